This is an optimization exercise on Yosys and OpenROAD, whose aim is a short achievable clock period and few clock cycles, not a production implementation.
The RTL was checked by simulation tests, not by an equivalence proof against the original design.
The runs stand in the order in which they began. Some may have run side by side, so a run need not build on the results above it, and the first need not be the original design.
The series may have gaps, and a smaller design here may also do less where the tests do not look.
The flow treats the clock pin as an ideal source, which a real chip does not have.

==> design/flow/design.v <==
package isaPkg;
    typedef enum logic [5-1:0] {
        opLdi  = 5'd0,
        opAdd  = 5'd3,
        opSub  = 5'd4,
        opAnd  = 5'd5,
        opOr   = 5'd6,
        opMul  = 5'd15,   
        opMfhi = 5'd16,
        opMflo = 5'd17
    } opcodeT;
    parameter int opcodeHi = 31;
    parameter int opcodeLo = opcodeHi - 5 + 1;
    parameter int raHi = 26;
    parameter int raLo = raHi - 4 + 1;
    parameter int rbHi = 22;
    parameter int rbLo = rbHi - 4 + 1;
    parameter int rcHi = 18;
    parameter int rcLo = rcHi - 4 + 1;
    parameter int immHi = 19 - 1;   
    parameter int immLo = 0;
endpackage
package ctrlPkg;
    typedef enum logic [2:0] {
        stIdle    = 3'd0,
        stDecode  = 3'd1,
        stReadA   = 3'd2,
        stCompute = 3'd3,
        stWriteLo = 3'd4,
        stWriteHi = 3'd5,
        stMove    = 3'd6
    } stepT;
    typedef enum logic [2:0] {
        srcNone  = 3'd0,
        srcMdr   = 3'd1,
        srcReg   = 3'd2,
        srcZLow  = 3'd3,
        srcZHigh = 3'd4,
        srcHi    = 3'd5,
        srcLo    = 3'd6,
        srcImm   = 3'd7
    } busSrcT;
endpackage
`timescale 1ns/1ps
module registerFile (
    input  logic                       Clock,
    input  logic                       rst,
    input  logic                       we,
    input  logic [4-1:0] wa,
    input  logic [32-1:0]     wd,
    input  logic [4-1:0] raA,
    input  logic [4-1:0] raB,
    output logic [32-1:0]     rdA,
    output logic [32-1:0]     rdB
);
    logic [32-1:0] regs [16];
    always_ff @(posedge Clock) begin
        if (rst) begin
            for (int i = 0; i < 16; i++) begin
                regs[i] <= '0;
            end
        end else if (we) begin
            regs[wa] <= wd;
        end
    end
    assign rdA = regs[raA];
    assign rdB = regs[raB];
endmodule
`timescale 1ns/1ps
module aluUnit (
    input  logic        Clock,
    input  logic [31:0] a,
    input  logic [31:0] b,
    output logic [63:0] p
);
    logic [15:0] neg, s1, s2;
    logic pp1;
    logic pp2;
    logic pp3;
    logic pp4;
    logic pp5;
    logic pp6;
    logic pp7;
    logic pp8;
    logic pp9;
    logic pp10;
    logic pp11;
    logic pp12;
    logic pp13;
    logic pp14;
    logic pp15;
    logic pp16;
    logic pp17;
    logic pp18;
    logic pp19;
    logic pp20;
    logic pp21;
    logic pp22;
    logic pp23;
    logic pp24;
    logic pp25;
    logic pp26;
    logic pp27;
    logic pp28;
    logic pp29;
    logic pp30;
    logic pp31;
    logic pp32;
    logic pp33;
    logic pp34;
    logic pp35;
    logic pp36;
    logic pp37;
    logic pp38;
    logic pp39;
    logic pp40;
    logic pp41;
    logic pp42;
    logic pp43;
    logic pp44;
    logic pp45;
    logic pp46;
    logic pp47;
    logic pp48;
    logic pp49;
    logic pp50;
    logic pp51;
    logic pp52;
    logic pp53;
    logic pp54;
    logic pp55;
    logic pp56;
    logic pp57;
    logic pp58;
    logic pp59;
    logic pp60;
    logic pp61;
    logic pp62;
    logic pp63;
    logic pp64;
    logic pp65;
    logic pp66;
    logic pp67;
    logic pp68;
    logic pp69;
    logic pp70;
    logic pp71;
    logic pp72;
    logic pp73;
    logic pp74;
    logic pp75;
    logic pp76;
    logic pp77;
    logic pp78;
    logic pp79;
    logic pp80;
    logic pp81;
    logic pp82;
    logic pp83;
    logic pp84;
    logic pp85;
    logic pp86;
    logic pp87;
    logic pp88;
    logic pp89;
    logic pp90;
    logic pp91;
    logic pp92;
    logic pp93;
    logic pp94;
    logic pp95;
    logic pp96;
    logic pp97;
    logic pp98;
    logic pp99;
    logic pp100;
    logic pp101;
    logic pp102;
    logic pp103;
    logic pp104;
    logic pp105;
    logic pp106;
    logic pp107;
    logic pp108;
    logic pp109;
    logic pp110;
    logic pp111;
    logic pp112;
    logic pp113;
    logic pp114;
    logic pp115;
    logic pp116;
    logic pp117;
    logic pp118;
    logic pp119;
    logic pp120;
    logic pp121;
    logic pp122;
    logic pp123;
    logic pp124;
    logic pp125;
    logic pp126;
    logic pp127;
    logic pp128;
    logic pp129;
    logic pp130;
    logic pp131;
    logic pp132;
    logic pp133;
    logic pp134;
    logic pp135;
    logic pp136;
    logic pp137;
    logic pp138;
    logic pp139;
    logic pp140;
    logic pp141;
    logic pp142;
    logic pp143;
    logic pp144;
    logic pp145;
    logic pp146;
    logic pp147;
    logic pp148;
    logic pp149;
    logic pp150;
    logic pp151;
    logic pp152;
    logic pp153;
    logic pp154;
    logic pp155;
    logic pp156;
    logic pp157;
    logic pp158;
    logic pp159;
    logic pp160;
    logic pp161;
    logic pp162;
    logic pp163;
    logic pp164;
    logic pp165;
    logic pp166;
    logic pp167;
    logic pp168;
    logic pp169;
    logic pp170;
    logic pp171;
    logic pp172;
    logic pp173;
    logic pp174;
    logic pp175;
    logic pp176;
    logic pp177;
    logic pp178;
    logic pp179;
    logic pp180;
    logic pp181;
    logic pp182;
    logic pp183;
    logic pp184;
    logic pp185;
    logic pp186;
    logic pp187;
    logic pp188;
    logic pp189;
    logic pp190;
    logic pp191;
    logic pp192;
    logic pp193;
    logic pp194;
    logic pp195;
    logic pp196;
    logic pp197;
    logic pp198;
    logic pp199;
    logic pp200;
    logic pp201;
    logic pp202;
    logic pp203;
    logic pp204;
    logic pp205;
    logic pp206;
    logic pp207;
    logic pp208;
    logic pp209;
    logic pp210;
    logic pp211;
    logic pp212;
    logic pp213;
    logic pp214;
    logic pp215;
    logic pp216;
    logic pp217;
    logic pp218;
    logic pp219;
    logic pp220;
    logic pp221;
    logic pp222;
    logic pp223;
    logic pp224;
    logic pp225;
    logic pp226;
    logic pp227;
    logic pp228;
    logic pp229;
    logic pp230;
    logic pp231;
    logic pp232;
    logic pp233;
    logic pp234;
    logic pp235;
    logic pp236;
    logic pp237;
    logic pp238;
    logic pp239;
    logic pp240;
    logic pp241;
    logic pp242;
    logic pp243;
    logic pp244;
    logic pp245;
    logic pp246;
    logic pp247;
    logic pp248;
    logic pp249;
    logic pp250;
    logic pp251;
    logic pp252;
    logic pp253;
    logic pp254;
    logic pp255;
    logic pp256;
    logic pp257;
    logic pp258;
    logic pp259;
    logic pp260;
    logic pp261;
    logic pp262;
    logic pp263;
    logic pp264;
    logic pp265;
    logic pp266;
    logic pp267;
    logic pp268;
    logic pp269;
    logic pp270;
    logic pp271;
    logic pp272;
    logic pp273;
    logic pp274;
    logic pp275;
    logic pp276;
    logic pp277;
    logic pp278;
    logic pp279;
    logic pp280;
    logic pp281;
    logic pp282;
    logic pp283;
    logic pp284;
    logic pp285;
    logic pp286;
    logic pp287;
    logic pp288;
    logic pp289;
    logic pp290;
    logic pp291;
    logic pp292;
    logic pp293;
    logic pp294;
    logic pp295;
    logic pp296;
    logic pp297;
    logic pp298;
    logic pp299;
    logic pp300;
    logic pp301;
    logic pp302;
    logic pp303;
    logic pp304;
    logic pp305;
    logic pp306;
    logic pp307;
    logic pp308;
    logic pp309;
    logic pp310;
    logic pp311;
    logic pp312;
    logic pp313;
    logic pp314;
    logic pp315;
    logic pp316;
    logic pp317;
    logic pp318;
    logic pp319;
    logic pp320;
    logic pp321;
    logic pp322;
    logic pp323;
    logic pp324;
    logic pp325;
    logic pp326;
    logic pp327;
    logic pp328;
    logic pp329;
    logic pp330;
    logic pp331;
    logic pp332;
    logic pp333;
    logic pp334;
    logic pp335;
    logic pp336;
    logic pp337;
    logic pp338;
    logic pp339;
    logic pp340;
    logic pp341;
    logic pp342;
    logic pp343;
    logic pp344;
    logic pp345;
    logic pp346;
    logic pp347;
    logic pp348;
    logic pp349;
    logic pp350;
    logic pp351;
    logic pp352;
    logic pp353;
    logic pp354;
    logic pp355;
    logic pp356;
    logic pp357;
    logic pp358;
    logic pp359;
    logic pp360;
    logic pp361;
    logic pp362;
    logic pp363;
    logic pp364;
    logic pp365;
    logic pp366;
    logic pp367;
    logic pp368;
    logic pp369;
    logic pp370;
    logic pp371;
    logic pp372;
    logic pp373;
    logic pp374;
    logic pp375;
    logic pp376;
    logic pp377;
    logic pp378;
    logic pp379;
    logic pp380;
    logic pp381;
    logic pp382;
    logic pp383;
    logic pp384;
    logic pp385;
    logic pp386;
    logic pp387;
    logic pp388;
    logic pp389;
    logic pp390;
    logic pp391;
    logic pp392;
    logic pp393;
    logic pp394;
    logic pp395;
    logic pp396;
    logic pp397;
    logic pp398;
    logic pp399;
    logic pp400;
    logic pp401;
    logic pp402;
    logic pp403;
    logic pp404;
    logic pp405;
    logic pp406;
    logic pp407;
    logic pp408;
    logic pp409;
    logic pp410;
    logic pp411;
    logic pp412;
    logic pp413;
    logic pp414;
    logic pp415;
    logic pp416;
    logic pp417;
    logic pp418;
    logic pp419;
    logic pp420;
    logic pp421;
    logic pp422;
    logic pp423;
    logic pp424;
    logic pp425;
    logic pp426;
    logic pp427;
    logic pp428;
    logic pp429;
    logic pp430;
    logic pp431;
    logic pp432;
    logic pp433;
    logic pp434;
    logic pp435;
    logic pp436;
    logic pp437;
    logic pp438;
    logic pp439;
    logic pp440;
    logic pp441;
    logic pp442;
    logic pp443;
    logic pp444;
    logic pp445;
    logic pp446;
    logic pp447;
    logic pp448;
    logic pp449;
    logic pp450;
    logic pp451;
    logic pp452;
    logic pp453;
    logic pp454;
    logic pp455;
    logic pp456;
    logic pp457;
    logic pp458;
    logic pp459;
    logic pp460;
    logic pp461;
    logic pp462;
    logic pp463;
    logic pp464;
    logic pp465;
    logic pp466;
    logic pp467;
    logic pp468;
    logic pp469;
    logic pp470;
    logic pp471;
    logic pp472;
    logic pp473;
    logic pp474;
    logic pp475;
    logic pp476;
    logic pp477;
    logic pp478;
    logic pp479;
    logic pp480;
    logic pp481;
    logic pp482;
    logic pp483;
    logic pp484;
    logic pp485;
    logic pp486;
    logic pp487;
    logic pp488;
    logic pp489;
    logic pp490;
    logic pp491;
    logic pp492;
    logic pp493;
    logic pp494;
    logic pp495;
    logic pp496;
    logic pp497;
    logic pp498;
    logic pp499;
    logic pp500;
    logic pp501;
    logic pp502;
    logic pp503;
    logic pp504;
    logic pp505;
    logic pp506;
    logic pp507;
    logic pp508;
    logic pp509;
    logic pp510;
    logic pp511;
    logic pp512;
    logic pp513;
    logic pp514;
    logic pp515;
    logic pp516;
    logic pp517;
    logic pp518;
    logic pp519;
    logic pp520;
    logic pp521;
    logic pp522;
    logic pp523;
    logic pp524;
    logic pp525;
    logic pp526;
    logic pp527;
    logic pp528;
    logic hs529;
    logic hc530;
    logic hs531;
    logic hc532;
    logic fs533;
    logic fc534;
    logic hs535;
    logic hc536;
    logic fs537;
    logic fc538;
    logic hs539;
    logic hc540;
    logic fs541;
    logic fc542;
    logic fs543;
    logic fc544;
    logic hs545;
    logic hc546;
    logic fs547;
    logic fc548;
    logic fs549;
    logic fc550;
    logic hs551;
    logic hc552;
    logic fs553;
    logic fc554;
    logic fs555;
    logic fc556;
    logic fs557;
    logic fc558;
    logic hs559;
    logic hc560;
    logic fs561;
    logic fc562;
    logic fs563;
    logic fc564;
    logic fs565;
    logic fc566;
    logic hs567;
    logic hc568;
    logic fs569;
    logic fc570;
    logic fs571;
    logic fc572;
    logic fs573;
    logic fc574;
    logic fs575;
    logic fc576;
    logic fs577;
    logic fc578;
    logic fs579;
    logic fc580;
    logic fs581;
    logic fc582;
    logic hs583;
    logic hc584;
    logic fs585;
    logic fc586;
    logic fs587;
    logic fc588;
    logic fs589;
    logic fc590;
    logic fs591;
    logic fc592;
    logic fs593;
    logic fc594;
    logic hs595;
    logic hc596;
    logic fs597;
    logic fc598;
    logic fs599;
    logic fc600;
    logic fs601;
    logic fc602;
    logic hs603;
    logic hc604;
    logic fs605;
    logic fc606;
    logic hs607;
    logic hc608;
    logic hs609;
    logic hc610;
    logic hs611;
    logic hc612;
    logic fs613;
    logic fc614;
    logic hs615;
    logic hc616;
    logic fs617;
    logic fc618;
    logic hs619;
    logic hc620;
    logic fs621;
    logic fc622;
    logic fs623;
    logic fc624;
    logic hs625;
    logic hc626;
    logic fs627;
    logic fc628;
    logic fs629;
    logic fc630;
    logic hs631;
    logic hc632;
    logic fs633;
    logic fc634;
    logic fs635;
    logic fc636;
    logic fs637;
    logic fc638;
    logic hs639;
    logic hc640;
    logic fs641;
    logic fc642;
    logic fs643;
    logic fc644;
    logic fs645;
    logic fc646;
    logic hs647;
    logic hc648;
    logic fs649;
    logic fc650;
    logic fs651;
    logic fc652;
    logic fs653;
    logic fc654;
    logic fs655;
    logic fc656;
    logic fs657;
    logic fc658;
    logic fs659;
    logic fc660;
    logic fs661;
    logic fc662;
    logic fs663;
    logic fc664;
    logic fs665;
    logic fc666;
    logic fs667;
    logic fc668;
    logic fs669;
    logic fc670;
    logic fs671;
    logic fc672;
    logic fs673;
    logic fc674;
    logic fs675;
    logic fc676;
    logic fs677;
    logic fc678;
    logic fs679;
    logic fc680;
    logic fs681;
    logic fc682;
    logic fs683;
    logic fc684;
    logic fs685;
    logic fc686;
    logic fs687;
    logic fc688;
    logic fs689;
    logic fc690;
    logic fs691;
    logic fc692;
    logic fs693;
    logic fc694;
    logic fs695;
    logic fc696;
    logic fs697;
    logic fc698;
    logic fs699;
    logic fc700;
    logic fs701;
    logic fc702;
    logic fs703;
    logic fc704;
    logic fs705;
    logic fc706;
    logic fs707;
    logic fc708;
    logic fs709;
    logic fc710;
    logic fs711;
    logic fc712;
    logic fs713;
    logic fc714;
    logic fs715;
    logic fc716;
    logic fs717;
    logic fc718;
    logic fs719;
    logic fc720;
    logic fs721;
    logic fc722;
    logic fs723;
    logic fc724;
    logic fs725;
    logic fc726;
    logic fs727;
    logic fc728;
    logic fs729;
    logic fc730;
    logic fs731;
    logic fc732;
    logic fs733;
    logic fc734;
    logic fs735;
    logic fc736;
    logic fs737;
    logic fc738;
    logic fs739;
    logic fc740;
    logic fs741;
    logic fc742;
    logic fs743;
    logic fc744;
    logic fs745;
    logic fc746;
    logic fs747;
    logic fc748;
    logic fs749;
    logic fc750;
    logic fs751;
    logic fc752;
    logic fs753;
    logic fc754;
    logic fs755;
    logic fc756;
    logic fs757;
    logic fc758;
    logic fs759;
    logic fc760;
    logic fs761;
    logic fc762;
    logic fs763;
    logic fc764;
    logic fs765;
    logic fc766;
    logic fs767;
    logic fc768;
    logic fs769;
    logic fc770;
    logic fs771;
    logic fc772;
    logic fs773;
    logic fc774;
    logic fs775;
    logic fc776;
    logic fs777;
    logic fc778;
    logic fs779;
    logic fc780;
    logic fs781;
    logic fc782;
    logic fs783;
    logic fc784;
    logic fs785;
    logic fc786;
    logic fs787;
    logic fc788;
    logic fs789;
    logic fc790;
    logic hs791;
    logic hc792;
    logic fs793;
    logic fc794;
    logic fs795;
    logic fc796;
    logic fs797;
    logic fc798;
    logic fs799;
    logic fc800;
    logic fs801;
    logic fc802;
    logic hs803;
    logic hc804;
    logic fs805;
    logic fc806;
    logic fs807;
    logic fc808;
    logic fs809;
    logic fc810;
    logic hs811;
    logic hc812;
    logic fs813;
    logic fc814;
    logic hs815;
    logic hc816;
    logic r817;
    logic r818;
    logic r819;
    logic r820;
    logic r821;
    logic r822;
    logic r823;
    logic r824;
    logic r825;
    logic r826;
    logic r827;
    logic r828;
    logic r829;
    logic r830;
    logic r831;
    logic r832;
    logic r833;
    logic r834;
    logic r835;
    logic r836;
    logic r837;
    logic r838;
    logic r839;
    logic r840;
    logic r841;
    logic r842;
    logic r843;
    logic r844;
    logic r845;
    logic r846;
    logic r847;
    logic r848;
    logic r849;
    logic r850;
    logic r851;
    logic r852;
    logic r853;
    logic r854;
    logic r855;
    logic r856;
    logic r857;
    logic r858;
    logic r859;
    logic r860;
    logic r861;
    logic r862;
    logic r863;
    logic r864;
    logic r865;
    logic r866;
    logic r867;
    logic r868;
    logic r869;
    logic r870;
    logic r871;
    logic r872;
    logic r873;
    logic r874;
    logic r875;
    logic r876;
    logic r877;
    logic r878;
    logic r879;
    logic r880;
    logic r881;
    logic r882;
    logic r883;
    logic r884;
    logic r885;
    logic r886;
    logic r887;
    logic r888;
    logic r889;
    logic r890;
    logic r891;
    logic r892;
    logic r893;
    logic r894;
    logic r895;
    logic r896;
    logic r897;
    logic r898;
    logic r899;
    logic r900;
    logic r901;
    logic r902;
    logic r903;
    logic r904;
    logic r905;
    logic r906;
    logic r907;
    logic r908;
    logic r909;
    logic r910;
    logic r911;
    logic r912;
    logic r913;
    logic r914;
    logic r915;
    logic r916;
    logic r917;
    logic r918;
    logic r919;
    logic r920;
    logic r921;
    logic r922;
    logic r923;
    logic r924;
    logic r925;
    logic r926;
    logic r927;
    logic r928;
    logic r929;
    logic r930;
    logic r931;
    logic r932;
    logic r933;
    logic r934;
    logic r935;
    logic r936;
    logic r937;
    logic r938;
    logic r939;
    logic r940;
    logic r941;
    logic r942;
    logic r943;
    logic r944;
    logic r945;
    logic r946;
    logic r947;
    logic r948;
    logic r949;
    logic r950;
    logic r951;
    logic r952;
    logic r953;
    logic r954;
    logic r955;
    logic r956;
    logic r957;
    logic r958;
    logic r959;
    logic r960;
    logic r961;
    logic r962;
    logic r963;
    logic r964;
    logic r965;
    logic r966;
    logic r967;
    logic r968;
    logic r969;
    logic r970;
    logic r971;
    logic r972;
    logic r973;
    logic r974;
    logic r975;
    logic r976;
    logic r977;
    logic r978;
    logic r979;
    logic r980;
    logic r981;
    logic r982;
    logic r983;
    logic r984;
    logic r985;
    logic r986;
    logic r987;
    logic r988;
    logic r989;
    logic r990;
    logic r991;
    logic r992;
    logic r993;
    logic r994;
    logic r995;
    logic r996;
    logic r997;
    logic r998;
    logic r999;
    logic r1000;
    logic r1001;
    logic r1002;
    logic r1003;
    logic r1004;
    logic r1005;
    logic r1006;
    logic r1007;
    logic r1008;
    logic r1009;
    logic r1010;
    logic r1011;
    logic r1012;
    logic r1013;
    logic r1014;
    logic r1015;
    logic r1016;
    logic r1017;
    logic r1018;
    logic r1019;
    logic r1020;
    logic r1021;
    logic r1022;
    logic r1023;
    logic r1024;
    logic r1025;
    logic r1026;
    logic r1027;
    logic r1028;
    logic r1029;
    logic r1030;
    logic r1031;
    logic r1032;
    logic r1033;
    logic r1034;
    logic r1035;
    logic r1036;
    logic r1037;
    logic r1038;
    logic r1039;
    logic r1040;
    logic r1041;
    logic r1042;
    logic r1043;
    logic r1044;
    logic r1045;
    logic r1046;
    logic r1047;
    logic r1048;
    logic r1049;
    logic r1050;
    logic r1051;
    logic r1052;
    logic r1053;
    logic r1054;
    logic r1055;
    logic r1056;
    logic r1057;
    logic r1058;
    logic r1059;
    logic r1060;
    logic r1061;
    logic r1062;
    logic r1063;
    logic r1064;
    logic r1065;
    logic r1066;
    logic r1067;
    logic r1068;
    logic r1069;
    logic r1070;
    logic r1071;
    logic r1072;
    logic r1073;
    logic r1074;
    logic r1075;
    logic r1076;
    logic r1077;
    logic r1078;
    logic r1079;
    logic r1080;
    logic r1081;
    logic r1082;
    logic r1083;
    logic r1084;
    logic r1085;
    logic r1086;
    logic r1087;
    logic r1088;
    logic r1089;
    logic r1090;
    logic r1091;
    logic r1092;
    logic r1093;
    logic r1094;
    logic r1095;
    logic r1096;
    logic r1097;
    logic r1098;
    logic r1099;
    logic r1100;
    logic r1101;
    logic r1102;
    logic r1103;
    logic r1104;
    logic r1105;
    logic r1106;
    logic r1107;
    logic r1108;
    logic r1109;
    logic r1110;
    logic r1111;
    logic r1112;
    logic r1113;
    logic r1114;
    logic r1115;
    logic r1116;
    logic r1117;
    logic r1118;
    logic r1119;
    logic r1120;
    logic r1121;
    logic r1122;
    logic r1123;
    logic r1124;
    logic r1125;
    logic r1126;
    logic r1127;
    logic r1128;
    logic r1129;
    logic r1130;
    logic r1131;
    logic r1132;
    logic r1133;
    logic r1134;
    logic r1135;
    logic r1136;
    logic r1137;
    logic r1138;
    logic r1139;
    logic r1140;
    logic r1141;
    logic r1142;
    logic r1143;
    logic r1144;
    logic r1145;
    logic r1146;
    logic r1147;
    logic r1148;
    logic r1149;
    logic r1150;
    logic r1151;
    logic r1152;
    logic r1153;
    logic r1154;
    logic r1155;
    logic r1156;
    logic r1157;
    logic r1158;
    logic r1159;
    logic r1160;
    logic r1161;
    logic r1162;
    logic r1163;
    logic r1164;
    logic r1165;
    logic r1166;
    logic r1167;
    logic r1168;
    logic r1169;
    logic r1170;
    logic r1171;
    logic r1172;
    logic r1173;
    logic r1174;
    logic r1175;
    logic r1176;
    logic r1177;
    logic r1178;
    logic r1179;
    logic r1180;
    logic r1181;
    logic r1182;
    logic r1183;
    logic r1184;
    logic r1185;
    logic r1186;
    logic r1187;
    logic r1188;
    logic r1189;
    logic r1190;
    logic r1191;
    logic r1192;
    logic r1193;
    logic r1194;
    logic r1195;
    logic r1196;
    logic r1197;
    logic r1198;
    logic r1199;
    logic r1200;
    logic r1201;
    logic r1202;
    logic r1203;
    logic r1204;
    logic r1205;
    logic r1206;
    logic r1207;
    logic r1208;
    logic r1209;
    logic r1210;
    logic r1211;
    logic r1212;
    logic r1213;
    logic r1214;
    logic r1215;
    logic r1216;
    logic r1217;
    logic r1218;
    logic r1219;
    logic r1220;
    logic r1221;
    logic r1222;
    logic r1223;
    logic r1224;
    logic r1225;
    logic r1226;
    logic r1227;
    logic r1228;
    logic r1229;
    logic r1230;
    logic r1231;
    logic r1232;
    logic r1233;
    logic r1234;
    logic r1235;
    logic r1236;
    logic r1237;
    logic r1238;
    logic r1239;
    logic r1240;
    logic r1241;
    logic r1242;
    logic r1243;
    logic r1244;
    logic r1245;
    logic r1246;
    logic r1247;
    logic r1248;
    logic r1249;
    logic hs1250;
    logic hc1251;
    logic hs1252;
    logic hc1253;
    logic fs1254;
    logic fc1255;
    logic hs1256;
    logic hc1257;
    logic fs1258;
    logic fc1259;
    logic hs1260;
    logic hc1261;
    logic fs1262;
    logic fc1263;
    logic fs1264;
    logic fc1265;
    logic hs1266;
    logic hc1267;
    logic fs1268;
    logic fc1269;
    logic fs1270;
    logic fc1271;
    logic hs1272;
    logic hc1273;
    logic fs1274;
    logic fc1275;
    logic fs1276;
    logic fc1277;
    logic fs1278;
    logic fc1279;
    logic fs1280;
    logic fc1281;
    logic fs1282;
    logic fc1283;
    logic fs1284;
    logic fc1285;
    logic fs1286;
    logic fc1287;
    logic fs1288;
    logic fc1289;
    logic fs1290;
    logic fc1291;
    logic fs1292;
    logic fc1293;
    logic fs1294;
    logic fc1295;
    logic fs1296;
    logic fc1297;
    logic fs1298;
    logic fc1299;
    logic fs1300;
    logic fc1301;
    logic fs1302;
    logic fc1303;
    logic fs1304;
    logic fc1305;
    logic fs1306;
    logic fc1307;
    logic fs1308;
    logic fc1309;
    logic fs1310;
    logic fc1311;
    logic fs1312;
    logic fc1313;
    logic fs1314;
    logic fc1315;
    logic fs1316;
    logic fc1317;
    logic fs1318;
    logic fc1319;
    logic fs1320;
    logic fc1321;
    logic fs1322;
    logic fc1323;
    logic fs1324;
    logic fc1325;
    logic fs1326;
    logic fc1327;
    logic fs1328;
    logic fc1329;
    logic fs1330;
    logic fc1331;
    logic fs1332;
    logic fc1333;
    logic fs1334;
    logic fc1335;
    logic fs1336;
    logic fc1337;
    logic fs1338;
    logic fc1339;
    logic fs1340;
    logic fc1341;
    logic fs1342;
    logic fc1343;
    logic fs1344;
    logic fc1345;
    logic fs1346;
    logic fc1347;
    logic fs1348;
    logic fc1349;
    logic fs1350;
    logic fc1351;
    logic fs1352;
    logic fc1353;
    logic fs1354;
    logic fc1355;
    logic fs1356;
    logic fc1357;
    logic fs1358;
    logic fc1359;
    logic fs1360;
    logic fc1361;
    logic fs1362;
    logic fc1363;
    logic fs1364;
    logic fc1365;
    logic fs1366;
    logic fc1367;
    logic fs1368;
    logic fc1369;
    logic fs1370;
    logic fc1371;
    logic fs1372;
    logic fc1373;
    logic fs1374;
    logic fc1375;
    logic fs1376;
    logic fc1377;
    logic fs1378;
    logic fc1379;
    logic fs1380;
    logic fc1381;
    logic fs1382;
    logic fc1383;
    logic fs1384;
    logic fc1385;
    logic fs1386;
    logic fc1387;
    logic fs1388;
    logic fc1389;
    logic fs1390;
    logic fc1391;
    logic fs1392;
    logic fc1393;
    logic fs1394;
    logic fc1395;
    logic fs1396;
    logic fc1397;
    logic fs1398;
    logic fc1399;
    logic fs1400;
    logic fc1401;
    logic fs1402;
    logic fc1403;
    logic fs1404;
    logic fc1405;
    logic fs1406;
    logic fc1407;
    logic fs1408;
    logic fc1409;
    logic fs1410;
    logic fc1411;
    logic fs1412;
    logic fc1413;
    logic fs1414;
    logic fc1415;
    logic fs1416;
    logic fc1417;
    logic fs1418;
    logic fc1419;
    logic fs1420;
    logic fc1421;
    logic fs1422;
    logic fc1423;
    logic fs1424;
    logic fc1425;
    logic fs1426;
    logic fc1427;
    logic fs1428;
    logic fc1429;
    logic fs1430;
    logic fc1431;
    logic fs1432;
    logic fc1433;
    logic fs1434;
    logic fc1435;
    logic fs1436;
    logic fc1437;
    logic fs1438;
    logic fc1439;
    logic fs1440;
    logic fc1441;
    logic fs1442;
    logic fc1443;
    logic fs1444;
    logic fc1445;
    logic fs1446;
    logic fc1447;
    logic fs1448;
    logic fc1449;
    logic fs1450;
    logic fc1451;
    logic fs1452;
    logic fc1453;
    logic fs1454;
    logic fc1455;
    logic fs1456;
    logic fc1457;
    logic fs1458;
    logic fc1459;
    logic fs1460;
    logic fc1461;
    logic fs1462;
    logic fc1463;
    logic fs1464;
    logic fc1465;
    logic fs1466;
    logic fc1467;
    logic fs1468;
    logic fc1469;
    logic fs1470;
    logic fc1471;
    logic fs1472;
    logic fc1473;
    logic fs1474;
    logic fc1475;
    logic hs1476;
    logic hc1477;
    logic fs1478;
    logic fc1479;
    logic fs1480;
    logic fc1481;
    logic fs1482;
    logic fc1483;
    logic hs1484;
    logic hc1485;
    logic fs1486;
    logic fc1487;
    logic hs1488;
    logic hc1489;
    logic hs1490;
    logic hc1491;
    logic hs1492;
    logic hc1493;
    logic fs1494;
    logic fc1495;
    logic hs1496;
    logic hc1497;
    logic fs1498;
    logic fc1499;
    logic hs1500;
    logic hc1501;
    logic fs1502;
    logic fc1503;
    logic fs1504;
    logic fc1505;
    logic fs1506;
    logic fc1507;
    logic fs1508;
    logic fc1509;
    logic fs1510;
    logic fc1511;
    logic fs1512;
    logic fc1513;
    logic fs1514;
    logic fc1515;
    logic fs1516;
    logic fc1517;
    logic fs1518;
    logic fc1519;
    logic fs1520;
    logic fc1521;
    logic fs1522;
    logic fc1523;
    logic fs1524;
    logic fc1525;
    logic fs1526;
    logic fc1527;
    logic fs1528;
    logic fc1529;
    logic fs1530;
    logic fc1531;
    logic fs1532;
    logic fc1533;
    logic fs1534;
    logic fc1535;
    logic fs1536;
    logic fc1537;
    logic fs1538;
    logic fc1539;
    logic fs1540;
    logic fc1541;
    logic fs1542;
    logic fc1543;
    logic fs1544;
    logic fc1545;
    logic fs1546;
    logic fc1547;
    logic fs1548;
    logic fc1549;
    logic fs1550;
    logic fc1551;
    logic fs1552;
    logic fc1553;
    logic fs1554;
    logic fc1555;
    logic fs1556;
    logic fc1557;
    logic fs1558;
    logic fc1559;
    logic fs1560;
    logic fc1561;
    logic fs1562;
    logic fc1563;
    logic fs1564;
    logic fc1565;
    logic fs1566;
    logic fc1567;
    logic fs1568;
    logic fc1569;
    logic fs1570;
    logic fc1571;
    logic fs1572;
    logic fc1573;
    logic fs1574;
    logic fc1575;
    logic fs1576;
    logic fc1577;
    logic fs1578;
    logic fc1579;
    logic fs1580;
    logic fc1581;
    logic fs1582;
    logic fc1583;
    logic fs1584;
    logic fc1585;
    logic fs1586;
    logic fc1587;
    logic fs1588;
    logic fc1589;
    logic fs1590;
    logic fc1591;
    logic fs1592;
    logic fc1593;
    logic fs1594;
    logic fc1595;
    logic fs1596;
    logic fc1597;
    logic fs1598;
    logic fc1599;
    logic fs1600;
    logic fc1601;
    logic fs1602;
    logic fc1603;
    logic fs1604;
    logic fc1605;
    logic fs1606;
    logic fc1607;
    logic fs1608;
    logic fc1609;
    logic fs1610;
    logic fc1611;
    logic fs1612;
    logic fc1613;
    logic fs1614;
    logic fc1615;
    logic fs1616;
    logic fc1617;
    logic fs1618;
    logic fc1619;
    logic fs1620;
    logic fc1621;
    logic fs1622;
    logic fc1623;
    logic fs1624;
    logic fc1625;
    logic fs1626;
    logic fc1627;
    logic fs1628;
    logic fc1629;
    logic fs1630;
    logic fc1631;
    logic fs1632;
    logic fc1633;
    logic fs1634;
    logic fc1635;
    logic fs1636;
    logic fc1637;
    logic fs1638;
    logic fc1639;
    logic fs1640;
    logic fc1641;
    logic fs1642;
    logic fc1643;
    logic fs1644;
    logic fc1645;
    logic fs1646;
    logic fc1647;
    logic fs1648;
    logic fc1649;
    logic fs1650;
    logic fc1651;
    logic fs1652;
    logic fc1653;
    logic fs1654;
    logic fc1655;
    logic fs1656;
    logic fc1657;
    logic fs1658;
    logic fc1659;
    logic fs1660;
    logic fc1661;
    logic fs1662;
    logic fc1663;
    logic fs1664;
    logic fc1665;
    logic fs1666;
    logic fc1667;
    logic fs1668;
    logic fc1669;
    logic fs1670;
    logic fc1671;
    logic fs1672;
    logic fc1673;
    logic fs1674;
    logic fc1675;
    logic fs1676;
    logic fc1677;
    logic fs1678;
    logic fc1679;
    logic fs1680;
    logic fc1681;
    logic fs1682;
    logic fc1683;
    logic hs1684;
    logic hc1685;
    logic fs1686;
    logic fc1687;
    logic hs1688;
    logic hc1689;
    logic hs1690;
    logic hc1691;
    logic hs1692;
    logic hc1693;
    logic fs1694;
    logic fc1695;
    logic fs1696;
    logic fc1697;
    logic fs1698;
    logic fc1699;
    logic fs1700;
    logic fc1701;
    logic fs1702;
    logic fc1703;
    logic fs1704;
    logic fc1705;
    logic fs1706;
    logic fc1707;
    logic fs1708;
    logic fc1709;
    logic fs1710;
    logic fc1711;
    logic fs1712;
    logic fc1713;
    logic fs1714;
    logic fc1715;
    logic fs1716;
    logic fc1717;
    logic fs1718;
    logic fc1719;
    logic fs1720;
    logic fc1721;
    logic fs1722;
    logic fc1723;
    logic fs1724;
    logic fc1725;
    logic fs1726;
    logic fc1727;
    logic fs1728;
    logic fc1729;
    logic fs1730;
    logic fc1731;
    logic fs1732;
    logic fc1733;
    logic fs1734;
    logic fc1735;
    logic fs1736;
    logic fc1737;
    logic fs1738;
    logic fc1739;
    logic fs1740;
    logic fc1741;
    logic fs1742;
    logic fc1743;
    logic fs1744;
    logic fc1745;
    logic fs1746;
    logic fc1747;
    logic fs1748;
    logic fc1749;
    logic fs1750;
    logic fc1751;
    logic fs1752;
    logic fc1753;
    logic fs1754;
    logic fc1755;
    logic fs1756;
    logic fc1757;
    logic fs1758;
    logic fc1759;
    logic fs1760;
    logic fc1761;
    logic fs1762;
    logic fc1763;
    logic fs1764;
    logic fc1765;
    logic fs1766;
    logic fc1767;
    logic fs1768;
    logic fc1769;
    logic fs1770;
    logic fc1771;
    logic fs1772;
    logic fc1773;
    logic fs1774;
    logic fc1775;
    logic fs1776;
    logic fc1777;
    logic fs1778;
    logic fc1779;
    logic fs1780;
    logic fc1781;
    logic fs1782;
    logic fc1783;
    logic fs1784;
    logic fc1785;
    logic fs1786;
    logic fc1787;
    logic fs1788;
    logic fc1789;
    logic fs1790;
    logic fc1791;
    logic fs1792;
    logic fc1793;
    logic fs1794;
    logic fc1795;
    logic fs1796;
    logic fc1797;
    logic fs1798;
    logic fc1799;
    logic hs1800;
    logic hc1801;
    logic hs1802;
    logic hc1803;
    logic hs1804;
    logic hc1805;
    logic fs1806;
    logic fc1807;
    logic fs1808;
    logic fc1809;
    logic fs1810;
    logic fc1811;
    logic fs1812;
    logic fc1813;
    logic fs1814;
    logic fc1815;
    logic fs1816;
    logic fc1817;
    logic fs1818;
    logic fc1819;
    logic fs1820;
    logic fc1821;
    logic fs1822;
    logic fc1823;
    logic fs1824;
    logic fc1825;
    logic fs1826;
    logic fc1827;
    logic fs1828;
    logic fc1829;
    logic fs1830;
    logic fc1831;
    logic fs1832;
    logic fc1833;
    logic fs1834;
    logic fc1835;
    logic fs1836;
    logic fc1837;
    logic fs1838;
    logic fc1839;
    logic fs1840;
    logic fc1841;
    logic fs1842;
    logic fc1843;
    logic fs1844;
    logic fc1845;
    logic fs1846;
    logic fc1847;
    logic fs1848;
    logic fc1849;
    logic fs1850;
    logic fc1851;
    logic fs1852;
    logic fc1853;
    logic fs1854;
    logic fc1855;
    logic fs1856;
    logic fc1857;
    logic fs1858;
    logic fc1859;
    logic fs1860;
    logic fc1861;
    logic fs1862;
    logic fc1863;
    logic fs1864;
    logic fc1865;
    logic fs1866;
    logic fc1867;
    logic fs1868;
    logic fc1869;
    logic fs1870;
    logic fc1871;
    logic fs1872;
    logic fc1873;
    logic fs1874;
    logic fc1875;
    logic fs1876;
    logic fc1877;
    logic fs1878;
    logic fc1879;
    logic fs1880;
    logic fc1881;
    logic fs1882;
    logic fc1883;
    logic fs1884;
    logic fc1885;
    logic fs1886;
    logic fc1887;
    logic fs1888;
    logic fc1889;
    logic fs1890;
    logic fc1891;
    logic fs1892;
    logic fc1893;
    logic fs1894;
    logic fc1895;
    logic fs1896;
    logic fc1897;
    logic fs1898;
    logic fc1899;
    logic fs1900;
    logic fc1901;
    logic fs1902;
    logic fc1903;
    logic fs1904;
    logic fc1905;
    logic fs1906;
    logic fc1907;
    logic fs1908;
    logic fc1909;
    logic fs1910;
    logic fc1911;
    logic fs1912;
    logic fc1913;
    logic fs1914;
    logic fc1915;
    logic fs1916;
    logic fc1917;
    logic fs1918;
    logic fc1919;
    logic hs1920;
    logic hc1921;
    logic r1922;
    logic r1923;
    logic r1924;
    logic r1925;
    logic r1926;
    logic r1927;
    logic r1928;
    logic r1929;
    logic r1930;
    logic r1931;
    logic r1932;
    logic r1933;
    logic r1934;
    logic r1935;
    logic r1936;
    logic r1937;
    logic r1938;
    logic r1939;
    logic r1940;
    logic r1941;
    logic r1942;
    logic r1943;
    logic r1944;
    logic r1945;
    logic r1946;
    logic r1947;
    logic r1948;
    logic r1949;
    logic r1950;
    logic r1951;
    logic r1952;
    logic r1953;
    logic r1954;
    logic r1955;
    logic r1956;
    logic r1957;
    logic r1958;
    logic r1959;
    logic r1960;
    logic r1961;
    logic r1962;
    logic r1963;
    logic r1964;
    logic r1965;
    logic r1966;
    logic r1967;
    logic r1968;
    logic r1969;
    logic r1970;
    logic r1971;
    logic r1972;
    logic r1973;
    logic r1974;
    logic r1975;
    logic r1976;
    logic r1977;
    logic r1978;
    logic r1979;
    logic r1980;
    logic r1981;
    logic r1982;
    logic r1983;
    logic r1984;
    logic r1985;
    logic r1986;
    logic r1987;
    logic r1988;
    logic r1989;
    logic r1990;
    logic r1991;
    logic r1992;
    logic r1993;
    logic r1994;
    logic r1995;
    logic r1996;
    logic r1997;
    logic r1998;
    logic r1999;
    logic r2000;
    logic r2001;
    logic r2002;
    logic r2003;
    logic r2004;
    logic r2005;
    logic r2006;
    logic r2007;
    logic r2008;
    logic r2009;
    logic r2010;
    logic r2011;
    logic r2012;
    logic r2013;
    logic r2014;
    logic r2015;
    logic r2016;
    logic r2017;
    logic r2018;
    logic r2019;
    logic r2020;
    logic r2021;
    logic r2022;
    logic r2023;
    logic r2024;
    logic r2025;
    logic r2026;
    logic r2027;
    logic r2028;
    logic r2029;
    logic r2030;
    logic r2031;
    logic r2032;
    logic r2033;
    logic r2034;
    logic r2035;
    logic r2036;
    logic r2037;
    logic r2038;
    logic r2039;
    logic r2040;
    logic r2041;
    logic r2042;
    logic r2043;
    logic r2044;
    logic r2045;
    logic r2046;
    assign neg[0] = b[1];
    assign s1[0] = b[0] ^ 1'b0;
    assign s2[0] = (b[1] & ~b[0] & ~1'b0) | (~b[1] & b[0] & 1'b0);
    assign pp1 = ((s1[0] & a[0]) | (s2[0] & 1'b0)) ^ neg[0];
    assign pp2 = ((s1[0] & a[1]) | (s2[0] & a[0])) ^ neg[0];
    assign pp3 = ((s1[0] & a[2]) | (s2[0] & a[1])) ^ neg[0];
    assign pp4 = ((s1[0] & a[3]) | (s2[0] & a[2])) ^ neg[0];
    assign pp5 = ((s1[0] & a[4]) | (s2[0] & a[3])) ^ neg[0];
    assign pp6 = ((s1[0] & a[5]) | (s2[0] & a[4])) ^ neg[0];
    assign pp7 = ((s1[0] & a[6]) | (s2[0] & a[5])) ^ neg[0];
    assign pp8 = ((s1[0] & a[7]) | (s2[0] & a[6])) ^ neg[0];
    assign pp9 = ((s1[0] & a[8]) | (s2[0] & a[7])) ^ neg[0];
    assign pp10 = ((s1[0] & a[9]) | (s2[0] & a[8])) ^ neg[0];
    assign pp11 = ((s1[0] & a[10]) | (s2[0] & a[9])) ^ neg[0];
    assign pp12 = ((s1[0] & a[11]) | (s2[0] & a[10])) ^ neg[0];
    assign pp13 = ((s1[0] & a[12]) | (s2[0] & a[11])) ^ neg[0];
    assign pp14 = ((s1[0] & a[13]) | (s2[0] & a[12])) ^ neg[0];
    assign pp15 = ((s1[0] & a[14]) | (s2[0] & a[13])) ^ neg[0];
    assign pp16 = ((s1[0] & a[15]) | (s2[0] & a[14])) ^ neg[0];
    assign pp17 = ((s1[0] & a[16]) | (s2[0] & a[15])) ^ neg[0];
    assign pp18 = ((s1[0] & a[17]) | (s2[0] & a[16])) ^ neg[0];
    assign pp19 = ((s1[0] & a[18]) | (s2[0] & a[17])) ^ neg[0];
    assign pp20 = ((s1[0] & a[19]) | (s2[0] & a[18])) ^ neg[0];
    assign pp21 = ((s1[0] & a[20]) | (s2[0] & a[19])) ^ neg[0];
    assign pp22 = ((s1[0] & a[21]) | (s2[0] & a[20])) ^ neg[0];
    assign pp23 = ((s1[0] & a[22]) | (s2[0] & a[21])) ^ neg[0];
    assign pp24 = ((s1[0] & a[23]) | (s2[0] & a[22])) ^ neg[0];
    assign pp25 = ((s1[0] & a[24]) | (s2[0] & a[23])) ^ neg[0];
    assign pp26 = ((s1[0] & a[25]) | (s2[0] & a[24])) ^ neg[0];
    assign pp27 = ((s1[0] & a[26]) | (s2[0] & a[25])) ^ neg[0];
    assign pp28 = ((s1[0] & a[27]) | (s2[0] & a[26])) ^ neg[0];
    assign pp29 = ((s1[0] & a[28]) | (s2[0] & a[27])) ^ neg[0];
    assign pp30 = ((s1[0] & a[29]) | (s2[0] & a[28])) ^ neg[0];
    assign pp31 = ((s1[0] & a[30]) | (s2[0] & a[29])) ^ neg[0];
    assign pp32 = ((s1[0] & a[31]) | (s2[0] & a[30])) ^ neg[0];
    assign pp33 = ~(((s1[0] & a[31]) | (s2[0] & a[31])) ^ neg[0]);
    assign neg[1] = b[3];
    assign s1[1] = b[2] ^ b[1];
    assign s2[1] = (b[3] & ~b[2] & ~b[1]) | (~b[3] & b[2] & b[1]);
    assign pp34 = ((s1[1] & a[0]) | (s2[1] & 1'b0)) ^ neg[1];
    assign pp35 = ((s1[1] & a[1]) | (s2[1] & a[0])) ^ neg[1];
    assign pp36 = ((s1[1] & a[2]) | (s2[1] & a[1])) ^ neg[1];
    assign pp37 = ((s1[1] & a[3]) | (s2[1] & a[2])) ^ neg[1];
    assign pp38 = ((s1[1] & a[4]) | (s2[1] & a[3])) ^ neg[1];
    assign pp39 = ((s1[1] & a[5]) | (s2[1] & a[4])) ^ neg[1];
    assign pp40 = ((s1[1] & a[6]) | (s2[1] & a[5])) ^ neg[1];
    assign pp41 = ((s1[1] & a[7]) | (s2[1] & a[6])) ^ neg[1];
    assign pp42 = ((s1[1] & a[8]) | (s2[1] & a[7])) ^ neg[1];
    assign pp43 = ((s1[1] & a[9]) | (s2[1] & a[8])) ^ neg[1];
    assign pp44 = ((s1[1] & a[10]) | (s2[1] & a[9])) ^ neg[1];
    assign pp45 = ((s1[1] & a[11]) | (s2[1] & a[10])) ^ neg[1];
    assign pp46 = ((s1[1] & a[12]) | (s2[1] & a[11])) ^ neg[1];
    assign pp47 = ((s1[1] & a[13]) | (s2[1] & a[12])) ^ neg[1];
    assign pp48 = ((s1[1] & a[14]) | (s2[1] & a[13])) ^ neg[1];
    assign pp49 = ((s1[1] & a[15]) | (s2[1] & a[14])) ^ neg[1];
    assign pp50 = ((s1[1] & a[16]) | (s2[1] & a[15])) ^ neg[1];
    assign pp51 = ((s1[1] & a[17]) | (s2[1] & a[16])) ^ neg[1];
    assign pp52 = ((s1[1] & a[18]) | (s2[1] & a[17])) ^ neg[1];
    assign pp53 = ((s1[1] & a[19]) | (s2[1] & a[18])) ^ neg[1];
    assign pp54 = ((s1[1] & a[20]) | (s2[1] & a[19])) ^ neg[1];
    assign pp55 = ((s1[1] & a[21]) | (s2[1] & a[20])) ^ neg[1];
    assign pp56 = ((s1[1] & a[22]) | (s2[1] & a[21])) ^ neg[1];
    assign pp57 = ((s1[1] & a[23]) | (s2[1] & a[22])) ^ neg[1];
    assign pp58 = ((s1[1] & a[24]) | (s2[1] & a[23])) ^ neg[1];
    assign pp59 = ((s1[1] & a[25]) | (s2[1] & a[24])) ^ neg[1];
    assign pp60 = ((s1[1] & a[26]) | (s2[1] & a[25])) ^ neg[1];
    assign pp61 = ((s1[1] & a[27]) | (s2[1] & a[26])) ^ neg[1];
    assign pp62 = ((s1[1] & a[28]) | (s2[1] & a[27])) ^ neg[1];
    assign pp63 = ((s1[1] & a[29]) | (s2[1] & a[28])) ^ neg[1];
    assign pp64 = ((s1[1] & a[30]) | (s2[1] & a[29])) ^ neg[1];
    assign pp65 = ((s1[1] & a[31]) | (s2[1] & a[30])) ^ neg[1];
    assign pp66 = ~(((s1[1] & a[31]) | (s2[1] & a[31])) ^ neg[1]);
    assign neg[2] = b[5];
    assign s1[2] = b[4] ^ b[3];
    assign s2[2] = (b[5] & ~b[4] & ~b[3]) | (~b[5] & b[4] & b[3]);
    assign pp67 = ((s1[2] & a[0]) | (s2[2] & 1'b0)) ^ neg[2];
    assign pp68 = ((s1[2] & a[1]) | (s2[2] & a[0])) ^ neg[2];
    assign pp69 = ((s1[2] & a[2]) | (s2[2] & a[1])) ^ neg[2];
    assign pp70 = ((s1[2] & a[3]) | (s2[2] & a[2])) ^ neg[2];
    assign pp71 = ((s1[2] & a[4]) | (s2[2] & a[3])) ^ neg[2];
    assign pp72 = ((s1[2] & a[5]) | (s2[2] & a[4])) ^ neg[2];
    assign pp73 = ((s1[2] & a[6]) | (s2[2] & a[5])) ^ neg[2];
    assign pp74 = ((s1[2] & a[7]) | (s2[2] & a[6])) ^ neg[2];
    assign pp75 = ((s1[2] & a[8]) | (s2[2] & a[7])) ^ neg[2];
    assign pp76 = ((s1[2] & a[9]) | (s2[2] & a[8])) ^ neg[2];
    assign pp77 = ((s1[2] & a[10]) | (s2[2] & a[9])) ^ neg[2];
    assign pp78 = ((s1[2] & a[11]) | (s2[2] & a[10])) ^ neg[2];
    assign pp79 = ((s1[2] & a[12]) | (s2[2] & a[11])) ^ neg[2];
    assign pp80 = ((s1[2] & a[13]) | (s2[2] & a[12])) ^ neg[2];
    assign pp81 = ((s1[2] & a[14]) | (s2[2] & a[13])) ^ neg[2];
    assign pp82 = ((s1[2] & a[15]) | (s2[2] & a[14])) ^ neg[2];
    assign pp83 = ((s1[2] & a[16]) | (s2[2] & a[15])) ^ neg[2];
    assign pp84 = ((s1[2] & a[17]) | (s2[2] & a[16])) ^ neg[2];
    assign pp85 = ((s1[2] & a[18]) | (s2[2] & a[17])) ^ neg[2];
    assign pp86 = ((s1[2] & a[19]) | (s2[2] & a[18])) ^ neg[2];
    assign pp87 = ((s1[2] & a[20]) | (s2[2] & a[19])) ^ neg[2];
    assign pp88 = ((s1[2] & a[21]) | (s2[2] & a[20])) ^ neg[2];
    assign pp89 = ((s1[2] & a[22]) | (s2[2] & a[21])) ^ neg[2];
    assign pp90 = ((s1[2] & a[23]) | (s2[2] & a[22])) ^ neg[2];
    assign pp91 = ((s1[2] & a[24]) | (s2[2] & a[23])) ^ neg[2];
    assign pp92 = ((s1[2] & a[25]) | (s2[2] & a[24])) ^ neg[2];
    assign pp93 = ((s1[2] & a[26]) | (s2[2] & a[25])) ^ neg[2];
    assign pp94 = ((s1[2] & a[27]) | (s2[2] & a[26])) ^ neg[2];
    assign pp95 = ((s1[2] & a[28]) | (s2[2] & a[27])) ^ neg[2];
    assign pp96 = ((s1[2] & a[29]) | (s2[2] & a[28])) ^ neg[2];
    assign pp97 = ((s1[2] & a[30]) | (s2[2] & a[29])) ^ neg[2];
    assign pp98 = ((s1[2] & a[31]) | (s2[2] & a[30])) ^ neg[2];
    assign pp99 = ~(((s1[2] & a[31]) | (s2[2] & a[31])) ^ neg[2]);
    assign neg[3] = b[7];
    assign s1[3] = b[6] ^ b[5];
    assign s2[3] = (b[7] & ~b[6] & ~b[5]) | (~b[7] & b[6] & b[5]);
    assign pp100 = ((s1[3] & a[0]) | (s2[3] & 1'b0)) ^ neg[3];
    assign pp101 = ((s1[3] & a[1]) | (s2[3] & a[0])) ^ neg[3];
    assign pp102 = ((s1[3] & a[2]) | (s2[3] & a[1])) ^ neg[3];
    assign pp103 = ((s1[3] & a[3]) | (s2[3] & a[2])) ^ neg[3];
    assign pp104 = ((s1[3] & a[4]) | (s2[3] & a[3])) ^ neg[3];
    assign pp105 = ((s1[3] & a[5]) | (s2[3] & a[4])) ^ neg[3];
    assign pp106 = ((s1[3] & a[6]) | (s2[3] & a[5])) ^ neg[3];
    assign pp107 = ((s1[3] & a[7]) | (s2[3] & a[6])) ^ neg[3];
    assign pp108 = ((s1[3] & a[8]) | (s2[3] & a[7])) ^ neg[3];
    assign pp109 = ((s1[3] & a[9]) | (s2[3] & a[8])) ^ neg[3];
    assign pp110 = ((s1[3] & a[10]) | (s2[3] & a[9])) ^ neg[3];
    assign pp111 = ((s1[3] & a[11]) | (s2[3] & a[10])) ^ neg[3];
    assign pp112 = ((s1[3] & a[12]) | (s2[3] & a[11])) ^ neg[3];
    assign pp113 = ((s1[3] & a[13]) | (s2[3] & a[12])) ^ neg[3];
    assign pp114 = ((s1[3] & a[14]) | (s2[3] & a[13])) ^ neg[3];
    assign pp115 = ((s1[3] & a[15]) | (s2[3] & a[14])) ^ neg[3];
    assign pp116 = ((s1[3] & a[16]) | (s2[3] & a[15])) ^ neg[3];
    assign pp117 = ((s1[3] & a[17]) | (s2[3] & a[16])) ^ neg[3];
    assign pp118 = ((s1[3] & a[18]) | (s2[3] & a[17])) ^ neg[3];
    assign pp119 = ((s1[3] & a[19]) | (s2[3] & a[18])) ^ neg[3];
    assign pp120 = ((s1[3] & a[20]) | (s2[3] & a[19])) ^ neg[3];
    assign pp121 = ((s1[3] & a[21]) | (s2[3] & a[20])) ^ neg[3];
    assign pp122 = ((s1[3] & a[22]) | (s2[3] & a[21])) ^ neg[3];
    assign pp123 = ((s1[3] & a[23]) | (s2[3] & a[22])) ^ neg[3];
    assign pp124 = ((s1[3] & a[24]) | (s2[3] & a[23])) ^ neg[3];
    assign pp125 = ((s1[3] & a[25]) | (s2[3] & a[24])) ^ neg[3];
    assign pp126 = ((s1[3] & a[26]) | (s2[3] & a[25])) ^ neg[3];
    assign pp127 = ((s1[3] & a[27]) | (s2[3] & a[26])) ^ neg[3];
    assign pp128 = ((s1[3] & a[28]) | (s2[3] & a[27])) ^ neg[3];
    assign pp129 = ((s1[3] & a[29]) | (s2[3] & a[28])) ^ neg[3];
    assign pp130 = ((s1[3] & a[30]) | (s2[3] & a[29])) ^ neg[3];
    assign pp131 = ((s1[3] & a[31]) | (s2[3] & a[30])) ^ neg[3];
    assign pp132 = ~(((s1[3] & a[31]) | (s2[3] & a[31])) ^ neg[3]);
    assign neg[4] = b[9];
    assign s1[4] = b[8] ^ b[7];
    assign s2[4] = (b[9] & ~b[8] & ~b[7]) | (~b[9] & b[8] & b[7]);
    assign pp133 = ((s1[4] & a[0]) | (s2[4] & 1'b0)) ^ neg[4];
    assign pp134 = ((s1[4] & a[1]) | (s2[4] & a[0])) ^ neg[4];
    assign pp135 = ((s1[4] & a[2]) | (s2[4] & a[1])) ^ neg[4];
    assign pp136 = ((s1[4] & a[3]) | (s2[4] & a[2])) ^ neg[4];
    assign pp137 = ((s1[4] & a[4]) | (s2[4] & a[3])) ^ neg[4];
    assign pp138 = ((s1[4] & a[5]) | (s2[4] & a[4])) ^ neg[4];
    assign pp139 = ((s1[4] & a[6]) | (s2[4] & a[5])) ^ neg[4];
    assign pp140 = ((s1[4] & a[7]) | (s2[4] & a[6])) ^ neg[4];
    assign pp141 = ((s1[4] & a[8]) | (s2[4] & a[7])) ^ neg[4];
    assign pp142 = ((s1[4] & a[9]) | (s2[4] & a[8])) ^ neg[4];
    assign pp143 = ((s1[4] & a[10]) | (s2[4] & a[9])) ^ neg[4];
    assign pp144 = ((s1[4] & a[11]) | (s2[4] & a[10])) ^ neg[4];
    assign pp145 = ((s1[4] & a[12]) | (s2[4] & a[11])) ^ neg[4];
    assign pp146 = ((s1[4] & a[13]) | (s2[4] & a[12])) ^ neg[4];
    assign pp147 = ((s1[4] & a[14]) | (s2[4] & a[13])) ^ neg[4];
    assign pp148 = ((s1[4] & a[15]) | (s2[4] & a[14])) ^ neg[4];
    assign pp149 = ((s1[4] & a[16]) | (s2[4] & a[15])) ^ neg[4];
    assign pp150 = ((s1[4] & a[17]) | (s2[4] & a[16])) ^ neg[4];
    assign pp151 = ((s1[4] & a[18]) | (s2[4] & a[17])) ^ neg[4];
    assign pp152 = ((s1[4] & a[19]) | (s2[4] & a[18])) ^ neg[4];
    assign pp153 = ((s1[4] & a[20]) | (s2[4] & a[19])) ^ neg[4];
    assign pp154 = ((s1[4] & a[21]) | (s2[4] & a[20])) ^ neg[4];
    assign pp155 = ((s1[4] & a[22]) | (s2[4] & a[21])) ^ neg[4];
    assign pp156 = ((s1[4] & a[23]) | (s2[4] & a[22])) ^ neg[4];
    assign pp157 = ((s1[4] & a[24]) | (s2[4] & a[23])) ^ neg[4];
    assign pp158 = ((s1[4] & a[25]) | (s2[4] & a[24])) ^ neg[4];
    assign pp159 = ((s1[4] & a[26]) | (s2[4] & a[25])) ^ neg[4];
    assign pp160 = ((s1[4] & a[27]) | (s2[4] & a[26])) ^ neg[4];
    assign pp161 = ((s1[4] & a[28]) | (s2[4] & a[27])) ^ neg[4];
    assign pp162 = ((s1[4] & a[29]) | (s2[4] & a[28])) ^ neg[4];
    assign pp163 = ((s1[4] & a[30]) | (s2[4] & a[29])) ^ neg[4];
    assign pp164 = ((s1[4] & a[31]) | (s2[4] & a[30])) ^ neg[4];
    assign pp165 = ~(((s1[4] & a[31]) | (s2[4] & a[31])) ^ neg[4]);
    assign neg[5] = b[11];
    assign s1[5] = b[10] ^ b[9];
    assign s2[5] = (b[11] & ~b[10] & ~b[9]) | (~b[11] & b[10] & b[9]);
    assign pp166 = ((s1[5] & a[0]) | (s2[5] & 1'b0)) ^ neg[5];
    assign pp167 = ((s1[5] & a[1]) | (s2[5] & a[0])) ^ neg[5];
    assign pp168 = ((s1[5] & a[2]) | (s2[5] & a[1])) ^ neg[5];
    assign pp169 = ((s1[5] & a[3]) | (s2[5] & a[2])) ^ neg[5];
    assign pp170 = ((s1[5] & a[4]) | (s2[5] & a[3])) ^ neg[5];
    assign pp171 = ((s1[5] & a[5]) | (s2[5] & a[4])) ^ neg[5];
    assign pp172 = ((s1[5] & a[6]) | (s2[5] & a[5])) ^ neg[5];
    assign pp173 = ((s1[5] & a[7]) | (s2[5] & a[6])) ^ neg[5];
    assign pp174 = ((s1[5] & a[8]) | (s2[5] & a[7])) ^ neg[5];
    assign pp175 = ((s1[5] & a[9]) | (s2[5] & a[8])) ^ neg[5];
    assign pp176 = ((s1[5] & a[10]) | (s2[5] & a[9])) ^ neg[5];
    assign pp177 = ((s1[5] & a[11]) | (s2[5] & a[10])) ^ neg[5];
    assign pp178 = ((s1[5] & a[12]) | (s2[5] & a[11])) ^ neg[5];
    assign pp179 = ((s1[5] & a[13]) | (s2[5] & a[12])) ^ neg[5];
    assign pp180 = ((s1[5] & a[14]) | (s2[5] & a[13])) ^ neg[5];
    assign pp181 = ((s1[5] & a[15]) | (s2[5] & a[14])) ^ neg[5];
    assign pp182 = ((s1[5] & a[16]) | (s2[5] & a[15])) ^ neg[5];
    assign pp183 = ((s1[5] & a[17]) | (s2[5] & a[16])) ^ neg[5];
    assign pp184 = ((s1[5] & a[18]) | (s2[5] & a[17])) ^ neg[5];
    assign pp185 = ((s1[5] & a[19]) | (s2[5] & a[18])) ^ neg[5];
    assign pp186 = ((s1[5] & a[20]) | (s2[5] & a[19])) ^ neg[5];
    assign pp187 = ((s1[5] & a[21]) | (s2[5] & a[20])) ^ neg[5];
    assign pp188 = ((s1[5] & a[22]) | (s2[5] & a[21])) ^ neg[5];
    assign pp189 = ((s1[5] & a[23]) | (s2[5] & a[22])) ^ neg[5];
    assign pp190 = ((s1[5] & a[24]) | (s2[5] & a[23])) ^ neg[5];
    assign pp191 = ((s1[5] & a[25]) | (s2[5] & a[24])) ^ neg[5];
    assign pp192 = ((s1[5] & a[26]) | (s2[5] & a[25])) ^ neg[5];
    assign pp193 = ((s1[5] & a[27]) | (s2[5] & a[26])) ^ neg[5];
    assign pp194 = ((s1[5] & a[28]) | (s2[5] & a[27])) ^ neg[5];
    assign pp195 = ((s1[5] & a[29]) | (s2[5] & a[28])) ^ neg[5];
    assign pp196 = ((s1[5] & a[30]) | (s2[5] & a[29])) ^ neg[5];
    assign pp197 = ((s1[5] & a[31]) | (s2[5] & a[30])) ^ neg[5];
    assign pp198 = ~(((s1[5] & a[31]) | (s2[5] & a[31])) ^ neg[5]);
    assign neg[6] = b[13];
    assign s1[6] = b[12] ^ b[11];
    assign s2[6] = (b[13] & ~b[12] & ~b[11]) | (~b[13] & b[12] & b[11]);
    assign pp199 = ((s1[6] & a[0]) | (s2[6] & 1'b0)) ^ neg[6];
    assign pp200 = ((s1[6] & a[1]) | (s2[6] & a[0])) ^ neg[6];
    assign pp201 = ((s1[6] & a[2]) | (s2[6] & a[1])) ^ neg[6];
    assign pp202 = ((s1[6] & a[3]) | (s2[6] & a[2])) ^ neg[6];
    assign pp203 = ((s1[6] & a[4]) | (s2[6] & a[3])) ^ neg[6];
    assign pp204 = ((s1[6] & a[5]) | (s2[6] & a[4])) ^ neg[6];
    assign pp205 = ((s1[6] & a[6]) | (s2[6] & a[5])) ^ neg[6];
    assign pp206 = ((s1[6] & a[7]) | (s2[6] & a[6])) ^ neg[6];
    assign pp207 = ((s1[6] & a[8]) | (s2[6] & a[7])) ^ neg[6];
    assign pp208 = ((s1[6] & a[9]) | (s2[6] & a[8])) ^ neg[6];
    assign pp209 = ((s1[6] & a[10]) | (s2[6] & a[9])) ^ neg[6];
    assign pp210 = ((s1[6] & a[11]) | (s2[6] & a[10])) ^ neg[6];
    assign pp211 = ((s1[6] & a[12]) | (s2[6] & a[11])) ^ neg[6];
    assign pp212 = ((s1[6] & a[13]) | (s2[6] & a[12])) ^ neg[6];
    assign pp213 = ((s1[6] & a[14]) | (s2[6] & a[13])) ^ neg[6];
    assign pp214 = ((s1[6] & a[15]) | (s2[6] & a[14])) ^ neg[6];
    assign pp215 = ((s1[6] & a[16]) | (s2[6] & a[15])) ^ neg[6];
    assign pp216 = ((s1[6] & a[17]) | (s2[6] & a[16])) ^ neg[6];
    assign pp217 = ((s1[6] & a[18]) | (s2[6] & a[17])) ^ neg[6];
    assign pp218 = ((s1[6] & a[19]) | (s2[6] & a[18])) ^ neg[6];
    assign pp219 = ((s1[6] & a[20]) | (s2[6] & a[19])) ^ neg[6];
    assign pp220 = ((s1[6] & a[21]) | (s2[6] & a[20])) ^ neg[6];
    assign pp221 = ((s1[6] & a[22]) | (s2[6] & a[21])) ^ neg[6];
    assign pp222 = ((s1[6] & a[23]) | (s2[6] & a[22])) ^ neg[6];
    assign pp223 = ((s1[6] & a[24]) | (s2[6] & a[23])) ^ neg[6];
    assign pp224 = ((s1[6] & a[25]) | (s2[6] & a[24])) ^ neg[6];
    assign pp225 = ((s1[6] & a[26]) | (s2[6] & a[25])) ^ neg[6];
    assign pp226 = ((s1[6] & a[27]) | (s2[6] & a[26])) ^ neg[6];
    assign pp227 = ((s1[6] & a[28]) | (s2[6] & a[27])) ^ neg[6];
    assign pp228 = ((s1[6] & a[29]) | (s2[6] & a[28])) ^ neg[6];
    assign pp229 = ((s1[6] & a[30]) | (s2[6] & a[29])) ^ neg[6];
    assign pp230 = ((s1[6] & a[31]) | (s2[6] & a[30])) ^ neg[6];
    assign pp231 = ~(((s1[6] & a[31]) | (s2[6] & a[31])) ^ neg[6]);
    assign neg[7] = b[15];
    assign s1[7] = b[14] ^ b[13];
    assign s2[7] = (b[15] & ~b[14] & ~b[13]) | (~b[15] & b[14] & b[13]);
    assign pp232 = ((s1[7] & a[0]) | (s2[7] & 1'b0)) ^ neg[7];
    assign pp233 = ((s1[7] & a[1]) | (s2[7] & a[0])) ^ neg[7];
    assign pp234 = ((s1[7] & a[2]) | (s2[7] & a[1])) ^ neg[7];
    assign pp235 = ((s1[7] & a[3]) | (s2[7] & a[2])) ^ neg[7];
    assign pp236 = ((s1[7] & a[4]) | (s2[7] & a[3])) ^ neg[7];
    assign pp237 = ((s1[7] & a[5]) | (s2[7] & a[4])) ^ neg[7];
    assign pp238 = ((s1[7] & a[6]) | (s2[7] & a[5])) ^ neg[7];
    assign pp239 = ((s1[7] & a[7]) | (s2[7] & a[6])) ^ neg[7];
    assign pp240 = ((s1[7] & a[8]) | (s2[7] & a[7])) ^ neg[7];
    assign pp241 = ((s1[7] & a[9]) | (s2[7] & a[8])) ^ neg[7];
    assign pp242 = ((s1[7] & a[10]) | (s2[7] & a[9])) ^ neg[7];
    assign pp243 = ((s1[7] & a[11]) | (s2[7] & a[10])) ^ neg[7];
    assign pp244 = ((s1[7] & a[12]) | (s2[7] & a[11])) ^ neg[7];
    assign pp245 = ((s1[7] & a[13]) | (s2[7] & a[12])) ^ neg[7];
    assign pp246 = ((s1[7] & a[14]) | (s2[7] & a[13])) ^ neg[7];
    assign pp247 = ((s1[7] & a[15]) | (s2[7] & a[14])) ^ neg[7];
    assign pp248 = ((s1[7] & a[16]) | (s2[7] & a[15])) ^ neg[7];
    assign pp249 = ((s1[7] & a[17]) | (s2[7] & a[16])) ^ neg[7];
    assign pp250 = ((s1[7] & a[18]) | (s2[7] & a[17])) ^ neg[7];
    assign pp251 = ((s1[7] & a[19]) | (s2[7] & a[18])) ^ neg[7];
    assign pp252 = ((s1[7] & a[20]) | (s2[7] & a[19])) ^ neg[7];
    assign pp253 = ((s1[7] & a[21]) | (s2[7] & a[20])) ^ neg[7];
    assign pp254 = ((s1[7] & a[22]) | (s2[7] & a[21])) ^ neg[7];
    assign pp255 = ((s1[7] & a[23]) | (s2[7] & a[22])) ^ neg[7];
    assign pp256 = ((s1[7] & a[24]) | (s2[7] & a[23])) ^ neg[7];
    assign pp257 = ((s1[7] & a[25]) | (s2[7] & a[24])) ^ neg[7];
    assign pp258 = ((s1[7] & a[26]) | (s2[7] & a[25])) ^ neg[7];
    assign pp259 = ((s1[7] & a[27]) | (s2[7] & a[26])) ^ neg[7];
    assign pp260 = ((s1[7] & a[28]) | (s2[7] & a[27])) ^ neg[7];
    assign pp261 = ((s1[7] & a[29]) | (s2[7] & a[28])) ^ neg[7];
    assign pp262 = ((s1[7] & a[30]) | (s2[7] & a[29])) ^ neg[7];
    assign pp263 = ((s1[7] & a[31]) | (s2[7] & a[30])) ^ neg[7];
    assign pp264 = ~(((s1[7] & a[31]) | (s2[7] & a[31])) ^ neg[7]);
    assign neg[8] = b[17];
    assign s1[8] = b[16] ^ b[15];
    assign s2[8] = (b[17] & ~b[16] & ~b[15]) | (~b[17] & b[16] & b[15]);
    assign pp265 = ((s1[8] & a[0]) | (s2[8] & 1'b0)) ^ neg[8];
    assign pp266 = ((s1[8] & a[1]) | (s2[8] & a[0])) ^ neg[8];
    assign pp267 = ((s1[8] & a[2]) | (s2[8] & a[1])) ^ neg[8];
    assign pp268 = ((s1[8] & a[3]) | (s2[8] & a[2])) ^ neg[8];
    assign pp269 = ((s1[8] & a[4]) | (s2[8] & a[3])) ^ neg[8];
    assign pp270 = ((s1[8] & a[5]) | (s2[8] & a[4])) ^ neg[8];
    assign pp271 = ((s1[8] & a[6]) | (s2[8] & a[5])) ^ neg[8];
    assign pp272 = ((s1[8] & a[7]) | (s2[8] & a[6])) ^ neg[8];
    assign pp273 = ((s1[8] & a[8]) | (s2[8] & a[7])) ^ neg[8];
    assign pp274 = ((s1[8] & a[9]) | (s2[8] & a[8])) ^ neg[8];
    assign pp275 = ((s1[8] & a[10]) | (s2[8] & a[9])) ^ neg[8];
    assign pp276 = ((s1[8] & a[11]) | (s2[8] & a[10])) ^ neg[8];
    assign pp277 = ((s1[8] & a[12]) | (s2[8] & a[11])) ^ neg[8];
    assign pp278 = ((s1[8] & a[13]) | (s2[8] & a[12])) ^ neg[8];
    assign pp279 = ((s1[8] & a[14]) | (s2[8] & a[13])) ^ neg[8];
    assign pp280 = ((s1[8] & a[15]) | (s2[8] & a[14])) ^ neg[8];
    assign pp281 = ((s1[8] & a[16]) | (s2[8] & a[15])) ^ neg[8];
    assign pp282 = ((s1[8] & a[17]) | (s2[8] & a[16])) ^ neg[8];
    assign pp283 = ((s1[8] & a[18]) | (s2[8] & a[17])) ^ neg[8];
    assign pp284 = ((s1[8] & a[19]) | (s2[8] & a[18])) ^ neg[8];
    assign pp285 = ((s1[8] & a[20]) | (s2[8] & a[19])) ^ neg[8];
    assign pp286 = ((s1[8] & a[21]) | (s2[8] & a[20])) ^ neg[8];
    assign pp287 = ((s1[8] & a[22]) | (s2[8] & a[21])) ^ neg[8];
    assign pp288 = ((s1[8] & a[23]) | (s2[8] & a[22])) ^ neg[8];
    assign pp289 = ((s1[8] & a[24]) | (s2[8] & a[23])) ^ neg[8];
    assign pp290 = ((s1[8] & a[25]) | (s2[8] & a[24])) ^ neg[8];
    assign pp291 = ((s1[8] & a[26]) | (s2[8] & a[25])) ^ neg[8];
    assign pp292 = ((s1[8] & a[27]) | (s2[8] & a[26])) ^ neg[8];
    assign pp293 = ((s1[8] & a[28]) | (s2[8] & a[27])) ^ neg[8];
    assign pp294 = ((s1[8] & a[29]) | (s2[8] & a[28])) ^ neg[8];
    assign pp295 = ((s1[8] & a[30]) | (s2[8] & a[29])) ^ neg[8];
    assign pp296 = ((s1[8] & a[31]) | (s2[8] & a[30])) ^ neg[8];
    assign pp297 = ~(((s1[8] & a[31]) | (s2[8] & a[31])) ^ neg[8]);
    assign neg[9] = b[19];
    assign s1[9] = b[18] ^ b[17];
    assign s2[9] = (b[19] & ~b[18] & ~b[17]) | (~b[19] & b[18] & b[17]);
    assign pp298 = ((s1[9] & a[0]) | (s2[9] & 1'b0)) ^ neg[9];
    assign pp299 = ((s1[9] & a[1]) | (s2[9] & a[0])) ^ neg[9];
    assign pp300 = ((s1[9] & a[2]) | (s2[9] & a[1])) ^ neg[9];
    assign pp301 = ((s1[9] & a[3]) | (s2[9] & a[2])) ^ neg[9];
    assign pp302 = ((s1[9] & a[4]) | (s2[9] & a[3])) ^ neg[9];
    assign pp303 = ((s1[9] & a[5]) | (s2[9] & a[4])) ^ neg[9];
    assign pp304 = ((s1[9] & a[6]) | (s2[9] & a[5])) ^ neg[9];
    assign pp305 = ((s1[9] & a[7]) | (s2[9] & a[6])) ^ neg[9];
    assign pp306 = ((s1[9] & a[8]) | (s2[9] & a[7])) ^ neg[9];
    assign pp307 = ((s1[9] & a[9]) | (s2[9] & a[8])) ^ neg[9];
    assign pp308 = ((s1[9] & a[10]) | (s2[9] & a[9])) ^ neg[9];
    assign pp309 = ((s1[9] & a[11]) | (s2[9] & a[10])) ^ neg[9];
    assign pp310 = ((s1[9] & a[12]) | (s2[9] & a[11])) ^ neg[9];
    assign pp311 = ((s1[9] & a[13]) | (s2[9] & a[12])) ^ neg[9];
    assign pp312 = ((s1[9] & a[14]) | (s2[9] & a[13])) ^ neg[9];
    assign pp313 = ((s1[9] & a[15]) | (s2[9] & a[14])) ^ neg[9];
    assign pp314 = ((s1[9] & a[16]) | (s2[9] & a[15])) ^ neg[9];
    assign pp315 = ((s1[9] & a[17]) | (s2[9] & a[16])) ^ neg[9];
    assign pp316 = ((s1[9] & a[18]) | (s2[9] & a[17])) ^ neg[9];
    assign pp317 = ((s1[9] & a[19]) | (s2[9] & a[18])) ^ neg[9];
    assign pp318 = ((s1[9] & a[20]) | (s2[9] & a[19])) ^ neg[9];
    assign pp319 = ((s1[9] & a[21]) | (s2[9] & a[20])) ^ neg[9];
    assign pp320 = ((s1[9] & a[22]) | (s2[9] & a[21])) ^ neg[9];
    assign pp321 = ((s1[9] & a[23]) | (s2[9] & a[22])) ^ neg[9];
    assign pp322 = ((s1[9] & a[24]) | (s2[9] & a[23])) ^ neg[9];
    assign pp323 = ((s1[9] & a[25]) | (s2[9] & a[24])) ^ neg[9];
    assign pp324 = ((s1[9] & a[26]) | (s2[9] & a[25])) ^ neg[9];
    assign pp325 = ((s1[9] & a[27]) | (s2[9] & a[26])) ^ neg[9];
    assign pp326 = ((s1[9] & a[28]) | (s2[9] & a[27])) ^ neg[9];
    assign pp327 = ((s1[9] & a[29]) | (s2[9] & a[28])) ^ neg[9];
    assign pp328 = ((s1[9] & a[30]) | (s2[9] & a[29])) ^ neg[9];
    assign pp329 = ((s1[9] & a[31]) | (s2[9] & a[30])) ^ neg[9];
    assign pp330 = ~(((s1[9] & a[31]) | (s2[9] & a[31])) ^ neg[9]);
    assign neg[10] = b[21];
    assign s1[10] = b[20] ^ b[19];
    assign s2[10] = (b[21] & ~b[20] & ~b[19]) | (~b[21] & b[20] & b[19]);
    assign pp331 = ((s1[10] & a[0]) | (s2[10] & 1'b0)) ^ neg[10];
    assign pp332 = ((s1[10] & a[1]) | (s2[10] & a[0])) ^ neg[10];
    assign pp333 = ((s1[10] & a[2]) | (s2[10] & a[1])) ^ neg[10];
    assign pp334 = ((s1[10] & a[3]) | (s2[10] & a[2])) ^ neg[10];
    assign pp335 = ((s1[10] & a[4]) | (s2[10] & a[3])) ^ neg[10];
    assign pp336 = ((s1[10] & a[5]) | (s2[10] & a[4])) ^ neg[10];
    assign pp337 = ((s1[10] & a[6]) | (s2[10] & a[5])) ^ neg[10];
    assign pp338 = ((s1[10] & a[7]) | (s2[10] & a[6])) ^ neg[10];
    assign pp339 = ((s1[10] & a[8]) | (s2[10] & a[7])) ^ neg[10];
    assign pp340 = ((s1[10] & a[9]) | (s2[10] & a[8])) ^ neg[10];
    assign pp341 = ((s1[10] & a[10]) | (s2[10] & a[9])) ^ neg[10];
    assign pp342 = ((s1[10] & a[11]) | (s2[10] & a[10])) ^ neg[10];
    assign pp343 = ((s1[10] & a[12]) | (s2[10] & a[11])) ^ neg[10];
    assign pp344 = ((s1[10] & a[13]) | (s2[10] & a[12])) ^ neg[10];
    assign pp345 = ((s1[10] & a[14]) | (s2[10] & a[13])) ^ neg[10];
    assign pp346 = ((s1[10] & a[15]) | (s2[10] & a[14])) ^ neg[10];
    assign pp347 = ((s1[10] & a[16]) | (s2[10] & a[15])) ^ neg[10];
    assign pp348 = ((s1[10] & a[17]) | (s2[10] & a[16])) ^ neg[10];
    assign pp349 = ((s1[10] & a[18]) | (s2[10] & a[17])) ^ neg[10];
    assign pp350 = ((s1[10] & a[19]) | (s2[10] & a[18])) ^ neg[10];
    assign pp351 = ((s1[10] & a[20]) | (s2[10] & a[19])) ^ neg[10];
    assign pp352 = ((s1[10] & a[21]) | (s2[10] & a[20])) ^ neg[10];
    assign pp353 = ((s1[10] & a[22]) | (s2[10] & a[21])) ^ neg[10];
    assign pp354 = ((s1[10] & a[23]) | (s2[10] & a[22])) ^ neg[10];
    assign pp355 = ((s1[10] & a[24]) | (s2[10] & a[23])) ^ neg[10];
    assign pp356 = ((s1[10] & a[25]) | (s2[10] & a[24])) ^ neg[10];
    assign pp357 = ((s1[10] & a[26]) | (s2[10] & a[25])) ^ neg[10];
    assign pp358 = ((s1[10] & a[27]) | (s2[10] & a[26])) ^ neg[10];
    assign pp359 = ((s1[10] & a[28]) | (s2[10] & a[27])) ^ neg[10];
    assign pp360 = ((s1[10] & a[29]) | (s2[10] & a[28])) ^ neg[10];
    assign pp361 = ((s1[10] & a[30]) | (s2[10] & a[29])) ^ neg[10];
    assign pp362 = ((s1[10] & a[31]) | (s2[10] & a[30])) ^ neg[10];
    assign pp363 = ~(((s1[10] & a[31]) | (s2[10] & a[31])) ^ neg[10]);
    assign neg[11] = b[23];
    assign s1[11] = b[22] ^ b[21];
    assign s2[11] = (b[23] & ~b[22] & ~b[21]) | (~b[23] & b[22] & b[21]);
    assign pp364 = ((s1[11] & a[0]) | (s2[11] & 1'b0)) ^ neg[11];
    assign pp365 = ((s1[11] & a[1]) | (s2[11] & a[0])) ^ neg[11];
    assign pp366 = ((s1[11] & a[2]) | (s2[11] & a[1])) ^ neg[11];
    assign pp367 = ((s1[11] & a[3]) | (s2[11] & a[2])) ^ neg[11];
    assign pp368 = ((s1[11] & a[4]) | (s2[11] & a[3])) ^ neg[11];
    assign pp369 = ((s1[11] & a[5]) | (s2[11] & a[4])) ^ neg[11];
    assign pp370 = ((s1[11] & a[6]) | (s2[11] & a[5])) ^ neg[11];
    assign pp371 = ((s1[11] & a[7]) | (s2[11] & a[6])) ^ neg[11];
    assign pp372 = ((s1[11] & a[8]) | (s2[11] & a[7])) ^ neg[11];
    assign pp373 = ((s1[11] & a[9]) | (s2[11] & a[8])) ^ neg[11];
    assign pp374 = ((s1[11] & a[10]) | (s2[11] & a[9])) ^ neg[11];
    assign pp375 = ((s1[11] & a[11]) | (s2[11] & a[10])) ^ neg[11];
    assign pp376 = ((s1[11] & a[12]) | (s2[11] & a[11])) ^ neg[11];
    assign pp377 = ((s1[11] & a[13]) | (s2[11] & a[12])) ^ neg[11];
    assign pp378 = ((s1[11] & a[14]) | (s2[11] & a[13])) ^ neg[11];
    assign pp379 = ((s1[11] & a[15]) | (s2[11] & a[14])) ^ neg[11];
    assign pp380 = ((s1[11] & a[16]) | (s2[11] & a[15])) ^ neg[11];
    assign pp381 = ((s1[11] & a[17]) | (s2[11] & a[16])) ^ neg[11];
    assign pp382 = ((s1[11] & a[18]) | (s2[11] & a[17])) ^ neg[11];
    assign pp383 = ((s1[11] & a[19]) | (s2[11] & a[18])) ^ neg[11];
    assign pp384 = ((s1[11] & a[20]) | (s2[11] & a[19])) ^ neg[11];
    assign pp385 = ((s1[11] & a[21]) | (s2[11] & a[20])) ^ neg[11];
    assign pp386 = ((s1[11] & a[22]) | (s2[11] & a[21])) ^ neg[11];
    assign pp387 = ((s1[11] & a[23]) | (s2[11] & a[22])) ^ neg[11];
    assign pp388 = ((s1[11] & a[24]) | (s2[11] & a[23])) ^ neg[11];
    assign pp389 = ((s1[11] & a[25]) | (s2[11] & a[24])) ^ neg[11];
    assign pp390 = ((s1[11] & a[26]) | (s2[11] & a[25])) ^ neg[11];
    assign pp391 = ((s1[11] & a[27]) | (s2[11] & a[26])) ^ neg[11];
    assign pp392 = ((s1[11] & a[28]) | (s2[11] & a[27])) ^ neg[11];
    assign pp393 = ((s1[11] & a[29]) | (s2[11] & a[28])) ^ neg[11];
    assign pp394 = ((s1[11] & a[30]) | (s2[11] & a[29])) ^ neg[11];
    assign pp395 = ((s1[11] & a[31]) | (s2[11] & a[30])) ^ neg[11];
    assign pp396 = ~(((s1[11] & a[31]) | (s2[11] & a[31])) ^ neg[11]);
    assign neg[12] = b[25];
    assign s1[12] = b[24] ^ b[23];
    assign s2[12] = (b[25] & ~b[24] & ~b[23]) | (~b[25] & b[24] & b[23]);
    assign pp397 = ((s1[12] & a[0]) | (s2[12] & 1'b0)) ^ neg[12];
    assign pp398 = ((s1[12] & a[1]) | (s2[12] & a[0])) ^ neg[12];
    assign pp399 = ((s1[12] & a[2]) | (s2[12] & a[1])) ^ neg[12];
    assign pp400 = ((s1[12] & a[3]) | (s2[12] & a[2])) ^ neg[12];
    assign pp401 = ((s1[12] & a[4]) | (s2[12] & a[3])) ^ neg[12];
    assign pp402 = ((s1[12] & a[5]) | (s2[12] & a[4])) ^ neg[12];
    assign pp403 = ((s1[12] & a[6]) | (s2[12] & a[5])) ^ neg[12];
    assign pp404 = ((s1[12] & a[7]) | (s2[12] & a[6])) ^ neg[12];
    assign pp405 = ((s1[12] & a[8]) | (s2[12] & a[7])) ^ neg[12];
    assign pp406 = ((s1[12] & a[9]) | (s2[12] & a[8])) ^ neg[12];
    assign pp407 = ((s1[12] & a[10]) | (s2[12] & a[9])) ^ neg[12];
    assign pp408 = ((s1[12] & a[11]) | (s2[12] & a[10])) ^ neg[12];
    assign pp409 = ((s1[12] & a[12]) | (s2[12] & a[11])) ^ neg[12];
    assign pp410 = ((s1[12] & a[13]) | (s2[12] & a[12])) ^ neg[12];
    assign pp411 = ((s1[12] & a[14]) | (s2[12] & a[13])) ^ neg[12];
    assign pp412 = ((s1[12] & a[15]) | (s2[12] & a[14])) ^ neg[12];
    assign pp413 = ((s1[12] & a[16]) | (s2[12] & a[15])) ^ neg[12];
    assign pp414 = ((s1[12] & a[17]) | (s2[12] & a[16])) ^ neg[12];
    assign pp415 = ((s1[12] & a[18]) | (s2[12] & a[17])) ^ neg[12];
    assign pp416 = ((s1[12] & a[19]) | (s2[12] & a[18])) ^ neg[12];
    assign pp417 = ((s1[12] & a[20]) | (s2[12] & a[19])) ^ neg[12];
    assign pp418 = ((s1[12] & a[21]) | (s2[12] & a[20])) ^ neg[12];
    assign pp419 = ((s1[12] & a[22]) | (s2[12] & a[21])) ^ neg[12];
    assign pp420 = ((s1[12] & a[23]) | (s2[12] & a[22])) ^ neg[12];
    assign pp421 = ((s1[12] & a[24]) | (s2[12] & a[23])) ^ neg[12];
    assign pp422 = ((s1[12] & a[25]) | (s2[12] & a[24])) ^ neg[12];
    assign pp423 = ((s1[12] & a[26]) | (s2[12] & a[25])) ^ neg[12];
    assign pp424 = ((s1[12] & a[27]) | (s2[12] & a[26])) ^ neg[12];
    assign pp425 = ((s1[12] & a[28]) | (s2[12] & a[27])) ^ neg[12];
    assign pp426 = ((s1[12] & a[29]) | (s2[12] & a[28])) ^ neg[12];
    assign pp427 = ((s1[12] & a[30]) | (s2[12] & a[29])) ^ neg[12];
    assign pp428 = ((s1[12] & a[31]) | (s2[12] & a[30])) ^ neg[12];
    assign pp429 = ~(((s1[12] & a[31]) | (s2[12] & a[31])) ^ neg[12]);
    assign neg[13] = b[27];
    assign s1[13] = b[26] ^ b[25];
    assign s2[13] = (b[27] & ~b[26] & ~b[25]) | (~b[27] & b[26] & b[25]);
    assign pp430 = ((s1[13] & a[0]) | (s2[13] & 1'b0)) ^ neg[13];
    assign pp431 = ((s1[13] & a[1]) | (s2[13] & a[0])) ^ neg[13];
    assign pp432 = ((s1[13] & a[2]) | (s2[13] & a[1])) ^ neg[13];
    assign pp433 = ((s1[13] & a[3]) | (s2[13] & a[2])) ^ neg[13];
    assign pp434 = ((s1[13] & a[4]) | (s2[13] & a[3])) ^ neg[13];
    assign pp435 = ((s1[13] & a[5]) | (s2[13] & a[4])) ^ neg[13];
    assign pp436 = ((s1[13] & a[6]) | (s2[13] & a[5])) ^ neg[13];
    assign pp437 = ((s1[13] & a[7]) | (s2[13] & a[6])) ^ neg[13];
    assign pp438 = ((s1[13] & a[8]) | (s2[13] & a[7])) ^ neg[13];
    assign pp439 = ((s1[13] & a[9]) | (s2[13] & a[8])) ^ neg[13];
    assign pp440 = ((s1[13] & a[10]) | (s2[13] & a[9])) ^ neg[13];
    assign pp441 = ((s1[13] & a[11]) | (s2[13] & a[10])) ^ neg[13];
    assign pp442 = ((s1[13] & a[12]) | (s2[13] & a[11])) ^ neg[13];
    assign pp443 = ((s1[13] & a[13]) | (s2[13] & a[12])) ^ neg[13];
    assign pp444 = ((s1[13] & a[14]) | (s2[13] & a[13])) ^ neg[13];
    assign pp445 = ((s1[13] & a[15]) | (s2[13] & a[14])) ^ neg[13];
    assign pp446 = ((s1[13] & a[16]) | (s2[13] & a[15])) ^ neg[13];
    assign pp447 = ((s1[13] & a[17]) | (s2[13] & a[16])) ^ neg[13];
    assign pp448 = ((s1[13] & a[18]) | (s2[13] & a[17])) ^ neg[13];
    assign pp449 = ((s1[13] & a[19]) | (s2[13] & a[18])) ^ neg[13];
    assign pp450 = ((s1[13] & a[20]) | (s2[13] & a[19])) ^ neg[13];
    assign pp451 = ((s1[13] & a[21]) | (s2[13] & a[20])) ^ neg[13];
    assign pp452 = ((s1[13] & a[22]) | (s2[13] & a[21])) ^ neg[13];
    assign pp453 = ((s1[13] & a[23]) | (s2[13] & a[22])) ^ neg[13];
    assign pp454 = ((s1[13] & a[24]) | (s2[13] & a[23])) ^ neg[13];
    assign pp455 = ((s1[13] & a[25]) | (s2[13] & a[24])) ^ neg[13];
    assign pp456 = ((s1[13] & a[26]) | (s2[13] & a[25])) ^ neg[13];
    assign pp457 = ((s1[13] & a[27]) | (s2[13] & a[26])) ^ neg[13];
    assign pp458 = ((s1[13] & a[28]) | (s2[13] & a[27])) ^ neg[13];
    assign pp459 = ((s1[13] & a[29]) | (s2[13] & a[28])) ^ neg[13];
    assign pp460 = ((s1[13] & a[30]) | (s2[13] & a[29])) ^ neg[13];
    assign pp461 = ((s1[13] & a[31]) | (s2[13] & a[30])) ^ neg[13];
    assign pp462 = ~(((s1[13] & a[31]) | (s2[13] & a[31])) ^ neg[13]);
    assign neg[14] = b[29];
    assign s1[14] = b[28] ^ b[27];
    assign s2[14] = (b[29] & ~b[28] & ~b[27]) | (~b[29] & b[28] & b[27]);
    assign pp463 = ((s1[14] & a[0]) | (s2[14] & 1'b0)) ^ neg[14];
    assign pp464 = ((s1[14] & a[1]) | (s2[14] & a[0])) ^ neg[14];
    assign pp465 = ((s1[14] & a[2]) | (s2[14] & a[1])) ^ neg[14];
    assign pp466 = ((s1[14] & a[3]) | (s2[14] & a[2])) ^ neg[14];
    assign pp467 = ((s1[14] & a[4]) | (s2[14] & a[3])) ^ neg[14];
    assign pp468 = ((s1[14] & a[5]) | (s2[14] & a[4])) ^ neg[14];
    assign pp469 = ((s1[14] & a[6]) | (s2[14] & a[5])) ^ neg[14];
    assign pp470 = ((s1[14] & a[7]) | (s2[14] & a[6])) ^ neg[14];
    assign pp471 = ((s1[14] & a[8]) | (s2[14] & a[7])) ^ neg[14];
    assign pp472 = ((s1[14] & a[9]) | (s2[14] & a[8])) ^ neg[14];
    assign pp473 = ((s1[14] & a[10]) | (s2[14] & a[9])) ^ neg[14];
    assign pp474 = ((s1[14] & a[11]) | (s2[14] & a[10])) ^ neg[14];
    assign pp475 = ((s1[14] & a[12]) | (s2[14] & a[11])) ^ neg[14];
    assign pp476 = ((s1[14] & a[13]) | (s2[14] & a[12])) ^ neg[14];
    assign pp477 = ((s1[14] & a[14]) | (s2[14] & a[13])) ^ neg[14];
    assign pp478 = ((s1[14] & a[15]) | (s2[14] & a[14])) ^ neg[14];
    assign pp479 = ((s1[14] & a[16]) | (s2[14] & a[15])) ^ neg[14];
    assign pp480 = ((s1[14] & a[17]) | (s2[14] & a[16])) ^ neg[14];
    assign pp481 = ((s1[14] & a[18]) | (s2[14] & a[17])) ^ neg[14];
    assign pp482 = ((s1[14] & a[19]) | (s2[14] & a[18])) ^ neg[14];
    assign pp483 = ((s1[14] & a[20]) | (s2[14] & a[19])) ^ neg[14];
    assign pp484 = ((s1[14] & a[21]) | (s2[14] & a[20])) ^ neg[14];
    assign pp485 = ((s1[14] & a[22]) | (s2[14] & a[21])) ^ neg[14];
    assign pp486 = ((s1[14] & a[23]) | (s2[14] & a[22])) ^ neg[14];
    assign pp487 = ((s1[14] & a[24]) | (s2[14] & a[23])) ^ neg[14];
    assign pp488 = ((s1[14] & a[25]) | (s2[14] & a[24])) ^ neg[14];
    assign pp489 = ((s1[14] & a[26]) | (s2[14] & a[25])) ^ neg[14];
    assign pp490 = ((s1[14] & a[27]) | (s2[14] & a[26])) ^ neg[14];
    assign pp491 = ((s1[14] & a[28]) | (s2[14] & a[27])) ^ neg[14];
    assign pp492 = ((s1[14] & a[29]) | (s2[14] & a[28])) ^ neg[14];
    assign pp493 = ((s1[14] & a[30]) | (s2[14] & a[29])) ^ neg[14];
    assign pp494 = ((s1[14] & a[31]) | (s2[14] & a[30])) ^ neg[14];
    assign pp495 = ~(((s1[14] & a[31]) | (s2[14] & a[31])) ^ neg[14]);
    assign neg[15] = b[31];
    assign s1[15] = b[30] ^ b[29];
    assign s2[15] = (b[31] & ~b[30] & ~b[29]) | (~b[31] & b[30] & b[29]);
    assign pp496 = ((s1[15] & a[0]) | (s2[15] & 1'b0)) ^ neg[15];
    assign pp497 = ((s1[15] & a[1]) | (s2[15] & a[0])) ^ neg[15];
    assign pp498 = ((s1[15] & a[2]) | (s2[15] & a[1])) ^ neg[15];
    assign pp499 = ((s1[15] & a[3]) | (s2[15] & a[2])) ^ neg[15];
    assign pp500 = ((s1[15] & a[4]) | (s2[15] & a[3])) ^ neg[15];
    assign pp501 = ((s1[15] & a[5]) | (s2[15] & a[4])) ^ neg[15];
    assign pp502 = ((s1[15] & a[6]) | (s2[15] & a[5])) ^ neg[15];
    assign pp503 = ((s1[15] & a[7]) | (s2[15] & a[6])) ^ neg[15];
    assign pp504 = ((s1[15] & a[8]) | (s2[15] & a[7])) ^ neg[15];
    assign pp505 = ((s1[15] & a[9]) | (s2[15] & a[8])) ^ neg[15];
    assign pp506 = ((s1[15] & a[10]) | (s2[15] & a[9])) ^ neg[15];
    assign pp507 = ((s1[15] & a[11]) | (s2[15] & a[10])) ^ neg[15];
    assign pp508 = ((s1[15] & a[12]) | (s2[15] & a[11])) ^ neg[15];
    assign pp509 = ((s1[15] & a[13]) | (s2[15] & a[12])) ^ neg[15];
    assign pp510 = ((s1[15] & a[14]) | (s2[15] & a[13])) ^ neg[15];
    assign pp511 = ((s1[15] & a[15]) | (s2[15] & a[14])) ^ neg[15];
    assign pp512 = ((s1[15] & a[16]) | (s2[15] & a[15])) ^ neg[15];
    assign pp513 = ((s1[15] & a[17]) | (s2[15] & a[16])) ^ neg[15];
    assign pp514 = ((s1[15] & a[18]) | (s2[15] & a[17])) ^ neg[15];
    assign pp515 = ((s1[15] & a[19]) | (s2[15] & a[18])) ^ neg[15];
    assign pp516 = ((s1[15] & a[20]) | (s2[15] & a[19])) ^ neg[15];
    assign pp517 = ((s1[15] & a[21]) | (s2[15] & a[20])) ^ neg[15];
    assign pp518 = ((s1[15] & a[22]) | (s2[15] & a[21])) ^ neg[15];
    assign pp519 = ((s1[15] & a[23]) | (s2[15] & a[22])) ^ neg[15];
    assign pp520 = ((s1[15] & a[24]) | (s2[15] & a[23])) ^ neg[15];
    assign pp521 = ((s1[15] & a[25]) | (s2[15] & a[24])) ^ neg[15];
    assign pp522 = ((s1[15] & a[26]) | (s2[15] & a[25])) ^ neg[15];
    assign pp523 = ((s1[15] & a[27]) | (s2[15] & a[26])) ^ neg[15];
    assign pp524 = ((s1[15] & a[28]) | (s2[15] & a[27])) ^ neg[15];
    assign pp525 = ((s1[15] & a[29]) | (s2[15] & a[28])) ^ neg[15];
    assign pp526 = ((s1[15] & a[30]) | (s2[15] & a[29])) ^ neg[15];
    assign pp527 = ((s1[15] & a[31]) | (s2[15] & a[30])) ^ neg[15];
    assign pp528 = ~(((s1[15] & a[31]) | (s2[15] & a[31])) ^ neg[15]);
    assign hs529 = neg[12] ^ pp397;
    assign hc530 = neg[12] & pp397;
    assign hs531 = pp398 ^ pp367;
    assign hc532 = pp398 & pp367;
    assign fs533 = neg[13] ^ pp430 ^ pp399;
    assign fc534 = (neg[13] & pp430) | (neg[13] & pp399) | (pp430 & pp399);
    assign hs535 = pp368 ^ pp337;
    assign hc536 = pp368 & pp337;
    assign fs537 = pp431 ^ pp400 ^ pp369;
    assign fc538 = (pp431 & pp400) | (pp431 & pp369) | (pp400 & pp369);
    assign hs539 = pp338 ^ pp307;
    assign hc540 = pp338 & pp307;
    assign fs541 = neg[14] ^ pp463 ^ pp432;
    assign fc542 = (neg[14] & pp463) | (neg[14] & pp432) | (pp463 & pp432);
    assign fs543 = pp401 ^ pp370 ^ pp339;
    assign fc544 = (pp401 & pp370) | (pp401 & pp339) | (pp370 & pp339);
    assign hs545 = pp308 ^ pp277;
    assign hc546 = pp308 & pp277;
    assign fs547 = pp464 ^ pp433 ^ pp402;
    assign fc548 = (pp464 & pp433) | (pp464 & pp402) | (pp433 & pp402);
    assign fs549 = pp371 ^ pp340 ^ pp309;
    assign fc550 = (pp371 & pp340) | (pp371 & pp309) | (pp340 & pp309);
    assign hs551 = pp278 ^ pp247;
    assign hc552 = pp278 & pp247;
    assign fs553 = neg[15] ^ pp496 ^ pp465;
    assign fc554 = (neg[15] & pp496) | (neg[15] & pp465) | (pp496 & pp465);
    assign fs555 = pp434 ^ pp403 ^ pp372;
    assign fc556 = (pp434 & pp403) | (pp434 & pp372) | (pp403 & pp372);
    assign fs557 = pp341 ^ pp310 ^ pp279;
    assign fc558 = (pp341 & pp310) | (pp341 & pp279) | (pp310 & pp279);
    assign hs559 = pp248 ^ pp217;
    assign hc560 = pp248 & pp217;
    assign fs561 = pp497 ^ pp466 ^ pp435;
    assign fc562 = (pp497 & pp466) | (pp497 & pp435) | (pp466 & pp435);
    assign fs563 = pp404 ^ pp373 ^ pp342;
    assign fc564 = (pp404 & pp373) | (pp404 & pp342) | (pp373 & pp342);
    assign fs565 = pp311 ^ pp280 ^ pp249;
    assign fc566 = (pp311 & pp280) | (pp311 & pp249) | (pp280 & pp249);
    assign hs567 = pp218 ^ pp187;
    assign hc568 = pp218 & pp187;
    assign fs569 = 1'b1 ^ pp498 ^ pp467;
    assign fc570 = (1'b1 & pp498) | (1'b1 & pp467) | (pp498 & pp467);
    assign fs571 = pp436 ^ pp405 ^ pp374;
    assign fc572 = (pp436 & pp405) | (pp436 & pp374) | (pp405 & pp374);
    assign fs573 = pp343 ^ pp312 ^ pp281;
    assign fc574 = (pp343 & pp312) | (pp343 & pp281) | (pp312 & pp281);
    assign fs575 = pp250 ^ pp219 ^ pp188;
    assign fc576 = (pp250 & pp219) | (pp250 & pp188) | (pp219 & pp188);
    assign fs577 = 1'b1 ^ pp499 ^ pp468;
    assign fc578 = (1'b1 & pp499) | (1'b1 & pp468) | (pp499 & pp468);
    assign fs579 = pp437 ^ pp406 ^ pp375;
    assign fc580 = (pp437 & pp406) | (pp437 & pp375) | (pp406 & pp375);
    assign fs581 = pp344 ^ pp313 ^ pp282;
    assign fc582 = (pp344 & pp313) | (pp344 & pp282) | (pp313 & pp282);
    assign hs583 = pp251 ^ pp220;
    assign hc584 = pp251 & pp220;
    assign fs585 = pp500 ^ pp469 ^ pp438;
    assign fc586 = (pp500 & pp469) | (pp500 & pp438) | (pp469 & pp438);
    assign fs587 = pp407 ^ pp376 ^ pp345;
    assign fc588 = (pp407 & pp376) | (pp407 & pp345) | (pp376 & pp345);
    assign fs589 = pp314 ^ pp283 ^ pp252;
    assign fc590 = (pp314 & pp283) | (pp314 & pp252) | (pp283 & pp252);
    assign fs591 = 1'b1 ^ pp501 ^ pp470;
    assign fc592 = (1'b1 & pp501) | (1'b1 & pp470) | (pp501 & pp470);
    assign fs593 = pp439 ^ pp408 ^ pp377;
    assign fc594 = (pp439 & pp408) | (pp439 & pp377) | (pp408 & pp377);
    assign hs595 = pp346 ^ pp315;
    assign hc596 = pp346 & pp315;
    assign fs597 = pp502 ^ pp471 ^ pp440;
    assign fc598 = (pp502 & pp471) | (pp502 & pp440) | (pp471 & pp440);
    assign fs599 = pp409 ^ pp378 ^ pp347;
    assign fc600 = (pp409 & pp378) | (pp409 & pp347) | (pp378 & pp347);
    assign fs601 = 1'b1 ^ pp503 ^ pp472;
    assign fc602 = (1'b1 & pp503) | (1'b1 & pp472) | (pp503 & pp472);
    assign hs603 = pp441 ^ pp410;
    assign hc604 = pp441 & pp410;
    assign fs605 = pp504 ^ pp473 ^ pp442;
    assign fc606 = (pp504 & pp473) | (pp504 & pp442) | (pp473 & pp442);
    assign hs607 = 1'b1 ^ pp505;
    assign hc608 = 1'b1 & pp505;
    assign hs609 = neg[8] ^ pp265;
    assign hc610 = neg[8] & pp265;
    assign hs611 = pp266 ^ pp235;
    assign hc612 = pp266 & pp235;
    assign fs613 = neg[9] ^ pp298 ^ pp267;
    assign fc614 = (neg[9] & pp298) | (neg[9] & pp267) | (pp298 & pp267);
    assign hs615 = pp236 ^ pp205;
    assign hc616 = pp236 & pp205;
    assign fs617 = pp299 ^ pp268 ^ pp237;
    assign fc618 = (pp299 & pp268) | (pp299 & pp237) | (pp268 & pp237);
    assign hs619 = pp206 ^ pp175;
    assign hc620 = pp206 & pp175;
    assign fs621 = neg[10] ^ pp331 ^ pp300;
    assign fc622 = (neg[10] & pp331) | (neg[10] & pp300) | (pp331 & pp300);
    assign fs623 = pp269 ^ pp238 ^ pp207;
    assign fc624 = (pp269 & pp238) | (pp269 & pp207) | (pp238 & pp207);
    assign hs625 = pp176 ^ pp145;
    assign hc626 = pp176 & pp145;
    assign fs627 = pp332 ^ pp301 ^ pp270;
    assign fc628 = (pp332 & pp301) | (pp332 & pp270) | (pp301 & pp270);
    assign fs629 = pp239 ^ pp208 ^ pp177;
    assign fc630 = (pp239 & pp208) | (pp239 & pp177) | (pp208 & pp177);
    assign hs631 = pp146 ^ pp115;
    assign hc632 = pp146 & pp115;
    assign fs633 = neg[11] ^ pp364 ^ pp333;
    assign fc634 = (neg[11] & pp364) | (neg[11] & pp333) | (pp364 & pp333);
    assign fs635 = pp302 ^ pp271 ^ pp240;
    assign fc636 = (pp302 & pp271) | (pp302 & pp240) | (pp271 & pp240);
    assign fs637 = pp209 ^ pp178 ^ pp147;
    assign fc638 = (pp209 & pp178) | (pp209 & pp147) | (pp178 & pp147);
    assign hs639 = pp116 ^ pp85;
    assign hc640 = pp116 & pp85;
    assign fs641 = pp365 ^ pp334 ^ pp303;
    assign fc642 = (pp365 & pp334) | (pp365 & pp303) | (pp334 & pp303);
    assign fs643 = pp272 ^ pp241 ^ pp210;
    assign fc644 = (pp272 & pp241) | (pp272 & pp210) | (pp241 & pp210);
    assign fs645 = pp179 ^ pp148 ^ pp117;
    assign fc646 = (pp179 & pp148) | (pp179 & pp117) | (pp148 & pp117);
    assign hs647 = pp86 ^ pp55;
    assign hc648 = pp86 & pp55;
    assign fs649 = hs529 ^ pp366 ^ pp335;
    assign fc650 = (hs529 & pp366) | (hs529 & pp335) | (pp366 & pp335);
    assign fs651 = pp304 ^ pp273 ^ pp242;
    assign fc652 = (pp304 & pp273) | (pp304 & pp242) | (pp273 & pp242);
    assign fs653 = pp211 ^ pp180 ^ pp149;
    assign fc654 = (pp211 & pp180) | (pp211 & pp149) | (pp180 & pp149);
    assign fs655 = pp118 ^ pp87 ^ pp56;
    assign fc656 = (pp118 & pp87) | (pp118 & pp56) | (pp87 & pp56);
    assign fs657 = hs531 ^ hc530 ^ pp336;
    assign fc658 = (hs531 & hc530) | (hs531 & pp336) | (hc530 & pp336);
    assign fs659 = pp305 ^ pp274 ^ pp243;
    assign fc660 = (pp305 & pp274) | (pp305 & pp243) | (pp274 & pp243);
    assign fs661 = pp212 ^ pp181 ^ pp150;
    assign fc662 = (pp212 & pp181) | (pp212 & pp150) | (pp181 & pp150);
    assign fs663 = pp119 ^ pp88 ^ pp57;
    assign fc664 = (pp119 & pp88) | (pp119 & pp57) | (pp88 & pp57);
    assign fs665 = hs535 ^ fs533 ^ hc532;
    assign fc666 = (hs535 & fs533) | (hs535 & hc532) | (fs533 & hc532);
    assign fs667 = pp306 ^ pp275 ^ pp244;
    assign fc668 = (pp306 & pp275) | (pp306 & pp244) | (pp275 & pp244);
    assign fs669 = pp213 ^ pp182 ^ pp151;
    assign fc670 = (pp213 & pp182) | (pp213 & pp151) | (pp182 & pp151);
    assign fs671 = pp120 ^ pp89 ^ pp58;
    assign fc672 = (pp120 & pp89) | (pp120 & pp58) | (pp89 & pp58);
    assign fs673 = hs539 ^ fs537 ^ hc536;
    assign fc674 = (hs539 & fs537) | (hs539 & hc536) | (fs537 & hc536);
    assign fs675 = fc534 ^ pp276 ^ pp245;
    assign fc676 = (fc534 & pp276) | (fc534 & pp245) | (pp276 & pp245);
    assign fs677 = pp214 ^ pp183 ^ pp152;
    assign fc678 = (pp214 & pp183) | (pp214 & pp152) | (pp183 & pp152);
    assign fs679 = pp121 ^ pp90 ^ pp59;
    assign fc680 = (pp121 & pp90) | (pp121 & pp59) | (pp90 & pp59);
    assign fs681 = hs545 ^ fs543 ^ fs541;
    assign fc682 = (hs545 & fs543) | (hs545 & fs541) | (fs543 & fs541);
    assign fs683 = hc540 ^ fc538 ^ pp246;
    assign fc684 = (hc540 & fc538) | (hc540 & pp246) | (fc538 & pp246);
    assign fs685 = pp215 ^ pp184 ^ pp153;
    assign fc686 = (pp215 & pp184) | (pp215 & pp153) | (pp184 & pp153);
    assign fs687 = pp122 ^ pp91 ^ pp60;
    assign fc688 = (pp122 & pp91) | (pp122 & pp60) | (pp91 & pp60);
    assign fs689 = hs551 ^ fs549 ^ fs547;
    assign fc690 = (hs551 & fs549) | (hs551 & fs547) | (fs549 & fs547);
    assign fs691 = hc546 ^ fc544 ^ fc542;
    assign fc692 = (hc546 & fc544) | (hc546 & fc542) | (fc544 & fc542);
    assign fs693 = pp216 ^ pp185 ^ pp154;
    assign fc694 = (pp216 & pp185) | (pp216 & pp154) | (pp185 & pp154);
    assign fs695 = pp123 ^ pp92 ^ pp61;
    assign fc696 = (pp123 & pp92) | (pp123 & pp61) | (pp92 & pp61);
    assign fs697 = hs559 ^ fs557 ^ fs555;
    assign fc698 = (hs559 & fs557) | (hs559 & fs555) | (fs557 & fs555);
    assign fs699 = fs553 ^ hc552 ^ fc550;
    assign fc700 = (fs553 & hc552) | (fs553 & fc550) | (hc552 & fc550);
    assign fs701 = fc548 ^ pp186 ^ pp155;
    assign fc702 = (fc548 & pp186) | (fc548 & pp155) | (pp186 & pp155);
    assign fs703 = pp124 ^ pp93 ^ pp62;
    assign fc704 = (pp124 & pp93) | (pp124 & pp62) | (pp93 & pp62);
    assign fs705 = hs567 ^ fs565 ^ fs563;
    assign fc706 = (hs567 & fs565) | (hs567 & fs563) | (fs565 & fs563);
    assign fs707 = fs561 ^ hc560 ^ fc558;
    assign fc708 = (fs561 & hc560) | (fs561 & fc558) | (hc560 & fc558);
    assign fs709 = fc556 ^ fc554 ^ pp156;
    assign fc710 = (fc556 & fc554) | (fc556 & pp156) | (fc554 & pp156);
    assign fs711 = pp125 ^ pp94 ^ pp63;
    assign fc712 = (pp125 & pp94) | (pp125 & pp63) | (pp94 & pp63);
    assign fs713 = fs575 ^ fs573 ^ fs571;
    assign fc714 = (fs575 & fs573) | (fs575 & fs571) | (fs573 & fs571);
    assign fs715 = fs569 ^ hc568 ^ fc566;
    assign fc716 = (fs569 & hc568) | (fs569 & fc566) | (hc568 & fc566);
    assign fs717 = fc564 ^ fc562 ^ pp157;
    assign fc718 = (fc564 & fc562) | (fc564 & pp157) | (fc562 & pp157);
    assign fs719 = pp126 ^ pp95 ^ pp64;
    assign fc720 = (pp126 & pp95) | (pp126 & pp64) | (pp95 & pp64);
    assign fs721 = hs583 ^ fs581 ^ fs579;
    assign fc722 = (hs583 & fs581) | (hs583 & fs579) | (fs581 & fs579);
    assign fs723 = fs577 ^ fc576 ^ fc574;
    assign fc724 = (fs577 & fc576) | (fs577 & fc574) | (fc576 & fc574);
    assign fs725 = fc572 ^ fc570 ^ pp189;
    assign fc726 = (fc572 & fc570) | (fc572 & pp189) | (fc570 & pp189);
    assign fs727 = pp158 ^ pp127 ^ pp96;
    assign fc728 = (pp158 & pp127) | (pp158 & pp96) | (pp127 & pp96);
    assign fs729 = fs589 ^ fs587 ^ fs585;
    assign fc730 = (fs589 & fs587) | (fs589 & fs585) | (fs587 & fs585);
    assign fs731 = hc584 ^ fc582 ^ fc580;
    assign fc732 = (hc584 & fc582) | (hc584 & fc580) | (fc582 & fc580);
    assign fs733 = fc578 ^ pp221 ^ pp190;
    assign fc734 = (fc578 & pp221) | (fc578 & pp190) | (pp221 & pp190);
    assign fs735 = pp159 ^ pp128 ^ pp97;
    assign fc736 = (pp159 & pp128) | (pp159 & pp97) | (pp128 & pp97);
    assign fs737 = hs595 ^ fs593 ^ fs591;
    assign fc738 = (hs595 & fs593) | (hs595 & fs591) | (fs593 & fs591);
    assign fs739 = fc590 ^ fc588 ^ fc586;
    assign fc740 = (fc590 & fc588) | (fc590 & fc586) | (fc588 & fc586);
    assign fs741 = pp284 ^ pp253 ^ pp222;
    assign fc742 = (pp284 & pp253) | (pp284 & pp222) | (pp253 & pp222);
    assign fs743 = pp191 ^ pp160 ^ pp129;
    assign fc744 = (pp191 & pp160) | (pp191 & pp129) | (pp160 & pp129);
    assign fs745 = fs599 ^ fs597 ^ hc596;
    assign fc746 = (fs599 & fs597) | (fs599 & hc596) | (fs597 & hc596);
    assign fs747 = fc594 ^ fc592 ^ pp316;
    assign fc748 = (fc594 & fc592) | (fc594 & pp316) | (fc592 & pp316);
    assign fs749 = pp285 ^ pp254 ^ pp223;
    assign fc750 = (pp285 & pp254) | (pp285 & pp223) | (pp254 & pp223);
    assign fs751 = pp192 ^ pp161 ^ pp130;
    assign fc752 = (pp192 & pp161) | (pp192 & pp130) | (pp161 & pp130);
    assign fs753 = hs603 ^ fs601 ^ fc600;
    assign fc754 = (hs603 & fs601) | (hs603 & fc600) | (fs601 & fc600);
    assign fs755 = fc598 ^ pp379 ^ pp348;
    assign fc756 = (fc598 & pp379) | (fc598 & pp348) | (pp379 & pp348);
    assign fs757 = pp317 ^ pp286 ^ pp255;
    assign fc758 = (pp317 & pp286) | (pp317 & pp255) | (pp286 & pp255);
    assign fs759 = pp224 ^ pp193 ^ pp162;
    assign fc760 = (pp224 & pp193) | (pp224 & pp162) | (pp193 & pp162);
    assign fs761 = fs605 ^ hc604 ^ fc602;
    assign fc762 = (fs605 & hc604) | (fs605 & fc602) | (hc604 & fc602);
    assign fs763 = pp411 ^ pp380 ^ pp349;
    assign fc764 = (pp411 & pp380) | (pp411 & pp349) | (pp380 & pp349);
    assign fs765 = pp318 ^ pp287 ^ pp256;
    assign fc766 = (pp318 & pp287) | (pp318 & pp256) | (pp287 & pp256);
    assign fs767 = pp225 ^ pp194 ^ pp163;
    assign fc768 = (pp225 & pp194) | (pp225 & pp163) | (pp194 & pp163);
    assign fs769 = hs607 ^ fc606 ^ pp474;
    assign fc770 = (hs607 & fc606) | (hs607 & pp474) | (fc606 & pp474);
    assign fs771 = pp443 ^ pp412 ^ pp381;
    assign fc772 = (pp443 & pp412) | (pp443 & pp381) | (pp412 & pp381);
    assign fs773 = pp350 ^ pp319 ^ pp288;
    assign fc774 = (pp350 & pp319) | (pp350 & pp288) | (pp319 & pp288);
    assign fs775 = pp257 ^ pp226 ^ pp195;
    assign fc776 = (pp257 & pp226) | (pp257 & pp195) | (pp226 & pp195);
    assign fs777 = hc608 ^ pp506 ^ pp475;
    assign fc778 = (hc608 & pp506) | (hc608 & pp475) | (pp506 & pp475);
    assign fs779 = pp444 ^ pp413 ^ pp382;
    assign fc780 = (pp444 & pp413) | (pp444 & pp382) | (pp413 & pp382);
    assign fs781 = pp351 ^ pp320 ^ pp289;
    assign fc782 = (pp351 & pp320) | (pp351 & pp289) | (pp320 & pp289);
    assign fs783 = pp258 ^ pp227 ^ pp196;
    assign fc784 = (pp258 & pp227) | (pp258 & pp196) | (pp227 & pp196);
    assign fs785 = 1'b1 ^ pp507 ^ pp476;
    assign fc786 = (1'b1 & pp507) | (1'b1 & pp476) | (pp507 & pp476);
    assign fs787 = pp445 ^ pp414 ^ pp383;
    assign fc788 = (pp445 & pp414) | (pp445 & pp383) | (pp414 & pp383);
    assign fs789 = pp352 ^ pp321 ^ pp290;
    assign fc790 = (pp352 & pp321) | (pp352 & pp290) | (pp321 & pp290);
    assign hs791 = pp259 ^ pp228;
    assign hc792 = pp259 & pp228;
    assign fs793 = pp508 ^ pp477 ^ pp446;
    assign fc794 = (pp508 & pp477) | (pp508 & pp446) | (pp477 & pp446);
    assign fs795 = pp415 ^ pp384 ^ pp353;
    assign fc796 = (pp415 & pp384) | (pp415 & pp353) | (pp384 & pp353);
    assign fs797 = pp322 ^ pp291 ^ pp260;
    assign fc798 = (pp322 & pp291) | (pp322 & pp260) | (pp291 & pp260);
    assign fs799 = 1'b1 ^ pp509 ^ pp478;
    assign fc800 = (1'b1 & pp509) | (1'b1 & pp478) | (pp509 & pp478);
    assign fs801 = pp447 ^ pp416 ^ pp385;
    assign fc802 = (pp447 & pp416) | (pp447 & pp385) | (pp416 & pp385);
    assign hs803 = pp354 ^ pp323;
    assign hc804 = pp354 & pp323;
    assign fs805 = pp510 ^ pp479 ^ pp448;
    assign fc806 = (pp510 & pp479) | (pp510 & pp448) | (pp479 & pp448);
    assign fs807 = pp417 ^ pp386 ^ pp355;
    assign fc808 = (pp417 & pp386) | (pp417 & pp355) | (pp386 & pp355);
    assign fs809 = 1'b1 ^ pp511 ^ pp480;
    assign fc810 = (1'b1 & pp511) | (1'b1 & pp480) | (pp511 & pp480);
    assign hs811 = pp449 ^ pp418;
    assign hc812 = pp449 & pp418;
    assign fs813 = pp512 ^ pp481 ^ pp450;
    assign fc814 = (pp512 & pp481) | (pp512 & pp450) | (pp481 & pp450);
    assign hs815 = 1'b1 ^ pp513;
    assign hc816 = 1'b1 & pp513;
    assign hs1250 = r858 ^ r857;
    assign hc1251 = r858 & r857;
    assign hs1252 = r864 ^ r863;
    assign hc1253 = r864 & r863;
    assign fs1254 = r872 ^ r871 ^ r870;
    assign fc1255 = (r872 & r871) | (r872 & r870) | (r871 & r870);
    assign hs1256 = r869 ^ r868;
    assign hc1257 = r869 & r868;
    assign fs1258 = r879 ^ r878 ^ r877;
    assign fc1259 = (r879 & r878) | (r879 & r877) | (r878 & r877);
    assign hs1260 = r876 ^ r875;
    assign hc1261 = r876 & r875;
    assign fs1262 = r888 ^ r887 ^ r886;
    assign fc1263 = (r888 & r887) | (r888 & r886) | (r887 & r886);
    assign fs1264 = r885 ^ r884 ^ r883;
    assign fc1265 = (r885 & r884) | (r885 & r883) | (r884 & r883);
    assign hs1266 = r882 ^ r881;
    assign hc1267 = r882 & r881;
    assign fs1268 = r896 ^ r895 ^ r894;
    assign fc1269 = (r896 & r895) | (r896 & r894) | (r895 & r894);
    assign fs1270 = r893 ^ r892 ^ r891;
    assign fc1271 = (r893 & r892) | (r893 & r891) | (r892 & r891);
    assign hs1272 = r890 ^ r889;
    assign hc1273 = r890 & r889;
    assign fs1274 = r905 ^ r904 ^ r903;
    assign fc1275 = (r905 & r904) | (r905 & r903) | (r904 & r903);
    assign fs1276 = r902 ^ r901 ^ r900;
    assign fc1277 = (r902 & r901) | (r902 & r900) | (r901 & r900);
    assign fs1278 = r899 ^ r898 ^ r897;
    assign fc1279 = (r899 & r898) | (r899 & r897) | (r898 & r897);
    assign fs1280 = r914 ^ r913 ^ r912;
    assign fc1281 = (r914 & r913) | (r914 & r912) | (r913 & r912);
    assign fs1282 = r911 ^ r910 ^ r909;
    assign fc1283 = (r911 & r910) | (r911 & r909) | (r910 & r909);
    assign fs1284 = r908 ^ r907 ^ r906;
    assign fc1285 = (r908 & r907) | (r908 & r906) | (r907 & r906);
    assign fs1286 = r923 ^ r922 ^ r921;
    assign fc1287 = (r923 & r922) | (r923 & r921) | (r922 & r921);
    assign fs1288 = r920 ^ r919 ^ r918;
    assign fc1289 = (r920 & r919) | (r920 & r918) | (r919 & r918);
    assign fs1290 = r917 ^ r916 ^ r915;
    assign fc1291 = (r917 & r916) | (r917 & r915) | (r916 & r915);
    assign fs1292 = r932 ^ r931 ^ r930;
    assign fc1293 = (r932 & r931) | (r932 & r930) | (r931 & r930);
    assign fs1294 = r929 ^ r928 ^ r927;
    assign fc1295 = (r929 & r928) | (r929 & r927) | (r928 & r927);
    assign fs1296 = r926 ^ r925 ^ r924;
    assign fc1297 = (r926 & r925) | (r926 & r924) | (r925 & r924);
    assign fs1298 = r941 ^ r940 ^ r939;
    assign fc1299 = (r941 & r940) | (r941 & r939) | (r940 & r939);
    assign fs1300 = r938 ^ r937 ^ r936;
    assign fc1301 = (r938 & r937) | (r938 & r936) | (r937 & r936);
    assign fs1302 = r935 ^ r934 ^ r933;
    assign fc1303 = (r935 & r934) | (r935 & r933) | (r934 & r933);
    assign fs1304 = r950 ^ r949 ^ r948;
    assign fc1305 = (r950 & r949) | (r950 & r948) | (r949 & r948);
    assign fs1306 = r947 ^ r946 ^ r945;
    assign fc1307 = (r947 & r946) | (r947 & r945) | (r946 & r945);
    assign fs1308 = r944 ^ r943 ^ r942;
    assign fc1309 = (r944 & r943) | (r944 & r942) | (r943 & r942);
    assign fs1310 = r959 ^ r958 ^ r957;
    assign fc1311 = (r959 & r958) | (r959 & r957) | (r958 & r957);
    assign fs1312 = r956 ^ r955 ^ r954;
    assign fc1313 = (r956 & r955) | (r956 & r954) | (r955 & r954);
    assign fs1314 = r953 ^ r952 ^ r951;
    assign fc1315 = (r953 & r952) | (r953 & r951) | (r952 & r951);
    assign fs1316 = r968 ^ r967 ^ r966;
    assign fc1317 = (r968 & r967) | (r968 & r966) | (r967 & r966);
    assign fs1318 = r965 ^ r964 ^ r963;
    assign fc1319 = (r965 & r964) | (r965 & r963) | (r964 & r963);
    assign fs1320 = r962 ^ r961 ^ r960;
    assign fc1321 = (r962 & r961) | (r962 & r960) | (r961 & r960);
    assign fs1322 = r977 ^ r976 ^ r975;
    assign fc1323 = (r977 & r976) | (r977 & r975) | (r976 & r975);
    assign fs1324 = r974 ^ r973 ^ r972;
    assign fc1325 = (r974 & r973) | (r974 & r972) | (r973 & r972);
    assign fs1326 = r971 ^ r970 ^ r969;
    assign fc1327 = (r971 & r970) | (r971 & r969) | (r970 & r969);
    assign fs1328 = r986 ^ r985 ^ r984;
    assign fc1329 = (r986 & r985) | (r986 & r984) | (r985 & r984);
    assign fs1330 = r983 ^ r982 ^ r981;
    assign fc1331 = (r983 & r982) | (r983 & r981) | (r982 & r981);
    assign fs1332 = r980 ^ r979 ^ r978;
    assign fc1333 = (r980 & r979) | (r980 & r978) | (r979 & r978);
    assign fs1334 = r995 ^ r994 ^ r993;
    assign fc1335 = (r995 & r994) | (r995 & r993) | (r994 & r993);
    assign fs1336 = r992 ^ r991 ^ r990;
    assign fc1337 = (r992 & r991) | (r992 & r990) | (r991 & r990);
    assign fs1338 = r989 ^ r988 ^ r987;
    assign fc1339 = (r989 & r988) | (r989 & r987) | (r988 & r987);
    assign fs1340 = r1004 ^ r1003 ^ r1002;
    assign fc1341 = (r1004 & r1003) | (r1004 & r1002) | (r1003 & r1002);
    assign fs1342 = r1001 ^ r1000 ^ r999;
    assign fc1343 = (r1001 & r1000) | (r1001 & r999) | (r1000 & r999);
    assign fs1344 = r998 ^ r997 ^ r996;
    assign fc1345 = (r998 & r997) | (r998 & r996) | (r997 & r996);
    assign fs1346 = r1013 ^ r1012 ^ r1011;
    assign fc1347 = (r1013 & r1012) | (r1013 & r1011) | (r1012 & r1011);
    assign fs1348 = r1010 ^ r1009 ^ r1008;
    assign fc1349 = (r1010 & r1009) | (r1010 & r1008) | (r1009 & r1008);
    assign fs1350 = r1007 ^ r1006 ^ r1005;
    assign fc1351 = (r1007 & r1006) | (r1007 & r1005) | (r1006 & r1005);
    assign fs1352 = r1022 ^ r1021 ^ r1020;
    assign fc1353 = (r1022 & r1021) | (r1022 & r1020) | (r1021 & r1020);
    assign fs1354 = r1019 ^ r1018 ^ r1017;
    assign fc1355 = (r1019 & r1018) | (r1019 & r1017) | (r1018 & r1017);
    assign fs1356 = r1016 ^ r1015 ^ r1014;
    assign fc1357 = (r1016 & r1015) | (r1016 & r1014) | (r1015 & r1014);
    assign fs1358 = r1031 ^ r1030 ^ r1029;
    assign fc1359 = (r1031 & r1030) | (r1031 & r1029) | (r1030 & r1029);
    assign fs1360 = r1028 ^ r1027 ^ r1026;
    assign fc1361 = (r1028 & r1027) | (r1028 & r1026) | (r1027 & r1026);
    assign fs1362 = r1025 ^ r1024 ^ r1023;
    assign fc1363 = (r1025 & r1024) | (r1025 & r1023) | (r1024 & r1023);
    assign fs1364 = r1040 ^ r1039 ^ r1038;
    assign fc1365 = (r1040 & r1039) | (r1040 & r1038) | (r1039 & r1038);
    assign fs1366 = r1037 ^ r1036 ^ r1035;
    assign fc1367 = (r1037 & r1036) | (r1037 & r1035) | (r1036 & r1035);
    assign fs1368 = r1034 ^ r1033 ^ r1032;
    assign fc1369 = (r1034 & r1033) | (r1034 & r1032) | (r1033 & r1032);
    assign fs1370 = r1049 ^ r1048 ^ r1047;
    assign fc1371 = (r1049 & r1048) | (r1049 & r1047) | (r1048 & r1047);
    assign fs1372 = r1046 ^ r1045 ^ r1044;
    assign fc1373 = (r1046 & r1045) | (r1046 & r1044) | (r1045 & r1044);
    assign fs1374 = r1043 ^ r1042 ^ r1041;
    assign fc1375 = (r1043 & r1042) | (r1043 & r1041) | (r1042 & r1041);
    assign fs1376 = r1058 ^ r1057 ^ r1056;
    assign fc1377 = (r1058 & r1057) | (r1058 & r1056) | (r1057 & r1056);
    assign fs1378 = r1055 ^ r1054 ^ r1053;
    assign fc1379 = (r1055 & r1054) | (r1055 & r1053) | (r1054 & r1053);
    assign fs1380 = r1052 ^ r1051 ^ r1050;
    assign fc1381 = (r1052 & r1051) | (r1052 & r1050) | (r1051 & r1050);
    assign fs1382 = r1067 ^ r1066 ^ r1065;
    assign fc1383 = (r1067 & r1066) | (r1067 & r1065) | (r1066 & r1065);
    assign fs1384 = r1064 ^ r1063 ^ r1062;
    assign fc1385 = (r1064 & r1063) | (r1064 & r1062) | (r1063 & r1062);
    assign fs1386 = r1061 ^ r1060 ^ r1059;
    assign fc1387 = (r1061 & r1060) | (r1061 & r1059) | (r1060 & r1059);
    assign fs1388 = r1076 ^ r1075 ^ r1074;
    assign fc1389 = (r1076 & r1075) | (r1076 & r1074) | (r1075 & r1074);
    assign fs1390 = r1073 ^ r1072 ^ r1071;
    assign fc1391 = (r1073 & r1072) | (r1073 & r1071) | (r1072 & r1071);
    assign fs1392 = r1070 ^ r1069 ^ r1068;
    assign fc1393 = (r1070 & r1069) | (r1070 & r1068) | (r1069 & r1068);
    assign fs1394 = r1085 ^ r1084 ^ r1083;
    assign fc1395 = (r1085 & r1084) | (r1085 & r1083) | (r1084 & r1083);
    assign fs1396 = r1082 ^ r1081 ^ r1080;
    assign fc1397 = (r1082 & r1081) | (r1082 & r1080) | (r1081 & r1080);
    assign fs1398 = r1079 ^ r1078 ^ r1077;
    assign fc1399 = (r1079 & r1078) | (r1079 & r1077) | (r1078 & r1077);
    assign fs1400 = r1094 ^ r1093 ^ r1092;
    assign fc1401 = (r1094 & r1093) | (r1094 & r1092) | (r1093 & r1092);
    assign fs1402 = r1091 ^ r1090 ^ r1089;
    assign fc1403 = (r1091 & r1090) | (r1091 & r1089) | (r1090 & r1089);
    assign fs1404 = r1088 ^ r1087 ^ r1086;
    assign fc1405 = (r1088 & r1087) | (r1088 & r1086) | (r1087 & r1086);
    assign fs1406 = r1103 ^ r1102 ^ r1101;
    assign fc1407 = (r1103 & r1102) | (r1103 & r1101) | (r1102 & r1101);
    assign fs1408 = r1100 ^ r1099 ^ r1098;
    assign fc1409 = (r1100 & r1099) | (r1100 & r1098) | (r1099 & r1098);
    assign fs1410 = r1097 ^ r1096 ^ r1095;
    assign fc1411 = (r1097 & r1096) | (r1097 & r1095) | (r1096 & r1095);
    assign fs1412 = r1112 ^ r1111 ^ r1110;
    assign fc1413 = (r1112 & r1111) | (r1112 & r1110) | (r1111 & r1110);
    assign fs1414 = r1109 ^ r1108 ^ r1107;
    assign fc1415 = (r1109 & r1108) | (r1109 & r1107) | (r1108 & r1107);
    assign fs1416 = r1106 ^ r1105 ^ r1104;
    assign fc1417 = (r1106 & r1105) | (r1106 & r1104) | (r1105 & r1104);
    assign fs1418 = r1121 ^ r1120 ^ r1119;
    assign fc1419 = (r1121 & r1120) | (r1121 & r1119) | (r1120 & r1119);
    assign fs1420 = r1118 ^ r1117 ^ r1116;
    assign fc1421 = (r1118 & r1117) | (r1118 & r1116) | (r1117 & r1116);
    assign fs1422 = r1115 ^ r1114 ^ r1113;
    assign fc1423 = (r1115 & r1114) | (r1115 & r1113) | (r1114 & r1113);
    assign fs1424 = r1130 ^ r1129 ^ r1128;
    assign fc1425 = (r1130 & r1129) | (r1130 & r1128) | (r1129 & r1128);
    assign fs1426 = r1127 ^ r1126 ^ r1125;
    assign fc1427 = (r1127 & r1126) | (r1127 & r1125) | (r1126 & r1125);
    assign fs1428 = r1124 ^ r1123 ^ r1122;
    assign fc1429 = (r1124 & r1123) | (r1124 & r1122) | (r1123 & r1122);
    assign fs1430 = r1139 ^ r1138 ^ r1137;
    assign fc1431 = (r1139 & r1138) | (r1139 & r1137) | (r1138 & r1137);
    assign fs1432 = r1136 ^ r1135 ^ r1134;
    assign fc1433 = (r1136 & r1135) | (r1136 & r1134) | (r1135 & r1134);
    assign fs1434 = r1133 ^ r1132 ^ r1131;
    assign fc1435 = (r1133 & r1132) | (r1133 & r1131) | (r1132 & r1131);
    assign fs1436 = r1148 ^ r1147 ^ r1146;
    assign fc1437 = (r1148 & r1147) | (r1148 & r1146) | (r1147 & r1146);
    assign fs1438 = r1145 ^ r1144 ^ r1143;
    assign fc1439 = (r1145 & r1144) | (r1145 & r1143) | (r1144 & r1143);
    assign fs1440 = r1142 ^ r1141 ^ r1140;
    assign fc1441 = (r1142 & r1141) | (r1142 & r1140) | (r1141 & r1140);
    assign fs1442 = r1157 ^ r1156 ^ r1155;
    assign fc1443 = (r1157 & r1156) | (r1157 & r1155) | (r1156 & r1155);
    assign fs1444 = r1154 ^ r1153 ^ r1152;
    assign fc1445 = (r1154 & r1153) | (r1154 & r1152) | (r1153 & r1152);
    assign fs1446 = r1151 ^ r1150 ^ r1149;
    assign fc1447 = (r1151 & r1150) | (r1151 & r1149) | (r1150 & r1149);
    assign fs1448 = r1166 ^ r1165 ^ r1164;
    assign fc1449 = (r1166 & r1165) | (r1166 & r1164) | (r1165 & r1164);
    assign fs1450 = r1163 ^ r1162 ^ r1161;
    assign fc1451 = (r1163 & r1162) | (r1163 & r1161) | (r1162 & r1161);
    assign fs1452 = r1160 ^ r1159 ^ r1158;
    assign fc1453 = (r1160 & r1159) | (r1160 & r1158) | (r1159 & r1158);
    assign fs1454 = r1175 ^ r1174 ^ r1173;
    assign fc1455 = (r1175 & r1174) | (r1175 & r1173) | (r1174 & r1173);
    assign fs1456 = r1172 ^ r1171 ^ r1170;
    assign fc1457 = (r1172 & r1171) | (r1172 & r1170) | (r1171 & r1170);
    assign fs1458 = r1169 ^ r1168 ^ r1167;
    assign fc1459 = (r1169 & r1168) | (r1169 & r1167) | (r1168 & r1167);
    assign fs1460 = r1184 ^ r1183 ^ r1182;
    assign fc1461 = (r1184 & r1183) | (r1184 & r1182) | (r1183 & r1182);
    assign fs1462 = r1181 ^ r1180 ^ r1179;
    assign fc1463 = (r1181 & r1180) | (r1181 & r1179) | (r1180 & r1179);
    assign fs1464 = r1178 ^ r1177 ^ r1176;
    assign fc1465 = (r1178 & r1177) | (r1178 & r1176) | (r1177 & r1176);
    assign fs1466 = r1193 ^ r1192 ^ r1191;
    assign fc1467 = (r1193 & r1192) | (r1193 & r1191) | (r1192 & r1191);
    assign fs1468 = r1190 ^ r1189 ^ r1188;
    assign fc1469 = (r1190 & r1189) | (r1190 & r1188) | (r1189 & r1188);
    assign fs1470 = r1187 ^ r1186 ^ r1185;
    assign fc1471 = (r1187 & r1186) | (r1187 & r1185) | (r1186 & r1185);
    assign fs1472 = 1'b1 ^ r1200 ^ r1199;
    assign fc1473 = (1'b1 & r1200) | (1'b1 & r1199) | (r1200 & r1199);
    assign fs1474 = r1198 ^ r1197 ^ r1196;
    assign fc1475 = (r1198 & r1197) | (r1198 & r1196) | (r1197 & r1196);
    assign hs1476 = r1195 ^ r1194;
    assign hc1477 = r1195 & r1194;
    assign fs1478 = r1207 ^ r1206 ^ r1205;
    assign fc1479 = (r1207 & r1206) | (r1207 & r1205) | (r1206 & r1205);
    assign fs1480 = r1204 ^ r1203 ^ r1202;
    assign fc1481 = (r1204 & r1203) | (r1204 & r1202) | (r1203 & r1202);
    assign fs1482 = 1'b1 ^ r1213 ^ r1212;
    assign fc1483 = (1'b1 & r1213) | (1'b1 & r1212) | (r1213 & r1212);
    assign hs1484 = r1211 ^ r1210;
    assign hc1485 = r1211 & r1210;
    assign fs1486 = r1219 ^ r1218 ^ r1217;
    assign fc1487 = (r1219 & r1218) | (r1219 & r1217) | (r1218 & r1217);
    assign hs1488 = 1'b1 ^ r1224;
    assign hc1489 = 1'b1 & r1224;
    assign hs1490 = r836 ^ r835;
    assign hc1491 = r836 & r835;
    assign hs1492 = r840 ^ r839;
    assign hc1493 = r840 & r839;
    assign fs1494 = r846 ^ r845 ^ r844;
    assign fc1495 = (r846 & r845) | (r846 & r844) | (r845 & r844);
    assign hs1496 = r843 ^ r842;
    assign hc1497 = r843 & r842;
    assign fs1498 = r851 ^ r850 ^ r849;
    assign fc1499 = (r851 & r850) | (r851 & r849) | (r850 & r849);
    assign hs1500 = r848 ^ r847;
    assign hc1501 = r848 & r847;
    assign fs1502 = hs1250 ^ r856 ^ r855;
    assign fc1503 = (hs1250 & r856) | (hs1250 & r855) | (r856 & r855);
    assign fs1504 = r854 ^ r853 ^ r852;
    assign fc1505 = (r854 & r853) | (r854 & r852) | (r853 & r852);
    assign fs1506 = hs1252 ^ hc1251 ^ r862;
    assign fc1507 = (hs1252 & hc1251) | (hs1252 & r862) | (hc1251 & r862);
    assign fs1508 = r861 ^ r860 ^ r859;
    assign fc1509 = (r861 & r860) | (r861 & r859) | (r860 & r859);
    assign fs1510 = hs1256 ^ fs1254 ^ hc1253;
    assign fc1511 = (hs1256 & fs1254) | (hs1256 & hc1253) | (fs1254 & hc1253);
    assign fs1512 = r867 ^ r866 ^ r865;
    assign fc1513 = (r867 & r866) | (r867 & r865) | (r866 & r865);
    assign fs1514 = hs1260 ^ fs1258 ^ hc1257;
    assign fc1515 = (hs1260 & fs1258) | (hs1260 & hc1257) | (fs1258 & hc1257);
    assign fs1516 = fc1255 ^ r874 ^ r873;
    assign fc1517 = (fc1255 & r874) | (fc1255 & r873) | (r874 & r873);
    assign fs1518 = hs1266 ^ fs1264 ^ fs1262;
    assign fc1519 = (hs1266 & fs1264) | (hs1266 & fs1262) | (fs1264 & fs1262);
    assign fs1520 = hc1261 ^ fc1259 ^ r880;
    assign fc1521 = (hc1261 & fc1259) | (hc1261 & r880) | (fc1259 & r880);
    assign fs1522 = hs1272 ^ fs1270 ^ fs1268;
    assign fc1523 = (hs1272 & fs1270) | (hs1272 & fs1268) | (fs1270 & fs1268);
    assign fs1524 = hc1267 ^ fc1265 ^ fc1263;
    assign fc1525 = (hc1267 & fc1265) | (hc1267 & fc1263) | (fc1265 & fc1263);
    assign fs1526 = fs1278 ^ fs1276 ^ fs1274;
    assign fc1527 = (fs1278 & fs1276) | (fs1278 & fs1274) | (fs1276 & fs1274);
    assign fs1528 = hc1273 ^ fc1271 ^ fc1269;
    assign fc1529 = (hc1273 & fc1271) | (hc1273 & fc1269) | (fc1271 & fc1269);
    assign fs1530 = fs1284 ^ fs1282 ^ fs1280;
    assign fc1531 = (fs1284 & fs1282) | (fs1284 & fs1280) | (fs1282 & fs1280);
    assign fs1532 = fc1279 ^ fc1277 ^ fc1275;
    assign fc1533 = (fc1279 & fc1277) | (fc1279 & fc1275) | (fc1277 & fc1275);
    assign fs1534 = fs1290 ^ fs1288 ^ fs1286;
    assign fc1535 = (fs1290 & fs1288) | (fs1290 & fs1286) | (fs1288 & fs1286);
    assign fs1536 = fc1285 ^ fc1283 ^ fc1281;
    assign fc1537 = (fc1285 & fc1283) | (fc1285 & fc1281) | (fc1283 & fc1281);
    assign fs1538 = fs1296 ^ fs1294 ^ fs1292;
    assign fc1539 = (fs1296 & fs1294) | (fs1296 & fs1292) | (fs1294 & fs1292);
    assign fs1540 = fc1291 ^ fc1289 ^ fc1287;
    assign fc1541 = (fc1291 & fc1289) | (fc1291 & fc1287) | (fc1289 & fc1287);
    assign fs1542 = fs1302 ^ fs1300 ^ fs1298;
    assign fc1543 = (fs1302 & fs1300) | (fs1302 & fs1298) | (fs1300 & fs1298);
    assign fs1544 = fc1297 ^ fc1295 ^ fc1293;
    assign fc1545 = (fc1297 & fc1295) | (fc1297 & fc1293) | (fc1295 & fc1293);
    assign fs1546 = fs1308 ^ fs1306 ^ fs1304;
    assign fc1547 = (fs1308 & fs1306) | (fs1308 & fs1304) | (fs1306 & fs1304);
    assign fs1548 = fc1303 ^ fc1301 ^ fc1299;
    assign fc1549 = (fc1303 & fc1301) | (fc1303 & fc1299) | (fc1301 & fc1299);
    assign fs1550 = fs1314 ^ fs1312 ^ fs1310;
    assign fc1551 = (fs1314 & fs1312) | (fs1314 & fs1310) | (fs1312 & fs1310);
    assign fs1552 = fc1309 ^ fc1307 ^ fc1305;
    assign fc1553 = (fc1309 & fc1307) | (fc1309 & fc1305) | (fc1307 & fc1305);
    assign fs1554 = fs1320 ^ fs1318 ^ fs1316;
    assign fc1555 = (fs1320 & fs1318) | (fs1320 & fs1316) | (fs1318 & fs1316);
    assign fs1556 = fc1315 ^ fc1313 ^ fc1311;
    assign fc1557 = (fc1315 & fc1313) | (fc1315 & fc1311) | (fc1313 & fc1311);
    assign fs1558 = fs1326 ^ fs1324 ^ fs1322;
    assign fc1559 = (fs1326 & fs1324) | (fs1326 & fs1322) | (fs1324 & fs1322);
    assign fs1560 = fc1321 ^ fc1319 ^ fc1317;
    assign fc1561 = (fc1321 & fc1319) | (fc1321 & fc1317) | (fc1319 & fc1317);
    assign fs1562 = fs1332 ^ fs1330 ^ fs1328;
    assign fc1563 = (fs1332 & fs1330) | (fs1332 & fs1328) | (fs1330 & fs1328);
    assign fs1564 = fc1327 ^ fc1325 ^ fc1323;
    assign fc1565 = (fc1327 & fc1325) | (fc1327 & fc1323) | (fc1325 & fc1323);
    assign fs1566 = fs1338 ^ fs1336 ^ fs1334;
    assign fc1567 = (fs1338 & fs1336) | (fs1338 & fs1334) | (fs1336 & fs1334);
    assign fs1568 = fc1333 ^ fc1331 ^ fc1329;
    assign fc1569 = (fc1333 & fc1331) | (fc1333 & fc1329) | (fc1331 & fc1329);
    assign fs1570 = fs1344 ^ fs1342 ^ fs1340;
    assign fc1571 = (fs1344 & fs1342) | (fs1344 & fs1340) | (fs1342 & fs1340);
    assign fs1572 = fc1339 ^ fc1337 ^ fc1335;
    assign fc1573 = (fc1339 & fc1337) | (fc1339 & fc1335) | (fc1337 & fc1335);
    assign fs1574 = fs1350 ^ fs1348 ^ fs1346;
    assign fc1575 = (fs1350 & fs1348) | (fs1350 & fs1346) | (fs1348 & fs1346);
    assign fs1576 = fc1345 ^ fc1343 ^ fc1341;
    assign fc1577 = (fc1345 & fc1343) | (fc1345 & fc1341) | (fc1343 & fc1341);
    assign fs1578 = fs1356 ^ fs1354 ^ fs1352;
    assign fc1579 = (fs1356 & fs1354) | (fs1356 & fs1352) | (fs1354 & fs1352);
    assign fs1580 = fc1351 ^ fc1349 ^ fc1347;
    assign fc1581 = (fc1351 & fc1349) | (fc1351 & fc1347) | (fc1349 & fc1347);
    assign fs1582 = fs1362 ^ fs1360 ^ fs1358;
    assign fc1583 = (fs1362 & fs1360) | (fs1362 & fs1358) | (fs1360 & fs1358);
    assign fs1584 = fc1357 ^ fc1355 ^ fc1353;
    assign fc1585 = (fc1357 & fc1355) | (fc1357 & fc1353) | (fc1355 & fc1353);
    assign fs1586 = fs1368 ^ fs1366 ^ fs1364;
    assign fc1587 = (fs1368 & fs1366) | (fs1368 & fs1364) | (fs1366 & fs1364);
    assign fs1588 = fc1363 ^ fc1361 ^ fc1359;
    assign fc1589 = (fc1363 & fc1361) | (fc1363 & fc1359) | (fc1361 & fc1359);
    assign fs1590 = fs1374 ^ fs1372 ^ fs1370;
    assign fc1591 = (fs1374 & fs1372) | (fs1374 & fs1370) | (fs1372 & fs1370);
    assign fs1592 = fc1369 ^ fc1367 ^ fc1365;
    assign fc1593 = (fc1369 & fc1367) | (fc1369 & fc1365) | (fc1367 & fc1365);
    assign fs1594 = fs1380 ^ fs1378 ^ fs1376;
    assign fc1595 = (fs1380 & fs1378) | (fs1380 & fs1376) | (fs1378 & fs1376);
    assign fs1596 = fc1375 ^ fc1373 ^ fc1371;
    assign fc1597 = (fc1375 & fc1373) | (fc1375 & fc1371) | (fc1373 & fc1371);
    assign fs1598 = fs1386 ^ fs1384 ^ fs1382;
    assign fc1599 = (fs1386 & fs1384) | (fs1386 & fs1382) | (fs1384 & fs1382);
    assign fs1600 = fc1381 ^ fc1379 ^ fc1377;
    assign fc1601 = (fc1381 & fc1379) | (fc1381 & fc1377) | (fc1379 & fc1377);
    assign fs1602 = fs1392 ^ fs1390 ^ fs1388;
    assign fc1603 = (fs1392 & fs1390) | (fs1392 & fs1388) | (fs1390 & fs1388);
    assign fs1604 = fc1387 ^ fc1385 ^ fc1383;
    assign fc1605 = (fc1387 & fc1385) | (fc1387 & fc1383) | (fc1385 & fc1383);
    assign fs1606 = fs1398 ^ fs1396 ^ fs1394;
    assign fc1607 = (fs1398 & fs1396) | (fs1398 & fs1394) | (fs1396 & fs1394);
    assign fs1608 = fc1393 ^ fc1391 ^ fc1389;
    assign fc1609 = (fc1393 & fc1391) | (fc1393 & fc1389) | (fc1391 & fc1389);
    assign fs1610 = fs1404 ^ fs1402 ^ fs1400;
    assign fc1611 = (fs1404 & fs1402) | (fs1404 & fs1400) | (fs1402 & fs1400);
    assign fs1612 = fc1399 ^ fc1397 ^ fc1395;
    assign fc1613 = (fc1399 & fc1397) | (fc1399 & fc1395) | (fc1397 & fc1395);
    assign fs1614 = fs1410 ^ fs1408 ^ fs1406;
    assign fc1615 = (fs1410 & fs1408) | (fs1410 & fs1406) | (fs1408 & fs1406);
    assign fs1616 = fc1405 ^ fc1403 ^ fc1401;
    assign fc1617 = (fc1405 & fc1403) | (fc1405 & fc1401) | (fc1403 & fc1401);
    assign fs1618 = fs1416 ^ fs1414 ^ fs1412;
    assign fc1619 = (fs1416 & fs1414) | (fs1416 & fs1412) | (fs1414 & fs1412);
    assign fs1620 = fc1411 ^ fc1409 ^ fc1407;
    assign fc1621 = (fc1411 & fc1409) | (fc1411 & fc1407) | (fc1409 & fc1407);
    assign fs1622 = fs1422 ^ fs1420 ^ fs1418;
    assign fc1623 = (fs1422 & fs1420) | (fs1422 & fs1418) | (fs1420 & fs1418);
    assign fs1624 = fc1417 ^ fc1415 ^ fc1413;
    assign fc1625 = (fc1417 & fc1415) | (fc1417 & fc1413) | (fc1415 & fc1413);
    assign fs1626 = fs1428 ^ fs1426 ^ fs1424;
    assign fc1627 = (fs1428 & fs1426) | (fs1428 & fs1424) | (fs1426 & fs1424);
    assign fs1628 = fc1423 ^ fc1421 ^ fc1419;
    assign fc1629 = (fc1423 & fc1421) | (fc1423 & fc1419) | (fc1421 & fc1419);
    assign fs1630 = fs1434 ^ fs1432 ^ fs1430;
    assign fc1631 = (fs1434 & fs1432) | (fs1434 & fs1430) | (fs1432 & fs1430);
    assign fs1632 = fc1429 ^ fc1427 ^ fc1425;
    assign fc1633 = (fc1429 & fc1427) | (fc1429 & fc1425) | (fc1427 & fc1425);
    assign fs1634 = fs1440 ^ fs1438 ^ fs1436;
    assign fc1635 = (fs1440 & fs1438) | (fs1440 & fs1436) | (fs1438 & fs1436);
    assign fs1636 = fc1435 ^ fc1433 ^ fc1431;
    assign fc1637 = (fc1435 & fc1433) | (fc1435 & fc1431) | (fc1433 & fc1431);
    assign fs1638 = fs1446 ^ fs1444 ^ fs1442;
    assign fc1639 = (fs1446 & fs1444) | (fs1446 & fs1442) | (fs1444 & fs1442);
    assign fs1640 = fc1441 ^ fc1439 ^ fc1437;
    assign fc1641 = (fc1441 & fc1439) | (fc1441 & fc1437) | (fc1439 & fc1437);
    assign fs1642 = fs1452 ^ fs1450 ^ fs1448;
    assign fc1643 = (fs1452 & fs1450) | (fs1452 & fs1448) | (fs1450 & fs1448);
    assign fs1644 = fc1447 ^ fc1445 ^ fc1443;
    assign fc1645 = (fc1447 & fc1445) | (fc1447 & fc1443) | (fc1445 & fc1443);
    assign fs1646 = fs1458 ^ fs1456 ^ fs1454;
    assign fc1647 = (fs1458 & fs1456) | (fs1458 & fs1454) | (fs1456 & fs1454);
    assign fs1648 = fc1453 ^ fc1451 ^ fc1449;
    assign fc1649 = (fc1453 & fc1451) | (fc1453 & fc1449) | (fc1451 & fc1449);
    assign fs1650 = fs1464 ^ fs1462 ^ fs1460;
    assign fc1651 = (fs1464 & fs1462) | (fs1464 & fs1460) | (fs1462 & fs1460);
    assign fs1652 = fc1459 ^ fc1457 ^ fc1455;
    assign fc1653 = (fc1459 & fc1457) | (fc1459 & fc1455) | (fc1457 & fc1455);
    assign fs1654 = fs1470 ^ fs1468 ^ fs1466;
    assign fc1655 = (fs1470 & fs1468) | (fs1470 & fs1466) | (fs1468 & fs1466);
    assign fs1656 = fc1465 ^ fc1463 ^ fc1461;
    assign fc1657 = (fc1465 & fc1463) | (fc1465 & fc1461) | (fc1463 & fc1461);
    assign fs1658 = hs1476 ^ fs1474 ^ fs1472;
    assign fc1659 = (hs1476 & fs1474) | (hs1476 & fs1472) | (fs1474 & fs1472);
    assign fs1660 = fc1471 ^ fc1469 ^ fc1467;
    assign fc1661 = (fc1471 & fc1469) | (fc1471 & fc1467) | (fc1469 & fc1467);
    assign fs1662 = fs1480 ^ fs1478 ^ hc1477;
    assign fc1663 = (fs1480 & fs1478) | (fs1480 & hc1477) | (fs1478 & hc1477);
    assign fs1664 = fc1475 ^ fc1473 ^ r1201;
    assign fc1665 = (fc1475 & fc1473) | (fc1475 & r1201) | (fc1473 & r1201);
    assign fs1666 = hs1484 ^ fs1482 ^ fc1481;
    assign fc1667 = (hs1484 & fs1482) | (hs1484 & fc1481) | (fs1482 & fc1481);
    assign fs1668 = fc1479 ^ r1209 ^ r1208;
    assign fc1669 = (fc1479 & r1209) | (fc1479 & r1208) | (r1209 & r1208);
    assign fs1670 = fs1486 ^ hc1485 ^ fc1483;
    assign fc1671 = (fs1486 & hc1485) | (fs1486 & fc1483) | (hc1485 & fc1483);
    assign fs1672 = r1216 ^ r1215 ^ r1214;
    assign fc1673 = (r1216 & r1215) | (r1216 & r1214) | (r1215 & r1214);
    assign fs1674 = hs1488 ^ fc1487 ^ r1223;
    assign fc1675 = (hs1488 & fc1487) | (hs1488 & r1223) | (fc1487 & r1223);
    assign fs1676 = r1222 ^ r1221 ^ r1220;
    assign fc1677 = (r1222 & r1221) | (r1222 & r1220) | (r1221 & r1220);
    assign fs1678 = hc1489 ^ r1229 ^ r1228;
    assign fc1679 = (hc1489 & r1229) | (hc1489 & r1228) | (r1229 & r1228);
    assign fs1680 = r1227 ^ r1226 ^ r1225;
    assign fc1681 = (r1227 & r1226) | (r1227 & r1225) | (r1226 & r1225);
    assign fs1682 = 1'b1 ^ r1233 ^ r1232;
    assign fc1683 = (1'b1 & r1233) | (1'b1 & r1232) | (r1233 & r1232);
    assign hs1684 = r1231 ^ r1230;
    assign hc1685 = r1231 & r1230;
    assign fs1686 = r1237 ^ r1236 ^ r1235;
    assign fc1687 = (r1237 & r1236) | (r1237 & r1235) | (r1236 & r1235);
    assign hs1688 = 1'b1 ^ r1240;
    assign hc1689 = 1'b1 & r1240;
    assign hs1690 = r828 ^ r827;
    assign hc1691 = r828 & r827;
    assign hs1692 = r831 ^ r830;
    assign hc1693 = r831 & r830;
    assign fs1694 = hs1490 ^ r834 ^ r833;
    assign fc1695 = (hs1490 & r834) | (hs1490 & r833) | (r834 & r833);
    assign fs1696 = hs1492 ^ hc1491 ^ r838;
    assign fc1697 = (hs1492 & hc1491) | (hs1492 & r838) | (hc1491 & r838);
    assign fs1698 = hs1496 ^ fs1494 ^ hc1493;
    assign fc1699 = (hs1496 & fs1494) | (hs1496 & hc1493) | (fs1494 & hc1493);
    assign fs1700 = hs1500 ^ fs1498 ^ hc1497;
    assign fc1701 = (hs1500 & fs1498) | (hs1500 & hc1497) | (fs1498 & hc1497);
    assign fs1702 = fs1504 ^ fs1502 ^ hc1501;
    assign fc1703 = (fs1504 & fs1502) | (fs1504 & hc1501) | (fs1502 & hc1501);
    assign fs1704 = fs1508 ^ fs1506 ^ fc1505;
    assign fc1705 = (fs1508 & fs1506) | (fs1508 & fc1505) | (fs1506 & fc1505);
    assign fs1706 = fs1512 ^ fs1510 ^ fc1509;
    assign fc1707 = (fs1512 & fs1510) | (fs1512 & fc1509) | (fs1510 & fc1509);
    assign fs1708 = fs1516 ^ fs1514 ^ fc1513;
    assign fc1709 = (fs1516 & fs1514) | (fs1516 & fc1513) | (fs1514 & fc1513);
    assign fs1710 = fs1520 ^ fs1518 ^ fc1517;
    assign fc1711 = (fs1520 & fs1518) | (fs1520 & fc1517) | (fs1518 & fc1517);
    assign fs1712 = fs1524 ^ fs1522 ^ fc1521;
    assign fc1713 = (fs1524 & fs1522) | (fs1524 & fc1521) | (fs1522 & fc1521);
    assign fs1714 = fs1528 ^ fs1526 ^ fc1525;
    assign fc1715 = (fs1528 & fs1526) | (fs1528 & fc1525) | (fs1526 & fc1525);
    assign fs1716 = fs1532 ^ fs1530 ^ fc1529;
    assign fc1717 = (fs1532 & fs1530) | (fs1532 & fc1529) | (fs1530 & fc1529);
    assign fs1718 = fs1536 ^ fs1534 ^ fc1533;
    assign fc1719 = (fs1536 & fs1534) | (fs1536 & fc1533) | (fs1534 & fc1533);
    assign fs1720 = fs1540 ^ fs1538 ^ fc1537;
    assign fc1721 = (fs1540 & fs1538) | (fs1540 & fc1537) | (fs1538 & fc1537);
    assign fs1722 = fs1544 ^ fs1542 ^ fc1541;
    assign fc1723 = (fs1544 & fs1542) | (fs1544 & fc1541) | (fs1542 & fc1541);
    assign fs1724 = fs1548 ^ fs1546 ^ fc1545;
    assign fc1725 = (fs1548 & fs1546) | (fs1548 & fc1545) | (fs1546 & fc1545);
    assign fs1726 = fs1552 ^ fs1550 ^ fc1549;
    assign fc1727 = (fs1552 & fs1550) | (fs1552 & fc1549) | (fs1550 & fc1549);
    assign fs1728 = fs1556 ^ fs1554 ^ fc1553;
    assign fc1729 = (fs1556 & fs1554) | (fs1556 & fc1553) | (fs1554 & fc1553);
    assign fs1730 = fs1560 ^ fs1558 ^ fc1557;
    assign fc1731 = (fs1560 & fs1558) | (fs1560 & fc1557) | (fs1558 & fc1557);
    assign fs1732 = fs1564 ^ fs1562 ^ fc1561;
    assign fc1733 = (fs1564 & fs1562) | (fs1564 & fc1561) | (fs1562 & fc1561);
    assign fs1734 = fs1568 ^ fs1566 ^ fc1565;
    assign fc1735 = (fs1568 & fs1566) | (fs1568 & fc1565) | (fs1566 & fc1565);
    assign fs1736 = fs1572 ^ fs1570 ^ fc1569;
    assign fc1737 = (fs1572 & fs1570) | (fs1572 & fc1569) | (fs1570 & fc1569);
    assign fs1738 = fs1576 ^ fs1574 ^ fc1573;
    assign fc1739 = (fs1576 & fs1574) | (fs1576 & fc1573) | (fs1574 & fc1573);
    assign fs1740 = fs1580 ^ fs1578 ^ fc1577;
    assign fc1741 = (fs1580 & fs1578) | (fs1580 & fc1577) | (fs1578 & fc1577);
    assign fs1742 = fs1584 ^ fs1582 ^ fc1581;
    assign fc1743 = (fs1584 & fs1582) | (fs1584 & fc1581) | (fs1582 & fc1581);
    assign fs1744 = fs1588 ^ fs1586 ^ fc1585;
    assign fc1745 = (fs1588 & fs1586) | (fs1588 & fc1585) | (fs1586 & fc1585);
    assign fs1746 = fs1592 ^ fs1590 ^ fc1589;
    assign fc1747 = (fs1592 & fs1590) | (fs1592 & fc1589) | (fs1590 & fc1589);
    assign fs1748 = fs1596 ^ fs1594 ^ fc1593;
    assign fc1749 = (fs1596 & fs1594) | (fs1596 & fc1593) | (fs1594 & fc1593);
    assign fs1750 = fs1600 ^ fs1598 ^ fc1597;
    assign fc1751 = (fs1600 & fs1598) | (fs1600 & fc1597) | (fs1598 & fc1597);
    assign fs1752 = fs1604 ^ fs1602 ^ fc1601;
    assign fc1753 = (fs1604 & fs1602) | (fs1604 & fc1601) | (fs1602 & fc1601);
    assign fs1754 = fs1608 ^ fs1606 ^ fc1605;
    assign fc1755 = (fs1608 & fs1606) | (fs1608 & fc1605) | (fs1606 & fc1605);
    assign fs1756 = fs1612 ^ fs1610 ^ fc1609;
    assign fc1757 = (fs1612 & fs1610) | (fs1612 & fc1609) | (fs1610 & fc1609);
    assign fs1758 = fs1616 ^ fs1614 ^ fc1613;
    assign fc1759 = (fs1616 & fs1614) | (fs1616 & fc1613) | (fs1614 & fc1613);
    assign fs1760 = fs1620 ^ fs1618 ^ fc1617;
    assign fc1761 = (fs1620 & fs1618) | (fs1620 & fc1617) | (fs1618 & fc1617);
    assign fs1762 = fs1624 ^ fs1622 ^ fc1621;
    assign fc1763 = (fs1624 & fs1622) | (fs1624 & fc1621) | (fs1622 & fc1621);
    assign fs1764 = fs1628 ^ fs1626 ^ fc1625;
    assign fc1765 = (fs1628 & fs1626) | (fs1628 & fc1625) | (fs1626 & fc1625);
    assign fs1766 = fs1632 ^ fs1630 ^ fc1629;
    assign fc1767 = (fs1632 & fs1630) | (fs1632 & fc1629) | (fs1630 & fc1629);
    assign fs1768 = fs1636 ^ fs1634 ^ fc1633;
    assign fc1769 = (fs1636 & fs1634) | (fs1636 & fc1633) | (fs1634 & fc1633);
    assign fs1770 = fs1640 ^ fs1638 ^ fc1637;
    assign fc1771 = (fs1640 & fs1638) | (fs1640 & fc1637) | (fs1638 & fc1637);
    assign fs1772 = fs1644 ^ fs1642 ^ fc1641;
    assign fc1773 = (fs1644 & fs1642) | (fs1644 & fc1641) | (fs1642 & fc1641);
    assign fs1774 = fs1648 ^ fs1646 ^ fc1645;
    assign fc1775 = (fs1648 & fs1646) | (fs1648 & fc1645) | (fs1646 & fc1645);
    assign fs1776 = fs1652 ^ fs1650 ^ fc1649;
    assign fc1777 = (fs1652 & fs1650) | (fs1652 & fc1649) | (fs1650 & fc1649);
    assign fs1778 = fs1656 ^ fs1654 ^ fc1653;
    assign fc1779 = (fs1656 & fs1654) | (fs1656 & fc1653) | (fs1654 & fc1653);
    assign fs1780 = fs1660 ^ fs1658 ^ fc1657;
    assign fc1781 = (fs1660 & fs1658) | (fs1660 & fc1657) | (fs1658 & fc1657);
    assign fs1782 = fs1664 ^ fs1662 ^ fc1661;
    assign fc1783 = (fs1664 & fs1662) | (fs1664 & fc1661) | (fs1662 & fc1661);
    assign fs1784 = fs1668 ^ fs1666 ^ fc1665;
    assign fc1785 = (fs1668 & fs1666) | (fs1668 & fc1665) | (fs1666 & fc1665);
    assign fs1786 = fs1672 ^ fs1670 ^ fc1669;
    assign fc1787 = (fs1672 & fs1670) | (fs1672 & fc1669) | (fs1670 & fc1669);
    assign fs1788 = fs1676 ^ fs1674 ^ fc1673;
    assign fc1789 = (fs1676 & fs1674) | (fs1676 & fc1673) | (fs1674 & fc1673);
    assign fs1790 = fs1680 ^ fs1678 ^ fc1677;
    assign fc1791 = (fs1680 & fs1678) | (fs1680 & fc1677) | (fs1678 & fc1677);
    assign fs1792 = hs1684 ^ fs1682 ^ fc1681;
    assign fc1793 = (hs1684 & fs1682) | (hs1684 & fc1681) | (fs1682 & fc1681);
    assign fs1794 = fs1686 ^ hc1685 ^ fc1683;
    assign fc1795 = (fs1686 & hc1685) | (fs1686 & fc1683) | (hc1685 & fc1683);
    assign fs1796 = hs1688 ^ fc1687 ^ r1239;
    assign fc1797 = (hs1688 & fc1687) | (hs1688 & r1239) | (fc1687 & r1239);
    assign fs1798 = hc1689 ^ r1243 ^ r1242;
    assign fc1799 = (hc1689 & r1243) | (hc1689 & r1242) | (r1243 & r1242);
    assign hs1800 = 1'b1 ^ r1245;
    assign hc1801 = 1'b1 & r1245;
    assign hs1802 = r822 ^ r821;
    assign hc1803 = r822 & r821;
    assign hs1804 = r824 ^ r823;
    assign hc1805 = r824 & r823;
    assign fs1806 = hs1690 ^ r826 ^ r825;
    assign fc1807 = (hs1690 & r826) | (hs1690 & r825) | (r826 & r825);
    assign fs1808 = hs1692 ^ hc1691 ^ r829;
    assign fc1809 = (hs1692 & hc1691) | (hs1692 & r829) | (hc1691 & r829);
    assign fs1810 = fs1694 ^ hc1693 ^ r832;
    assign fc1811 = (fs1694 & hc1693) | (fs1694 & r832) | (hc1693 & r832);
    assign fs1812 = fs1696 ^ fc1695 ^ r837;
    assign fc1813 = (fs1696 & fc1695) | (fs1696 & r837) | (fc1695 & r837);
    assign fs1814 = fs1698 ^ fc1697 ^ r841;
    assign fc1815 = (fs1698 & fc1697) | (fs1698 & r841) | (fc1697 & r841);
    assign fs1816 = fs1700 ^ fc1699 ^ fc1495;
    assign fc1817 = (fs1700 & fc1699) | (fs1700 & fc1495) | (fc1699 & fc1495);
    assign fs1818 = fs1702 ^ fc1701 ^ fc1499;
    assign fc1819 = (fs1702 & fc1701) | (fs1702 & fc1499) | (fc1701 & fc1499);
    assign fs1820 = fs1704 ^ fc1703 ^ fc1503;
    assign fc1821 = (fs1704 & fc1703) | (fs1704 & fc1503) | (fc1703 & fc1503);
    assign fs1822 = fs1706 ^ fc1705 ^ fc1507;
    assign fc1823 = (fs1706 & fc1705) | (fs1706 & fc1507) | (fc1705 & fc1507);
    assign fs1824 = fs1708 ^ fc1707 ^ fc1511;
    assign fc1825 = (fs1708 & fc1707) | (fs1708 & fc1511) | (fc1707 & fc1511);
    assign fs1826 = fs1710 ^ fc1709 ^ fc1515;
    assign fc1827 = (fs1710 & fc1709) | (fs1710 & fc1515) | (fc1709 & fc1515);
    assign fs1828 = fs1712 ^ fc1711 ^ fc1519;
    assign fc1829 = (fs1712 & fc1711) | (fs1712 & fc1519) | (fc1711 & fc1519);
    assign fs1830 = fs1714 ^ fc1713 ^ fc1523;
    assign fc1831 = (fs1714 & fc1713) | (fs1714 & fc1523) | (fc1713 & fc1523);
    assign fs1832 = fs1716 ^ fc1715 ^ fc1527;
    assign fc1833 = (fs1716 & fc1715) | (fs1716 & fc1527) | (fc1715 & fc1527);
    assign fs1834 = fs1718 ^ fc1717 ^ fc1531;
    assign fc1835 = (fs1718 & fc1717) | (fs1718 & fc1531) | (fc1717 & fc1531);
    assign fs1836 = fs1720 ^ fc1719 ^ fc1535;
    assign fc1837 = (fs1720 & fc1719) | (fs1720 & fc1535) | (fc1719 & fc1535);
    assign fs1838 = fs1722 ^ fc1721 ^ fc1539;
    assign fc1839 = (fs1722 & fc1721) | (fs1722 & fc1539) | (fc1721 & fc1539);
    assign fs1840 = fs1724 ^ fc1723 ^ fc1543;
    assign fc1841 = (fs1724 & fc1723) | (fs1724 & fc1543) | (fc1723 & fc1543);
    assign fs1842 = fs1726 ^ fc1725 ^ fc1547;
    assign fc1843 = (fs1726 & fc1725) | (fs1726 & fc1547) | (fc1725 & fc1547);
    assign fs1844 = fs1728 ^ fc1727 ^ fc1551;
    assign fc1845 = (fs1728 & fc1727) | (fs1728 & fc1551) | (fc1727 & fc1551);
    assign fs1846 = fs1730 ^ fc1729 ^ fc1555;
    assign fc1847 = (fs1730 & fc1729) | (fs1730 & fc1555) | (fc1729 & fc1555);
    assign fs1848 = fs1732 ^ fc1731 ^ fc1559;
    assign fc1849 = (fs1732 & fc1731) | (fs1732 & fc1559) | (fc1731 & fc1559);
    assign fs1850 = fs1734 ^ fc1733 ^ fc1563;
    assign fc1851 = (fs1734 & fc1733) | (fs1734 & fc1563) | (fc1733 & fc1563);
    assign fs1852 = fs1736 ^ fc1735 ^ fc1567;
    assign fc1853 = (fs1736 & fc1735) | (fs1736 & fc1567) | (fc1735 & fc1567);
    assign fs1854 = fs1738 ^ fc1737 ^ fc1571;
    assign fc1855 = (fs1738 & fc1737) | (fs1738 & fc1571) | (fc1737 & fc1571);
    assign fs1856 = fs1740 ^ fc1739 ^ fc1575;
    assign fc1857 = (fs1740 & fc1739) | (fs1740 & fc1575) | (fc1739 & fc1575);
    assign fs1858 = fs1742 ^ fc1741 ^ fc1579;
    assign fc1859 = (fs1742 & fc1741) | (fs1742 & fc1579) | (fc1741 & fc1579);
    assign fs1860 = fs1744 ^ fc1743 ^ fc1583;
    assign fc1861 = (fs1744 & fc1743) | (fs1744 & fc1583) | (fc1743 & fc1583);
    assign fs1862 = fs1746 ^ fc1745 ^ fc1587;
    assign fc1863 = (fs1746 & fc1745) | (fs1746 & fc1587) | (fc1745 & fc1587);
    assign fs1864 = fs1748 ^ fc1747 ^ fc1591;
    assign fc1865 = (fs1748 & fc1747) | (fs1748 & fc1591) | (fc1747 & fc1591);
    assign fs1866 = fs1750 ^ fc1749 ^ fc1595;
    assign fc1867 = (fs1750 & fc1749) | (fs1750 & fc1595) | (fc1749 & fc1595);
    assign fs1868 = fs1752 ^ fc1751 ^ fc1599;
    assign fc1869 = (fs1752 & fc1751) | (fs1752 & fc1599) | (fc1751 & fc1599);
    assign fs1870 = fs1754 ^ fc1753 ^ fc1603;
    assign fc1871 = (fs1754 & fc1753) | (fs1754 & fc1603) | (fc1753 & fc1603);
    assign fs1872 = fs1756 ^ fc1755 ^ fc1607;
    assign fc1873 = (fs1756 & fc1755) | (fs1756 & fc1607) | (fc1755 & fc1607);
    assign fs1874 = fs1758 ^ fc1757 ^ fc1611;
    assign fc1875 = (fs1758 & fc1757) | (fs1758 & fc1611) | (fc1757 & fc1611);
    assign fs1876 = fs1760 ^ fc1759 ^ fc1615;
    assign fc1877 = (fs1760 & fc1759) | (fs1760 & fc1615) | (fc1759 & fc1615);
    assign fs1878 = fs1762 ^ fc1761 ^ fc1619;
    assign fc1879 = (fs1762 & fc1761) | (fs1762 & fc1619) | (fc1761 & fc1619);
    assign fs1880 = fs1764 ^ fc1763 ^ fc1623;
    assign fc1881 = (fs1764 & fc1763) | (fs1764 & fc1623) | (fc1763 & fc1623);
    assign fs1882 = fs1766 ^ fc1765 ^ fc1627;
    assign fc1883 = (fs1766 & fc1765) | (fs1766 & fc1627) | (fc1765 & fc1627);
    assign fs1884 = fs1768 ^ fc1767 ^ fc1631;
    assign fc1885 = (fs1768 & fc1767) | (fs1768 & fc1631) | (fc1767 & fc1631);
    assign fs1886 = fs1770 ^ fc1769 ^ fc1635;
    assign fc1887 = (fs1770 & fc1769) | (fs1770 & fc1635) | (fc1769 & fc1635);
    assign fs1888 = fs1772 ^ fc1771 ^ fc1639;
    assign fc1889 = (fs1772 & fc1771) | (fs1772 & fc1639) | (fc1771 & fc1639);
    assign fs1890 = fs1774 ^ fc1773 ^ fc1643;
    assign fc1891 = (fs1774 & fc1773) | (fs1774 & fc1643) | (fc1773 & fc1643);
    assign fs1892 = fs1776 ^ fc1775 ^ fc1647;
    assign fc1893 = (fs1776 & fc1775) | (fs1776 & fc1647) | (fc1775 & fc1647);
    assign fs1894 = fs1778 ^ fc1777 ^ fc1651;
    assign fc1895 = (fs1778 & fc1777) | (fs1778 & fc1651) | (fc1777 & fc1651);
    assign fs1896 = fs1780 ^ fc1779 ^ fc1655;
    assign fc1897 = (fs1780 & fc1779) | (fs1780 & fc1655) | (fc1779 & fc1655);
    assign fs1898 = fs1782 ^ fc1781 ^ fc1659;
    assign fc1899 = (fs1782 & fc1781) | (fs1782 & fc1659) | (fc1781 & fc1659);
    assign fs1900 = fs1784 ^ fc1783 ^ fc1663;
    assign fc1901 = (fs1784 & fc1783) | (fs1784 & fc1663) | (fc1783 & fc1663);
    assign fs1902 = fs1786 ^ fc1785 ^ fc1667;
    assign fc1903 = (fs1786 & fc1785) | (fs1786 & fc1667) | (fc1785 & fc1667);
    assign fs1904 = fs1788 ^ fc1787 ^ fc1671;
    assign fc1905 = (fs1788 & fc1787) | (fs1788 & fc1671) | (fc1787 & fc1671);
    assign fs1906 = fs1790 ^ fc1789 ^ fc1675;
    assign fc1907 = (fs1790 & fc1789) | (fs1790 & fc1675) | (fc1789 & fc1675);
    assign fs1908 = fs1792 ^ fc1791 ^ fc1679;
    assign fc1909 = (fs1792 & fc1791) | (fs1792 & fc1679) | (fc1791 & fc1679);
    assign fs1910 = fs1794 ^ fc1793 ^ r1234;
    assign fc1911 = (fs1794 & fc1793) | (fs1794 & r1234) | (fc1793 & r1234);
    assign fs1912 = fs1796 ^ fc1795 ^ r1238;
    assign fc1913 = (fs1796 & fc1795) | (fs1796 & r1238) | (fc1795 & r1238);
    assign fs1914 = fs1798 ^ fc1797 ^ r1241;
    assign fc1915 = (fs1798 & fc1797) | (fs1798 & r1241) | (fc1797 & r1241);
    assign fs1916 = hs1800 ^ fc1799 ^ r1244;
    assign fc1917 = (hs1800 & fc1799) | (hs1800 & r1244) | (fc1799 & r1244);
    assign fs1918 = hc1801 ^ r1247 ^ r1246;
    assign fc1919 = (hc1801 & r1247) | (hc1801 & r1246) | (r1247 & r1246);
    assign hs1920 = 1'b1 ^ r1248;
    assign hc1921 = 1'b1 & r1248;
    always_ff @(posedge Clock) begin
        r817 <= pp1;
        r818 <= neg[0];
        r819 <= pp2;
        r820 <= pp3;
        r821 <= pp34;
        r822 <= neg[1];
        r823 <= pp4;
        r824 <= pp35;
        r825 <= pp5;
        r826 <= pp36;
        r827 <= pp67;
        r828 <= neg[2];
        r829 <= pp6;
        r830 <= pp37;
        r831 <= pp68;
        r832 <= pp7;
        r833 <= pp38;
        r834 <= pp69;
        r835 <= pp100;
        r836 <= neg[3];
        r837 <= pp8;
        r838 <= pp39;
        r839 <= pp70;
        r840 <= pp101;
        r841 <= pp9;
        r842 <= pp40;
        r843 <= pp71;
        r844 <= pp102;
        r845 <= pp133;
        r846 <= neg[4];
        r847 <= pp10;
        r848 <= pp41;
        r849 <= pp72;
        r850 <= pp103;
        r851 <= pp134;
        r852 <= pp11;
        r853 <= pp42;
        r854 <= pp73;
        r855 <= pp104;
        r856 <= pp135;
        r857 <= pp166;
        r858 <= neg[5];
        r859 <= pp12;
        r860 <= pp43;
        r861 <= pp74;
        r862 <= pp105;
        r863 <= pp136;
        r864 <= pp167;
        r865 <= pp13;
        r866 <= pp44;
        r867 <= pp75;
        r868 <= pp106;
        r869 <= pp137;
        r870 <= pp168;
        r871 <= pp199;
        r872 <= neg[6];
        r873 <= pp14;
        r874 <= pp45;
        r875 <= pp76;
        r876 <= pp107;
        r877 <= pp138;
        r878 <= pp169;
        r879 <= pp200;
        r880 <= pp15;
        r881 <= pp46;
        r882 <= pp77;
        r883 <= pp108;
        r884 <= pp139;
        r885 <= pp170;
        r886 <= pp201;
        r887 <= pp232;
        r888 <= neg[7];
        r889 <= pp16;
        r890 <= pp47;
        r891 <= pp78;
        r892 <= pp109;
        r893 <= pp140;
        r894 <= pp171;
        r895 <= pp202;
        r896 <= pp233;
        r897 <= pp17;
        r898 <= pp48;
        r899 <= pp79;
        r900 <= pp110;
        r901 <= pp141;
        r902 <= pp172;
        r903 <= pp203;
        r904 <= pp234;
        r905 <= hs609;
        r906 <= pp18;
        r907 <= pp49;
        r908 <= pp80;
        r909 <= pp111;
        r910 <= pp142;
        r911 <= pp173;
        r912 <= pp204;
        r913 <= hc610;
        r914 <= hs611;
        r915 <= pp19;
        r916 <= pp50;
        r917 <= pp81;
        r918 <= pp112;
        r919 <= pp143;
        r920 <= pp174;
        r921 <= hc612;
        r922 <= fs613;
        r923 <= hs615;
        r924 <= pp20;
        r925 <= pp51;
        r926 <= pp82;
        r927 <= pp113;
        r928 <= pp144;
        r929 <= fc614;
        r930 <= hc616;
        r931 <= fs617;
        r932 <= hs619;
        r933 <= pp21;
        r934 <= pp52;
        r935 <= pp83;
        r936 <= pp114;
        r937 <= fc618;
        r938 <= hc620;
        r939 <= fs621;
        r940 <= fs623;
        r941 <= hs625;
        r942 <= pp22;
        r943 <= pp53;
        r944 <= pp84;
        r945 <= fc622;
        r946 <= fc624;
        r947 <= hc626;
        r948 <= fs627;
        r949 <= fs629;
        r950 <= hs631;
        r951 <= pp23;
        r952 <= pp54;
        r953 <= fc628;
        r954 <= fc630;
        r955 <= hc632;
        r956 <= fs633;
        r957 <= fs635;
        r958 <= fs637;
        r959 <= hs639;
        r960 <= pp24;
        r961 <= fc634;
        r962 <= fc636;
        r963 <= fc638;
        r964 <= hc640;
        r965 <= fs641;
        r966 <= fs643;
        r967 <= fs645;
        r968 <= hs647;
        r969 <= pp25;
        r970 <= fc642;
        r971 <= fc644;
        r972 <= fc646;
        r973 <= hc648;
        r974 <= fs649;
        r975 <= fs651;
        r976 <= fs653;
        r977 <= fs655;
        r978 <= pp26;
        r979 <= fc650;
        r980 <= fc652;
        r981 <= fc654;
        r982 <= fc656;
        r983 <= fs657;
        r984 <= fs659;
        r985 <= fs661;
        r986 <= fs663;
        r987 <= pp27;
        r988 <= fc658;
        r989 <= fc660;
        r990 <= fc662;
        r991 <= fc664;
        r992 <= fs665;
        r993 <= fs667;
        r994 <= fs669;
        r995 <= fs671;
        r996 <= pp28;
        r997 <= fc666;
        r998 <= fc668;
        r999 <= fc670;
        r1000 <= fc672;
        r1001 <= fs673;
        r1002 <= fs675;
        r1003 <= fs677;
        r1004 <= fs679;
        r1005 <= pp29;
        r1006 <= fc674;
        r1007 <= fc676;
        r1008 <= fc678;
        r1009 <= fc680;
        r1010 <= fs681;
        r1011 <= fs683;
        r1012 <= fs685;
        r1013 <= fs687;
        r1014 <= pp30;
        r1015 <= fc682;
        r1016 <= fc684;
        r1017 <= fc686;
        r1018 <= fc688;
        r1019 <= fs689;
        r1020 <= fs691;
        r1021 <= fs693;
        r1022 <= fs695;
        r1023 <= pp31;
        r1024 <= fc690;
        r1025 <= fc692;
        r1026 <= fc694;
        r1027 <= fc696;
        r1028 <= fs697;
        r1029 <= fs699;
        r1030 <= fs701;
        r1031 <= fs703;
        r1032 <= pp32;
        r1033 <= fc698;
        r1034 <= fc700;
        r1035 <= fc702;
        r1036 <= fc704;
        r1037 <= fs705;
        r1038 <= fs707;
        r1039 <= fs709;
        r1040 <= fs711;
        r1041 <= pp33;
        r1042 <= fc706;
        r1043 <= fc708;
        r1044 <= fc710;
        r1045 <= fc712;
        r1046 <= fs713;
        r1047 <= fs715;
        r1048 <= fs717;
        r1049 <= fs719;
        r1050 <= pp65;
        r1051 <= fc714;
        r1052 <= fc716;
        r1053 <= fc718;
        r1054 <= fc720;
        r1055 <= fs721;
        r1056 <= fs723;
        r1057 <= fs725;
        r1058 <= fs727;
        r1059 <= pp66;
        r1060 <= fc722;
        r1061 <= fc724;
        r1062 <= fc726;
        r1063 <= fc728;
        r1064 <= fs729;
        r1065 <= fs731;
        r1066 <= fs733;
        r1067 <= fs735;
        r1068 <= pp98;
        r1069 <= fc730;
        r1070 <= fc732;
        r1071 <= fc734;
        r1072 <= fc736;
        r1073 <= fs737;
        r1074 <= fs739;
        r1075 <= fs741;
        r1076 <= fs743;
        r1077 <= pp99;
        r1078 <= fc738;
        r1079 <= fc740;
        r1080 <= fc742;
        r1081 <= fc744;
        r1082 <= fs745;
        r1083 <= fs747;
        r1084 <= fs749;
        r1085 <= fs751;
        r1086 <= pp131;
        r1087 <= fc746;
        r1088 <= fc748;
        r1089 <= fc750;
        r1090 <= fc752;
        r1091 <= fs753;
        r1092 <= fs755;
        r1093 <= fs757;
        r1094 <= fs759;
        r1095 <= pp132;
        r1096 <= fc754;
        r1097 <= fc756;
        r1098 <= fc758;
        r1099 <= fc760;
        r1100 <= fs761;
        r1101 <= fs763;
        r1102 <= fs765;
        r1103 <= fs767;
        r1104 <= pp164;
        r1105 <= fc762;
        r1106 <= fc764;
        r1107 <= fc766;
        r1108 <= fc768;
        r1109 <= fs769;
        r1110 <= fs771;
        r1111 <= fs773;
        r1112 <= fs775;
        r1113 <= pp165;
        r1114 <= fc770;
        r1115 <= fc772;
        r1116 <= fc774;
        r1117 <= fc776;
        r1118 <= fs777;
        r1119 <= fs779;
        r1120 <= fs781;
        r1121 <= fs783;
        r1122 <= pp197;
        r1123 <= fc778;
        r1124 <= fc780;
        r1125 <= fc782;
        r1126 <= fc784;
        r1127 <= fs785;
        r1128 <= fs787;
        r1129 <= fs789;
        r1130 <= hs791;
        r1131 <= pp198;
        r1132 <= pp229;
        r1133 <= fc786;
        r1134 <= fc788;
        r1135 <= fc790;
        r1136 <= hc792;
        r1137 <= fs793;
        r1138 <= fs795;
        r1139 <= fs797;
        r1140 <= pp230;
        r1141 <= pp261;
        r1142 <= pp292;
        r1143 <= fc794;
        r1144 <= fc796;
        r1145 <= fc798;
        r1146 <= fs799;
        r1147 <= fs801;
        r1148 <= hs803;
        r1149 <= pp231;
        r1150 <= pp262;
        r1151 <= pp293;
        r1152 <= pp324;
        r1153 <= fc800;
        r1154 <= fc802;
        r1155 <= hc804;
        r1156 <= fs805;
        r1157 <= fs807;
        r1158 <= pp263;
        r1159 <= pp294;
        r1160 <= pp325;
        r1161 <= pp356;
        r1162 <= pp387;
        r1163 <= fc806;
        r1164 <= fc808;
        r1165 <= fs809;
        r1166 <= hs811;
        r1167 <= pp264;
        r1168 <= pp295;
        r1169 <= pp326;
        r1170 <= pp357;
        r1171 <= pp388;
        r1172 <= pp419;
        r1173 <= fc810;
        r1174 <= hc812;
        r1175 <= fs813;
        r1176 <= pp296;
        r1177 <= pp327;
        r1178 <= pp358;
        r1179 <= pp389;
        r1180 <= pp420;
        r1181 <= pp451;
        r1182 <= pp482;
        r1183 <= fc814;
        r1184 <= hs815;
        r1185 <= pp297;
        r1186 <= pp328;
        r1187 <= pp359;
        r1188 <= pp390;
        r1189 <= pp421;
        r1190 <= pp452;
        r1191 <= pp483;
        r1192 <= pp514;
        r1193 <= hc816;
        r1194 <= pp329;
        r1195 <= pp360;
        r1196 <= pp391;
        r1197 <= pp422;
        r1198 <= pp453;
        r1199 <= pp484;
        r1200 <= pp515;
        r1201 <= pp330;
        r1202 <= pp361;
        r1203 <= pp392;
        r1204 <= pp423;
        r1205 <= pp454;
        r1206 <= pp485;
        r1207 <= pp516;
        r1208 <= pp362;
        r1209 <= pp393;
        r1210 <= pp424;
        r1211 <= pp455;
        r1212 <= pp486;
        r1213 <= pp517;
        r1214 <= pp363;
        r1215 <= pp394;
        r1216 <= pp425;
        r1217 <= pp456;
        r1218 <= pp487;
        r1219 <= pp518;
        r1220 <= pp395;
        r1221 <= pp426;
        r1222 <= pp457;
        r1223 <= pp488;
        r1224 <= pp519;
        r1225 <= pp396;
        r1226 <= pp427;
        r1227 <= pp458;
        r1228 <= pp489;
        r1229 <= pp520;
        r1230 <= pp428;
        r1231 <= pp459;
        r1232 <= pp490;
        r1233 <= pp521;
        r1234 <= pp429;
        r1235 <= pp460;
        r1236 <= pp491;
        r1237 <= pp522;
        r1238 <= pp461;
        r1239 <= pp492;
        r1240 <= pp523;
        r1241 <= pp462;
        r1242 <= pp493;
        r1243 <= pp524;
        r1244 <= pp494;
        r1245 <= pp525;
        r1246 <= pp495;
        r1247 <= pp526;
        r1248 <= pp527;
        r1249 <= pp528;
        r1922 <= r817;
        r1923 <= r818;
        r1924 <= r819;
        r1925 <= r820;
        r1926 <= hs1802;
        r1927 <= hc1803;
        r1928 <= hs1804;
        r1929 <= hc1805;
        r1930 <= fs1806;
        r1931 <= fc1807;
        r1932 <= fs1808;
        r1933 <= fc1809;
        r1934 <= fs1810;
        r1935 <= fc1811;
        r1936 <= fs1812;
        r1937 <= fc1813;
        r1938 <= fs1814;
        r1939 <= fc1815;
        r1940 <= fs1816;
        r1941 <= fc1817;
        r1942 <= fs1818;
        r1943 <= fc1819;
        r1944 <= fs1820;
        r1945 <= fc1821;
        r1946 <= fs1822;
        r1947 <= fc1823;
        r1948 <= fs1824;
        r1949 <= fc1825;
        r1950 <= fs1826;
        r1951 <= fc1827;
        r1952 <= fs1828;
        r1953 <= fc1829;
        r1954 <= fs1830;
        r1955 <= fc1831;
        r1956 <= fs1832;
        r1957 <= fc1833;
        r1958 <= fs1834;
        r1959 <= fc1835;
        r1960 <= fs1836;
        r1961 <= fc1837;
        r1962 <= fs1838;
        r1963 <= fc1839;
        r1964 <= fs1840;
        r1965 <= fc1841;
        r1966 <= fs1842;
        r1967 <= fc1843;
        r1968 <= fs1844;
        r1969 <= fc1845;
        r1970 <= fs1846;
        r1971 <= fc1847;
        r1972 <= fs1848;
        r1973 <= fc1849;
        r1974 <= fs1850;
        r1975 <= fc1851;
        r1976 <= fs1852;
        r1977 <= fc1853;
        r1978 <= fs1854;
        r1979 <= fc1855;
        r1980 <= fs1856;
        r1981 <= fc1857;
        r1982 <= fs1858;
        r1983 <= fc1859;
        r1984 <= fs1860;
        r1985 <= fc1861;
        r1986 <= fs1862;
        r1987 <= fc1863;
        r1988 <= fs1864;
        r1989 <= fc1865;
        r1990 <= fs1866;
        r1991 <= fc1867;
        r1992 <= fs1868;
        r1993 <= fc1869;
        r1994 <= fs1870;
        r1995 <= fc1871;
        r1996 <= fs1872;
        r1997 <= fc1873;
        r1998 <= fs1874;
        r1999 <= fc1875;
        r2000 <= fs1876;
        r2001 <= fc1877;
        r2002 <= fs1878;
        r2003 <= fc1879;
        r2004 <= fs1880;
        r2005 <= fc1881;
        r2006 <= fs1882;
        r2007 <= fc1883;
        r2008 <= fs1884;
        r2009 <= fc1885;
        r2010 <= fs1886;
        r2011 <= fc1887;
        r2012 <= fs1888;
        r2013 <= fc1889;
        r2014 <= fs1890;
        r2015 <= fc1891;
        r2016 <= fs1892;
        r2017 <= fc1893;
        r2018 <= fs1894;
        r2019 <= fc1895;
        r2020 <= fs1896;
        r2021 <= fc1897;
        r2022 <= fs1898;
        r2023 <= fc1899;
        r2024 <= fs1900;
        r2025 <= fc1901;
        r2026 <= fs1902;
        r2027 <= fc1903;
        r2028 <= fs1904;
        r2029 <= fc1905;
        r2030 <= fs1906;
        r2031 <= fc1907;
        r2032 <= fs1908;
        r2033 <= fc1909;
        r2034 <= fs1910;
        r2035 <= fc1911;
        r2036 <= fs1912;
        r2037 <= fc1913;
        r2038 <= fs1914;
        r2039 <= fc1915;
        r2040 <= fs1916;
        r2041 <= fc1917;
        r2042 <= fs1918;
        r2043 <= fc1919;
        r2044 <= hs1920;
        r2045 <= r1249;
        r2046 <= hc1921;
    end
    logic [63:0] rowa, rowb;
    assign rowa = {1'b1, r2045, r2043, r2041, r2039, r2037, r2035, r2033, r2031, r2029, r2027, r2025, r2023, r2021, r2019, r2017, r2015, r2013, r2011, r2009, r2007, r2005, r2003, r2001, r1999, r1997, r1995, r1993, r1991, r1989, r1987, r1985, r1983, r1981, r1979, r1977, r1975, r1973, r1971, r1969, r1967, r1965, r1963, r1961, r1959, r1957, r1955, r1953, r1951, r1949, r1947, r1945, r1943, r1941, r1939, r1937, r1935, r1933, r1931, r1929, r1927, r1925, r1924, r1922};
    assign rowb = {1'b0, r2046, r2044, r2042, r2040, r2038, r2036, r2034, r2032, r2030, r2028, r2026, r2024, r2022, r2020, r2018, r2016, r2014, r2012, r2010, r2008, r2006, r2004, r2002, r2000, r1998, r1996, r1994, r1992, r1990, r1988, r1986, r1984, r1982, r1980, r1978, r1976, r1974, r1972, r1970, r1968, r1966, r1964, r1962, r1960, r1958, r1956, r1954, r1952, r1950, r1948, r1946, r1944, r1942, r1940, r1938, r1936, r1934, r1932, r1930, r1928, r1926, 1'b0, r1923};
    assign p = rowa + rowb;
endmodule
`timescale 1ns/1ps
module controlSequencer (
    input  logic [3:0]  r,
    input  logic [6:2]  v,
    input  logic [6:2]  wr,
    input  logic [6:2]  alu,
    input  logic [3:0]  rc2,
    input  logic [3:0]  rc3,
    input  logic [3:0]  rc4,
    input  logic [3:0]  rc5,
    input  logic [3:0]  rc6,
    input  logic [31:0] e2,
    input  logic [31:0] e3,
    input  logic [31:0] e4,
    input  logic [31:0] e5,
    input  logic [31:0] e6,
    input  logic [31:0] rf,
    input  logic        p2,
    input  logic        p3,
    input  logic        p4,
    input  logic        p5,
    output logic [31:0] val,
    output logic        stl,    
    output logic        by1,    
    output logic        by2     
);
    logic [6:2] m;
    assign m[2] = v[2] & wr[2] & (rc2 == r);
    assign m[3] = v[3] & wr[3] & (rc3 == r);
    assign m[4] = v[4] & wr[4] & (rc4 == r);
    assign m[5] = v[5] & wr[5] & (rc5 == r);
    assign m[6] = v[6] & wr[6] & (rc6 == r);
    assign by1 = m[2] & alu[2];
    assign by2 = ~m[2] & m[3] & alu[3];
    assign stl = (m[2] & p2) | (~m[2] & m[3] & p3) | (~m[2] & ~m[3] & m[4] & p4) |
                 (~m[2] & ~m[3] & ~m[4] & m[5] & p5);
    always_comb begin
        if (m[2])      val = e2;
        else if (m[3]) val = e3;
        else if (m[4]) val = e4;
        else if (m[5]) val = e5;
        else if (m[6]) val = e6;
        else           val = rf;
    end
endmodule
`timescale 1ns/1ps
module busCpu (
    input  logic                       Clock,
    input  logic                       rst,
    input  logic                       instrValid,
    input  logic [32-1:0]     instrWord,
    output logic                       instrReady,
    output logic                       retireValid,
    output logic [4-1:0] retireDest,
    output logic [32-1:0]     retireData
);
    logic        rdyQ;
    logic        v1;
    logic [31:0] ir;
    logic        vSk;
    logic [31:0] sk;
    logic        stall;
    logic        take;
    assign instrReady = rdyQ;
    assign take       = instrValid & rdyQ;
    always_ff @(posedge Clock) begin
        if (rst) begin
            rdyQ <= 1'b1;
            v1   <= 1'b0;
            vSk  <= 1'b0;
        end else if (!stall) begin
            v1   <= vSk | take;
            vSk  <= 1'b0;
            rdyQ <= 1'b1;
        end else begin
            vSk  <= vSk | take;
            rdyQ <= ~(vSk | take);
        end
    end
    always_ff @(posedge Clock) begin
        if (!stall) begin
            ir <= vSk ? sk : instrWord;
        end
        if (rdyQ) begin
            sk <= instrWord;
        end
    end
    logic [6:2] v;       
    logic [6:2] wr;      
    logic [6:2] alu;     
    logic [6:2] mul;     
    logic [6:2] pend;    
    logic [6:2] hs;      
    logic [3:0] rc2, rc3, rc4, rc5, rc6;
    logic [31:0] opA2, opB2;            
    logic        sub2, and2, or2;
    logic        by1A2, by1B2, by2A2, by2B2;
    logic [31:0] res3, res4, res5, res6;   
    logic        c3;
    logic [15:0] aLo3, bLo3, aHi3, bHi3;
    logic        sub3, and3, or3;
    logic        by1A3, by1B3;
    logic [31:0] hiReg, loReg;
    logic [6:2]  mulv;
    assign mulv = v & mul;
    logic fill2, fill3, fill4, fill5;
    assign fill2 = ~(mulv[3] | mulv[4] | mulv[5]);
    assign fill3 = ~(mulv[4] | mulv[5]);
    assign fill4 = ~mulv[5];
    assign fill5 = 1'b1;
    logic [31:0] eff2, eff3, eff4, eff5;
    logic        pd2, pd3, pd4, pd5;
    assign eff2 = (pend[2] & fill2) ? (hs[2] ? hiReg : loReg) : opA2;
    assign eff3 = (pend[3] & fill3) ? (hs[3] ? hiReg : loReg) : res3;
    assign eff4 = (pend[4] & fill4) ? (hs[4] ? hiReg : loReg) : res4;
    assign eff5 = (pend[5] & fill5) ? (hs[5] ? hiReg : loReg) : res5;
    assign pd2  = pend[2] & ~fill2;
    assign pd3  = pend[3] & ~fill3;
    assign pd4  = pend[4] & ~fill4;
    assign pd5  = pend[5] & ~fill5;
    logic [4:0] op1;
    logic [3:0] ra1, rb1, rc1;
    logic       isLdi1, isAdd1, isSub1, isAnd1, isOr1, isMul1, isMfhi1, isMflo1;
    logic       isAlu1, isMf1, wr1, legal1, needOps1;
    logic [31:0] immExt1;
    assign op1     = ir[31:27];
    assign ra1     = ir[26:23];
    assign rb1     = ir[22:19];
    assign rc1     = ir[18:15];
    assign immExt1 = {{13{ir[18]}}, ir[18:0]};
    assign isLdi1  = (op1 == 5'd0);
    assign isAdd1  = (op1 == 5'd3);
    assign isSub1  = (op1 == 5'd4);
    assign isAnd1  = (op1 == 5'd5);
    assign isOr1   = (op1 == 5'd6);
    assign isMul1  = (op1 == 5'd15);
    assign isMfhi1 = (op1 == 5'd16);
    assign isMflo1 = (op1 == 5'd17);
    assign isAlu1  = isAdd1 | isSub1 | isAnd1 | isOr1;
    assign isMf1   = isMfhi1 | isMflo1;
    assign wr1     = isLdi1 | isAlu1 | isMf1;
    assign legal1  = wr1 | isMul1;
    assign needOps1 = isAlu1 | isMul1;
    logic [31:0] rfA, rfB;
    registerFile registerFile_i (
        .Clock (Clock),
        .rst   (rst),
        .we    (v[6] & wr[6]),
        .wa    (rc6),
        .wd    (res6),
        .raA   (ra1),
        .raB   (rb1),
        .rdA   (rfA),
        .rdB   (rfB)
    );
    logic [31:0] valA1, valB1;
    logic        stlA1, stlB1, by1A1, by1B1, by2A1, by2B1;
    controlSequencer fwdA (
        .r (ra1), .v (v), .wr (wr), .alu (alu),
        .rc2 (rc2), .rc3 (rc3), .rc4 (rc4), .rc5 (rc5), .rc6 (rc6),
        .e2 (eff2), .e3 (eff3), .e4 (eff4), .e5 (eff5), .e6 (res6), .rf (rfA),
        .p2 (pd2), .p3 (pd3), .p4 (pd4), .p5 (pd5),
        .val (valA1), .stl (stlA1), .by1 (by1A1), .by2 (by2A1)
    );
    controlSequencer fwdB (
        .r (rb1), .v (v), .wr (wr), .alu (alu),
        .rc2 (rc2), .rc3 (rc3), .rc4 (rc4), .rc5 (rc5), .rc6 (rc6),
        .e2 (eff2), .e3 (eff3), .e4 (eff4), .e5 (eff5), .e6 (res6), .rf (rfB),
        .p2 (pd2), .p3 (pd3), .p4 (pd4), .p5 (pd5),
        .val (valB1), .stl (stlB1), .by1 (by1B1), .by2 (by2B1)
    );
    assign stall = v1 & needOps1 & (stlA1 | stlB1);
    logic mulBusy1;
    assign mulBusy1 = mulv[2] | mulv[3] | mulv[4] | mulv[5];
    always_ff @(posedge Clock) begin
        if (rst) begin
            v <= '0;
        end else begin
            v <= {v[5:2], v1 & legal1 & ~stall};
        end
        wr   <= {wr[5:2], wr1};
        alu  <= {alu[5:2], isAlu1};
        mul  <= {mul[5:2], isMul1};
        pend <= {pd5, pd4, pd3, pd2, isMf1 & mulBusy1};
        hs   <= {hs[5:2], isMfhi1};
    end
    always_ff @(posedge Clock) begin
        rc2     <= rc1;
        sub2    <= isSub1;
        and2    <= isAnd1;
        or2     <= isOr1;
        by1A2   <= by1A1;
        by1B2   <= by1B1;
        by2A2   <= by2A1;
        by2B2   <= by2B1;
        opA2    <= isLdi1 ? immExt1 : isMf1 ? (isMfhi1 ? hiReg : loReg) : valA1;
        opB2    <= valB1;
    end
    logic [15:0] aL2, bL2, aluLo2;
    logic [16:0] sumL2;
    assign aL2   = by1A2 ? res3[15:0] : opA2[15:0];
    assign bL2   = by1B2 ? res3[15:0] : opB2[15:0];
    assign sumL2 = {1'b0, aL2} + {1'b0, bL2 ^ {16{sub2}}} + {16'd0, sub2};
    assign aluLo2 = and2 ? (aL2 & bL2) : or2 ? (aL2 | bL2) : sumL2[15:0];
    always_ff @(posedge Clock) begin
        rc3     <= rc2;
        res3    <= {eff2[31:16], alu[2] ? aluLo2 : eff2[15:0]};
        c3      <= sumL2[16];
        aLo3    <= aL2;
        bLo3    <= bL2;
        aHi3    <= by2A2 ? res4[31:16] : opA2[31:16];
        bHi3    <= by2B2 ? res4[31:16] : opB2[31:16];
        sub3    <= sub2;
        and3    <= and2;
        or3     <= or2;
        by1A3   <= by1A2;
        by1B3   <= by1B2;
    end
    logic [15:0] aH3, bH3, sumH3, aluHi3;
    logic [63:0] prod;
    assign aH3    = by1A3 ? res4[31:16] : aHi3;
    assign bH3    = by1B3 ? res4[31:16] : bHi3;
    assign sumH3  = aH3 + (bH3 ^ {16{sub3}}) + {15'd0, c3};
    assign aluHi3 = and3 ? (aH3 & bH3) : or3 ? (aH3 | bH3) : sumH3;
    aluUnit aluUnit_i (
        .Clock (Clock),
        .a     ({aH3, aLo3}),
        .b     ({bH3, bLo3}),
        .p     (prod)
    );
    always_ff @(posedge Clock) begin
        rc4     <= rc3;
        res4    <= alu[3] ? {aluHi3, res3[15:0]} : eff3;
    end
    always_ff @(posedge Clock) begin
        rc5     <= rc4;
        res5    <= eff4;
        rc6     <= rc5;
        res6    <= eff5;
    end
    always_ff @(posedge Clock) begin
        if (rst) begin
            hiReg <= '0;
            loReg <= '0;
        end else if (mulv[5]) begin
            hiReg <= prod[63:32];
            loReg <= prod[31:0];
        end
    end
    always_ff @(posedge Clock) begin
        if (rst) begin
            retireValid <= 1'b0;
        end else begin
            retireValid <= v[6];
        end
        retireDest <= rc6;
        retireData <= mul[6] ? loReg : res6;
    end
endmodule
==> design/flow/run.sh <==
#!/bin/bash
# synth_recipe.tcl (not shown) runs the flow's synth.tcl, then flattens the netlist and writes it again
# the make line also repeats each setting of config.mk as NAME=value (left out here)
make -C /OpenROAD-flow-scripts/flow DESIGN_CONFIG=/design/flow/config.mk WORK_HOME=/design/flow/orfs CLKGATE_MAP_FILE= SYNTH_SCRIPT=/design/flow/synth_recipe.tcl finish
==> design/flow/config.mk <==
export PLATFORM = sky130hd
export DESIGN_NAME = busCpu
export DESIGN_NICKNAME = busCpu
export VERILOG_FILES = /design/flow/design.v
export SDC_FILE = /design/flow/constraint.sdc
export NUM_CORES = 4
export LEC_CHECK = 0
export ABC_CLOCK_PERIOD_IN_PS = 2500
export CAP_MARGIN = 20
export CORE_MARGIN = 2
export CORE_UTILIZATION = 40
export SETUP_SLACK_MARGIN = 5
export SLEW_MARGIN = 20
==> design/flow/constraint.sdc <==
create_clock -name core_clock -period 11.0 [get_ports {Clock}]
set_input_delay 2.2000 -clock core_clock [delete_from_list [all_inputs] [get_ports {Clock}]]
set_output_delay 2.2000 -clock core_clock [all_outputs]
set_load 0.01 [all_outputs]
==> summary.txt, run 1 <==
Detailed routing
The via count is 73600. The first routing iteration left 10100 violations. The wire length per cell after detailed routing is 29.2 um. In the routed layout, each cell is associated on average with a via count of 6.25. The total iterations of the first detailed-routing run is 10. The total wire length is 344000 um. The DRC violation count after routing is 0. The detail route stage leaves a number of antenna-violating nets equal to 0.

Worst setup path
For the worst setup path, the data required time is 11.73 ns. Of all nets on the critical path, the largest fanout is 20. The endpoint of the worst-slack reg-to-reg timing path is res4[31].

STA classifies the critical path endpoint as a register. The flop-to-flop setup slack is 6.15 ns. The kind of start point of the critical path is a register.

In this run the critical register-to-register path is launched from by1A3. The length in cells of the worst reg-to-reg path is 14. The critical path in this run is classified as reg -> reg. STA puts the critical path data arrival time at 5.59 ns.

Worst hold path
The sink of the worst hold path is aluUnit_i.r1922. The path type of the worst min-delay path is reg -> reg. The count of cells along the worst hold path is 0. The source of the worst hold timing path is aluUnit_i.r817.

Clocking
The total number of clock tree sinks is 1560. Clock tree synthesis inserted a total of 172 buffers. The H-tree was split into 4 levels. Once the clock tree was built, the setup fixing pass inserted 0 buffers. The CTS clock-pin slew for the worst setup and hold paths is 0.06 ns. The CTS tree is done.

The clock network latency to the later pin of the worst-skew pair is 0.87 ns. Buffers inserted to repair hold after CTS numbered 0. The clock passes through at most 3 buffers. The clock root buffer master is sky130_fd_sc_hd__clkbuf_16. The count of instances resized after the clock tree is built is 0.

STA
At the pin with the least slew margin, the transition time is 1.21 ns. The number of hold violations in the final report is 0. For the final routed database, the setup TNS stands at 0 ns. The headroom to the max-slew limit is 19.3%. The post-route clock skew is 0.0410 ns.

After layout, the worst path uses 44.1% of the clock period. The minimum clock period after layout is 4.85 ns. For this run, the top clock speed supported by timing is 206 MHz. Setup violations remaining at the end of the flow were counted as 0. The setup slack after layout is 6.15 ns.

Setup repair after global routing left no endpoint under its margin. The number of max-slew violations in the final report is 0.

Synth
The dominant register cell in the synthesized netlist is sky130_fd_sc_hd__dfxtp_1. The number of flip-flops and latches in the synthesized netlist is 1560. The netlist uses 92 different library cells. By area the synthesized netlist is led by sky130_fd_sc_hd__dfxtp_1 (22%), sky130_fd_sc_hd__edfxtp_1 (19%), sky130_fd_sc_hd__fa_1 (9.3%). During synthesis, Yosys emitted a total of 4 warnings. The proportion of netlist area held by the largest area contributor is 21.6%. Synthesis produced a netlist whose cell count is 9097. The mean instance size in the synthesized netlist is 10.0 um2. The biggest area contributor in the post-synthesis netlist is sky130_fd_sc_hd__dfxtp_1.

The synthesized design contains 576 enable-type register cells. Of the synthesized area, sequential elements account for 40.5%. The total standard cell area after synthesis is 91200 um2. The share of synthesized flip-flops with an asynchronous set or reset is 0%.

Cells and area
The end-of-flow core utilization is 44.2%. The post-layout instance count excluding filler cells is 11800. The ratio of cells with drive above 1 in the final layout is 13.2%.

The final layout contains 9208 nets. Summing all multi-input logic gate instances after layout gives 49300 um2. The sequential cells in the finished layout cover a total of 37100 um2. The area overhead of the layout relative to synthesis is 9.98%. The count of filler cells inserted in the layout is 21000.

Global routing
The aggregate global-route resource usage is 29.3%. The initial antenna violation count is 21. The number of global-route vias before repair is 71100. The pin count of the biggest net entering global routing is 100.

Summed over all layers, the global routing overflow is 0. The wire length of the first global-routing pass is 499000 um.

Die
The placeable core area is 227000 um2. The die is 482 um wide. 73 I/O pins were placed. The die covers 232000 um2. The number of placement rows is 175. In this run the vertical extent of the chip is 482 um. For this configuration, the core starts out at a cell density of 40.2%.

Run status
The run finished with no timing, DRC or antenna violations.

Place
The post-place setup slack is 5.71 ns. The detailed placer's ending HPWL is 230000 um. The congestion estimate from routability-driven global placement came to 0.972. The number of instances in the placed design is 11400. The number of buffer cells added on primary ports is 72.

Flow run
Max-cap violations in this run came to 0.
## flip-flops by register name (all words and copies together), names as in the netlist, 5 cells and up, named ones only
name / count
opB2: 32
res3: 32
hiReg: 32
aLo3: 16
res6: 32
bHi3: 16
loReg: 32
sk: 32
bLo3: 16
aHi3: 16
registerFile_i.regs: 512
res5: 32
v: 5
opA2: 32
mul: 5
wr: 5
retireData: 32
ir: 32
res4: 32
## layer usage
metal	GRT usage (%)	vias to the layer above	part of all wire [%]	wire length, um
met5	0.684	-	0.038	129
met4	18.0	18	7.2	24600
met3	6.88	986	11	37600
li1	-	31400	-	-
met2	43.1	4725	43	147000
met1	38.8	36500	39	134000
## logic make-up after synthesis
group	Yosys count	share of synthesized area (%)
compound gates	2378	16.5
xor+xnor	184	1.77
buf+inv	1438	5.97
flops	1560	40.5
mux	739	12.7
simple gates	2220	11.1
fa+ha+maj	578	11.4
## critical path: stages (launching register included)
cell                      delay, ns
sky130_fd_sc_hd__dfxtp_1       0.31
sky130_fd_sc_hd__buf_4         0.36
sky130_fd_sc_hd__mux2_2        0.56
sky130_fd_sc_hd__inv_1         0.61
sky130_fd_sc_hd__fa_1          0.33
sky130_fd_sc_hd__nor2b_1       0.07
sky130_fd_sc_hd__o31a_1        0.28
sky130_fd_sc_hd__o41ai_2       0.33
sky130_fd_sc_hd__o21ai_0       0.22
sky130_fd_sc_hd__or4_1         0.46
sky130_fd_sc_hd__a31o_2        0.25
sky130_fd_sc_hd__a21oi_1       0.18
sky130_fd_sc_hd__xor2_1        0.10
sky130_fd_sc_hd__or3_1         0.39
sky130_fd_sc_hd__a41o_1        0.24
## metrics by stage
stage               hold slack, ns  instance area [um2]
floorplan                    0.310                91200
global placement             0.312                94300
detailed placement           0.315                94300
CTS                          0.328               100000
global route                 0.329               100000
finish                       0.326               100000
## placed cells by master, fill, tap and decap left out, types with 18 or more instances in the layout
master                            synthesis  routed
sky130_fd_sc_hd__dfxtp_1                984     943
sky130_fd_sc_hd__a21oi_1                864     864
sky130_fd_sc_hd__nor2_1                 885     857
sky130_fd_sc_hd__edfxtp_1               576     576
sky130_fd_sc_hd__nand2_1                578     573
sky130_fd_sc_hd__and2_1                 541     531
sky130_fd_sc_hd__inv_1                  494     478
sky130_fd_sc_hd__fa_1                   422     422
sky130_fd_sc_hd__o21ai_0                431     418
sky130_fd_sc_hd__a221oi_1               342     342
sky130_fd_sc_hd__mux4_2                 320     320
sky130_fd_sc_hd__o22ai_1                247     247
sky130_fd_sc_hd__mux2i_1                263     241
sky130_fd_sc_hd__buf_4                    0     205
sky130_fd_sc_hd__clkbuf_16                0     181
sky130_fd_sc_hd__mux2_2                 155     155
sky130_fd_sc_hd__ha_1                   141     141
sky130_fd_sc_hd__xnor2_1                127     127
sky130_fd_sc_hd__a22oi_1                120     120
sky130_fd_sc_hd__a211oi_1                73      73
sky130_fd_sc_hd__clkdlybuf4s50_1          0      71
sky130_fd_sc_hd__nand3_1                 62      61
sky130_fd_sc_hd__xor2_1                  57      57
sky130_fd_sc_hd__a22o_1                  51      51
sky130_fd_sc_hd__a21o_1                  46      46
sky130_fd_sc_hd__o221ai_1                37      37
sky130_fd_sc_hd__nand4_1                 36      36
sky130_fd_sc_hd__dfxtp_2                  0      34
sky130_fd_sc_hd__o2bb2ai_1               30      30
sky130_fd_sc_hd__nor3_1                  35      29
sky130_fd_sc_hd__clkinv_2                 0      27
sky130_fd_sc_hd__clkbuf_1               774      22
sky130_fd_sc_hd__mux2i_2                  1      21
sky130_fd_sc_hd__nor2b_1                 21      20
sky130_fd_sc_hd__nor2_4                   0      20
sky130_fd_sc_hd__bufinv_16                0      20
sky130_fd_sc_hd__inv_2                    2      19
sky130_fd_sc_hd__clkbuf_8                 0      19
sky130_fd_sc_hd__clkinv_1                 1      18
## cell type report
class	count	share of cell area [%]
multi-input cells	6099	49.1
flip-flops and latches	1560	36.9
clock buffers	225	4.87
well taps	3009	3.75
repair buffers	280	2.31
inverters	497	1.86
clock inverters	96	1.13
diodes	16	0.0399
## how the worst max path moves through the flow
| stage | end | depth (start not counted) | from | slack [ns] |
|---|---|---|---|---|
| floorplan | registerFile_i.regs[4][0] | 4 | rst | 5.46 |
| global placement | registerFile_i.regs[1][5] | 7 | rst | 5.68 |
| detailed placement | registerFile_i.regs[1][5] | 7 | rst | 5.71 |
| CTS | res4[31] | 14 | by1A3 | 6.24 |
| global route | res4[31] | 14 | by1A3 | 5.94 |
| finish | res4[31] | 14 | by1A3 | 6.15 |
## cell usage after synthesis, types with 16 or more instances
library cell                number
sky130_fd_sc_hd__mux2i_1       263
sky130_fd_sc_hd__nand4_1        36
sky130_fd_sc_hd__o21ai_0       431
sky130_fd_sc_hd__a22o_1         51
sky130_fd_sc_hd__a221oi_1      342
sky130_fd_sc_hd__a22oi_1       120
sky130_fd_sc_hd__ha_1          141
sky130_fd_sc_hd__and2_1        541
sky130_fd_sc_hd__mux2_2        155
sky130_fd_sc_hd__inv_1         494
sky130_fd_sc_hd__o21bai_1       16
sky130_fd_sc_hd__mux4_2        320
sky130_fd_sc_hd__o221ai_1       37
sky130_fd_sc_hd__o22ai_1       247
sky130_fd_sc_hd__buf_1         130
sky130_fd_sc_hd__nor3_1         35
sky130_fd_sc_hd__dfxtp_1       984
sky130_fd_sc_hd__fa_1          422
sky130_fd_sc_hd__a211oi_1       73
sky130_fd_sc_hd__o2111ai_1      17
sky130_fd_sc_hd__edfxtp_1      576
sky130_fd_sc_hd__a21o_1         46
sky130_fd_sc_hd__xor2_1         57
sky130_fd_sc_hd__nor2b_1        21
sky130_fd_sc_hd__clkbuf_1      774
sky130_fd_sc_hd__a21oi_1       864
sky130_fd_sc_hd__nand3_1        62
sky130_fd_sc_hd__a31oi_1        17
sky130_fd_sc_hd__o2bb2ai_1      30
sky130_fd_sc_hd__nand2_1       578
sky130_fd_sc_hd__buf_2          35
sky130_fd_sc_hd__xnor2_1       127
sky130_fd_sc_hd__nor2_1        885
Testbench counts, summed over its fixed seeds: cycles 16,312.
Power of run 1 is not shown: the default activity estimate is doubtful for this run.
==> inputs of run 2 (changes only) <==
--- a/design/flow/design.v
+++ b/design/flow/design.v
@@ -4242,10 +4242,16 @@
     input  logic        p3,
     input  logic        p4,
     input  logic        p5,
+    input  logic        n2,
+    input  logic        n3,
+    input  logic        n4,
+    input  logic [6:2]  hs,
     output logic [31:0] val,
     output logic        stl,    
     output logic        by1,    
-    output logic        by2     
+    output logic        by2,    
+    output logic        byM,    
+    output logic        byMhs   
 );
     logic [6:2] m;
     assign m[2] = v[2] & wr[2] & (rc2 == r);
@@ -4254,9 +4260,16 @@
     assign m[5] = v[5] & wr[5] & (rc5 == r);
     assign m[6] = v[6] & wr[6] & (rc6 == r);
     assign by1 = m[2] & alu[2];
-    assign by2 = ~m[2] & m[3] & alu[3];
-    assign stl = (m[2] & p2) | (~m[2] & m[3] & p3) | (~m[2] & ~m[3] & m[4] & p4) |
-                 (~m[2] & ~m[3] & ~m[4] & m[5] & p5);
+    assign by2 = h[3] & alu[3];
+    logic [6:2] h;
+    assign h[2] = m[2];
+    assign h[3] = ~m[2] & m[3];
+    assign h[4] = ~m[2] & ~m[3] & m[4];
+    assign h[5] = ~m[2] & ~m[3] & ~m[4] & m[5];
+    assign h[6] = ~m[2] & ~m[3] & ~m[4] & ~m[5] & m[6];
+    assign stl   = (h[2] & p2 & ~n2) | (h[3] & p3 & ~n3) | (h[4] & p4 & ~n4) | (h[5] & p5);
+    assign byM   = (h[2] & p2 & n2) | (h[3] & p3 & n3) | (h[4] & p4 & n4);
+    assign byMhs = (h[2] & hs[2]) | (h[3] & hs[3]) | (h[4] & hs[4]);
     always_comb begin
         if (m[2])      val = e2;
         else if (m[3]) val = e3;
@@ -4266,6 +4279,33 @@
         else           val = rf;
     end
 endmodule
+module ksAdd16 (
+    input  logic [15:0] a,
+    input  logic [15:0] b,
+    input  logic        cin,
+    output logic [15:0] s,
+    output logic        cout
+);
+    logic [4:0][15:0] g;
+    logic [4:0][15:0] p;
+    logic [15:0]      x;
+    assign x = a ^ b;
+    assign g[0] = (a & b) | {15'd0, x[0] & cin};
+    assign p[0] = x;
+    for (genvar l = 0; l < 4; l++) begin : lvl
+        for (genvar i = 0; i < 16; i++) begin : bit_
+            if (i >= (1 << l)) begin : comb
+                assign g[l+1][i] = g[l][i] | (p[l][i] & g[l][i - (1 << l)]);
+                assign p[l+1][i] = p[l][i] & p[l][i - (1 << l)];
+            end else begin : pass
+                assign g[l+1][i] = g[l][i];
+                assign p[l+1][i] = p[l][i];
+            end
+        end
+    end
+    assign s    = x ^ {g[4][14:0], cin};
+    assign cout = g[4][15];
+endmodule
 `timescale 1ns/1ps
 module busCpu (
     input  logic                       Clock,
@@ -4284,30 +4324,38 @@
     logic [31:0] sk;
     logic        stall;
     logic        take;
+    logic        busyQ;
     assign instrReady = rdyQ;
-    assign take       = instrValid & rdyQ;
+    assign take       = instrValid & ~busyQ;
     always_ff @(posedge Clock) begin
         if (rst) begin
-            rdyQ <= 1'b1;
-            v1   <= 1'b0;
-            vSk  <= 1'b0;
+            rdyQ  <= 1'b1;
+            busyQ <= 1'b0;
+            v1    <= 1'b0;
+            vSk   <= 1'b0;
         end else if (!stall) begin
-            v1   <= vSk | take;
-            vSk  <= 1'b0;
-            rdyQ <= 1'b1;
+            v1    <= vSk | take;
+            vSk   <= 1'b0;
+            rdyQ  <= 1'b1;
+            busyQ <= 1'b0;
         end else begin
-            vSk  <= vSk | take;
-            rdyQ <= ~(vSk | take);
+            vSk   <= vSk | take;
+            rdyQ  <= ~(vSk | take);
+            busyQ <= vSk | take;
         end
     end
     always_ff @(posedge Clock) begin
         if (!stall) begin
             ir <= vSk ? sk : instrWord;
         end
-        if (rdyQ) begin
+        if (!busyQ) begin
             sk <= instrWord;
         end
     end
+    logic rstQ;
+    always_ff @(posedge Clock) begin
+        rstQ <= rst;
+    end
     logic [6:2] v;       
     logic [6:2] wr;      
     logic [6:2] alu;     
@@ -4318,6 +4366,7 @@
     logic [31:0] opA2, opB2;            
     logic        sub2, and2, or2;
     logic        by1A2, by1B2, by2A2, by2B2;
+    logic        byMA2, byMB2, byMhsA2, byMhsB2;
     logic [31:0] res3, res4, res5, res6;   
     logic        c3;
     logic [15:0] aLo3, bLo3, aHi3, bHi3;
@@ -4341,6 +4390,10 @@
     assign pd3  = pend[3] & ~fill3;
     assign pd4  = pend[4] & ~fill4;
     assign pd5  = pend[5] & ~fill5;
+    logic nx2, nx3, nx4;
+    assign nx2 = ~(mulv[3] | mulv[4]);
+    assign nx3 = ~mulv[4];
+    assign nx4 = 1'b1;
     logic [4:0] op1;
     logic [3:0] ra1, rb1, rc1;
     logic       isLdi1, isAdd1, isSub1, isAnd1, isOr1, isMul1, isMfhi1, isMflo1;
@@ -4367,7 +4420,7 @@
     logic [31:0] rfA, rfB;
     registerFile registerFile_i (
         .Clock (Clock),
-        .rst   (rst),
+        .rst   (rstQ),
         .we    (v[6] & wr[6]),
         .wa    (rc6),
         .wd    (res6),
@@ -4378,19 +4431,24 @@
     );
     logic [31:0] valA1, valB1;
     logic        stlA1, stlB1, by1A1, by1B1, by2A1, by2B1;
+    logic        byMA1, byMB1, byMhsA1, byMhsB1;
     controlSequencer fwdA (
         .r (ra1), .v (v), .wr (wr), .alu (alu),
         .rc2 (rc2), .rc3 (rc3), .rc4 (rc4), .rc5 (rc5), .rc6 (rc6),
         .e2 (eff2), .e3 (eff3), .e4 (eff4), .e5 (eff5), .e6 (res6), .rf (rfA),
         .p2 (pd2), .p3 (pd3), .p4 (pd4), .p5 (pd5),
-        .val (valA1), .stl (stlA1), .by1 (by1A1), .by2 (by2A1)
+        .n2 (nx2), .n3 (nx3), .n4 (nx4), .hs (hs),
+        .val (valA1), .stl (stlA1), .by1 (by1A1), .by2 (by2A1),
+        .byM (byMA1), .byMhs (byMhsA1)
     );
     controlSequencer fwdB (
         .r (rb1), .v (v), .wr (wr), .alu (alu),
         .rc2 (rc2), .rc3 (rc3), .rc4 (rc4), .rc5 (rc5), .rc6 (rc6),
         .e2 (eff2), .e3 (eff3), .e4 (eff4), .e5 (eff5), .e6 (res6), .rf (rfB),
         .p2 (pd2), .p3 (pd3), .p4 (pd4), .p5 (pd5),
-        .val (valB1), .stl (stlB1), .by1 (by1B1), .by2 (by2B1)
+        .n2 (nx2), .n3 (nx3), .n4 (nx4), .hs (hs),
+        .val (valB1), .stl (stlB1), .by1 (by1B1), .by2 (by2B1),
+        .byM (byMB1), .byMhs (byMhsB1)
     );
     assign stall = v1 & needOps1 & (stlA1 | stlB1);
     logic mulBusy1;
@@ -4416,14 +4474,27 @@
         by1B2   <= by1B1;
         by2A2   <= by2A1;
         by2B2   <= by2B1;
+        byMA2   <= byMA1;
+        byMB2   <= byMB1;
+        byMhsA2 <= byMhsA1;
+        byMhsB2 <= byMhsB1;
         opA2    <= isLdi1 ? immExt1 : isMf1 ? (isMfhi1 ? hiReg : loReg) : valA1;
         opB2    <= valB1;
     end
     logic [15:0] aL2, bL2, aluLo2;
     logic [16:0] sumL2;
-    assign aL2   = by1A2 ? res3[15:0] : opA2[15:0];
-    assign bL2   = by1B2 ? res3[15:0] : opB2[15:0];
-    assign sumL2 = {1'b0, aL2} + {1'b0, bL2 ^ {16{sub2}}} + {16'd0, sub2};
+    logic [31:0] hlA2, hlB2;
+    assign hlA2  = byMhsA2 ? hiReg : loReg;
+    assign hlB2  = byMhsB2 ? hiReg : loReg;
+    assign aL2   = by1A2 ? res3[15:0] : byMA2 ? hlA2[15:0] : opA2[15:0];
+    assign bL2   = by1B2 ? res3[15:0] : byMB2 ? hlB2[15:0] : opB2[15:0];
+    ksAdd16 addLo (
+        .a    (aL2),
+        .b    (bL2 ^ {16{sub2}}),
+        .cin  (sub2),
+        .s    (sumL2[15:0]),
+        .cout (sumL2[16])
+    );
     assign aluLo2 = and2 ? (aL2 & bL2) : or2 ? (aL2 | bL2) : sumL2[15:0];
     always_ff @(posedge Clock) begin
         rc3     <= rc2;
@@ -4431,8 +4502,8 @@
         c3      <= sumL2[16];
         aLo3    <= aL2;
         bLo3    <= bL2;
-        aHi3    <= by2A2 ? res4[31:16] : opA2[31:16];
-        bHi3    <= by2B2 ? res4[31:16] : opB2[31:16];
+        aHi3    <= by2A2 ? res4[31:16] : byMA2 ? hlA2[31:16] : opA2[31:16];
+        bHi3    <= by2B2 ? res4[31:16] : byMB2 ? hlB2[31:16] : opB2[31:16];
         sub3    <= sub2;
         and3    <= and2;
         or3     <= or2;
@@ -4443,7 +4514,13 @@
     logic [63:0] prod;
     assign aH3    = by1A3 ? res4[31:16] : aHi3;
     assign bH3    = by1B3 ? res4[31:16] : bHi3;
-    assign sumH3  = aH3 + (bH3 ^ {16{sub3}}) + {15'd0, c3};
+    ksAdd16 addHi (
+        .a    (aH3),
+        .b    (bH3 ^ {16{sub3}}),
+        .cin  (c3),
+        .s    (sumH3),
+        .cout ()
+    );
     assign aluHi3 = and3 ? (aH3 & bH3) : or3 ? (aH3 | bH3) : sumH3;
     aluUnit aluUnit_i (
         .Clock (Clock),
@@ -4462,7 +4539,7 @@
         res6    <= eff5;
     end
     always_ff @(posedge Clock) begin
-        if (rst) begin
+        if (rstQ) begin
             hiReg <= '0;
             loReg <= '0;
         end else if (mulv[5]) begin
==> design/flow/flow/run.sh (new file) <==
#!/bin/bash
export SETUP_SLACK_MARGIN=${SETUP_SLACK_MARGIN:-7.5}
cp standard.sh standard_sh.txt
bash standard.sh > standard_flow.log 2>&1
==> design/flow/standard.sh (new file) <==
#!/bin/bash
# synth_recipe.tcl (not shown) runs the flow's synth.tcl, then flattens the netlist and writes it again
# the make line also repeats each setting of config.mk as NAME=value (left out here)
make -C /OpenROAD-flow-scripts/flow DESIGN_CONFIG=/design/flow/config.mk WORK_HOME=/design/flow/orfs CLKGATE_MAP_FILE= SYNTH_SCRIPT=/design/flow/synth_recipe.tcl "${@:-finish}"
--- a/design/flow/config.mk
+++ b/design/flow/config.mk
@@ -9,5 +9,4 @@
 export CAP_MARGIN = 20
 export CORE_MARGIN = 2
 export CORE_UTILIZATION = 40
-export SETUP_SLACK_MARGIN = 5
 export SLEW_MARGIN = 20
removed: design/flow/run.sh
==> run 2 against run 1 <==
Critical path type is now reg -> out; highest routed layer unchanged; still clean on timing, DRC and antenna; non-clock buffer count is 136 higher; maximum frequency is 33% higher; hold slack got worse by 0.00095 ns; sequential share of layout area fell by 1.6 points; synthesized area is 2.0% higher; die area grew 2.0%; critical path depth is 13 lower.
==> summary.txt, run 2 <==
Run status
The run finished with no timing, DRC or antenna violations.

Synth
The dominant cell by count in the synthesized netlist is sky130_fd_sc_hd__dfxtp_1. The post-synthesis cell type count is 90. Sorting the synthesized cells by how often they occur yields sky130_fd_sc_hd__dfxtp_1 (1021), sky130_fd_sc_hd__nor2_1 (1018), sky130_fd_sc_hd__a21oi_1 (878). The mean instance size in the synthesized netlist is 9.76 um2.

The dominant register cell in the synthesized netlist is sky130_fd_sc_hd__dfxtp_1. Of all flip-flops after synthesis, the portion carrying an async set or reset was 0%. The count of synthesis-stage warnings from yosys is 4. After synthesis the netlist holds a flip-flop and latch count of 1565.

In this run the biggest area consumer among cell types represents 22.0% of the synthesized area. The total standard cell area after synthesis is 93100 um2. The cell count after synthesis came out at 9532.

The count of flip-flops with a built-in enable after synthesis is 544. In the post-synthesis netlist, the biggest area contributors are sky130_fd_sc_hd__dfxtp_1 (22%), sky130_fd_sc_hd__edfxtp_1 (18%), sky130_fd_sc_hd__fa_1 (9.1%). The share of the Yosys chip area taken by registers is 39.5%. Of all cell types, the one taking the most synthesized area is sky130_fd_sc_hd__dfxtp_1.

Die
The floorplan step set the die height to 486 um. The die width is 486 um. The number of placement rows is 177. The number of top-level design ports is 73. The die area is 237000 um2. The placeable core area is 232000 um2. Once the floorplan was initialized, standard cells occupied 40.1% of the core.

Worst setup path
At the worst endpoint, the required time is 8.80 ns. STA classifies the critical path endpoint as an output pin. The largest single stage delay on the critical path is 0.45 ns. The arrival time at the worst endpoint is 1.45 ns.

The kind of cell adding the most delay to the critical path is flip-flops. In this run the register-to-register setup slack is 7.41 ns. The start-to-end type of the worst setup path is reg -> out.

The maximum fanout encountered on the critical timing path is 1. STA classifies the critical path startpoint as a register. For this design, the slowest cell found on the critical path is sky130_fd_sc_hd__dfxtp_4. Traced cell by cell, the critical path runs through buf_6. The number of buffer and inverter stages on the critical path is 1.

Detailed routing
The detail route stage leaves a number of antenna-violating nets equal to 0. After detailed routing, the number of vias per cell comes to 6.38. For this block, the via count after detailed routing is 78500.

The DRC marker count from the first detailed-route iteration is 11500. In the routed design, unresolved DRC markers number 0. Wires add up to 373000 um. The total iterations of the first detailed-routing run is 8.

The wire length per cell after detailed routing is 30.3 um.

Global routing
In this run the most used layer during global routing was met2. The met1 track utilization from global routing is 41.4%. The initial antenna violation count was 35. The global-route congestion overflow total is 0. The number of global-route vias before repair is 75300. The aggregate global-route resource usage is 30.8%. In the global route stage, met2 resource usage came out at 45.2%. The wire length of the first global-routing pass is 535000 um.

The pin count of the biggest net entering global routing is 73. Global routing used 7.00% of the available met3 tracks.

Place
Once detailed placement completed, the half-perimeter wirelength came to 238000 um. The final estimated routing congestion in global placement is 0.969. The number of buffer cells added on primary ports is 72.

STA
The final number of setup-violating endpoints is 0. At the pin with the least slew margin, the transition time is 1.22 ns. The number of hold violations in the final report is 0.

Measured against its own limit, the worst slew margin works out to 18.8%. The number of max-slew violations in the final report is 0. In the finished design, the share of the clock period the worst path needs comes to 33.2%.

The post-route clock skew is 0.0613 ns. The minimum clock period after layout is 3.65 ns. Setup repair after global routing could not meet its margin everywhere. After routing, the total negative slack on setup checks comes to 0 ns. The peak clock frequency supported by timing is 274 MHz.

Cells and area
The net count of the finished layout is 9696. In the layout the commonest cells are sky130_fd_sc_hd__nor2_1 (985), sky130_fd_sc_hd__dfxtp_1 (930), sky130_fd_sc_hd__a21oi_1 (862). The leading cell type in the layout, fill and taps excluded is sky130_fd_sc_hd__nor2_1. The area of all sequential standard cells is 37000 um2. The multi-input combinational cells in the finished layout cover a total of 51600 um2. The area growth from synthesis to layout is 12.4%. The register with the most flip-flops is registerFile_i.regs. The end-of-flow core utilization is 45.1%. Of the cells placed in the final design, the portion with a size suffix greater than 1 is 15.5%. The number of flip-flops under the largest register name is 512. The count of filler cells inserted in the layout is 21300.

Clocking
The H-tree was split into 4 levels. The tree is rooted in a sky130_fd_sc_hd__clkbuf_16. The post-cts hold buffer count is 0. The total number of clock tree sinks is 1565. Buffers inserted during clock tree synthesis total 179. TritonCTS built the clock tree.

After clock tree synthesis, the clock-pin slew on the worst setup and hold paths is 0.06 ns. No sink is reached through more buffers than the 3 on the longest clock path. The clock network latency to the later pin of the worst-skew pair is 0.87 ns.

Flow run
The number of max-cap violations is 0.

Worst hold path
The path type of the worst min-delay path is reg -> reg.
## run 2: cell count changes in the layout (fill, tap and decap cells not counted), moves of 32 or more
cell / delta
sky130_fd_sc_hd__nor2_1: +128
sky130_fd_sc_hd__buf_4: +63
sky130_fd_sc_hd__buf_6: +57
sky130_fd_sc_hd__mux2i_1: +57
sky130_fd_sc_hd__mux2_2: -54
sky130_fd_sc_hd__a211oi_1: +43
sky130_fd_sc_hd__clkdlybuf4s50_1: -37
sky130_fd_sc_hd__o21ai_0: +33
sky130_fd_sc_hd__dfxtp_2: +32
sky130_fd_sc_hd__edfxtp_1: -32
## run 2: through the flow
stage	instance area [um2]	setup slack, ns	cells	hold slack (ns)
global placement	95900	6.05	11900	0.311
detailed placement	95900	6.04	11900	0.312
CTS	104000	7.32	12200	0.325
floorplan	93300	7.32	9532	0.310
finish	105000	7.35	12300	0.325
global route	105000	7.22	12300	0.331
## run 2: cell families (layout without fill, tap and decap cells)
group           after synthesis  count (layout)  share of synthesized area [%]
buf+inv                    1541            1253                           6.34
fa+ha+maj                   577             577                           11.1
mux                         746             747                           12.5
compound gates             2494            2495                           17.0
simple gates               2426            2430                           11.8
xor+xnor                    183             183                           1.72
flops                      1565            1565                           39.5
other cells                   0              12                              0
## run 2: layout make-up
type | instances | share of cell area [%]
multi-input combinational | 6432 | 49.3
sequential | 1565 | 35.3
clock buffer | 232 | 4.62
timing repair buffer | 416 | 4.00
tap | 3043 | 3.64
inverter | 505 | 1.86
clock inverter | 100 | 1.20
antenna | 12 | 0.0287
## run 2: timing repair
action	in CTS	in global routing
setup buffers	41	48
endpoints found under the setup margin	254	159
gates resized for setup	397	135
pin swaps	17	26
gates cloned	13	5
## run 2: worst paths after layout
| check | start | to | cells past startpoint |
|---|---|---|---|
| max | retireData[4] | retireData[4] | 1 |
| min | aluUnit_i.r817 | aluUnit_i.r1922 | 0 |
| max reg2reg | by1A3 | res4[31] | 14 |
| min reg2reg | aluUnit_i.r817 | aluUnit_i.r1922 | 0 |
## run 2: layer usage
layer,vias up,wire [um]
met5,-,158
met3,1230,44700
met4,12,27000
met1,38700,144000
met2,5599,158000
li1,32900,-
## run 2: worst register-to-register path: stages (launching register included)
cell	delay (ns)
sky130_fd_sc_hd__dfxtp_4	0.36
sky130_fd_sc_hd__bufbuf_16	0.28
sky130_fd_sc_hd__mux2i_2	0.17
sky130_fd_sc_hd__buf_12	0.20
sky130_fd_sc_hd__inv_4	0.26
sky130_fd_sc_hd__buf_8	0.39
sky130_fd_sc_hd__ha_1	0.37
sky130_fd_sc_hd__o21ai_0	0.23
sky130_fd_sc_hd__nand2b_1	0.10
sky130_fd_sc_hd__o31a_1	0.15
sky130_fd_sc_hd__a211o_1	0.28
sky130_fd_sc_hd__a21oi_2	0.17
sky130_fd_sc_hd__xor2_2	0.10
sky130_fd_sc_hd__a22o_1	0.22
sky130_fd_sc_hd__o31ai_1	0.22
Testbench counts for the RTL of run 2, summed over its fixed seeds: cycles 16,168.
Power of run 2 is not shown: the default activity estimate is doubtful for this run.
--- run 3: outline of the changes from run 2 ---
design/flow/design.v: 4559 -> 4797 lines; modules unchanged: 2
  registerFile: edited, 24 -> 28 lines
  aluUnit: edited, 4154 -> 4347 lines, shown in part
  busCpu: edited, 250 -> 291 lines
==> module registerFile as of run 3 <==
module registerFile (
    input  logic                       Clock,
    input  logic                       rst,
    input  logic                       we,
    input  logic [4-1:0] wa,
    input  logic [32-1:0]     wd,
    input  logic [4-1:0] raA,
    input  logic [4-1:0] raB,
    output logic [32-1:0]     rdA,
    output logic [32-1:0]     rdB
);
    logic [16-1:0][32-1:0] regs;
    always_ff @(posedge Clock) begin
        if (rst) begin
            for (int i = 0; i < 16; i++) begin
                regs[i] <= '0;
            end
        end else begin
            for (int i = 0; i < 16; i++) begin
                if (we && wa == i) begin
                    regs[i] <= wd;
                end
            end
        end
    end
    assign rdA = regs[raA];
    assign rdB = regs[raB];
endmodule
==> module aluUnit as of run 3, first 109 of 4347 lines <==
module aluUnit (
    input  logic        Clock,
    input  logic [31:0] a,
    input  logic [31:0] b,
    output logic [63:0] p
);
    logic [15:0] neg, s1, s2;
    logic pp1;
    logic pp2;
    logic pp3;
    logic pp4;
    logic pp5;
    logic pp6;
    logic pp7;
    logic pp8;
    logic pp9;
    logic pp10;
    logic pp11;
    logic pp12;
    logic pp13;
    logic pp14;
    logic pp15;
    logic pp16;
    logic pp17;
    logic pp18;
    logic pp19;
    logic pp20;
    logic pp21;
    logic pp22;
    logic pp23;
    logic pp24;
    logic pp25;
    logic pp26;
    logic pp27;
    logic pp28;
    logic pp29;
    logic pp30;
    logic pp31;
    logic pp32;
    logic pp33;
    logic pp34;
    logic pp35;
    logic pp36;
    logic pp37;
    logic pp38;
    logic pp39;
    logic pp40;
    logic pp41;
    logic pp42;
    logic pp43;
    logic pp44;
    logic pp45;
    logic pp46;
    logic pp47;
    logic pp48;
    logic pp49;
    logic pp50;
    logic pp51;
    logic pp52;
    logic pp53;
    logic pp54;
    logic pp55;
    logic pp56;
    logic pp57;
    logic pp58;
    logic pp59;
    logic pp60;
    logic pp61;
    logic pp62;
    logic pp63;
    logic pp64;
    logic pp65;
    logic pp66;
    logic pp67;
    logic pp68;
    logic pp69;
    logic pp70;
    logic pp71;
    logic pp72;
    logic pp73;
    logic pp74;
    logic pp75;
    logic pp76;
    logic pp77;
    logic pp78;
    logic pp79;
    logic pp80;
    logic pp81;
    logic pp82;
    logic pp83;
    logic pp84;
    logic pp85;
    logic pp86;
    logic pp87;
    logic pp88;
    logic pp89;
    logic pp90;
    logic pp91;
    logic pp92;
    logic pp93;
    logic pp94;
    logic pp95;
    logic pp96;
    logic pp97;
    logic pp98;
    logic pp99;
    logic pp100;
    logic pp101;
    logic pp102;
==> module busCpu, changes in run 3 <==
@@ -55,14 +55,13 @@
     logic [6:2] hs;      
     logic [3:0] rc2, rc3, rc4, rc5, rc6;
     logic [31:0] opA2, opB2;            
-    logic        sub2, and2, or2;
+    logic        sub2;
     logic        by1A2, by1B2, by2A2, by2B2;
-    logic        byMA2, byMB2, byMhsA2, byMhsB2;
     logic [31:0] res3, res4, res5, res6;   
     logic        c3;
     logic [15:0] aLo3, bLo3, aHi3, bHi3;
-    logic        sub3, and3, or3;
-    logic        by1A3, by1B3;
+    logic        sub3;
+    logic        by1A3;
     logic [31:0] hiReg, loReg;
     logic [6:2]  mulv;
     assign mulv = v & mul;
@@ -156,72 +155,114 @@
         pend <= {pd5, pd4, pd3, pd2, isMf1 & mulBusy1};
         hs   <= {hs[5:2], isMfhi1};
     end
+    logic sAr1, sAh1, sAl1, sAo1;
+    logic sBrp1, sBrn1, sBh1, sBl1, sBop1, sBon1;
+    assign sAr1  = by1A1;
+    assign sAh1  = byMA1 & byMhsA1;
+    assign sAl1  = byMA1 & ~byMhsA1;
+    assign sAo1  = ~by1A1 & ~byMA1;
+    assign sBrp1 = by1B1 & ~isSub1;
+    assign sBrn1 = by1B1 & isSub1;
+    assign sBh1  = byMB1 & byMhsB1;
+    assign sBl1  = byMB1 & ~byMhsB1;
+    assign sBop1 = ~by1B1 & ~byMB1 & ~isSub1;
+    assign sBon1 = ~by1B1 & ~byMB1 & isSub1;
+    logic        sAr2, sAh2, sAl2, sAo2;
+    logic        sBrp2, sBrn2, sBh2, sBl2, sBop2, sBon2;
+    logic        fSum2, fAnd2, fOr2, fVal2;
     always_ff @(posedge Clock) begin
         rc2     <= rc1;
         sub2    <= isSub1;
-        and2    <= isAnd1;
-        or2     <= isOr1;
+        fSum2   <= isAdd1 | isSub1;
+        fAnd2   <= isAnd1;
+        fOr2    <= isOr1;
+        fVal2   <= ~isAlu1;
         by1A2   <= by1A1;
         by1B2   <= by1B1;
         by2A2   <= by2A1;
         by2B2   <= by2B1;
-        byMA2   <= byMA1;
-        byMB2   <= byMB1;
-        byMhsA2 <= byMhsA1;
-        byMhsB2 <= byMhsB1;
+        sAr2    <= sAr1;
+        sAh2    <= sAh1;
+        sAl2    <= sAl1;
+        sAo2    <= sAo1;
+        sBrp2   <= sBrp1;
+        sBrn2   <= sBrn1;
+        sBh2    <= sBh1;
+        sBl2    <= sBl1;
+        sBop2   <= sBop1;
+        sBon2   <= sBon1;
         opA2    <= isLdi1 ? immExt1 : isMf1 ? (isMfhi1 ? hiReg : loReg) : valA1;
         opB2    <= valB1;
     end
-    logic [15:0] aL2, bL2, aluLo2;
-    logic [16:0] sumL2;
-    logic [31:0] hlA2, hlB2;
-    assign hlA2  = byMhsA2 ? hiReg : loReg;
-    assign hlB2  = byMhsB2 ? hiReg : loReg;
-    assign aL2   = by1A2 ? res3[15:0] : byMA2 ? hlA2[15:0] : opA2[15:0];
-    assign bL2   = by1B2 ? res3[15:0] : byMB2 ? hlB2[15:0] : opB2[15:0];
+    logic [15:0] aL2, bX2, sumL2, aluLo2;
+    logic        cL2;
+    assign aL2 = ({16{sAr2}} & res3[15:0]) | ({16{sAh2}} & hiReg[15:0]) |
+                 ({16{sAl2}} & loReg[15:0]) | ({16{sAo2}} & opA2[15:0]);
+    assign bX2 = ({16{sBrp2}} & res3[15:0]) | ({16{sBrn2}} & ~res3[15:0]) |
+                 ({16{sBh2}} & (hiReg[15:0] ^ {16{sub2}})) |
+                 ({16{sBl2}} & (loReg[15:0] ^ {16{sub2}})) |
+                 ({16{sBop2}} & opB2[15:0]) | ({16{sBon2}} & ~opB2[15:0]);
     ksAdd16 addLo (
         .a    (aL2),
-        .b    (bL2 ^ {16{sub2}}),
+        .b    (bX2),
         .cin  (sub2),
-        .s    (sumL2[15:0]),
-        .cout (sumL2[16])
-    );
-    assign aluLo2 = and2 ? (aL2 & bL2) : or2 ? (aL2 | bL2) : sumL2[15:0];
+        .s    (sumL2),
+        .cout (cL2)
+    );
+    assign aluLo2 = ({16{fSum2}} & sumL2) | ({16{fAnd2}} & (aL2 & bX2)) |
+                    ({16{fOr2}} & (aL2 | bX2)) | ({16{fVal2}} & eff2[15:0]);
+    logic [15:0] hiA2, hiB2;
+    assign hiA2 = by2A2 ? res4[31:16] : sAh2 ? hiReg[31:16] : sAl2 ? loReg[31:16] : opA2[31:16];
+    assign hiB2 = by2B2 ? res4[31:16] : sBh2 ? hiReg[31:16] : sBl2 ? loReg[31:16] : opB2[31:16];
+    logic        fSum3, fAnd3, fOr3, fVal3;
+    logic        sBr3p, sBr3n, sBo3;
+    logic        mBy1A3, mBy1B3;    
     always_ff @(posedge Clock) begin
         rc3     <= rc2;
-        res3    <= {eff2[31:16], alu[2] ? aluLo2 : eff2[15:0]};
-        c3      <= sumL2[16];
+        res3    <= {eff2[31:16], aluLo2};
+        c3      <= cL2;
         aLo3    <= aL2;
-        bLo3    <= bL2;
-        aHi3    <= by2A2 ? res4[31:16] : byMA2 ? hlA2[31:16] : opA2[31:16];
-        bHi3    <= by2B2 ? res4[31:16] : byMB2 ? hlB2[31:16] : opB2[31:16];
+        bLo3    <= bX2;
+        aHi3    <= hiA2;
+        bHi3    <= hiB2 ^ {16{sub2}};
         sub3    <= sub2;
-        and3    <= and2;
-        or3     <= or2;
+        fSum3   <= fSum2;
+        fAnd3   <= fAnd2;
+        fOr3    <= fOr2;
+        fVal3   <= fVal2;
         by1A3   <= by1A2;
-        by1B3   <= by1B2;
+        sBr3p   <= by1B2 & ~sub2;
+        sBr3n   <= by1B2 & sub2;
+        sBo3    <= ~by1B2;
+        mBy1A3  <= by1A2 & mul[2];
+        mBy1B3  <= by1B2 & mul[2];
     end
     logic [15:0] aH3, bH3, sumH3, aluHi3;
     logic [63:0] prod;
     assign aH3    = by1A3 ? res4[31:16] : aHi3;
-    assign bH3    = by1B3 ? res4[31:16] : bHi3;
+    assign bH3    = ({16{sBr3p}} & res4[31:16]) | ({16{sBr3n}} & ~res4[31:16]) |
+                    ({16{sBo3}} & bHi3);
     ksAdd16 addHi (
         .a    (aH3),
-        .b    (bH3 ^ {16{sub3}}),
+        .b    (bH3),
         .cin  (c3),
         .s    (sumH3),
         .cout ()
     );
-    assign aluHi3 = and3 ? (aH3 & bH3) : or3 ? (aH3 | bH3) : sumH3;
+    assign aluHi3 = ({16{fSum3}} & sumH3) | ({16{fAnd3}} & (aH3 & bH3)) |
+                    ({16{fOr3}} & (aH3 | bH3)) | ({16{fVal3}} & eff3[31:16]);
+    logic [15:0] mAH3, mBH3;
+    assign mAH3 = mBy1A3 ? res4[31:16] : aHi3;
+    assign mBH3 = mBy1B3 ? res4[31:16] : bHi3;
     aluUnit aluUnit_i (
         .Clock (Clock),
-        .a     ({aH3, aLo3}),
-        .b     ({bH3, bLo3}),
+        .a     ({mAH3, aLo3}),
+        .b     ({mBH3, bLo3}),
         .p     (prod)
     );
     always_ff @(posedge Clock) begin
         rc4     <= rc3;
-        res4    <= alu[3] ? {aluHi3, res3[15:0]} : eff3;
+        res4    <= {aluHi3, alu[3] ? res3[15:0] : eff3[15:0]};
     end
     always_ff @(posedge Clock) begin
         rc5     <= rc4;
==> design/flow/flow/run.sh (replaced) <==
#!/bin/bash
# The standard layout (standard.sh, standard synthesis included), with two
# changes to how the layout is made:
set -euo pipefail
export SETUP_SLACK_MARGIN=${SETUP_SLACK_MARGIN:-7.5}
export PRE_CTS_TCL=$PWD/flow/move_out_ffs.tcl
bash standard.sh > standard_flow.log 2>&1
==> design/flow/flow/move_out_ffs.tcl (new file) <==
# Move each flip-flop that drives an output port's buffer next to that
# buffer, then legalize. Run after placement, before clock tree synthesis.
set block [ord::get_db_block]
set moved 0
foreach bterm [$block getBTerms] {
  if { [$bterm getIoType] != "OUTPUT" } { continue }
  set net [$bterm getNet]
  if { $net == "NULL" } { continue }
  set buf ""
  foreach it [$net getITerms] {
    if { [$it isOutputSignal] } { set buf [$it getInst] }
  }
  if { $buf == "" } { continue }
  set in_net ""
  foreach it [$buf getITerms] {
    if { [$it isInputSignal] && [$it getNet] != "NULL" } { set in_net [$it getNet] }
  }
  if { $in_net == "" } { continue }
  set drv ""
  foreach it [$in_net getITerms] {
    if { [$it isOutputSignal] } { set drv [$it getInst] }
  }
  if { $drv == "" } { continue }
  if { ![[$drv getMaster] isSequential] } { continue }
  lassign [$buf getLocation] bx by
  $drv setLocation $bx $by
  incr moved
}
puts "move_out_ffs: moved $moved flip-flops next to their output buffers"
detailed_placement
check_placement -verbose
==> design/flow/config.mk (replaced) <==
export PLATFORM = sky130hd
export DESIGN_NAME = busCpu
export DESIGN_NICKNAME = busCpu
export VERILOG_FILES = /design/flow/design.v
export SDC_FILE = /design/flow/constraint.sdc
export NUM_CORES = 4
export LEC_CHECK = 0
export ABC_CLOCK_PERIOD_IN_PS = 1000
export CAP_MARGIN = 20
export CORE_MARGIN = 2
export CORE_UTILIZATION = 55
export SLEW_MARGIN = 20
export SYNTH_HIERARCHICAL = 1
export SYNTH_MINIMUM_KEEP_SIZE = 0
==> run 3 against run 2 <==
Still clean on timing, DRC and antenna; sequential cell count increased by 92; non-clock buffer count decreased by 117; utilization increased by 14 points; die area decreased by 22%; routed wire length increased by 1.9%; cell count increased by 9.3%; first-iteration DRC count decreased by 5.7%; clock skew decreased by 0.027 ns.
==> summary.txt, run 3 <==
STA
The smallest clock period supported by the final layout is computed as 3.52 ns. Setup repair after global routing could not meet its margin everywhere. The number of hold violations in the final report came to 0.

The transition time of the tightest slew-check pin is 1.21 ns. Setup total negative slack on the finished layout was measured at 0 ns. Headroom to the max-slew limit came out at 19.4%.

The final worst-path cycle share is 32.0%. Setup violations remaining at the end of the flow were counted as 0. The peak clock frequency supported by timing is 284 MHz. Across the routed clock network, the largest skew measured is 0.0345 ns. The number of max-slew violations in the final report is 0.

Worst setup path
The arrival time at the worst endpoint is 4.31 ns. Traced cell by cell, the critical path runs through clkinvlp_4 > o211ai_1 > or2_2 > fa_1 > inv_1 > fa_1 > nor2b_4 > o2111ai_2 > a21oi_1 > nor4_1 > a311oi_1 > nand2_1 > nand4_1. The cell occurring most often along the worst timing path is sky130_fd_sc_hd__fa_1. The number of buffer and inverter stages on the critical path is 2. The start-to-end type of the worst setup path is reg -> reg.

The slowest stage of the critical path is the sky130_fd_sc_hd__dfxtp_1 cell. The required time at the worst-slack endpoint is 11.79 ns. In this run the worst path has a maximum fanout of 4. The critical path's largest stage delay is 0.58 ns. The worst setup path is launched from a register. The worst setup path is captured at a register. The kind of cell adding the most delay to the critical path is compound AO/OA/AOI/OAI gates.

Clocking
The clock buffer count from CTS is 185. The clock drives 1657 sinks. After clock tree synthesis, the clock-pin slew on the worst setup and hold paths is 0.06 ns. The post-cts hold buffer count is 0. The clock network latency to the later pin of the worst-skew pair is 0.87 ns.

The CTS tree is done.

Cells and area
After filler insertion, the fill cell instance count of the layout stands at 16000. The total number of nets in the final design is 11500. The number of flip-flops under the largest register name is 512.

The ratio of cells with drive above 1 in the final layout is 10.6%. The library cells used most frequently in the layout, excluding fill and tap cells, are sky130_fd_sc_hd__dfxtp_1 (1543), sky130_fd_sc_hd__a21oi_1 (1439), sky130_fd_sc_hd__nand2_1 (1156). Leaving out fill and tap cells, the most frequent cell in the layout is sky130_fd_sc_hd__dfxtp_1. The register with the most flip-flops is registerFile_i.regs. The area overhead of the layout relative to synthesis is 7.36%.

Detailed routing
The wire length per cell after detailed routing is 28.3 um. Before antenna repair, the detailed router went through 8 iterations. The via count is 89900. Using the TritonRoute via totals, the vias-per-cell ratio works out to 6.68.

The DRC violation count after routing is 0. The residual antenna-violating net count after detailed routing is 0. The total wire length is 381000 um.

The first routing iteration left 10800 violations.

Global routing
The aggregate global-route resource usage is 39.8%. The global routing usage on met2 is 60.8%. The global-route congestion overflow total is 0. Global routing used 54.3% of the available met1 tracks. Entering global routing, the biggest net connects 198 pins.

The global-route layer with the greatest usage is met2. For met3 alone, demand over resource in global routing was 7.59%. The initial antenna violation count was 32. The number of global-route vias before repair is 84500. The wire length of the first global-routing pass is 562000 um.

Synth
Synthesis handed over a netlist of 11800 instances. The count of synthesis-stage warnings from yosys is 10. The total standard cell area after synthesis is 99900 um2. Each instance of the synthesized netlist takes up on average 8.46 um2.

Die
The number of placement rows is 156. The region available for standard cell placement spans 181000 um2. During I/O placement, the number of pins put on the boundary was 73.

Once the floorplan was initialized, standard cells occupied 55.3% of the core. The die width is 430 um. The die covers 185000 um2. The die is 430 um tall.

Run status
The run finished with no timing, DRC or antenna violations.

Worst hold path
The path class of the tightest hold or removal check is reg -> reg.

Place
Once detailed placement completed, the half-perimeter wirelength came to 243000 um. The count of buffers added on input and output ports is 72. At the end of routability-driven placement, the weighted congestion stood at 0.953.

Flow run
Across the run, the number of max-cap violations was 0.
run 3: area by class of cell:
class / count / area (um2) / area share (%)
multi-input combinational: 8122 / 58800 / 54.8
inverter: 640 / 2410 / 2.25
sequential: 1657 / 33600 / 31.3
clock buffer: 254 / 5370 / 5.00
timing repair buffer: 299 / 2890 / 2.70
clock inverter: 86 / 1160 / 1.08
tap: 2370 / 2970 / 2.76
antenna: 23 / 57.6 / 0.0536
run 3: through the flow:
| step | std cells | setup WS [ns] | hold slack [ns] | instance area (um2) | utilization [%] |
|---|---|---|---|---|---|
| after global routing | 13400 | 7.46 | 0.336 | 107000 | 59.4 |
| after detailed placement | 13100 | 6.36 | 0.314 | 100000 | 55.3 |
| after floorplan | 11800 | 7.75 | 0.310 | 100000 | - |
| after CTS | 13400 | 7.44 | 0.327 | 107000 | 59.1 |
| final | 13500 | 7.48 | 0.324 | 107000 | 59.4 |
| after global placement | 13100 | 6.37 | 0.315 | 100000 | 55.3 |
run 3: layer usage:
layer  vias to the layer above  part of all wire, %
met3                       944                   10
met4                        14                  5.2
met2                      5123                   44
met1                     44100                   40
li1                      39700                    -
met5                         -                0.026
run 3: worst register-to-register path: cells and delay by family, from the launching register on:
kind,cells,cell delay [ns]
and+or+nand+nor,5,0.69
AOI/OAI and AO/OA,4,1.19
DFF,1,0.58
adders and majority gates,2,0.67
buffers and inverters,2,0.33
run 3: what timing repair did:
item,in CTS,in global routing
gates cloned,2,4
setup buffers,2,6
resized for setup,278,75
endpoints found under the setup margin,304,156
pin swaps,0,12
run 3: path summary, 6_finish.rpt:
kind	to	depth (start not counted)	slack (ns)	from
max	res3[10]	13	7.48	sBh2
max reg2reg	res3[10]	13	7.48	sBh2
min	aluUnit_i.r2010	0	0.32	aluUnit_i.r609
min reg2reg	aluUnit_i.r2010	0	0.32	aluUnit_i.r609
Testbench counts for the RTL of run 3, summed over its fixed seeds: cycles 16,168.
Power of run 3 is not shown: the default activity estimate is doubtful for this run.
==> inputs of run 4 (changes only) <==
--- a/design/flow/design.v
+++ b/design/flow/design.v
@@ -45,30 +45,31 @@
 module registerFile (
     input  logic                       Clock,
     input  logic                       rst,
-    input  logic                       we,
-    input  logic [4-1:0] wa,
+    input  logic [16-1:0]      weOH,
     input  logic [32-1:0]     wd,
-    input  logic [4-1:0] raA,
-    input  logic [4-1:0] raB,
+    input  logic [16-1:0]      raOH,
+    input  logic [16-1:0]      rbOH,
     output logic [32-1:0]     rdA,
     output logic [32-1:0]     rdB
 );
     logic [16-1:0][32-1:0] regs;
     always_ff @(posedge Clock) begin
-        if (rst) begin
-            for (int i = 0; i < 16; i++) begin
+        for (int i = 0; i < 16; i++) begin
+            if (rst) begin
                 regs[i] <= '0;
-            end
-        end else begin
-            for (int i = 0; i < 16; i++) begin
-                if (we && wa == i) begin
-                    regs[i] <= wd;
-                end
+            end else if (weOH[i]) begin
+                regs[i] <= wd;
             end
         end
     end
-    assign rdA = regs[raA];
-    assign rdB = regs[raB];
+    always_comb begin
+        rdA = '0;
+        rdB = '0;
+        for (int i = 0; i < 16; i++) begin
+            rdA = rdA | ({32{raOH[i]}} & regs[i]);
+            rdB = rdB | ({32{rbOH[i]}} & regs[i]);
+        end
+    end
 endmodule
 `timescale 1ns/1ps
 module aluUnit (
@@ -4541,9 +4542,16 @@
             busyQ <= vSk | take;
         end
     end
+    logic [15:0] raOH1, rbOH1;
+    logic [31:0] irNext;
+    assign irNext = vSk ? sk : instrWord;
     always_ff @(posedge Clock) begin
         if (!stall) begin
-            ir <= vSk ? sk : instrWord;
+            ir <= irNext;
+            for (int i = 0; i < 16; i++) begin
+                raOH1[i] <= (irNext[26:23] == i);
+                rbOH1[i] <= (irNext[22:19] == i);
+            end
         end
         if (!busyQ) begin
             sk <= instrWord;
@@ -4614,14 +4622,14 @@
     assign legal1  = wr1 | isMul1;
     assign needOps1 = isAlu1 | isMul1;
     logic [31:0] rfA, rfB;
+    logic [15:0] weOH6;    
     registerFile registerFile_i (
         .Clock (Clock),
         .rst   (rstQ),
-        .we    (v[6] & wr[6]),
-        .wa    (rc6),
+        .weOH  (weOH6),
         .wd    (res6),
-        .raA   (ra1),
-        .raB   (rb1),
+        .raOH  (raOH1),
+        .rbOH  (rbOH1),
         .rdA   (rfA),
         .rdB   (rfB)
     );
@@ -4775,6 +4783,9 @@
         res5    <= eff4;
         rc6     <= rc5;
         res6    <= eff5;
+        for (int i = 0; i < 16; i++) begin
+            weOH6[i] <= ~rst & v[5] & wr[5] & (rc5 == i);
+        end
     end
     always_ff @(posedge Clock) begin
         if (rstQ) begin
==> run 4 against run 3 <==
Synthesized cell count fell by 4.6%; sequential share of layout area increased by 2.2 points; first-iteration DRC count fell by 5.5%; design area fell by 2.9%; die area fell by 2.6%; register-to-register slack gained 0.05 ns; non-clock buffer count decreased by 23; largest cell class unchanged.
==> summary.txt, run 4 <==
Clocking
The CTS tree is done. The total number of clock tree sinks is 1705. The CTS clock-pin slew for the worst setup and hold paths is 0.06 ns. Hold repair after CTS inserted 0 buffers. Clock tree synthesis inserted a total of 186 buffers. The clock network latency to the later pin of the worst-skew pair is 0.87 ns.

Place
The post-place setup slack is 6.91 ns. Once detailed placement completed, the half-perimeter wirelength came to 233000 um. The number of buffer cells added on primary ports is 72. The congestion estimate from routability-driven global placement came to 0.934.

Detailed routing
Once detail routing completed, the nets flagged for antenna violations numbered 0. The routed via count divided by cell count is 6.54. The total iterations of the first detailed-routing run is 7. The wire length per cell after detailed routing is 28.0 um.

The detailed router finished its first iteration with 10200 violations. The routed design has 366000 um of wire. The DRC violation count after routing is 0. Across all layers, the routed design uses 85300 vias.

Global routing
Global routing used 39.3% of the available tracks across all layers. The wire length of the first global-routing pass is 534000 um. The pin count of the biggest net entering global routing is 99. The number of global-route vias before repair was 80600. The global-route congestion overflow total is 0. The initial antenna violation count was 16.

Die
The die is 425 um wide. The die covers 180000 um2. The floorplan has 154 rows. The number of top-level design ports is 73. The region available for standard cell placement spans 176000 um2. The overall die height is 425 um. Once the floorplan was initialized, standard cells occupied 55.3% of the core.

Worst setup path
For this run, the slowest stage of the critical path takes 0.32 ns. The critical path goes through buf_2. The start-to-end type of the worst setup path is reg -> out. The kind of cell adding the most delay to the critical path is flip-flops.

The largest individual stage delay along the critical path comes from the cell sky130_fd_sc_hd__dfxtp_1. The arrival time at the worst endpoint is 1.31 ns. STA classifies the critical path endpoint as an output pin.

For the worst setup path, the data required time is 8.80 ns. The kind of start point of the critical path is a register. Together, buffers and inverters on the worst path number 1. The maximum fanout encountered on the critical timing path is 1.

STA
The minimum clock period after layout is 3.51 ns. On the final layout, the worst clock skew is 0.0319 ns. Derived from the worst setup path, the maximum achievable clock frequency is 285 MHz. The number of hold violations in the final report is 0.

Setup repair after global routing could not meet its margin everywhere. Adding up every negative setup slack in the final design gives 0 ns. Setup violations remaining at the end of the flow were counted as 0. At the pin with the least slew margin, the transition time is 1.18 ns. The number of max-slew violations in the final report is 0. Of the available clock period, the critical path in the final layout requires 31.9%.

The headroom to the max-slew limit is 21.4%. Across all setup checks in the final design, the least slack found is 7.49 ns.

Cells and area
The top cell types in the final layout, fill and taps aside, are sky130_fd_sc_hd__dfxtp_1 (1553), sky130_fd_sc_hd__nor2_1 (1418), sky130_fd_sc_hd__nand2_1 (1120). In the final design database the tool counted 11200 nets. In the final layout, the share of cells above drive strength 1 is 8.27%. The register with the most flip-flops is registerFile_i.regs.

The number of flip-flops under the largest register name is 512. The area overhead of the layout relative to synthesis is 7.07%. The leading cell type in the layout, fill and taps excluded is sky130_fd_sc_hd__dfxtp_1. After filler insertion, the fill cell instance count of the layout stands at 15600.

Run status
The run finished with no timing, DRC or antenna violations.

Synth
Yosys printed 10 warnings. The total standard cell area after synthesis is 97400 um2. Dividing the synthesized area by the synthesized cell count gives 8.63 um2. The cell count after synthesis came out at 11300.

Worst hold path
The min-delay analysis places its worst path in the category reg -> reg.

Flow run
Max-cap violations in this run came to 0.
[run 4: changes by cell type in the layout (fill, tap and decap cells not counted), moves of 254 or more]
cell,before,now
sky130_fd_sc_hd__nand3_1,548,48
sky130_fd_sc_hd__mux2i_1,227,714
sky130_fd_sc_hd__a221oi_1,332,639
sky130_fd_sc_hd__o21ai_0,734,267
sky130_fd_sc_hd__a21oi_1,1439,921
sky130_fd_sc_hd__nor2_1,747,1418
sky130_fd_sc_hd__mux4_2,254,0
[run 4: path summary, 6_finish.rpt]
path,startpoint,endpoint,slack (ns),depth (start not counted)
setup / recovery,retireDest[3],retireDest[3],7.49,1
hold / removal,aluUnit_i.r1129,aluUnit_i.r2133,0.33,0
setup reg to reg,mBy1A3,aluUnit_i.r1059,7.53,8
hold reg to reg,aluUnit_i.r1129,aluUnit_i.r2133,0.33,0
[run 4: worst reg2reg max path, cell delays in order (launching register included)]
cell	delay [ns]
sky130_fd_sc_hd__dfxtp_1	0.31
sky130_fd_sc_hd__buf_4	0.26
sky130_fd_sc_hd__mux2_2	0.76
sky130_fd_sc_hd__clkinv_1	1.00
sky130_fd_sc_hd__buf_4	0.51
sky130_fd_sc_hd__nor2_1	0.15
sky130_fd_sc_hd__nand2_1	0.09
sky130_fd_sc_hd__o31ai_1	0.12
sky130_fd_sc_hd__a21oi_1	0.12
[run 4: metrics by stage]
stage | utilization, % | instance area, um2 | hold WS (ns) | instances
after floorplan | - | 97400 | 0.310 | 11300
after global placement | 55.5 | 97700 | 0.312 | 12700
after detailed placement | 55.5 | 97700 | 0.313 | 12700
after CTS | 59.1 | 104000 | 0.329 | 13000
after global routing | 59.2 | 104000 | 0.336 | 13000
final | 59.3 | 104000 | 0.330 | 13100
[run 4: layout make-up]
cell class                 count  area [um2]  area share, %
inverter                     650        2450           2.35
clock inverter                85         946          0.907
multi-input combinational   7731       55300           53.1
antenna                        7        17.5         0.0168
clock buffer                 260        5340           5.13
tap                         2340        2930           2.81
timing repair buffer         276        2330           2.24
sequential                  1705       34900           33.5
[run 4: metal layers]
metal	track usage, %	routed length, um	up-vias
met5	0	35	-
met4	23.7	24700	6
met3	6.24	32900	1142
met2	62.9	166000	4953
met1	50.0	142000	41300
li1	-	-	37900
[run 4: timing repair]
action	in CTS	in global routing
pin swaps	0	1
resized for setup	194	71
setup buffers	0	2
cloned	0	1
setup endpoints to repair	93	161
Testbench counts for the RTL of run 4, summed over its fixed seeds: cycles 16,168.
Power of run 4 is not shown: the default activity estimate is doubtful for this run.
==> inputs of run 5 (changes only) <==
--- a/design/flow/config.mk
+++ b/design/flow/config.mk
@@ -9,6 +9,9 @@
 export CAP_MARGIN = 20
 export CORE_MARGIN = 2
 export CORE_UTILIZATION = 55
+export CTS_BUF_LIST = sky130_fd_sc_hd__clkbuf_16
+export CTS_CLUSTER_DIAMETER = 80
+export CTS_CLUSTER_SIZE = 20
 export SLEW_MARGIN = 20
 export SYNTH_HIERARCHICAL = 1
 export SYNTH_MINIMUM_KEEP_SIZE = 0
==> run 5 against run 4 <==
Synthesized cell count stayed put; synthesized area stayed put; critical path depth stayed put; utilization is 1.3 points lower; via count is 1.0% lower; maximum frequency is 1.3% higher; design area is 2.2% lower; non-clock buffer count stayed put; sequential cell count stayed put; setup slack better by 0.045 ns.
==> summary.txt, run 5 <==
Detailed routing
The detailed router put a total of 142000 um of wire on met1. In the routed layout, each cell is associated on average with a via count of 6.54. The final layout contains routed wiring with a total length of 363000 um. The residual antenna-violating net count after detailed routing is 0. The via count is 84500. The first TritonRoute pass finished after 9 iterations. The uppermost layer routed is met5. The routed design uses 31400 um of met3 wire.

The DRC marker count from the first detailed-route iteration is 9820. The wire length per cell after detailed routing is 28.1 um. For this run, design rule violations remaining after detail routing come to 0. The routed length on met2 is 166000 um.

Worst setup path
On the critical path the largest part of the delay comes from flip-flops. Walking the worst path, the cells encountered are buf_2. The required time at the worst-slack endpoint is 8.80 ns. The critical path's largest stage delay is 0.33 ns. Together, buffers and inverters on the worst path number 1. The start-to-end type of the worst setup path is reg -> out.

The arrival time at the worst endpoint is 1.27 ns. The kind of start point of the critical path is a register. The maximum fanout encountered on the critical timing path is 1.

The worst setup path is captured at an output pin. The slowest stage of the critical path belongs to the cell sky130_fd_sc_hd__dfxtp_1.

Worst hold path
The path type of the worst min-delay path is reg -> reg.

Cells and area
After the last flow step, the layout net total stands at 11100. registerFile_i.regs holds more flip-flops than any other register. In the final layout, the share of cells above drive strength 1 is 7.13%. Excluding fillers, the count of instances in the completed layout stands at 12900. The number of flip-flops under the largest register name is 512.

In the layout the commonest cells are sky130_fd_sc_hd__dfxtp_1 (1568), sky130_fd_sc_hd__nor2_1 (1418), sky130_fd_sc_hd__nand2_1 (1120). Compared with the post-synthesis result, the final layout area differs by 4.69%. The leading cell type in the layout, fill and taps excluded is sky130_fd_sc_hd__dfxtp_1.

STA
In the post-route analysis, the smallest setup slack over all paths is 7.53 ns. The post-route clock skew is 0.0244 ns. Setup total negative slack on the finished layout was measured at 0 ns.

The headroom to the max-slew limit is 24.4%. The minimum clock period after layout is 3.47 ns. The number of hold violations in the final report was 0. After layout, the worst path uses 31.5% of the clock period. The final number of setup-violating endpoints is 0.

Setup repair after global routing could not meet its margin everywhere. The peak clock frequency supported by timing is 288 MHz. The transition time of the tightest slew-check pin is 1.13 ns. The number of max-slew violations in the final report is 0.

Die
The die is 425 um wide. The overall die height is 425 um. In this run the core area contains 154 standard-cell rows. The initial cell density of the core is 55.3%. The number of top-level design ports is 73. The floorplan step defined a die boundary enclosing 180000 um2. The placeable core area is 176000 um2.

Clocking
TritonCTS built the clock tree. The total number of clock tree sinks is 1705. The post-cts hold buffer count is 0. The clock network latency to the later pin of the worst-skew pair is 0.82 ns. The clock buffer count from CTS is 119. Clock-pin slew was measured on the worst setup and hold paths at 0.09 ns.

Global routing
The total overflow left after global routing is 0. The initial antenna violation count is 16. Entering global routing, the biggest net connects 99 pins. The first global-routing pass estimated 531000 um of wire.

In the global route stage, overall resource usage came out at 39.0%. The number of global-route vias before repair is 79800.

Run status
The run finished with no timing, DRC or antenna violations.

Synth
A synthesized cell averages 8.63 um2. Synthesis handed over a netlist of 11300 instances. After synthesis the cells add up to 97400 um2. Yosys printed 10 warnings.

Place
The number of placed instances, taps included, is 12700. The final estimated routing congestion in global placement is 0.934. Once detailed placement completed, the half-perimeter wirelength came to 233000 um. Prior to clock tree synthesis, the placed netlist has a worst setup slack of 6.91 ns. Port buffering added 72 buffers.

Flow run
Max-cap violations in this run came to 0.
==> run 5: cell count changes in the layout (fill, tap and decap cells not counted), moves of 15 or more <==
cell	change
sky130_fd_sc_hd__clkbuf_1	-34
sky130_fd_sc_hd__clkinv_2	-35
sky130_fd_sc_hd__dfxtp_2	-15
sky130_fd_sc_hd__buf_2	+20
sky130_fd_sc_hd__inv_1	+15
sky130_fd_sc_hd__clkbuf_16	-67
sky130_fd_sc_hd__clkbuf_8	-39
sky130_fd_sc_hd__dfxtp_1	+15
sky130_fd_sc_hd__buf_6	-18
==> run 5: area by class of cell <==
| class | instances | area, um2 |
|---|---|---|
| fill | 15800 | 74000 |
| antenna | 3 | 7.51 |
| clock inverter | 95 | 1100 |
| tap | 2340 | 2930 |
| sequential | 1705 | 34900 |
| timing repair buffer | 276 | 2210 |
| inverter | 650 | 2450 |
| multi-input combinational | 7731 | 55300 |
| clock buffer | 120 | 3000 |
==> run 5: timing repair <==
item                                   4_1_cts  5_1_grt
setup endpoints to repair                   95      129
setup buffers                                0        2
gates resized for setup                    187       50
pin swaps                                    0        3
endpoints found under the hold margin        0        0
gates cloned                                 0        1
==> run 5: routing by layer <==
layer	up-vias	GRT usage [%]
met3	1034	6.12
met2	4574	62.8
met5	-	0
met4	4	22.6
met1	41200	49.7
li1	37700	-
==> run 5: worst paths after layout <==
check / start / to / slack, ns / cells after the start
worst min-delay path: aluUnit_i.r1129 / aluUnit_i.r2133 / 0.33 / 0
worst max register to register: aluUnit_i.r738 / aluUnit_i.r2050 / 7.57 / 7
worst max-delay path: retireDest[3] / retireDest[3] / 7.53 / 1
worst min register to register: aluUnit_i.r1129 / aluUnit_i.r2133 / 0.33 / 0
==> run 5: through the flow <==
stage | hold WS, ns | util, % | area, um2
finish | 0.331 | 57.9 | 102000
global route | 0.335 | 57.9 | 102000
CTS | 0.327 | 57.8 | 102000
detailed placement | 0.313 | 55.5 | 97700
global placement | 0.312 | 55.5 | 97700
floorplan | 0.310 | - | 97400
Power of run 5 is not shown: the default activity estimate is doubtful for this run.
==> inputs of run 6 (changes only) <==
--- a/design/flow/design.v
+++ b/design/flow/design.v
@@ -4654,7 +4654,7 @@
         .val (valB1), .stl (stlB1), .by1 (by1B1), .by2 (by2B1),
         .byM (byMB1), .byMhs (byMhsB1)
     );
-    assign stall = v1 & needOps1 & (stlA1 | stlB1);
+    assign stall = v1 & ((needOps1 & (stlA1 | stlB1)) | (isMul1 & (by1A1 | by1B1)));
     logic mulBusy1;
     assign mulBusy1 = mulv[2] | mulv[3] | mulv[4] | mulv[5];
     always_ff @(posedge Clock) begin
@@ -4730,7 +4730,6 @@
     assign hiB2 = by2B2 ? res4[31:16] : sBh2 ? hiReg[31:16] : sBl2 ? loReg[31:16] : opB2[31:16];
     logic        fSum3, fAnd3, fOr3, fVal3;
     logic        sBr3p, sBr3n, sBo3;
-    logic        mBy1A3, mBy1B3;    
     always_ff @(posedge Clock) begin
         rc3     <= rc2;
         res3    <= {eff2[31:16], aluLo2};
@@ -4748,8 +4747,6 @@
         sBr3p   <= by1B2 & ~sub2;
         sBr3n   <= by1B2 & sub2;
         sBo3    <= ~by1B2;
-        mBy1A3  <= by1A2 & mul[2];
-        mBy1B3  <= by1B2 & mul[2];
     end
     logic [15:0] aH3, bH3, sumH3, aluHi3;
     logic [63:0] prod;
@@ -4765,13 +4762,10 @@
     );
     assign aluHi3 = ({16{fSum3}} & sumH3) | ({16{fAnd3}} & (aH3 & bH3)) |
                     ({16{fOr3}} & (aH3 | bH3)) | ({16{fVal3}} & eff3[31:16]);
-    logic [15:0] mAH3, mBH3;
-    assign mAH3 = mBy1A3 ? res4[31:16] : aHi3;
-    assign mBH3 = mBy1B3 ? res4[31:16] : bHi3;
     aluUnit aluUnit_i (
         .Clock (Clock),
-        .a     ({mAH3, aLo3}),
-        .b     ({mBH3, bLo3}),
+        .a     ({aHi3, aLo3}),
+        .b     ({bHi3, bLo3}),
         .p     (prod)
     );
     always_ff @(posedge Clock) begin
==> run 6 against run 5 <==
Die area is 0.33% higher; hold slack better by 0.0035 ns; clock-buffer cell count is 3 lower; sequential share of layout area is 0.094 points lower; via count is 3.5% higher; critical path depth is 9 higher; first-iteration DRC count is 23% higher; utilization is 0.074 points higher; setup slack worse by 0.031 ns; cell count is 0.84% higher; still clean; non-clock buffer count is 34 higher.
==> summary.txt, run 6 <==
Die
The die is 425 um wide. The die covers 181000 um2. The placeable core area is 176000 um2. The initial cell density of the core is 55.4%. The number of top-level design ports is 73. In this run the vertical extent of the chip is 425 um. The floorplan has 154 rows.

Clocking
TritonCTS built the clock tree. For this design, the sink count on the clock tree is 1703. The CTS clock-pin slew for the worst setup and hold paths is 0.09 ns. The clock network latency to the later pin of the worst-skew pair is 0.83 ns. The clock buffer count from CTS is 116.

STA
The transition time of the tightest slew-check pin is 1.34 ns. Setup repair after global routing could not meet its margin everywhere. The number of max-slew violations in the final report is 0. The post-route clock skew is 0.0375 ns. The final worst-path cycle share is 31.8%. The number of hold violations in the final report is 0. After routing, the total negative slack on setup checks comes to 0 ns.

Subtracting the final worst setup slack from the clock period gives 3.50 ns. The final number of setup-violating endpoints is 0. The peak clock frequency supported by timing is 286 MHz.

Measured against its own limit, the worst slew margin works out to 10.3%.

Run status
The run finished with no timing, DRC or antenna violations.

Worst setup path
Together, buffers and inverters on the worst path number 1. The worst setup path is captured at a register. The arrival time at the worst endpoint is 4.27 ns. The start-to-end type of the worst setup path is reg -> reg. The number of cells on the worst reg-to-reg path is 10. In this run the register-to-register setup slack is 7.50 ns. The kind of start point of the critical path is a register. For this run, the slowest stage of the critical path takes 0.81 ns.

The maximum fanout encountered on the critical timing path is 23. The required time at the worst-slack endpoint is 11.77 ns. The endpoint of the worst-slack reg-to-reg timing path is opA2[3]. The signal on the critical path passes through buf_4 > a22o_1 > a221oi_1 > nand4_1 > nand2_1 > and3_1 > o32ai_1 > nor2_1 > a211oi_1 > a21o_1. Among cell families on the critical path, the largest total delay comes from compound AO/OA/AOI/OAI gates. The slowest stage of the critical path belongs to the cell sky130_fd_sc_hd__edfxtp_1. The reg-to-reg critical path startpoint is raOH1[14].

Global routing
The aggregate global-route resource usage is 41.1%. The number of global-route vias before repair came to 81700. The initial antenna violation count is 28. The pin count of the biggest net entering global routing is 217. The first global-routing pass estimated 554000 um of wire. The global-route congestion overflow total is 0.

Cells and area
Excluding fillers, the count of instances in the completed layout stands at 13000. The library cell used most frequently in the layout, excluding fill and tap cells, is sky130_fd_sc_hd__dfxtp_1. The number of flip-flops under the largest register name is 512. Compared with the post-synthesis result, the final layout area differs by 4.71%.

The post-route netlist has 7.19% of its cells at a drive strength greater than 1. For this run, the post-layout net count is 11200. Leaving out fill and tap cells, the most frequent cells in the layout are sky130_fd_sc_hd__dfxtp_1 (1528), sky130_fd_sc_hd__nor2_1 (1399), sky130_fd_sc_hd__nand2_1 (1161). The register with the most flip-flops is registerFile_i.regs.

Place
During placement, the flow inserted port buffers numbering 72. The final estimated routing congestion in global placement is 0.972. The detailed placer's ending HPWL is 254000 um.

Including well taps, the total number of placed cells is 12800.

Worst hold path
The count of cells along the worst hold path is 0. The worst hold path begins at aluUnit_i.r612. The path type of the worst min-delay path is reg -> reg.

For hold timing, the worst endpoint is aluUnit_i.r2013.

Detailed routing
The residual antenna-violating net count after detailed routing is 0. In the routed design, unresolved DRC markers number 0. For this block, the initial DRC count from the detailed router was 12100.

The wire length per cell after detailed routing is 29.4 um. Dividing the detail-routed via count by the number of cells gives 6.71. The via count is 87500. The total wire length is 384000 um. The total iterations of the first detailed-routing run is 7.

Synth
The count of synthesis-stage warnings from yosys is 10. The synthesized instance count is 11400. The total standard cell area after synthesis is 97700 um2. The average instance in the mapped netlist occupies 8.59 um2.

Flow run
The number of max-cap violations is 0.
-- run 6: area by class of cell --
cell class	instances	area [um2]
clock inverters	88	823
fillers	15900	74000
multi-input cells	7808	55600
clock buffers	117	2930
well taps	2340	2930
flip-flops and latches	1703	34900
diodes	14	35.0
repair buffers	310	2590
inverters	649	2440
-- run 6: metrics by stage --
step / hold WS (ns) / setup WS (ns) / util, % / instance area, um2
after floorplan: 0.310 / 7.61 / - / 97700
after global placement: 0.311 / 6.69 / 55.7 / 98200
after detailed placement: 0.313 / 6.69 / 55.7 / 98200
after CTS: 0.336 / 7.49 / 57.8 / 102000
after global routing: 0.343 / 7.44 / 58.0 / 102000
final: 0.335 / 7.50 / 58.0 / 102000
-- run 6: worst max-delay path by stage --
stage,start,to,cells past startpoint
global placement,sBh2,res3[10],13
detailed placement,sBh2,res3[10],13
floorplan,ir[20],ir[0],11
finish,raOH1[14],opA2[3],10
CTS,retireData[4],retireData[4],1
global route,sBh2,res3[10],13
-- run 6: metal layers --
| layer | share of wire (%) | GRT usage [%] | wire, um |
|---|---|---|---|
| met1 | 40 | 55.9 | 152000 |
| met2 | 42 | 60.8 | 163000 |
| met3 | 12 | 9.98 | 47000 |
| met4 | 5.7 | 20.7 | 21900 |
| met5 | 0.036 | 0 | 138 |
-- run 6: what timing repair did --
action	CTS	global route
hold buffers	0	0
gates cloned	0	1
gates resized for setup	207	48
setup endpoints to repair	123	105
pin swaps	1	5
setup buffers	3	5
Testbench counts for the RTL of run 6, summed over its fixed seeds: cycles 16,283.
Power of run 6 is not shown: the default activity estimate is doubtful for this run.
==> inputs of run 7 (changes only) <==
--- a/design/flow/config.mk
+++ b/design/flow/config.mk
@@ -8,7 +8,7 @@
 export ABC_CLOCK_PERIOD_IN_PS = 1000
 export CAP_MARGIN = 20
 export CORE_MARGIN = 2
-export CORE_UTILIZATION = 55
+export CORE_UTILIZATION = 60
 export CTS_BUF_LIST = sky130_fd_sc_hd__clkbuf_16
 export CTS_CLUSTER_DIAMETER = 80
 export CTS_CLUSTER_SIZE = 20
==> run 7 against run 6 <==
Register-to-register slack improved by 0.03 ns; die area fell by 8.3%; still clean; cell count fell by 1.6%; non-clock buffer count fell by 10; sequential cell count did not move; clock-buffer cell count fell by 3; global-route usage rose by 2.5 points; design area fell by 0.53%; largest cell class unchanged; hold slack got worse by 0.0032 ns; critical path depth fell by 9; utilization rose by 4.7 points; first-iteration DRC count rose by 5.2%.
==> summary.txt, run 7 <==
Worst setup path
The reg-to-reg critical path startpoint is aluUnit_i.r852. Walking the worst path, the cells encountered are buf_2. STA puts the critical path data required time at 8.80 ns. The largest single stage delay on the critical path is 0.32 ns. At the worst endpoint, the arrival time is 1.28 ns.

The start-to-end type of the worst setup path is reg -> out. Grouping stages by cell kind, the critical path spends the most delay in flip-flops. The kind of start point of the critical path is a register. In this run the worst setup path begins at retireData[23].

The maximum fanout encountered on the critical timing path is 1. The flop-to-flop setup slack is 7.53 ns. Together, buffers and inverters on the worst path number 1. The cell type of the slowest stage on the worst timing path is sky130_fd_sc_hd__dfxtp_1. The kind of end point of the critical path is an output pin.

Clocking
For this design, the CTS-stage hold fixing added 0 buffers. The clock buffer count from CTS is 111. The clock network latency to the later pin of the worst-skew pair is 0.82 ns. The CTS tree is done. The CTS clock-pin slew for the worst setup and hold paths is 0.08 ns. The total number of clock tree sinks is 1703.

STA
Between clock sinks in the finished design, the worst skew comes to 0.0677 ns. The worst pin sits at a relative slew slack of 15.1%. The number of max-slew violations in the final report is 0. After layout, the worst path uses 31.6% of the clock period. Setup violations remaining at the end of the flow were counted as 0.

The smallest clock period supported by the final layout is computed as 3.48 ns. The sum of negative setup slack is 0 ns. The transition time of the tightest slew-check pin is 1.27 ns. Setup repair after global routing could not meet its margin everywhere. Static timing analysis puts the maximum clock frequency at 288 MHz. The number of hold violations in the final report is 0.

Cells and area
Of the cells placed in the final design, the portion with a size suffix greater than 1 is 6.72%. The multi-input logic area is 55600 um2. From synthesis to final layout, the design area changed by 4.16%. The register with the most flip-flops in the layout has 512 of them.

The leading cell type in the layout, fill and taps excluded is sky130_fd_sc_hd__dfxtp_1. Counting the fill cells in the layout gives 14000. The sequential cells in the finished layout cover a total of 34900 um2.

registerFile_i.regs holds more flip-flops than any other register. The total number of nets in the final design is 11200. In the layout the commonest cells are sky130_fd_sc_hd__dfxtp_1 (1543), sky130_fd_sc_hd__nor2_1 (1398), sky130_fd_sc_hd__nand2_1 (1159).

Worst hold path
The path type of the worst min-delay path is reg -> reg. The startpoint identified for the worst hold timing path is aluUnit_i.r612.

Die
The region available for standard cell placement spans 162000 um2. The number of placement rows is 148. The initial cell density of the core is 60.2%. During I/O placement, the number of pins put on the boundary was 73.

Measured along the y axis, the die boundary spans 407 um. The floorplan step defined a die boundary enclosing 166000 um2. The die width is 407 um.

Detailed routing
In the detailed route, the total length drawn on met2 is 160000 um. The via count is 87400. After detailed routing, no signal wire sits above met5. The total iterations of the first detailed-routing run is 9. The routed via count divided by cell count is 6.81. The routed metal-1 wirelength is 141000 um. The DRC violation count after routing is 0. The total wire length is 376000 um.

The residual antenna-violating net count after detailed routing is 0. The detailed route wirelength on metal3 is 44600 um. The DRC marker count from the first detailed-route iteration is 12700. Dividing the detail-routed wire length by the instance count gives 29.3 um.

Run status
The flow ran to the end and the layout has no timing, DRC or antenna violations.

Place
The detailed placer's ending HPWL is 240000 um. The number of buffer cells added on primary ports is 72. At the end of routability-driven placement, the weighted congestion stood at 1.01.

Global routing
The first global-routing pass estimated 546000 um of wire. The number of global-route vias before repair came to 82100. Across every metal layer, demand over resource in global routing totals 43.6%. Entering global routing, the biggest net connects 229 pins.

Global routing finished with a remaining overflow of 0. The initial antenna violation count is 17.

Synth
In the synthesized netlist, the number of instances is 11400. The total standard cell area after synthesis is 97700 um2. The mean instance size in the synthesized netlist is 8.59 um2. The count of synthesis-stage warnings from yosys is 10.

Flow run
The tool flagged a number of max-cap violations equal to 0.
run 7: repair_timing:
action | 4_1_cts | 5_1_grt
pin swaps | 1 | 8
gates cloned | 0 | 1
endpoints found under the setup margin | 126 | 122
setup buffers | 2 | 2
resized for setup | 175 | 36
run 7: per-layer routing:
metal	global-route usage, %	vias up
li1	-	38000
met1	56.5	42000
met2	65.0	5937
met3	10.2	1362
met4	29.1	26
met5	0.144	-
run 7: final cells by class:
type	count	share of cell area [%]
clock inverters	70	0.792
repair buffers	300	2.40
multi-input cells	7808	54.6
clock buffers	114	2.80
diodes	8	0.0197
inverters	649	2.40
flip-flops and latches	1703	34.3
well taps	2175	2.67
run 7: final timing paths:
kind	to	cells after the start
setup / recovery	retireData[23]	1
hold / removal	aluUnit_i.r2013	0
setup reg to reg	aluUnit_i.r2068	9
hold reg to reg	aluUnit_i.r2013	0
run 7: stage by stage:
stage / util, % / hold slack (ns) / area (um2) / std cells / setup slack [ns]
6_report: 62.7 / 0.332 / 102000 / 12800 / 7.52
5_1_grt: 62.7 / 0.334 / 102000 / 12800 / 7.42
4_1_cts: 62.6 / 0.331 / 102000 / 12800 / 7.50
3_5_place_dp: 60.4 / 0.312 / 97900 / 12600 / 6.94
3_3_place_gp: 60.4 / 0.312 / 97900 / 12600 / 6.96
2_1_floorplan: - / 0.310 / 97700 / 11400 / 7.61
Power of run 7 is not shown: the default activity estimate is doubtful for this run.
==> inputs of run 8 (changes only) <==
--- a/design/flow/design.v
+++ b/design/flow/design.v
@@ -4654,7 +4654,7 @@
         .val (valB1), .stl (stlB1), .by1 (by1B1), .by2 (by2B1),
         .byM (byMB1), .byMhs (byMhsB1)
     );
-    assign stall = v1 & ((needOps1 & (stlA1 | stlB1)) | (isMul1 & (by1A1 | by1B1)));
+    assign stall = v1 & needOps1 & (stlA1 | stlB1);
     logic mulBusy1;
     assign mulBusy1 = mulv[2] | mulv[3] | mulv[4] | mulv[5];
     always_ff @(posedge Clock) begin
@@ -4730,6 +4730,7 @@
     assign hiB2 = by2B2 ? res4[31:16] : sBh2 ? hiReg[31:16] : sBl2 ? loReg[31:16] : opB2[31:16];
     logic        fSum3, fAnd3, fOr3, fVal3;
     logic        sBr3p, sBr3n, sBo3;
+    logic        mBy1A3, mBy1B3;    
     always_ff @(posedge Clock) begin
         rc3     <= rc2;
         res3    <= {eff2[31:16], aluLo2};
@@ -4747,6 +4748,8 @@
         sBr3p   <= by1B2 & ~sub2;
         sBr3n   <= by1B2 & sub2;
         sBo3    <= ~by1B2;
+        mBy1A3  <= by1A2 & mul[2];
+        mBy1B3  <= by1B2 & mul[2];
     end
     logic [15:0] aH3, bH3, sumH3, aluHi3;
     logic [63:0] prod;
@@ -4762,10 +4765,13 @@
     );
     assign aluHi3 = ({16{fSum3}} & sumH3) | ({16{fAnd3}} & (aH3 & bH3)) |
                     ({16{fOr3}} & (aH3 | bH3)) | ({16{fVal3}} & eff3[31:16]);
+    logic [15:0] mAH3, mBH3;
+    assign mAH3 = mBy1A3 ? res4[31:16] : aHi3;
+    assign mBH3 = mBy1B3 ? res4[31:16] : bHi3;
     aluUnit aluUnit_i (
         .Clock (Clock),
-        .a     ({aHi3, aLo3}),
-        .b     ({bHi3, bLo3}),
+        .a     ({mAH3, aLo3}),
+        .b     ({mBH3, bLo3}),
         .p     (prod)
     );
     always_ff @(posedge Clock) begin
==> run 8 against run 7 <==
Setup slack lost 0.0011 ns; sequential share of layout area is 0.16 points higher; sequential cell count grew 2; clock-buffer cell count fell by 2; still clean; synthesized cell count down 0.84%; critical path depth up 8; critical path type is now reg -> reg; maximum frequency about the same; via count shrank 2.4%; global-route usage shrank 1.4 points; register-to-register slack about the same; largest cell class unchanged.
==> summary.txt, run 8 <==
Detailed routing
The final layout contains routed wiring with a total length of 360000 um. The total iterations of the first detailed-routing run is 7. Summed over all nets, wire length on met3 after detailed routing comes to 38800 um. The via count is 85300. After detailed routing, the average wire length per cell comes to 28.3 um. The residual antenna-violating net count after detailed routing is 0.

The DRC violation count after routing is 0. Signal routing reaches up to met5. The detailed router put a total of 135000 um of wire on met1. The DRC marker count from the first detailed-route iteration is 11500.

The routed length on met2 is 158000 um. After detailed routing, the number of vias per cell comes to 6.71.

STA
Setup repair after global routing could not meet its margin everywhere. The final worst-path cycle share is 31.6%. The headroom to the max-slew limit is 21.0%.

The number of hold violations in the final report is 0. The post-route clock skew is 0.0389 ns. Adding up every negative setup slack in the final design gives 0 ns. At the pin with the least slew margin, the transition time is 1.18 ns. The number of max-slew violations in the final report is 0.

The minimum clock period after layout is 3.48 ns. The peak clock frequency supported by timing is 288 MHz. Hold timing on the final database bottoms out at a slack of 0.323 ns. The final number of setup-violating endpoints is 0.

Place
The detailed placer's ending HPWL is 227000 um. The number of buffer cells added on primary ports is 72. Routability-driven placement finished with a final weighted congestion of 0.971.

Global routing
The global-route congestion overflow total is 0. The pin count of the biggest net entering global routing is 204. The initial antenna violation count was 11.

Global routing consumed, over all layers together, 42.3% of the routing resources. The number of global-route vias before repair is 80100. The first global-routing pass estimated 526000 um of wire.

Worst setup path
Counting cells, the worst reg-to-reg path comes to 9. Data arrives at the worst endpoint at 4.11 ns. The endpoint of the worst-slack reg-to-reg timing path is aluUnit_i.r2062. The startpoint identified for the worst register-to-register timing path is aluUnit_i.r813.

The kind of start point of the critical path is a register. The flop-to-flop setup slack is 7.52 ns. The critical path is of the reg -> reg type. The kind of end point of the critical path is a register.

Of all nets on the critical path, the largest fanout is 1. The required time at the worst-slack endpoint is 11.63 ns.

Worst hold path
Along the worst hold path, the cell count comes to 0. The startpoint identified for the worst hold timing path is aluUnit_i.r609. The path type of the worst min-delay path is reg -> reg. The path with the worst hold slack has its endpoint at aluUnit_i.r2010.

Cells and area
Leaving out fill and tap cells, the most frequent cells in the layout are sky130_fd_sc_hd__dfxtp_1 (1577), sky130_fd_sc_hd__nor2_1 (1417), sky130_fd_sc_hd__nand2_1 (1119). The total number of nets in the final design is 11100. Of the cells placed in the final design, the portion with a size suffix greater than 1 is 6.92%. Compared with the post-synthesis result, the final layout area differs by 3.94%.

Ranked by flip-flop count, first place goes to registerFile_i.regs. The leading cell type in the layout, fill and taps excluded is sky130_fd_sc_hd__dfxtp_1. The number of flip-flops under the largest register name is 512.

Die
The region available for standard cell placement spans 161000 um2. The number of placement rows is 147. The die is 407 um tall. For this configuration, the core starts out at a cell density of 60.5%.

The die width is 407 um. The die area is 165000 um2. The number of top-level design ports is 73.

Synth
The cell area that synthesis handed to floorplanning was 97400 um2. Averaged over all synthesized cells, the footprint is 8.63 um2. The cell count after synthesis came out at 11300. For this run, the number of Yosys warnings is 10.

Run status
The flow ran to the end and the layout has no timing, DRC or antenna violations.

Clocking
The clock network latency to the later pin of the worst-skew pair is 0.80 ns. Counting every sink on the clock net gives 1705. Clock tree synthesis inserted a total of 112 buffers.

The CTS clock-pin slew for the worst setup and hold paths is 0.09 ns. TritonCTS built the clock tree.

Flow run
The number of max-cap violations is 0.
==> run 8: worst max path at each step <==
stage                   startpoint              end  slack [ns]
global route                mBy1B3   aluUnit_i.r840        7.48
global placement               rst         weOH6[0]        7.14
CTS                 retireData[16]   retireData[16]        7.32
finish              aluUnit_i.r813  aluUnit_i.r2062        7.52
detailed placement             rst         weOH6[0]        7.07
floorplan                   ir[20]            ir[0]        7.63
==> run 8: metal layers <==
layer,track usage [%],up-vias
met5,0,-
met4,28.0,12
met3,8.06,1294
met2,65.3,5442
met1,53.9,40900
li1,-,37700
==> run 8: layout make-up <==
type                            instances  area (um2)
Multi-Input combinational cell       7731       55300
Antenna cell                            5        12.5
Fill cell                           13900       59800
Inverter                              650        2450
Sequential cell                      1705       34900
Timing Repair Buffer                  278        2180
Tap cell                             2160        2700
Clock buffer                          112        2800
Clock inverter                         80         843
==> run 8: worst max-delay path, stage by stage (launching register included) <==
cell,delay [ns]
sky130_fd_sc_hd__dfxtp_1,0.32
sky130_fd_sc_hd__inv_1,0.05
sky130_fd_sc_hd__fa_1,0.54
sky130_fd_sc_hd__inv_1,0.17
sky130_fd_sc_hd__fa_1,0.58
sky130_fd_sc_hd__inv_1,0.05
sky130_fd_sc_hd__fa_1,0.48
sky130_fd_sc_hd__fa_1,0.52
sky130_fd_sc_hd__inv_1,0.06
sky130_fd_sc_hd__fa_1,0.54
==> run 8: timing repair <==
| action | CTS | global route |
|---|---|---|
| pin swaps | 0 | 3 |
| endpoints found under the setup margin | 76 | 125 |
| setup buffers | 1 | 1 |
| hold buffers | 0 | 0 |
| resized for setup | 168 | 45 |
==> run 8: per-stage QoR <==
stage / instance area (um2) / setup slack (ns) / cells / util, %
detailed placement: 97500 / 7.07 / 12500 / 60.6
global route: 101000 / 7.48 / 12700 / 62.9
global placement: 97500 / 7.14 / 12500 / 60.6
finish: 101000 / 7.52 / 12700 / 62.9
floorplan: 97400 / 7.63 / 11300 / -
CTS: 101000 / 7.32 / 12700 / 62.7
Testbench counts for the RTL of run 8, summed over its fixed seeds: cycles 16,168.
Power of run 8 is not shown: the default activity estimate is doubtful for this run.

==> port drivers added, routing unchanged <==
No port has a modelled driver above. Below, the same layouts with a new extraction and two added sets of constraints.
Step 1 (the two cells are an assumption about what drives the block):
set clk [get_ports {Clock}]
set_driving_cell -lib_cell sky130_fd_sc_hd__clkbuf_16 $clk
set_driving_cell -lib_cell sky130_fd_sc_hd__buf_2 [delete_from_list [all_inputs] $clk]
Step 2 times the ports against the registers' clock, not the clock port: input delays grow and output delays shrink by t, the midpoint of the rising clock arrivals with the driver on.
Three values: ideal, step 1, step 2; two values: the first two.
run	t, ns	setup WS [ns]	slew at the worst register clock pin (ns)
run 1	0.931	6.146 / 6.146 / 5.644	0.07 / 0.07
run 2	0.927	7.345 / 7.254 / 6.930	0.07 / 0.07
run 3	0.953	7.475 / 7.404 / 7.332	0.07 / 0.07
run 4	0.940	7.487 / 7.396 / 7.118	0.07 / 0.07
run 5	0.895	7.532 / 7.441 / 7.119	0.09 / 0.09
run 6	0.895	7.500 / 7.438 / 7.137	0.09 / 0.09
run 7	0.866	7.523 / 7.439 / 6.881	0.09 / 0.09
run 8	0.873	7.522 / 7.441 / 7.032	0.10 / 0.10
After both steps every run listed still meets setup and hold. The setup slack of run 7, which loses most, moves by -0.084 ns with the drivers and by -0.642 ns with both steps.
